Source: an optimization exercise on an open RTL-to-GDS flow (aim: small area, a short achievable clock period and few clock cycles). Production flows keep margins and buffers that such runs may drop. RTL that was checked went through simulation tests only; none was proved equivalent to the original. Order is by start time. A run may have started before the one above it ended, and the first run may already hold edits. The series may have gaps, and a smaller design here may also do less where the tests do not look. No functional check of the RTL was part of runs 3 to 6, 9 to 11, 15, 17, 18 and 22.

==> flow/design.v <==
package battle_pkg;
    localparam int x_w      = 10;
    localparam int hp_w     = 12;
    localparam int slot_cnt = 8;
    localparam int slot_w   = 3;
    localparam int type_w   = 2;
    localparam int state_w  = 2;
    localparam logic [state_w-1:0] st_move    = 2'd0;
    localparam logic [state_w-1:0] st_windup  = 2'd1;
    localparam logic [state_w-1:0] st_strike  = 2'd2;
    localparam logic [state_w-1:0] st_recover = 2'd3;
    localparam logic [1:0] ph_idle    = 2'd0;
    localparam logic [1:0] ph_scan    = 2'd1;
    localparam logic [1:0] ph_resolve = 2'd2;
    localparam logic [1:0] ph_over    = 2'd3;   
    localparam logic [x_w-1:0]  enemy_spawn_x = 10'd10;
    localparam logic [x_w-1:0]  army_spawn_x  = 10'd570;
    localparam logic [x_w-1:0]  tower_e_x     = 10'd70;    
    localparam logic [x_w-1:0]  tower_a_x     = 10'd570;   
    localparam logic [hp_w-1:0] tower_hp_init = 12'd4000;
    function automatic logic [hp_w-1:0] unit_hp(input logic [type_w-1:0] t);
        case (t)
            2'd0: unit_hp = 12'd300;
            2'd1: unit_hp = 12'd800;
            2'd2: unit_hp = 12'd500;
            default: unit_hp = 12'd1500;
        endcase
    endfunction
    function automatic logic [hp_w-1:0] unit_atk(input logic [type_w-1:0] t);
        case (t)
            2'd0: unit_atk = 12'd60;
            2'd1: unit_atk = 12'd120;
            2'd2: unit_atk = 12'd90;
            default: unit_atk = 12'd250;
        endcase
    endfunction
    function automatic logic [3:0] unit_cd(input logic [type_w-1:0] t);
        case (t)
            2'd0: unit_cd = 4'd2;
            2'd1: unit_cd = 4'd4;
            2'd2: unit_cd = 4'd3;
            default: unit_cd = 4'd6;
        endcase
    endfunction
    function automatic logic [4:0] unit_speed(input logic [type_w-1:0] t);
        case (t)
            2'd0: unit_speed = 5'd6;
            2'd1: unit_speed = 5'd3;
            2'd2: unit_speed = 5'd4;
            default: unit_speed = 5'd2;
        endcase
    endfunction
    function automatic logic [7:0] unit_range(input logic [type_w-1:0] t);
        case (t)
            2'd0: unit_range = 8'd40;
            2'd1: unit_range = 8'd20;
            2'd2: unit_range = 8'd100;
            default: unit_range = 8'd25;
        endcase
    endfunction
endpackage
`timescale 1ns/1ps
module unit_squad #(
    parameter bit side_enemy = 1'b1
) (
    input  logic                          clk_25MHz,
    input  logic                          rst,
    input  logic                          start,
    input  logic                          spawn_go,
    input  logic [battle_pkg::type_w-1:0] spawn_type,
    input  logic                          step,
    input  logic                          opp_front_alive,
    input  logic [battle_pkg::x_w-1:0]    opp_front_x,
    input  logic                          hit_valid,
    input  logic [battle_pkg::hp_w-1:0]   hit_amount,
    output logic                          has_free,
    output logic [battle_pkg::slot_w:0]   alive_count,
    output logic                          front_alive,
    output logic [battle_pkg::x_w-1:0]    front_x,
    output logic [battle_pkg::hp_w-1:0]   dmg_unit,
    output logic [battle_pkg::hp_w-1:0]   dmg_tower,
    output logic                          scan_done
);
    logic [battle_pkg::slot_cnt-1:0] alive_q;
    logic [battle_pkg::type_w-1:0]   type_q  [battle_pkg::slot_cnt];
    logic [battle_pkg::x_w-1:0]      x_q     [battle_pkg::slot_cnt];
    logic [battle_pkg::hp_w-1:0]     hp_q    [battle_pkg::slot_cnt];
    logic [battle_pkg::state_w-1:0]  state_q [battle_pkg::slot_cnt];
    logic [3:0]                      phase_q [battle_pkg::slot_cnt];
    logic [battle_pkg::type_w-1:0] spawn_type_q;
    logic [battle_pkg::slot_w-1:0] free_idx;
    logic [battle_pkg::slot_w-1:0] front_idx;
    logic [battle_pkg::slot_w-1:0] scan_idx;
    logic                          scanning;
    logic                          opp_alive_q;
    logic [battle_pkg::x_w-1:0]    opp_x_q;
    logic [battle_pkg::hp_w-1:0]   unit_acc;
    logic [battle_pkg::hp_w-1:0]   tower_acc;
    logic [battle_pkg::type_w-1:0] cur_type;
    logic [battle_pkg::x_w-1:0]    cur_x;
    logic [battle_pkg::x_w-1:0]    move_x;
    logic [battle_pkg::hp_w-1:0]   cur_atk;
    logic [3:0]                    cur_cd;
    logic [4:0]                    cur_speed;
    logic [7:0]                    cur_range;
    logic                          visit;
    logic                          phase_end;
    logic                          strike_now;
    logic                          opp_in;
    logic                          tower_in;
    logic                          hit_kill;
    assign cur_type  = type_q[scan_idx];
    assign cur_x     = x_q[scan_idx];
    assign cur_atk   = battle_pkg::unit_atk(cur_type);
    assign cur_cd    = battle_pkg::unit_cd(cur_type);
    assign cur_speed = battle_pkg::unit_speed(cur_type);
    assign cur_range = battle_pkg::unit_range(cur_type);
    assign visit      = scanning && alive_q[scan_idx];
    assign phase_end  = (phase_q[scan_idx] == cur_cd);
    assign strike_now = visit && (state_q[scan_idx] == battle_pkg::st_strike);
    assign move_x     = side_enemy ? cur_x + {5'd0, cur_speed} : cur_x - {5'd0, cur_speed};
    assign scan_done = scanning && (&scan_idx);   
    assign has_free  = ~&alive_q;
    assign hit_kill  = (hit_amount >= hp_q[front_idx]);
    assign dmg_unit  = unit_acc + ((strike_now && opp_in) ? cur_atk : '0);
    assign dmg_tower = tower_acc + ((strike_now && !opp_in) ? cur_atk : '0);
    always_comb begin
        if (side_enemy) begin   
            opp_in   = opp_alive_q && ({1'b0, opp_x_q} <= {1'b0, cur_x} + {3'd0, cur_range});
            tower_in = ({1'b0, cur_x} + {3'd0, cur_range} >= {1'b0, battle_pkg::tower_a_x});
        end else begin
            opp_in   = opp_alive_q && ({1'b0, cur_x} <= {1'b0, opp_x_q} + {3'd0, cur_range});
            tower_in = ({1'b0, cur_x} <= {1'b0, battle_pkg::tower_e_x} + {3'd0, cur_range});
        end
    end
    always_comb begin
        front_alive = 1'b0;
        front_x     = side_enemy ? battle_pkg::enemy_spawn_x : battle_pkg::army_spawn_x;
        front_idx   = '0;
        free_idx    = '0;
        alive_count = '0;
        for (int i = battle_pkg::slot_cnt - 1; i >= 0; i--) begin
            if (!alive_q[i])
                free_idx = i[battle_pkg::slot_w-1:0];
        end
        for (int i = 0; i < battle_pkg::slot_cnt; i++) begin
            if (alive_q[i]) begin
                alive_count = alive_count + 1'b1;
                if (!front_alive || (side_enemy ? x_q[i] > front_x : x_q[i] < front_x)) begin
                    front_alive = 1'b1;
                    front_x     = x_q[i];
                    front_idx   = i[battle_pkg::slot_w-1:0];
                end
            end
        end
    end
    always_ff @(posedge clk_25MHz) begin
        if (rst || start) begin
            scanning <= 1'b0;
            scan_idx <= '0;
        end else if (step) begin
            scanning <= 1'b1;
            scan_idx <= '0;
        end else if (scanning) begin
            scan_idx <= scan_idx + 1'b1;
            if (scan_done)
                scanning <= 1'b0;
        end
    end
    always_ff @(posedge clk_25MHz) begin
        if (rst || start) begin
            alive_q <= '0;
        end else begin
            if (spawn_go)
                alive_q[free_idx] <= 1'b1;
            if (hit_valid && front_alive && hit_kill)
                alive_q[front_idx] <= 1'b0;
        end
    end
    always_ff @(posedge clk_25MHz) begin
        spawn_type_q <= spawn_type;   
        if (step) begin
            opp_alive_q <= opp_front_alive;
            opp_x_q     <= opp_front_x;
            unit_acc    <= '0;
            tower_acc   <= '0;
        end else if (scanning) begin
            unit_acc  <= dmg_unit;
            tower_acc <= dmg_tower;
        end
        if (spawn_go) begin
            type_q[free_idx]  <= spawn_type_q;
            x_q[free_idx]     <= side_enemy ? battle_pkg::enemy_spawn_x : battle_pkg::army_spawn_x;
            hp_q[free_idx]    <= battle_pkg::unit_hp(spawn_type_q);
            state_q[free_idx] <= battle_pkg::st_move;
            phase_q[free_idx] <= '0;
        end
        if (visit) begin
            case (state_q[scan_idx])
                battle_pkg::st_move: begin
                    if (opp_in || tower_in) begin
                        state_q[scan_idx] <= battle_pkg::st_windup;
                        phase_q[scan_idx] <= '0;
                    end else begin
                        x_q[scan_idx] <= move_x;
                    end
                end
                battle_pkg::st_windup, battle_pkg::st_recover: begin
                    if (phase_end) begin
                        state_q[scan_idx] <= (state_q[scan_idx] == battle_pkg::st_windup) ?
                                             battle_pkg::st_strike : battle_pkg::st_move;
                        phase_q[scan_idx] <= '0;
                    end else begin
                        phase_q[scan_idx] <= phase_q[scan_idx] + 4'd1;
                    end
                end
                battle_pkg::st_strike: begin   
                    state_q[scan_idx] <= battle_pkg::st_recover;
                    phase_q[scan_idx] <= '0;
                end
            endcase
        end
        if (hit_valid && front_alive && !hit_kill)
            hp_q[front_idx] <= hp_q[front_idx] - hit_amount;
    end
endmodule
`timescale 1ns/1ps
module battle_referee (
    input  logic                        clk_25MHz,
    input  logic                        rst,
    input  logic                        start,
    input  logic                        frame_valid,
    input  logic                        spawn_valid,
    input  logic                        spawn_enemy,
    input  logic                        has_free_e,
    input  logic                        has_free_a,
    input  logic                        scan_done,
    input  logic [battle_pkg::hp_w-1:0] dmg_unit_e,
    input  logic [battle_pkg::hp_w-1:0] dmg_tower_e,
    input  logic [battle_pkg::hp_w-1:0] dmg_unit_a,
    input  logic [battle_pkg::hp_w-1:0] dmg_tower_a,
    output logic                        frame_ready,
    output logic                        spawn_ready,
    output logic                        spawn_go_e,
    output logic                        spawn_go_a,
    output logic                        step,
    output logic                        hit_valid,
    output logic [battle_pkg::hp_w-1:0] hit_amount_e,
    output logic [battle_pkg::hp_w-1:0] hit_amount_a,
    output logic [battle_pkg::hp_w-1:0] tower_hp_enemy,
    output logic [battle_pkg::hp_w-1:0] tower_hp_army,
    output logic                        game_win,
    output logic                        game_lose
);
    logic [1:0] phase;
    logic       frame_go;
    logic       spawn_go;
    assign frame_ready = (phase == battle_pkg::ph_idle);
    assign spawn_ready = frame_ready && !spawn_go_e && !spawn_go_a &&
                         (spawn_enemy ? has_free_e : has_free_a);
    assign frame_go = frame_valid && frame_ready;
    assign spawn_go = spawn_valid && spawn_ready;
    always_ff @(posedge clk_25MHz) begin
        if (rst) begin
            phase          <= battle_pkg::ph_over;
            step           <= 1'b0;
            hit_valid      <= 1'b0;
            spawn_go_e     <= 1'b0;
            spawn_go_a     <= 1'b0;
            game_win       <= 1'b0;
            game_lose      <= 1'b0;
            tower_hp_enemy <= '0;
            tower_hp_army  <= '0;
        end else if (start) begin
            phase          <= battle_pkg::ph_idle;
            step           <= 1'b0;
            hit_valid      <= 1'b0;
            spawn_go_e     <= 1'b0;
            spawn_go_a     <= 1'b0;
            game_win       <= 1'b0;
            game_lose      <= 1'b0;
            tower_hp_enemy <= battle_pkg::tower_hp_init;
            tower_hp_army  <= battle_pkg::tower_hp_init;
        end else begin
            step       <= frame_go;
            spawn_go_e <= spawn_go && spawn_enemy;
            spawn_go_a <= spawn_go && !spawn_enemy;
            hit_valid  <= 1'b0;
            case (phase)
                battle_pkg::ph_idle: begin
                    if (frame_go)
                        phase <= battle_pkg::ph_scan;
                end
                battle_pkg::ph_scan: begin
                    if (scan_done) begin
                        phase     <= battle_pkg::ph_resolve;
                        hit_valid <= 1'b1;
                        tower_hp_army  <= (dmg_tower_e >= tower_hp_army) ? '0 :
                                          tower_hp_army - dmg_tower_e;
                        tower_hp_enemy <= (dmg_tower_a >= tower_hp_enemy) ? '0 :
                                          tower_hp_enemy - dmg_tower_a;
                    end
                end
                battle_pkg::ph_resolve: begin
                    if (!hit_valid) begin
                        phase <= battle_pkg::ph_idle;
                    end else if (tower_hp_army == '0) begin   
                        game_lose <= 1'b1;
                        phase     <= battle_pkg::ph_over;
                    end else if (tower_hp_enemy == '0) begin
                        game_win <= 1'b1;
                        phase    <= battle_pkg::ph_over;
                    end
                end
                default: ;   
            endcase
        end
    end
    always_ff @(posedge clk_25MHz) begin
        if (phase == battle_pkg::ph_scan && scan_done) begin
            hit_amount_e <= dmg_unit_a;
            hit_amount_a <= dmg_unit_e;
        end
    end
endmodule
`timescale 1ns/1ps
module battle_engine (
    input  logic                          clk_25MHz,
    input  logic                          rst,
    input  logic                          start,
    input  logic                          frame_valid,
    output logic                          frame_ready,
    input  logic                          spawn_valid,
    output logic                          spawn_ready,
    input  logic                          spawn_enemy,
    input  logic [battle_pkg::type_w-1:0] spawn_type,
    output logic [battle_pkg::hp_w-1:0]   tower_hp_enemy,
    output logic [battle_pkg::hp_w-1:0]   tower_hp_army,
    output logic [battle_pkg::slot_w:0]   enemy_count,
    output logic [battle_pkg::slot_w:0]   army_count,
    output logic [battle_pkg::x_w-1:0]    enemy_front_x,
    output logic [battle_pkg::x_w-1:0]    army_front_x,
    output logic                          game_win,
    output logic                          game_lose
);
    logic                        spawn_go_e;
    logic                        spawn_go_a;
    logic                        step;
    logic                        hit_valid;
    logic [battle_pkg::hp_w-1:0] hit_amount_e;
    logic [battle_pkg::hp_w-1:0] hit_amount_a;
    logic                        has_free_e;
    logic                        has_free_a;
    logic                        enemy_front_alive;
    logic                        army_front_alive;
    logic [battle_pkg::hp_w-1:0] dmg_unit_e;
    logic [battle_pkg::hp_w-1:0] dmg_tower_e;
    logic [battle_pkg::hp_w-1:0] dmg_unit_a;
    logic [battle_pkg::hp_w-1:0] dmg_tower_a;
    logic                        scan_done;
    unit_squad #(.side_enemy(1'b1)) u_enemy (
        .clk_25MHz(clk_25MHz), .rst(rst), .start(start),
        .spawn_go(spawn_go_e), .spawn_type(spawn_type), .step(step),
        .opp_front_alive(army_front_alive), .opp_front_x(army_front_x),
        .hit_valid(hit_valid), .hit_amount(hit_amount_e),
        .has_free(has_free_e), .alive_count(enemy_count),
        .front_alive(enemy_front_alive), .front_x(enemy_front_x),
        .dmg_unit(dmg_unit_e), .dmg_tower(dmg_tower_e),
        .scan_done(scan_done)
    );
    unit_squad #(.side_enemy(1'b0)) u_army (
        .clk_25MHz(clk_25MHz), .rst(rst), .start(start),
        .spawn_go(spawn_go_a), .spawn_type(spawn_type), .step(step),
        .opp_front_alive(enemy_front_alive), .opp_front_x(enemy_front_x),
        .hit_valid(hit_valid), .hit_amount(hit_amount_a),
        .has_free(has_free_a), .alive_count(army_count),
        .front_alive(army_front_alive), .front_x(army_front_x),
        .dmg_unit(dmg_unit_a), .dmg_tower(dmg_tower_a),
        .scan_done()
    );
    battle_referee u_ref (
        .clk_25MHz(clk_25MHz), .rst(rst), .start(start),
        .frame_valid(frame_valid), .spawn_valid(spawn_valid), .spawn_enemy(spawn_enemy),
        .has_free_e(has_free_e), .has_free_a(has_free_a), .scan_done(scan_done),
        .dmg_unit_e(dmg_unit_e), .dmg_tower_e(dmg_tower_e),
        .dmg_unit_a(dmg_unit_a), .dmg_tower_a(dmg_tower_a),
        .frame_ready(frame_ready), .spawn_ready(spawn_ready),
        .spawn_go_e(spawn_go_e), .spawn_go_a(spawn_go_a), .step(step),
        .hit_valid(hit_valid), .hit_amount_e(hit_amount_e), .hit_amount_a(hit_amount_a),
        .tower_hp_enemy(tower_hp_enemy), .tower_hp_army(tower_hp_army),
        .game_win(game_win), .game_lose(game_lose)
    );
endmodule
==> flow/run.sh <==
#!/bin/bash
# synth_recipe.tcl (not shown) runs the flow's synth.tcl, then flattens the netlist and writes it again
# the make line also repeats each setting of config.mk as NAME=value (left out here)
make -C /OpenROAD-flow-scripts/flow DESIGN_CONFIG=/design/flow/config.mk WORK_HOME=/design/flow/orfs CLKGATE_MAP_FILE= SYNTH_SCRIPT=/design/flow/synth_recipe.tcl finish
==> flow/config.mk <==
export PLATFORM = sky130hd
export DESIGN_NAME = battle_engine
export DESIGN_NICKNAME = battle_engine
export VERILOG_FILES = /design/flow/design.v
export SDC_FILE = /design/flow/constraint.sdc
export NUM_CORES = 4
export LEC_CHECK = 0
export CAP_MARGIN = 20
export CORE_MARGIN = 2
export CORE_UTILIZATION = 40
export SLEW_MARGIN = 20
==> flow/constraint.sdc <==
create_clock -name core_clock -period 18.0 [get_ports {clk_25MHz}]
set_input_delay 3.6000 -clock core_clock [delete_from_list [all_inputs] [get_ports {clk_25MHz}]]
set_output_delay 3.6000 -clock core_clock [all_outputs]
set_load 0.01 [all_outputs]
==> flow_summary_export.csv, run 1 <==
group,metric,value,unit
global_route,grt_pass1_vias,30870,
floorplan,core_area,98420,um2
yosys,synth_edf_count,524,
finish,nFillCells,8957,
sta,min_period_over_period,97.52,%
floorplan,io_pins,64,
drt,routedWlPerCell,22.62,um
worst_setup_path,cp_common_cell,"ha_4",
sta,relSlewSlack,20.21,%
clocking,clock-sinks,632,
finish,final-instance-count-excl-fill,5436,
worst_setup_path,critical_path_class,"flip-flop to output pin",
job,cap_violations,0,
sta,tns,0,ns
clocking,h-tree-depth,3,
yosys,synth_fa_ha_area_share,10.12,%
yosys,yosysMostFrequentCell,"edfxtp_1",
drt,drt_iter0_markers,2940,
drt,vias,31400,
yosys,syn_area,39710,um2
global_route,top_usage_layer,"met2",
worst_setup_path,cp-end-kind,"output pin",
worst_setup_path,crit_path_max_incr_delay,0.49,ns
global_route,met1_usage,32.30,%
worst_setup_path,critical_path_required,14.40,ns
yosys,synth_area_per_cell,10.57,um2
finish,nets,4412,
yosys,ys_async_sr_fraction,0,%
drt,routed_via_density,5.776,
global_route,grt_pass1_wl,184.9,mm
yosys,ys_seq_elements,632,
sta,fin_crit,17.55,ns
clocking,clk_pin_slew,0.06,ns
drt,wirelength,123.0,mm
floorplan,die_area,101800,um2
yosys,ys_seq_area_share,45.07,%
clocking,cts_root_buf,"clkbuf_16",
finish,ff_latch_area,17910,um2
floorplan,rows,115,
place,dp_hpwl,90.84,mm
global_route,track_usage,23.64,%
worst_setup_path,cp_max_fo,8,
yosys,synth_largest_area_cell,"edfxtp_1",
finish,final_area,48190,um2
worst_setup_path,slowest_stage,"or4b_1",
place,dpl-instance-area,43820,um2
clocking,cts_buffer_depth,3,
place,pre_cts_slack,-0.5860,ns
place,gp_congestion,0.9224,
global_route,globalRouteOverflowTotal,0,
place,dp_cells,5233,
global_route,antenna_found_initial,4,
finish,syn_to_final_growth,21.38,%
yosys,synth_compound_area_share,12.78,%
floorplan,initial_core_util,40.34,%
floorplan,dieHeight,319.1,um
global_route,grt_max_degree,70,
finish,drive_gt1_share,21.14,%
clocking,clk_latency,0.65,ns
sta,fin_ws,0.4467,ns
yosys,yosys-top-cells-area,"edfxtp_1 (40%), ha_1 (9.6%), dfxtp_1 (5.4%), mux2i_1 (4.2%), mux4_2 (4.1%)",
sta,finalSetupViolCount,0,
yosys,synth_comb_area_leader,"simple AND/OR/NAND/NOR gates",
drt,ant_nets,0,
worst_setup_path,arrival,13.95,ns
worst_hold_path,hold_class,"flip-flop to flip-flop",
run_status,status,"finished clean",
floorplan,die_x,319.1,um
finish,diodes,0,
yosys,synth_flop_cell,"edfxtp_1",
clocking,numCtsBuffers,77,
yosys,synth_top_area_share,39.63,%
worst_setup_path,critPathLaunchType,"flip-flop",
finish,multiInputGateArea,21370,um2
sta,hold_violations,0,
sta,clock_skew,0.03038,ns
place,portBuffers,63,
sta,fmax,56.97,MHz
clocking,cts_tree,"built",
yosys,yosys-top-cells-count,"edfxtp_1 (524), nor2_1 (387), ha_1 (305)",
global_route,met3_usage,5.004,%
yosys,syn_inst,3756,
yosys,synthDistinctLibCells,96,
sta,slew_viol_final,0,
yosys,synthMuxAreaShare,10.43,%
drt,drt_pass1_iterations,6,
yosys,ys_warn_count,3,
global_route,use_met2,37.27,%
sta,tightestPinTransition,1.184,ns
drt,route.detailed.drc,0,
yosys,yosys.area_share.simple,13.87,%
yosys,synthXorXnorAreaFrac,3.529,%
-- layout make-up --
cell class,count,area share [%]
clock buffers,99,4.315
clock inverters,40,1.166
inverters,247,1.950
multi-input cells,2691,44.34
flip-flops and latches,632,37.16
well taps,1287,3.341
repair buffers,440,7.731
-- sequential cells by signal, indices dropped and copies added, names as in the netlist, 12 cells and up, named ones only --
name,cells
u_army.hp_q,96
u_enemy.hp_q,96
u_army.x_q,80
u_enemy.x_q,80
u_army.phase_q,32
u_enemy.phase_q,32
u_army.state_q,16
u_army.type_q,16
u_enemy.state_q,16
u_enemy.type_q,16
u_ref.tower_hp_army,12
u_ref.tower_hp_enemy,12
-- layout by cell type (no fill, tap or decap), types with 26 or more instances in the layout --
| cell type | instances |
|---|---|
| nand4_1 | 42 |
| inv_1 | 234 |
| clkbuf_16 | 77 |
| nor2b_1 | 48 |
| nand3_1 | 107 |
| buf_4 | 338 |
| xnor2_1 | 96 |
| o21ai_0 | 119 |
| mux2_2 | 42 |
| nor2_1 | 370 |
| edfxtp_1 | 524 |
| dfxtp_1 | 101 |
| a21o_1 | 70 |
| xor2_1 | 63 |
| and3_1 | 31 |
| nor3_1 | 106 |
| mux4_2 | 72 |
| nand2_1 | 233 |
| mux2i_1 | 148 |
| clkdlybuf4s50_1 | 43 |
| a21oi_1 | 138 |
| ha_1 | 276 |
| nand2b_1 | 38 |
| o21a_1 | 50 |
| o21bai_1 | 37 |
| a31oi_1 | 26 |
-- metal layers --
layer | wire, um | vias to the layer above
met3 | 10490 | 224
met4 | 4024 | 0
li1 | - | 14580
met5 | 0 | -
met1 | 52800 | 15360
met2 | 55640 | 1237
-- kinds of logic after synthesis --
logic type,count (synthesis)
compound gates,742
xor+xnor,160
fa+ha+maj,315
buf+inv,437
flops,632
mux,314
other cells,1
simple gates,1155
-- what timing repair did --
item	in CTS	in global routing
hold buffers	0	0
setup endpoints to repair	197	402
pin swaps	21	114
setup buffers	12	48
cloned	4	0
resized for setup	109	230
-- critical path, delay by kind of cell (launching register included) --
family          cells  cell delay (ns)
simple gates       17             2.99
compound gates     31             6.55
fa+ha+maj           7             1.79
flops               1             0.38
mux                 3             0.76
buf+inv             7             0.81
-- path summary, 6_finish.rpt --
path / from / to / slack [ns] / cells after the start
max reg2reg: u_army.alive_q[0] / u_army.hp_q[4][4] / 0.68 / 81
min: u_ref.game_win / u_ref.game_win / 0.48 / 2
min reg2reg: u_ref.game_win / u_ref.game_win / 0.48 / 2
max: u_army.alive_q[0] / army_front_x[2] / 0.45 / 65
-- metrics by stage --
stage	hold slack (ns)	utilization [%]
global route	0.5170	48.97
floorplan	0.4647	-
global placement	0.4602	44.52
finish	0.4786	48.97
CTS	0.4845	47.52
detailed placement	0.4622	44.53
Testbench counts, summed over its fixed seeds: cycles 270,542.
Power of run 1 is not shown: the default activity estimate is doubtful for this run.
==> run 2, diff against run 1 <==
==> flow/design.v (replaced) <==
package battle_pkg;
    localparam int x_w      = 10;
    localparam int hp_w     = 12;
    localparam int slot_cnt = 8;
    localparam int slot_w   = 3;
    localparam int type_w   = 2;
    localparam int uhp_w    = 8;    
    localparam int dmg_w    = 8;    
    localparam int thp_w    = 9;    
    localparam int cnt_w    = 4;    
    localparam int ae_w     = 10;   
    localparam int aa_w     = 9;    
    localparam logic [x_w-1:0]   enemy_spawn_x = 10'd10;
    localparam logic [x_w-1:0]   army_spawn_x  = 10'd570;
    localparam logic [thp_w-1:0] tower_hp_init = 9'd400;
    function automatic logic [uhp_w-1:0] unit_hp(input logic [type_w-1:0] t);
        case (t)
            2'd0: unit_hp = 8'd30;
            2'd1: unit_hp = 8'd80;
            2'd2: unit_hp = 8'd50;
            default: unit_hp = 8'd150;
        endcase
    endfunction
    function automatic logic [4:0] unit_atk(input logic [type_w-1:0] t);
        case (t)
            2'd0: unit_atk = 5'd6;
            2'd1: unit_atk = 5'd12;
            2'd2: unit_atk = 5'd9;
            default: unit_atk = 5'd25;
        endcase
    endfunction
    function automatic logic [cnt_w-1:0] unit_strike(input logic [type_w-1:0] t);
        case (t)
            2'd0: unit_strike = 4'd4;
            2'd1: unit_strike = 4'd6;
            2'd2: unit_strike = 4'd5;
            default: unit_strike = 4'd8;
        endcase
    endfunction
    function automatic logic [cnt_w-1:0] unit_last(input logic [type_w-1:0] t);
        case (t)
            2'd0: unit_last = 4'd7;
            2'd1: unit_last = 4'd11;
            2'd2: unit_last = 4'd9;
            default: unit_last = 4'd15;
        endcase
    endfunction
    function automatic logic [2:0] unit_speed(input logic [type_w-1:0] t);
        case (t)
            2'd0: unit_speed = 3'd6;
            2'd1: unit_speed = 3'd3;
            2'd2: unit_speed = 3'd4;
            default: unit_speed = 3'd2;
        endcase
    endfunction
    function automatic logic [6:0] unit_range(input logic [type_w-1:0] t);
        case (t)
            2'd0: unit_range = 7'd40;
            2'd1: unit_range = 7'd20;
            2'd2: unit_range = 7'd100;
            default: unit_range = 7'd25;
        endcase
    endfunction
endpackage
`timescale 1ns/1ps
module unit_squad #(
    parameter bit side_enemy = 1'b1,
    parameter int aw = side_enemy ? battle_pkg::ae_w : battle_pkg::aa_w
) (
    input  logic                          clk_25MHz,
    input  logic                          rst,
    input  logic                          start,
    input  logic                          spawn_go,
    input  logic [battle_pkg::type_w-1:0] spawn_type,
    input  logic                          frame_go,
    input  logic                          opp_alive,      
    input  logic [battle_pkg::x_w-1:0]    opp_front_x,    
    input  logic [battle_pkg::dmg_w-1:0]  dmg_in,         
    output logic                          has_free,
    output logic                          any_alive,
    output logic [battle_pkg::slot_w:0]   alive_count,
    output logic [aw-1:0]                 front_a,        
    output logic [battle_pkg::dmg_w-1:0]  dmg_unit,       
    output logic [battle_pkg::dmg_w-1:0]  dmg_tower       
);
    localparam int n = battle_pkg::slot_cnt;
    localparam logic [aw-1:0] spawn_a = side_enemy ? aw'(10) : aw'(0);
    localparam logic [10:0]   tower_k = side_enemy ? 11'd570 : 11'd500;
    logic [n-1:0]                    alive_q;
    logic [battle_pkg::type_w-1:0]   type_q [n];
    logic [aw-1:0]                   a_q    [n];
    logic [battle_pkg::uhp_w-1:0]    hp_q   [n];
    logic [battle_pkg::cnt_w-1:0]    c_q    [n];
    logic [battle_pkg::slot_w:0]     count_q;
    logic [aw-1:0]                   front_q;
    logic [10:0] opp_t;
    assign opp_t = side_enemy ? {1'b0, opp_front_x} : 11'd570 - {1'b0, opp_front_x};
    logic [n-1:0]               opp_in, tower_in, strike, mv;
    logic [aw-1:0]              a_nx   [n];
    logic [battle_pkg::cnt_w-1:0] c_nx [n];
    logic [4:0]                 atk_u  [n];
    logic [4:0]                 atk_t  [n];
    for (genvar i = 0; i < n; i++) begin : g_step
        logic [10:0] reach;
        logic [battle_pkg::cnt_w-1:0] c;
        assign c        = c_q[i];
        assign reach    = 11'(a_q[i]) + 11'(battle_pkg::unit_range(type_q[i]));
        assign opp_in[i]   = opp_alive && (reach >= opp_t);
        assign tower_in[i] = (reach >= tower_k);
        assign strike[i]   = alive_q[i] && (c == battle_pkg::unit_strike(type_q[i]));
        assign mv[i]       = (c == '0) && !(opp_in[i] || tower_in[i]);
        assign a_nx[i]     = mv[i] ? a_q[i] + aw'(battle_pkg::unit_speed(type_q[i])) : a_q[i];
        assign c_nx[i]     = (c == '0) ? {3'd0, opp_in[i] || tower_in[i]} :
                             (c == battle_pkg::unit_last(type_q[i])) ? '0 : c + 1'b1;
        assign atk_u[i]    = (strike[i] && opp_in[i])  ? battle_pkg::unit_atk(type_q[i]) : '0;
        assign atk_t[i]    = (strike[i] && !opp_in[i]) ? battle_pkg::unit_atk(type_q[i]) : '0;
    end
    always_comb begin
        dmg_unit  = '0;
        dmg_tower = '0;
        for (int i = 0; i < n; i++) begin
            dmg_unit  = dmg_unit  + battle_pkg::dmg_w'(atk_u[i]);
            dmg_tower = dmg_tower + battle_pkg::dmg_w'(atk_t[i]);
        end
    end
    logic [n-1:0] beats [n];    
    logic [n-1:0] is_f, is_s;
    for (genvar i = 0; i < n; i++) begin : g_cmp
        for (genvar j = 0; j < n; j++) begin : g_j
            if (i < j) begin : g_lt
                assign beats[i][j] = (a_nx[i] >= a_nx[j]);
            end else if (i > j) begin : g_gt
                assign beats[i][j] = !(a_nx[j] >= a_nx[i]);
            end else begin : g_eq
                assign beats[i][j] = 1'b1;
            end
        end
        assign is_f[i] = alive_q[i] && &(beats[i] | ~alive_q);
        assign is_s[i] = alive_q[i] && !is_f[i] && &(beats[i] | ~alive_q | is_f);
    end
    logic [battle_pkg::uhp_w-1:0] f_hp;
    logic [aw-1:0]                f_a, s_a;
    logic                         kill;
    logic [battle_pkg::uhp_w:0]   hp_left;
    always_comb begin
        f_hp = '0;
        f_a  = '0;
        s_a  = '0;
        for (int i = 0; i < n; i++) begin
            f_hp = f_hp | (is_f[i] ? hp_q[i] : '0);
            f_a  = f_a  | (is_f[i] ? a_nx[i] : '0);
            s_a  = s_a  | (is_s[i] ? a_nx[i] : '0);
        end
        if (!side_enemy) begin
        end else begin
            if (!(|is_f)) f_a = spawn_a;
            if (!(|is_s)) s_a = spawn_a;
        end
    end
    assign hp_left  = {1'b0, f_hp} - {1'b0, dmg_in};
    assign kill     = (|alive_q) && (dmg_in >= f_hp);
    logic [n-1:0] free_1h;
    always_comb begin
        free_1h = '0;
        for (int i = n - 1; i >= 0; i--)
            if (!alive_q[i]) free_1h = n'(1) << i;
    end
    assign alive_count = count_q;
    assign has_free    = !count_q[battle_pkg::slot_w];
    assign any_alive   = |count_q;
    assign front_a     = front_q;
    always_ff @(posedge clk_25MHz) begin
        if (rst || start) begin
            alive_q <= '0;
            count_q <= '0;
            front_q <= spawn_a;
        end else if (frame_go) begin
            alive_q <= alive_q & ~(kill ? is_f : '0);
            count_q <= count_q - kill;
            front_q <= kill ? s_a : f_a;
        end else if (spawn_go) begin
            alive_q <= alive_q | free_1h;
            count_q <= count_q + 1'b1;
        end
    end
    for (genvar i = 0; i < n; i++) begin : g_slot
        always_ff @(posedge clk_25MHz) begin
            if (spawn_go && free_1h[i]) begin
                type_q[i] <= spawn_type;
                a_q[i]    <= spawn_a;
                hp_q[i]   <= battle_pkg::unit_hp(spawn_type);
                c_q[i]    <= '0;
            end else if (frame_go) begin
                a_q[i] <= a_nx[i];
                c_q[i] <= c_nx[i];
                if (is_f[i])
                    hp_q[i] <= hp_left[battle_pkg::uhp_w-1:0];
            end
        end
    end
endmodule
`timescale 1ns/1ps
module battle_referee (
    input  logic                         clk_25MHz,
    input  logic                         rst,
    input  logic                         start,
    input  logic                         frame_valid,
    input  logic                         spawn_valid,
    input  logic                         spawn_enemy,
    input  logic                         has_free_e,
    input  logic                         has_free_a,
    input  logic [battle_pkg::dmg_w-1:0] dmg_tower_e,    
    input  logic [battle_pkg::dmg_w-1:0] dmg_tower_a,    
    output logic                         frame_ready,
    output logic                         spawn_ready,
    output logic                         frame_go,
    output logic                         spawn_go_e,
    output logic                         spawn_go_a,
    output logic [battle_pkg::hp_w-1:0]  tower_hp_enemy,
    output logic [battle_pkg::hp_w-1:0]  tower_hp_army,
    output logic                         game_win,
    output logic                         game_lose
);
    logic                         run_q;    
    logic [battle_pkg::thp_w-1:0] tw_e_q, tw_a_q;
    logic [battle_pkg::thp_w-1:0] tw_e_nx, tw_a_nx;
    assign frame_ready = run_q;
    assign spawn_ready = run_q && (spawn_enemy ? has_free_e : has_free_a);
    assign frame_go    = frame_valid && run_q;
    assign spawn_go_e  = spawn_valid && spawn_enemy && run_q && has_free_e;
    assign spawn_go_a  = spawn_valid && !spawn_enemy && run_q && has_free_a;
    assign tw_a_nx = (battle_pkg::thp_w'(dmg_tower_e) >= tw_a_q) ? '0 :
                     tw_a_q - battle_pkg::thp_w'(dmg_tower_e);
    assign tw_e_nx = (battle_pkg::thp_w'(dmg_tower_a) >= tw_e_q) ? '0 :
                     tw_e_q - battle_pkg::thp_w'(dmg_tower_a);
    always_ff @(posedge clk_25MHz) begin
        if (rst) begin
            run_q     <= 1'b0;
            game_win  <= 1'b0;
            game_lose <= 1'b0;
            tw_e_q    <= '0;
            tw_a_q    <= '0;
        end else if (start) begin
            run_q     <= 1'b1;
            game_win  <= 1'b0;
            game_lose <= 1'b0;
            tw_e_q    <= battle_pkg::tower_hp_init;
            tw_a_q    <= battle_pkg::tower_hp_init;
        end else if (frame_go) begin
            tw_e_q <= tw_e_nx;
            tw_a_q <= tw_a_nx;
            if (tw_a_nx == '0) begin   
                game_lose <= 1'b1;
                run_q     <= 1'b0;
            end else if (tw_e_nx == '0) begin
                game_win <= 1'b1;
                run_q    <= 1'b0;
            end
        end
    end
    assign tower_hp_enemy = {tw_e_q, 3'b000} + {2'b00, tw_e_q, 1'b0};
    assign tower_hp_army  = {tw_a_q, 3'b000} + {2'b00, tw_a_q, 1'b0};
endmodule
`timescale 1ns/1ps
module battle_engine (
    input  logic                          clk_25MHz,
    input  logic                          rst,
    input  logic                          start,
    input  logic                          frame_valid,
    output logic                          frame_ready,
    input  logic                          spawn_valid,
    output logic                          spawn_ready,
    input  logic                          spawn_enemy,
    input  logic [battle_pkg::type_w-1:0] spawn_type,
    output logic [battle_pkg::hp_w-1:0]   tower_hp_enemy,
    output logic [battle_pkg::hp_w-1:0]   tower_hp_army,
    output logic [battle_pkg::slot_w:0]   enemy_count,
    output logic [battle_pkg::slot_w:0]   army_count,
    output logic [battle_pkg::x_w-1:0]    enemy_front_x,
    output logic [battle_pkg::x_w-1:0]    army_front_x,
    output logic                          game_win,
    output logic                          game_lose
);
    logic                           frame_go;
    logic                           spawn_go_e;
    logic                           spawn_go_a;
    logic                           has_free_e;
    logic                           has_free_a;
    logic                           alive_e;
    logic                           alive_a;
    logic [battle_pkg::ae_w-1:0]    front_a_e;
    logic [battle_pkg::aa_w-1:0]    front_a_a;
    logic [battle_pkg::dmg_w-1:0]   dmg_unit_e;
    logic [battle_pkg::dmg_w-1:0]   dmg_tower_e;
    logic [battle_pkg::dmg_w-1:0]   dmg_unit_a;
    logic [battle_pkg::dmg_w-1:0]   dmg_tower_a;
    assign enemy_front_x = front_a_e;
    assign army_front_x  = battle_pkg::army_spawn_x - battle_pkg::x_w'(front_a_a);
    unit_squad #(.side_enemy(1'b1)) u_enemy (
        .clk_25MHz(clk_25MHz), .rst(rst), .start(start),
        .spawn_go(spawn_go_e), .spawn_type(spawn_type), .frame_go(frame_go),
        .opp_alive(alive_a), .opp_front_x(army_front_x), .dmg_in(dmg_unit_a),
        .has_free(has_free_e), .any_alive(alive_e), .alive_count(enemy_count),
        .front_a(front_a_e), .dmg_unit(dmg_unit_e), .dmg_tower(dmg_tower_e)
    );
    unit_squad #(.side_enemy(1'b0)) u_army (
        .clk_25MHz(clk_25MHz), .rst(rst), .start(start),
        .spawn_go(spawn_go_a), .spawn_type(spawn_type), .frame_go(frame_go),
        .opp_alive(alive_e), .opp_front_x(enemy_front_x), .dmg_in(dmg_unit_e),
        .has_free(has_free_a), .any_alive(alive_a), .alive_count(army_count),
        .front_a(front_a_a), .dmg_unit(dmg_unit_a), .dmg_tower(dmg_tower_a)
    );
    battle_referee u_ref (
        .clk_25MHz(clk_25MHz), .rst(rst), .start(start),
        .frame_valid(frame_valid), .spawn_valid(spawn_valid), .spawn_enemy(spawn_enemy),
        .has_free_e(has_free_e), .has_free_a(has_free_a),
        .dmg_tower_e(dmg_tower_e), .dmg_tower_a(dmg_tower_a),
        .frame_ready(frame_ready), .spawn_ready(spawn_ready), .frame_go(frame_go),
        .spawn_go_e(spawn_go_e), .spawn_go_a(spawn_go_a),
        .tower_hp_enemy(tower_hp_enemy), .tower_hp_army(tower_hp_army),
        .game_win(game_win), .game_lose(game_lose)
    );
endmodule
==> run 2 against run 1 <==
  * Final cell count rose by 71%
  * Still clean
  * Via count is 89% higher
  * Utilization decreased by 4.7 points
  * Highest routed layer is now met5
  * Register-to-register slack gained 3.5 ns
  * Synthesized cell count rose by 93%
  * Sequential cell count shrank 192
  * First-iteration DRC count increased by 130%
  * Critical path type is now flip-flop to flip-flop
  * Worst hold slack better by 0.0016 ns
==> flow_summary_export.csv, run 2 <==
group,metric,value,unit
run_status,status,"finished clean",
global_route,grt_pass1_wl,394.5,mm
sta,fin_crit,13.77,ns
yosys,synth_area_per_cell,8.131,um2
yosys,ys_async_sr_fraction,0,%
drt,route.detailed.drc,0,
drt,drt_iter0_markers,6672,
yosys,yosysMostFrequentCell,"ha_1",
yosys,ys_warn_count,21,
yosys,synth_top_area_share,21.13,%
place,pre_cts_slack,4.822,ns
yosys,ys_seq_area_share,17.68,%
sta,clock_skew,0.06062,ns
yosys,synth_flop_cell,"dfxtp_1",
drt,routedWlPerCell,29.68,um
yosys,synth_edf_count,160,
sta,relSlewSlack,16.86,%
clocking,clk_latency,0.73,ns
global_route,track_usage,35.45,%
yosys,yosys-top-cells-count,"ha_1 (994), nor2_1 (617), nand2_1 (565)",
place,dp_hpwl,217.8,mm
sta,grt_setup_unrepaired,"false",
sta,tns,0,ns
place,gp_congestion,1.057,
sta,finalSetupViolCount,0,
yosys,synth_largest_area_cell,"ha_1",
sta,fin_ws,4.228,ns
worst_setup_path,critPathLaunchType,"flip-flop",
clocking,clk_pin_slew,0.07,ns
clocking,cts_buffer_depth,3,
yosys,syn_area,58870,um2
finish,final_util,44.24,%
worst_setup_path,cp-end-kind,"flip-flop",
place,portBuffers,61,
clocking,postCtsSetupRepairBufs,0,
worst_setup_path,cp_common_cell,"nand2_1",
drt,drt_pass1_iterations,9,
finish,largest-register,"u_enemy.a_q",
worst_setup_path,arrival,14.35,ns
worst_setup_path,critical_path_required,18.58,ns
worst_hold_path,hold_class,"flip-flop to flip-flop",
floorplan,die_area,150200,um2
yosys,synthDistinctLibCells,139,
floorplan,rows,140,
global_route,globalRouteOverflowTotal,0,
yosys,yosys-top-cells-area,"ha_1 (21%), dfxtp_1 (9.5%), edfxtp_1 (8.2%), a21oi_1 (4.1%), fa_1 (4.1%)",
floorplan,core_area,145900,um2
clocking,cts_tree,"built",
floorplan,initial_core_util,40.34,%
clocking,h-tree-depth,2,
global_route,grt_pass1_vias,55580,
finish,final_cell_mix,"ha_1 (992), nor2_1 (616), nand2_1 (564)",
drt,routed_via_density,6.399,
clocking,numCtsBuffers,58,
floorplan,io_pins,64,
finish,final_common_cell,"ha_1",
clocking,cts_root_buf,"clkbuf_16",
drt,wirelength,275.6,mm
finish,nets,8438,
finish,reg.largest.list,"u_enemy.a_q (80), u_army.a_q (72)",
yosys,syn_inst,7240,
clocking,hold_buffers,0,
clocking,post_cts_resized,0,
finish,syn_to_final_growth,9.652,%
drt,ant_nets,0,
finish,drive_gt1_share,7.059,%
worst_setup_path,slowest_stage,"xnor2_1",
clocking,clock-sinks,440,
worst_setup_path,critical_path_class,"flip-flop to flip-flop",
job,cap_violations,0,
sta,min_period_over_period,76.51,%
worst_setup_path,crit_path_max_incr_delay,0.89,ns
sta,hold_violations,0,
worst_setup_path,cp_max_fo,12,
global_route,antenna_found_initial,16,
global_route,grt_max_degree,72,
sta,slew_viol_final,0,
floorplan,dieHeight,387.6,um
sta,fmax,72.61,MHz
finish,largest_reg_flops,80,
sta,tightestPinTransition,1.246,ns
yosys,ys_seq_elements,440,
worst_setup_path,r2r_slack,4.23,ns
drt,vias,59430,
floorplan,die_x,387.6,um
[run 2: area by class of cell]
class	count	area, um2
Inverter	578	2181
Fill cell	14510	81370
Clock buffer	80	1614
Tap cell	1917	2399
Antenna cell	4	10.01
Clock inverter	30	315.3
Multi-Input combinational cell	5976	45450
Timing Repair Buffer	262	2167
Sequential cell	440	10410
[run 2: logic make-up (layout without fill, tap and decap cells)]
logic type | after synthesis | after routing | share of synthesized area, %
AO/OA/AOI/OAI | 2099 | 2099 | 24.86
flip-flops | 440 | 440 | 17.68
buffers and inverters | 825 | 950 | 5.512
adder cells (fa/ha/maj) | 1134 | 1134 | 25.56
XOR/XNOR | 405 | 405 | 6.026
other | 1 | 6 | 0.006370
AND/OR/NAND/NOR | 2295 | 2295 | 19.60
multiplexers | 41 | 41 | 0.7567
[run 2: per-stage QoR]
stage,cells,hold slack [ns],instance area [um2]
3_5_place_dp,9171,0.4609,62530
5_1_grt,9283,0.5046,64540
3_3_place_gp,9170,0.4673,62500
4_1_cts,9281,0.4878,64460
6_report,9287,0.4802,64550
2_1_floorplan,7241,0.4671,58870
[run 2: critical path: cells and delay by family (launching register included)]
family                     cells  cell delay, ns
AOI/OAI and AO/OA             25            5.65
and+or+nand+nor               15            3.33
DFF                            1            0.86
buffers and inverters          5            1.17
adders and majority gates      5            1.51
xor gates and xnor gates       2            1.06
[run 2: worst paths after layout]
check / depth (start not counted) / to / from
min reg2reg: 2 / u_ref.game_lose / u_ref.game_lose
max reg2reg: 52 / u_enemy.count_q[3] / u_army.front_q[0]
max: 52 / u_enemy.count_q[3] / u_army.front_q[0]
min: 2 / u_ref.game_lose / u_ref.game_lose
[run 2: per-layer routing]
layer	share of wire, %	global-route usage (%)	vias up
met2	42	53.14	2896
li1	-	-	26960
met4	5.3	15.77	12
met3	10	7.804	609
met5	0.033	0	-
met1	43	48.46	28950
Testbench counts for the RTL of run 2, summed over its fixed seeds: cycles 24,292.
Power of run 2 is not shown: the default activity estimate is doubtful for this run.
==> run 3, diff against run 2 <==
--- a/flow/design.v
+++ b/flow/design.v
@@ -8,8 +8,6 @@
     localparam int dmg_w    = 8;    
     localparam int thp_w    = 9;    
     localparam int cnt_w    = 4;    
-    localparam int ae_w     = 10;   
-    localparam int aa_w     = 9;    
     localparam logic [x_w-1:0]   enemy_spawn_x = 10'd10;
     localparam logic [x_w-1:0]   army_spawn_x  = 10'd570;
     localparam logic [thp_w-1:0] tower_hp_init = 9'd400;
@@ -64,8 +62,7 @@
 endpackage
 `timescale 1ns/1ps
 module unit_squad #(
-    parameter bit side_enemy = 1'b1,
-    parameter int aw = side_enemy ? battle_pkg::ae_w : battle_pkg::aa_w
+    parameter bit side_enemy = 1'b1
 ) (
     input  logic                          clk_25MHz,
     input  logic                          rst,
@@ -79,38 +76,47 @@
     output logic                          has_free,
     output logic                          any_alive,
     output logic [battle_pkg::slot_w:0]   alive_count,
-    output logic [aw-1:0]                 front_a,        
+    output logic [battle_pkg::x_w-1:0]    front_x,
     output logic [battle_pkg::dmg_w-1:0]  dmg_unit,       
     output logic [battle_pkg::dmg_w-1:0]  dmg_tower       
 );
-    localparam int n = battle_pkg::slot_cnt;
-    localparam logic [aw-1:0] spawn_a = side_enemy ? aw'(10) : aw'(0);
-    localparam logic [10:0]   tower_k = side_enemy ? 11'd570 : 11'd500;
+    localparam int n  = battle_pkg::slot_cnt;
+    localparam int xw = battle_pkg::x_w;
+    localparam logic [xw-1:0] spawn_x = side_enemy ? battle_pkg::enemy_spawn_x :
+                                                     battle_pkg::army_spawn_x;
     logic [n-1:0]                    alive_q;
     logic [battle_pkg::type_w-1:0]   type_q [n];
-    logic [aw-1:0]                   a_q    [n];
+    logic [xw-1:0]                   x_q    [n];
     logic [battle_pkg::uhp_w-1:0]    hp_q   [n];
     logic [battle_pkg::cnt_w-1:0]    c_q    [n];
     logic [battle_pkg::slot_w:0]     count_q;
-    logic [aw-1:0]                   front_q;
-    logic [10:0] opp_t;
-    assign opp_t = side_enemy ? {1'b0, opp_front_x} : 11'd570 - {1'b0, opp_front_x};
-    logic [n-1:0]               opp_in, tower_in, strike, mv;
-    logic [aw-1:0]              a_nx   [n];
-    logic [battle_pkg::cnt_w-1:0] c_nx [n];
-    logic [4:0]                 atk_u  [n];
-    logic [4:0]                 atk_t  [n];
+    logic [xw-1:0]                   front_q;
+    logic [n-1:0]                 opp_in, tower_in, strike;
+    logic [xw-1:0]                x_nx   [n];
+    logic [battle_pkg::cnt_w-1:0] c_nx   [n];
+    logic [4:0]                   atk_u  [n];
+    logic [4:0]                   atk_t  [n];
     for (genvar i = 0; i < n; i++) begin : g_step
-        logic [10:0] reach;
+        logic [10:0] reach;    
         logic [battle_pkg::cnt_w-1:0] c;
-        assign c        = c_q[i];
-        assign reach    = 11'(a_q[i]) + 11'(battle_pkg::unit_range(type_q[i]));
-        assign opp_in[i]   = opp_alive && (reach >= opp_t);
-        assign tower_in[i] = (reach >= tower_k);
+        logic go;
+        assign c = c_q[i];
+        if (side_enemy) begin : g_e
+            assign reach       = 11'(x_q[i]) + 11'(battle_pkg::unit_range(type_q[i]));
+            assign opp_in[i]   = opp_alive && (reach >= 11'(opp_front_x));
+            assign tower_in[i] = (reach >= 11'd570);
+            assign x_nx[i]     = (c == '0) && !go ?
+                                 x_q[i] + xw'(battle_pkg::unit_speed(type_q[i])) : x_q[i];
+        end else begin : g_a
+            assign reach       = 11'(x_q[i]) - 11'(battle_pkg::unit_range(type_q[i]));
+            assign opp_in[i]   = opp_alive && (reach <= 11'(opp_front_x));
+            assign tower_in[i] = (reach <= 11'd70);
+            assign x_nx[i]     = (c == '0) && !go ?
+                                 x_q[i] - xw'(battle_pkg::unit_speed(type_q[i])) : x_q[i];
+        end
+        assign go          = opp_in[i] || tower_in[i];
         assign strike[i]   = alive_q[i] && (c == battle_pkg::unit_strike(type_q[i]));
-        assign mv[i]       = (c == '0) && !(opp_in[i] || tower_in[i]);
-        assign a_nx[i]     = mv[i] ? a_q[i] + aw'(battle_pkg::unit_speed(type_q[i])) : a_q[i];
-        assign c_nx[i]     = (c == '0) ? {3'd0, opp_in[i] || tower_in[i]} :
+        assign c_nx[i]     = (c == '0) ? {3'd0, go} :
                              (c == battle_pkg::unit_last(type_q[i])) ? '0 : c + 1'b1;
         assign atk_u[i]    = (strike[i] && opp_in[i])  ? battle_pkg::unit_atk(type_q[i]) : '0;
         assign atk_t[i]    = (strike[i] && !opp_in[i]) ? battle_pkg::unit_atk(type_q[i]) : '0;
@@ -128,9 +134,9 @@
     for (genvar i = 0; i < n; i++) begin : g_cmp
         for (genvar j = 0; j < n; j++) begin : g_j
             if (i < j) begin : g_lt
-                assign beats[i][j] = (a_nx[i] >= a_nx[j]);
+                assign beats[i][j] = side_enemy ? (x_nx[i] >= x_nx[j]) : (x_nx[i] <= x_nx[j]);
             end else if (i > j) begin : g_gt
-                assign beats[i][j] = !(a_nx[j] >= a_nx[i]);
+                assign beats[i][j] = !beats[j][i];
             end else begin : g_eq
                 assign beats[i][j] = 1'b1;
             end
@@ -139,26 +145,21 @@
         assign is_s[i] = alive_q[i] && !is_f[i] && &(beats[i] | ~alive_q | is_f);
     end
     logic [battle_pkg::uhp_w-1:0] f_hp;
-    logic [aw-1:0]                f_a, s_a;
+    logic [xw-1:0]                f_x, s_x;
     logic                         kill;
-    logic [battle_pkg::uhp_w:0]   hp_left;
     always_comb begin
         f_hp = '0;
-        f_a  = '0;
-        s_a  = '0;
+        f_x  = '0;
+        s_x  = '0;
         for (int i = 0; i < n; i++) begin
             f_hp = f_hp | (is_f[i] ? hp_q[i] : '0);
-            f_a  = f_a  | (is_f[i] ? a_nx[i] : '0);
-            s_a  = s_a  | (is_s[i] ? a_nx[i] : '0);
-        end
-        if (!side_enemy) begin
-        end else begin
-            if (!(|is_f)) f_a = spawn_a;
-            if (!(|is_s)) s_a = spawn_a;
+            f_x  = f_x  | (is_f[i] ? x_nx[i] : '0);
+            s_x  = s_x  | (is_s[i] ? x_nx[i] : '0);
         end
+        if (!(|is_f)) f_x = spawn_x;
+        if (!(|is_s)) s_x = spawn_x;
     end
-    assign hp_left  = {1'b0, f_hp} - {1'b0, dmg_in};
-    assign kill     = (|alive_q) && (dmg_in >= f_hp);
+    assign kill = (|alive_q) && (dmg_in >= f_hp);
     logic [n-1:0] free_1h;
     always_comb begin
         free_1h = '0;
@@ -168,16 +169,16 @@
     assign alive_count = count_q;
     assign has_free    = !count_q[battle_pkg::slot_w];
     assign any_alive   = |count_q;
-    assign front_a     = front_q;
+    assign front_x     = front_q;
     always_ff @(posedge clk_25MHz) begin
         if (rst || start) begin
             alive_q <= '0;
             count_q <= '0;
-            front_q <= spawn_a;
+            front_q <= spawn_x;
         end else if (frame_go) begin
             alive_q <= alive_q & ~(kill ? is_f : '0);
             count_q <= count_q - kill;
-            front_q <= kill ? s_a : f_a;
+            front_q <= kill ? s_x : f_x;
         end else if (spawn_go) begin
             alive_q <= alive_q | free_1h;
             count_q <= count_q + 1'b1;
@@ -187,14 +188,14 @@
         always_ff @(posedge clk_25MHz) begin
             if (spawn_go && free_1h[i]) begin
                 type_q[i] <= spawn_type;
-                a_q[i]    <= spawn_a;
+                x_q[i]    <= spawn_x;
                 hp_q[i]   <= battle_pkg::unit_hp(spawn_type);
                 c_q[i]    <= '0;
             end else if (frame_go) begin
-                a_q[i] <= a_nx[i];
+                x_q[i] <= x_nx[i];
                 c_q[i] <= c_nx[i];
                 if (is_f[i])
-                    hp_q[i] <= hp_left[battle_pkg::uhp_w-1:0];
+                    hp_q[i] <= f_hp - dmg_in;
             end
         end
     end
@@ -229,10 +230,11 @@
     assign frame_go    = frame_valid && run_q;
     assign spawn_go_e  = spawn_valid && spawn_enemy && run_q && has_free_e;
     assign spawn_go_a  = spawn_valid && !spawn_enemy && run_q && has_free_a;
-    assign tw_a_nx = (battle_pkg::thp_w'(dmg_tower_e) >= tw_a_q) ? '0 :
-                     tw_a_q - battle_pkg::thp_w'(dmg_tower_e);
-    assign tw_e_nx = (battle_pkg::thp_w'(dmg_tower_a) >= tw_e_q) ? '0 :
-                     tw_e_q - battle_pkg::thp_w'(dmg_tower_a);
+    logic fall_e, fall_a;
+    assign fall_a  = (battle_pkg::thp_w'(dmg_tower_e) >= tw_a_q);
+    assign fall_e  = (battle_pkg::thp_w'(dmg_tower_a) >= tw_e_q);
+    assign tw_a_nx = fall_a ? '0 : tw_a_q - battle_pkg::thp_w'(dmg_tower_e);
+    assign tw_e_nx = fall_e ? '0 : tw_e_q - battle_pkg::thp_w'(dmg_tower_a);
     always_ff @(posedge clk_25MHz) begin
         if (rst) begin
             run_q     <= 1'b0;
@@ -249,10 +251,10 @@
         end else if (frame_go) begin
             tw_e_q <= tw_e_nx;
             tw_a_q <= tw_a_nx;
-            if (tw_a_nx == '0) begin   
+            if (fall_a) begin   
                 game_lose <= 1'b1;
                 run_q     <= 1'b0;
-            end else if (tw_e_nx == '0) begin
+            end else if (fall_e) begin
                 game_win <= 1'b1;
                 run_q    <= 1'b0;
             end
@@ -288,27 +290,23 @@
     logic                           has_free_a;
     logic                           alive_e;
     logic                           alive_a;
-    logic [battle_pkg::ae_w-1:0]    front_a_e;
-    logic [battle_pkg::aa_w-1:0]    front_a_a;
     logic [battle_pkg::dmg_w-1:0]   dmg_unit_e;
     logic [battle_pkg::dmg_w-1:0]   dmg_tower_e;
     logic [battle_pkg::dmg_w-1:0]   dmg_unit_a;
     logic [battle_pkg::dmg_w-1:0]   dmg_tower_a;
-    assign enemy_front_x = front_a_e;
-    assign army_front_x  = battle_pkg::army_spawn_x - battle_pkg::x_w'(front_a_a);
     unit_squad #(.side_enemy(1'b1)) u_enemy (
         .clk_25MHz(clk_25MHz), .rst(rst), .start(start),
         .spawn_go(spawn_go_e), .spawn_type(spawn_type), .frame_go(frame_go),
         .opp_alive(alive_a), .opp_front_x(army_front_x), .dmg_in(dmg_unit_a),
         .has_free(has_free_e), .any_alive(alive_e), .alive_count(enemy_count),
-        .front_a(front_a_e), .dmg_unit(dmg_unit_e), .dmg_tower(dmg_tower_e)
+        .front_x(enemy_front_x), .dmg_unit(dmg_unit_e), .dmg_tower(dmg_tower_e)
     );
     unit_squad #(.side_enemy(1'b0)) u_army (
         .clk_25MHz(clk_25MHz), .rst(rst), .start(start),
         .spawn_go(spawn_go_a), .spawn_type(spawn_type), .frame_go(frame_go),
         .opp_alive(alive_e), .opp_front_x(enemy_front_x), .dmg_in(dmg_unit_e),
         .has_free(has_free_a), .any_alive(alive_a), .alive_count(army_count),
-        .front_a(front_a_a), .dmg_unit(dmg_unit_a), .dmg_tower(dmg_tower_a)
+        .front_x(army_front_x), .dmg_unit(dmg_unit_a), .dmg_tower(dmg_tower_a)
     );
     battle_referee u_ref (
         .clk_25MHz(clk_25MHz), .rst(rst), .start(start),
--- a/flow/config.mk
+++ b/flow/config.mk
@@ -8,4 +8,5 @@
 export CAP_MARGIN = 20
 export CORE_MARGIN = 2
 export CORE_UTILIZATION = 40
+export SETUP_SLACK_MARGIN = 5
 export SLEW_MARGIN = 20
==> run 3 against run 2 <==
  * Setup slack improved by 1.3 ns
  * Clock skew is 0.0026 ns lower
  * Register-to-register slack improved by 1.3 ns
  * Design area up 2.7%
  * Sequential cell count rose by 9
  * Sequential share of layout area down 0.15 points
  * Global-route usage fell by 0.74 points
  * Worst hold slack worse by 0.0042 ns
  * Die area increased by 2.2%
  * Synthesized cell count grew 3.4%
==> flow_summary_export.csv, run 3 <==
group,metric,value,unit
run_status,status,"finished clean",
yosys,yosys-top-cells-count,"ha_1 (1019), nor2_1 (609), nand2_1 (580)",
worst_setup_path,cp_common_cell,"ha_1",
yosys,yosys-top-cells-area,"ha_1 (21%), dfxtp_1 (9.6%), edfxtp_1 (8.0%), a21oi_1 (4.0%), fa_1 (4.0%)",
clocking,numCtsBuffers,59,
yosys,ys_seq_elements,449,
drt,drt_iter0_markers,6162,
finish,nets,8699,
finish,nFillCells,15080,
worst_setup_path,cp_max_fo,11,
finish,reg.largest.list,"u_army.x_q (80), u_enemy.x_q (80)",
worst_setup_path,r2r-start,"u_army.type_q[5][0]",
global_route,globalRouteOverflowTotal,0,
global_route,grt_pass1_vias,57620,
yosys,synth_flop_cell,"dfxtp_1",
yosys,synthMuxAreaShare,0.5531,%
floorplan,core_area,149600,um2
job,cap_violations,0,
yosys,syn_area,60170,um2
sta,tightestPinTransition,1.290,ns
worst_hold_path,hold_path_depth,2,
worst_setup_path,cp-end-kind,"flip-flop",
place,portBuffers,61,
floorplan,io_pins,64,
worst_setup_path,arrival,12.98,ns
worst_setup_path,r2r_slack,5.56,ns
global_route,track_usage,34.70,%
yosys,yosys.area_share.simple,20.15,%
yosys,synth_compound_area_share,24.34,%
global_route,grt_pass1_wl,394.6,mm
sta,finalSetupViolCount,0,
worst_hold_path,hold_start,"u_army.x_q[7][0]",
place,gp_congestion,1.065,
yosys,synth_area_per_cell,8.039,um2
yosys,synth_fa_ha_area_share,25.55,%
clocking,clk_pin_slew,0.06,ns
sta,slew_viol_final,0,
floorplan,initial_core_util,40.22,%
global_route,antenna_found_initial,5,
yosys,ys_async_sr_fraction,0,%
sta,fin_crit,12.44,ns
clocking,postCtsSetupRepairBufs,0,
sta,tns,0,ns
drt,route.detailed.drc,0,
drt,ant_nets,0,
drt,drt_pass1_iterations,7,
yosys,synthDistinctLibCells,129,
drt,wirelength,273.3,mm
worst_hold_path,hold_end,"u_army.x_q[7][0]",
sta,hold_violations,0,
yosys,yosysMostFrequentCell,"ha_1",
sta,relSlewSlack,13.60,%
clocking,cts_tree,"built",
clocking,clock-sinks,449,
global_route,grt_max_degree,126,
drt,routed_via_density,6.279,
finish,drive_gt1_share,6.775,%
worst_setup_path,slowest_stage,"a21oi_2",
floorplan,dieHeight,391.8,um
clocking,clk_latency,0.71,ns
yosys,synthXorXnorAreaFrac,6.417,%
floorplan,die_x,391.8,um
yosys,ys_seq_area_share,17.60,%
floorplan,die_area,153500,um2
yosys,synth_top_area_share,21.19,%
sta,grt_setup_unrepaired,"true",
finish,syn_to_final_growth,10.15,%
worst_setup_path,reg2reg_depth,41,
clocking,cts_root_buf,"clkbuf_16",
clocking,h-tree-depth,2,
worst_hold_path,hold_class,"flip-flop to flip-flop",
yosys,syn_inst,7485,
yosys,synth_edf_count,160,
yosys,synth_comb_area_leader,"adder cells",
drt,vias,60400,
worst_setup_path,critical_path_required,18.55,ns
clocking,hold_buffers,0,
sta,fmax,80.41,MHz
floorplan,rows,142,
worst_setup_path,rr_endpoint,"u_army.front_q[0]",
worst_setup_path,critical_path_class,"flip-flop to flip-flop",
yosys,ys_warn_count,21,
drt,routedWlPerCell,28.41,um
sta,clock_skew,0.05805,ns
finish,final_cell_mix,"ha_1 (1018), nor2_1 (609), nand2_1 (579)",
sta,min_period_over_period,69.09,%
clocking,cts_buffer_depth,3,
yosys,synth_largest_area_cell,"ha_1",
finish,final_common_cell,"ha_1",
worst_setup_path,crit_path_max_incr_delay,0.94,ns
place,dp_hpwl,217.0,mm
worst_setup_path,critPathLaunchType,"flip-flop",
==> run 3: routing by layer <==
layer / vias up / part of all wire [%] / global-route usage (%)
met4: 2 / 8.3 / 24.03
met2: 2728 / 45 / 56.82
met1: 29000 / 40 / 41.98
met5: - / 0.0044 / 0
met3: 825 / 7.1 / 4.917
li1: 27840 / - / -
==> run 3: timing repair <==
item	in CTS	in global routing
gates resized for setup	1	15
cloned	0	0
setup endpoints to repair	7	35
==> run 3: cells by family after synthesis <==
family,Yosys count
AO/OA/AOI/OAI,2160
XOR/XNOR,440
adder cells (fa/ha/maj),1161
buffers and inverters,840
flip-flops,449
multiplexers,32
other,1
AND/OR/NAND/NOR,2402
==> run 3: layout make-up <==
class / count / area (um2) / share of cell area, %
inverter: 577 / 2173 / 3.279
clock inverter: 38 / 367.9 / 0.5550
tap: 2016 / 2522 / 3.806
antenna: 1 / 2.502 / 0.003776
timing repair buffer: 268 / 2190 / 3.304
clock buffer: 73 / 1642 / 2.477
multi-input combinational: 6197 / 46790 / 70.60
sequential: 449 / 10590 / 15.98
==> run 3: through the flow <==
stage | cells | hold slack [ns] | util [%] | setup WS [ns] | area, um2
after detailed placement | 9507 | 0.4685 | 42.87 | 4.811 | 64140
final | 9619 | 0.4760 | 44.30 | 5.564 | 66280
after floorplan | 7486 | 0.4496 | - | 7.034 | 60170
after global placement | 9507 | 0.4544 | 42.86 | 5.145 | 64120
after global routing | 9618 | 0.5085 | 44.30 | 4.974 | 66270
after CTS | 9618 | 0.4766 | 44.22 | 5.068 | 66150
==> run 3: critical path, delay by kind of cell, from the launching register on <==
kind / cells / cell delay (ns)
AO/OA/AOI/OAI: 22 / 5.32
adder cells (fa/ha/maj): 5 / 1.66
buffers and inverters: 3 / 0.92
flip-flops: 1 / 0.48
AND/OR/NAND/NOR: 11 / 3.85
==> run 3: worst max-delay path by stage <==
stage	endpoint	slack [ns]	startpoint
after global routing	u_army.front_q[8]	4.97	u_army.type_q[4][0]
final	u_army.front_q[0]	5.56	u_army.type_q[5][0]
after CTS	u_army.front_q[8]	5.07	u_army.type_q[4][0]
after global placement	u_army.front_q[0]	5.14	u_army.type_q[4][0]
after floorplan	u_army.front_q[0]	7.03	u_army.type_q[4][0]
after detailed placement	u_army.front_q[8]	4.81	u_army.type_q[4][0]
Power of run 3 is not shown: the default activity estimate is doubtful for this run.
==> run 4, diff against run 3 <==
--- a/flow/config.mk
+++ b/flow/config.mk
@@ -7,6 +7,6 @@
 export LEC_CHECK = 0
 export CAP_MARGIN = 20
 export CORE_MARGIN = 2
-export CORE_UTILIZATION = 40
-export SETUP_SLACK_MARGIN = 5
+export CORE_UTILIZATION = 60
+export PLACE_DENSITY = 0.7
 export SLEW_MARGIN = 20
==> run 4 against run 3 <==
  * Clock-buffer cell count decreased by 10
  * Die area decreased by 33%
  * Maximum frequency decreased by 4.9%
  * Via count increased by 5.1%
  * Sequential cell count unchanged
  * Largest cell class unchanged
  * Routed wire length decreased by 3.1%
  * Still clean on timing, DRC and antenna
==> flow_summary_export.csv, run 4 <==
group,metric,value,unit
run_status,status,"finished clean",
worst_setup_path,r2r_slack,4.92,ns
yosys,synth_edf_count,160,
yosys,synth_area_per_cell,8.039,um2
yosys,synthMuxAreaShare,0.5531,%
floorplan,io_pins,64,
drt,route.detailed.drc,0,
global_route,grt_pass1_wl,384.5,mm
worst_setup_path,path_delay_family,"compound AO/OA/AOI/OAI gates",
sta,fin_crit,13.08,ns
sta,min_period_over_period,72.68,%
yosys,ys_seq_area_share,17.60,%
drt,vias,63500,
worst_setup_path,cp-end-kind,"flip-flop",
finish,final_area,64980,um2
worst_hold_path,hold_path_depth,2,
clocking,h-tree-depth,2,
yosys,syn_area,60170,um2
place,portBuffers,61,
place,dpl-instance-area,63000,um2
global_route,grt_max_degree,145,
worst_setup_path,reg2reg_depth,52,
job,cap_violations,0,
drt,drt_pass1_iterations,21,
finish,drive_gt1_share,6.177,%
worst_setup_path,slowest_stage,"xnor2_1",
sta,grt_setup_unrepaired,"false",
clocking,cts_buffer_depth,3,
floorplan,die_x,320.7,um
worst_setup_path,crit_buf_inv,7,
global_route,antenna_found_initial,15,
yosys,synthXorXnorAreaFrac,6.417,%
clocking,cts_root_buf,"clkbuf_16",
yosys,yosys.area_share.simple,20.15,%
global_route,globalRouteOverflowTotal,0,
yosys,syn_inst,7485,
yosys,yosys-top-cells-count,"ha_1 (1019), nor2_1 (609), nand2_1 (580)",
yosys,yosys-top-cells-area,"ha_1 (21%), dfxtp_1 (9.6%), edfxtp_1 (8.0%), a21oi_1 (4.0%), fa_1 (4.0%)",
sta,slew_viol_final,0,
floorplan,core_area,99710,um2
finish,final_common_cell,"ha_1",
global_route,grt_pass1_vias,59940,
worst_setup_path,arrival,13.60,ns
floorplan,dieHeight,320.7,um
clocking,clk_pin_slew,0.06,ns
yosys,synth_compound_area_share,24.34,%
drt,drt_iter0_markers,8455,
worst_setup_path,critPathLaunchType,"flip-flop",
yosys,synth_fa_ha_area_share,25.55,%
yosys,ys_seq_elements,449,
finish,reg.largest.list,"u_army.x_q (80), u_enemy.x_q (80)",
sta,tns,0,ns
worst_setup_path,crit_path_max_incr_delay,0.90,ns
clocking,post_cts_resized,0,
sta,relSlewSlack,11.45,%
floorplan,rows,116,
clocking,clk_latency,0.72,ns
place,dp_hpwl,203.7,mm
sta,finalSetupViolCount,0,
sta,hold_violations,0,
finish,syn_to_final_growth,7.987,%
worst_hold_path,hold_class,"flip-flop to flip-flop",
yosys,synth_flop_cell,"dfxtp_1",
sta,clock_skew,0.05698,ns
global_route,track_usage,49.81,%
sta,fmax,76.44,MHz
finish,nets,8677,
sta,tightestPinTransition,1.327,ns
worst_setup_path,cp.depth,52,
worst_setup_path,critical_path_class,"flip-flop to flip-flop",
clocking,cts_tree,"built",
finish,final_util,65.16,%
worst_setup_path,cp_max_fo,14,
yosys,synth_comb_area_leader,"adder cells",
yosys,yosysMostFrequentCell,"ha_1",
floorplan,die_area,102800,um2
clocking,numCtsBuffers,56,
yosys,ys_warn_count,21,
yosys,ys_async_sr_fraction,0,%
clocking,hold_buffers,0,
drt,routedWlPerCell,29.80,um
finish,final_cell_mix,"ha_1 (1017), nor2_1 (609), nand2_1 (579)",
floorplan,initial_core_util,60.34,%
clocking,postCtsSetupRepairBufs,0,
drt,ant_nets,0,
yosys,synth_top_area_share,21.19,%
clocking,clock-sinks,449,
place,gp_congestion,1.152,
drt,routed_via_density,7.148,
worst_setup_path,critical_path_required,18.52,ns
yosys,synth_largest_area_cell,"ha_1",
drt,wirelength,264.8,mm
yosys,synthDistinctLibCells,129,
-- run 4: cell count changes in the layout (fill, tap and decap cells not counted), moves of 7 or more --
cell | before | now
buf_4 | 205 | 186
diode_2 | 1 | 9
xnor2_2 | 19 | 12
nor4_1 | 77 | 85
clkinv_2 | 17 | 8
nor4_2 | 16 | 9
-- run 4: cells by family (layout without fill, tap and decap cells) --
family,after synthesis,after routing
AO/OA/AOI/OAI,2160,2160
XOR/XNOR,440,440
adder cells (fa/ha/maj),1161,1161
buffers and inverters,840,931
flip-flops,449,449
multiplexers,32,32
other,1,11
AND/OR/NAND/NOR,2402,2402
-- run 4: cell type report --
type	count	area [um2]
antenna	9	22.52
clock buffer	63	1490
clock inverter	42	421.7
fill	8522	34730
inverter	577	2173
multi-input combinational	6197	46620
sequential	449	10590
tap	1298	1624
timing repair buffer	249	2032
-- run 4: final timing paths --
| path | end | start |
|---|---|---|
| worst max register to register | u_enemy.count_q[3] | u_enemy.type_q[5][0] |
| worst min-delay path | u_army.x_q[6][0] | u_army.x_q[6][0] |
| worst max-delay path | u_enemy.count_q[3] | u_enemy.type_q[5][0] |
| worst min register to register | u_army.x_q[6][0] | u_army.x_q[6][0] |
-- run 4: metrics by stage --
stage | hold slack [ns] | setup WS [ns] | instances
2_1_floorplan | 0.4496 | 7.034 | 7486
3_3_place_gp | 0.4574 | 5.763 | 8769
3_5_place_dp | 0.4747 | 5.563 | 8769
4_1_cts | 0.4910 | 5.470 | 8874
5_1_grt | 0.5185 | 4.224 | 8876
6_report | 0.4941 | 4.918 | 8884
-- run 4: worst reg2reg max path: cells and delay by family (launching register included) --
| kind | cells | cell delay (ns) |
|---|---|---|
| simple gates | 14 | 3.44 |
| fa+ha+maj | 6 | 1.87 |
| buf+inv | 7 | 1.23 |
| compound gates | 23 | 4.70 |
| flops | 1 | 0.46 |
| xor+xnor | 2 | 1.20 |
-- run 4: metal layers --
| metal | up-vias | routed length [um] | part of all wire, % | GRT usage, % |
|---|---|---|---|---|
| li1 | 27800 | - | - | - |
| met1 | 29680 | 91370 | 35 | 55.74 |
| met2 | 4474 | 111800 | 42 | 76.43 |
| met3 | 1532 | 31800 | 12 | 15.05 |
| met4 | 12 | 29690 | 11 | 44.79 |
| met5 | - | 114 | 0.043 | 0 |
Power of run 4 is not shown: the default activity estimate is doubtful for this run.
==> run 5, diff against run 4 <==
--- a/flow/design.v
+++ b/flow/design.v
@@ -96,6 +96,8 @@
     logic [battle_pkg::cnt_w-1:0] c_nx   [n];
     logic [4:0]                   atk_u  [n];
     logic [4:0]                   atk_t  [n];
+    logic [n-1:0]                 k_hit;
+    logic [battle_pkg::uhp_w:0]   hp_left [n];
     for (genvar i = 0; i < n; i++) begin : g_step
         logic [10:0] reach;    
         logic [battle_pkg::cnt_w-1:0] c;
@@ -120,15 +122,21 @@
                              (c == battle_pkg::unit_last(type_q[i])) ? '0 : c + 1'b1;
         assign atk_u[i]    = (strike[i] && opp_in[i])  ? battle_pkg::unit_atk(type_q[i]) : '0;
         assign atk_t[i]    = (strike[i] && !opp_in[i]) ? battle_pkg::unit_atk(type_q[i]) : '0;
+        assign hp_left[i]  = {1'b0, hp_q[i]} - {1'b0, dmg_in};
+        assign k_hit[i]    = hp_left[i][battle_pkg::uhp_w] || (hp_left[i][battle_pkg::uhp_w-1:0] == '0);
     end
-    always_comb begin
-        dmg_unit  = '0;
-        dmg_tower = '0;
-        for (int i = 0; i < n; i++) begin
-            dmg_unit  = dmg_unit  + battle_pkg::dmg_w'(atk_u[i]);
-            dmg_tower = dmg_tower + battle_pkg::dmg_w'(atk_t[i]);
-        end
+    logic [6:0] su1 [4], st1 [4];
+    logic [7:0] su2 [2], st2 [2];
+    for (genvar k = 0; k < 4; k++) begin : g_s1
+        assign su1[k] = 7'(atk_u[2*k]) + 7'(atk_u[2*k+1]);
+        assign st1[k] = 7'(atk_t[2*k]) + 7'(atk_t[2*k+1]);
+    end
+    for (genvar k = 0; k < 2; k++) begin : g_s2
+        assign su2[k] = 8'(su1[2*k]) + 8'(su1[2*k+1]);
+        assign st2[k] = 8'(st1[2*k]) + 8'(st1[2*k+1]);
     end
+    assign dmg_unit  = su2[0] + su2[1];
+    assign dmg_tower = st2[0] + st2[1];
     logic [n-1:0] beats [n];    
     logic [n-1:0] is_f, is_s;
     for (genvar i = 0; i < n; i++) begin : g_cmp
@@ -144,28 +152,27 @@
         assign is_f[i] = alive_q[i] && &(beats[i] | ~alive_q);
         assign is_s[i] = alive_q[i] && !is_f[i] && &(beats[i] | ~alive_q | is_f);
     end
-    logic [battle_pkg::uhp_w-1:0] f_hp;
     logic [xw-1:0]                f_x, s_x;
     logic                         kill;
     always_comb begin
-        f_hp = '0;
         f_x  = '0;
         s_x  = '0;
         for (int i = 0; i < n; i++) begin
-            f_hp = f_hp | (is_f[i] ? hp_q[i] : '0);
             f_x  = f_x  | (is_f[i] ? x_nx[i] : '0);
             s_x  = s_x  | (is_s[i] ? x_nx[i] : '0);
         end
         if (!(|is_f)) f_x = spawn_x;
         if (!(|is_s)) s_x = spawn_x;
     end
-    assign kill = (|alive_q) && (dmg_in >= f_hp);
+    assign kill = |(is_f & k_hit);
     logic [n-1:0] free_1h;
     always_comb begin
         free_1h = '0;
         for (int i = n - 1; i >= 0; i--)
             if (!alive_q[i]) free_1h = n'(1) << i;
     end
+    logic [battle_pkg::slot_w:0] count_m1;
+    assign count_m1    = count_q - 1'b1;
     assign alive_count = count_q;
     assign has_free    = !count_q[battle_pkg::slot_w];
     assign any_alive   = |count_q;
@@ -177,7 +184,7 @@
             front_q <= spawn_x;
         end else if (frame_go) begin
             alive_q <= alive_q & ~(kill ? is_f : '0);
-            count_q <= count_q - kill;
+            if (kill) count_q <= count_m1;
             front_q <= kill ? s_x : f_x;
         end else if (spawn_go) begin
             alive_q <= alive_q | free_1h;
@@ -195,7 +202,7 @@
                 x_q[i] <= x_nx[i];
                 c_q[i] <= c_nx[i];
                 if (is_f[i])
-                    hp_q[i] <= f_hp - dmg_in;
+                    hp_q[i] <= hp_left[i][battle_pkg::uhp_w-1:0];
             end
         end
     end
--- a/flow/config.mk
+++ b/flow/config.mk
@@ -7,6 +7,6 @@
 export LEC_CHECK = 0
 export CAP_MARGIN = 20
 export CORE_MARGIN = 2
-export CORE_UTILIZATION = 60
-export PLACE_DENSITY = 0.7
+export CORE_UTILIZATION = 40
+export SETUP_SLACK_MARGIN = 5
 export SLEW_MARGIN = 20
==> run 5 against run 4 <==
  * Still clean on timing, DRC and antenna
  * Sequential share of layout area fell by 1.1 points
  * Highest routed layer unchanged
  * Clock-buffer cell count rose by 33
  * Sequential cell count did not move
  * First-iteration DRC count fell by 26%
==> flow_summary_export.csv, run 5 <==
group,metric,value,unit
run_status,status,"finished clean",
yosys,synth_edf_count,160,
sta,min_period_over_period,64.79,%
yosys,yosys-top-cells-count,"ha_1 (1256), nor2_1 (666), inv_1 (649)",
sta,hold_ws,0.4799,ns
place,pre_cts_slack,6.552,ns
clocking,cts_buffer_depth,3,
finish,reg.largest.list,"u_army.x_q (80), u_enemy.x_q (80)",
worst_setup_path,crit_path_max_incr_delay,0.80,ns
clocking,post_cts_resized,0,
drt,vias,62330,
yosys,synth_flop_cell,"dfxtp_1",
yosys,ys_async_sr_fraction,0,%
clocking,numCtsBuffers,66,
worst_setup_path,critPathLaunchType,"flip-flop",
place,dp_cells,9930,
worst_setup_path,slowest_stage,"nor4_4",
yosys,synth_top_area_share,24.81,%
yosys,ys_seq_elements,449,
global_route,antenna_found_initial,5,
floorplan,dieHeight,402.0,um
clocking,cts_root_buf,"clkbuf_16",
global_route,grt_pass1_vias,58930,
worst_setup_path,arrival,12.18,ns
yosys,synth_largest_area_cell,"ha_1",
drt,drt_iter0_markers,6272,
global_route,grt_pass1_wl,385.9,mm
drt,wirelength,263.9,mm
yosys,synth_area_per_cell,8.127,um2
worst_setup_path,cp_common_cell,"inv_1",
sta,tns,0,ns
worst_hold_path,hold_class,"flip-flop to flip-flop",
clocking,hold_buffers,0,
worst_setup_path,cp_max_fo,10,
finish,final_cell_mix,"ha_1 (1255), nor2_1 (666), inv_1 (649)",
clocking,postCtsSetupRepairBufs,0,
yosys,ys_warn_count,31,
yosys,ys_seq_area_share,16.72,%
yosys,yosysMostFrequentCell,"ha_1",
global_route,grt_max_degree,64,
sta,grt_setup_unrepaired,"false",
place,gp_congestion,1.052,
clocking,h-tree-depth,3,
drt,ant_nets,0,
clocking,clock-sinks,449,
yosys,syn_inst,7795,
floorplan,io_pins,64,
finish,drive_gt1_share,6.418,%
clocking,cts_tree,"built",
sta,finalSetupViolCount,0,
yosys,syn_area,63350,um2
sta,slew_viol_final,0,
place,portBuffers,61,
worst_setup_path,critical_path_required,18.52,ns
sta,fin_ws,6.337,ns
sta,relSlewSlack,16.50,%
drt,route.detailed.drc,0,
drt,routed_via_density,6.198,
worst_setup_path,reg2reg_depth,38,
floorplan,core_area,157800,um2
drt,routedWlPerCell,26.24,um
finish,final-instance-count-excl-fill,10060,
job,cap_violations,0,
floorplan,die_area,161600,um2
clocking,clk_latency,0.69,ns
floorplan,rows,146,
yosys,yosys-top-cells-area,"ha_1 (25%), dfxtp_1 (9.1%), edfxtp_1 (7.6%), a21oi_1 (4.5%), xnor2_1 (4.1%)",
sta,fmax,85.74,MHz
worst_setup_path,critical_path_class,"flip-flop to flip-flop",
worst_setup_path,cp-end-kind,"flip-flop",
global_route,track_usage,31.66,%
sta,clock_skew,0.03824,ns
floorplan,initial_core_util,40.14,%
floorplan,die_x,402.0,um
worst_hold_path,hold_path_depth,2,
sta,fin_crit,11.66,ns
sta,hold_violations,0,
finish,final_common_cell,"ha_1",
place,dp_hpwl,202.3,mm
yosys,synthDistinctLibCells,120,
finish,syn_to_final_growth,10.11,%
finish,nets,9292,
sta,tightestPinTransition,1.239,ns
global_route,globalRouteOverflowTotal,0,
clocking,clk_pin_slew,0.06,ns
drt,drt_pass1_iterations,9,
[run 5: worst paths after layout]
check | from | to | slack [ns]
setup / recovery | u_army.type_q[5][0] | u_enemy.front_q[3] | 6.34
setup reg to reg | u_army.type_q[5][0] | u_enemy.front_q[3] | 6.34
hold reg to reg | u_army.x_q[5][0] | u_army.x_q[5][0] | 0.48
hold / removal | u_army.x_q[5][0] | u_army.x_q[5][0] | 0.48
[run 5: final cells by class]
cell class              instances  area (um2)
diodes                          7       17.52
clock buffers                  96        1939
clock inverters                24       245.2
fillers                     15820       88080
inverters                     660        2485
multi-input cells            6469       49640
flip-flops and latches        449       10590
well taps                    2072        2592
repair buffers                280        2245
[run 5: kinds of logic after synthesis]
logic type | share of synthesized area, %
flops | 16.72
mux | 0.9046
xor+xnor | 7.504
other cells | 0.005920
simple gates | 18.50
buf+inv | 5.286
compound gates | 22.92
fa+ha+maj | 28.16
[run 5: worst max-delay path: cells and delay by family, from the launching register on]
kind	cells	cell delay (ns)
AOI/OAI and AO/OA	14	4.06
adders and majority gates	10	3.84
and+or+nand+nor	5	1.67
buffers and inverters	7	0.94
DFF	1	0.46
muxes	1	0.35
xor gates and xnor gates	1	0.14
[run 5: per-stage QoR]
step | utilization, % | cell area (um2)
after floorplan | - | 63350
after global placement | 42.79 | 67540
after detailed placement | 42.80 | 67550
after CTS | 44.18 | 69740
after global routing | 44.18 | 69740
final | 44.19 | 69750
[run 5: metal layers]
metal / global-route usage (%) / share of wire [%] / vias up
met3: 6.184 / 8.4 / 785
met5: 0 / 0.014 / -
li1: - / - / 29020
met1: 40.55 / 42 / 29830
met2: 49.25 / 43 / 2700
met4: 18.85 / 7.2 / 4
Power of run 5 is not shown: the default activity estimate is doubtful for this run.
==> run 6, diff against run 5 <==
--- a/flow/design.v
+++ b/flow/design.v
@@ -84,6 +84,11 @@
     localparam int xw = battle_pkg::x_w;
     localparam logic [xw-1:0] spawn_x = side_enemy ? battle_pkg::enemy_spawn_x :
                                                      battle_pkg::army_spawn_x;
+    function automatic logic ge_f(input logic [10:0] a, input logic [10:0] b);
+        ge_f = 1'b1;
+        for (int k = 0; k < 11; k++)
+            ge_f = (a[k] & ~b[k]) | (~(~a[k] & b[k]) & ge_f);
+    endfunction
     logic [n-1:0]                    alive_q;
     logic [battle_pkg::type_w-1:0]   type_q [n];
     logic [xw-1:0]                   x_q    [n];
@@ -94,10 +99,7 @@
     logic [n-1:0]                 opp_in, tower_in, strike;
     logic [xw-1:0]                x_nx   [n];
     logic [battle_pkg::cnt_w-1:0] c_nx   [n];
-    logic [4:0]                   atk_u  [n];
-    logic [4:0]                   atk_t  [n];
-    logic [n-1:0]                 k_hit;
-    logic [battle_pkg::uhp_w:0]   hp_left [n];
+    logic [4:0]                   atk    [n];
     for (genvar i = 0; i < n; i++) begin : g_step
         logic [10:0] reach;    
         logic [battle_pkg::cnt_w-1:0] c;
@@ -105,44 +107,44 @@
         assign c = c_q[i];
         if (side_enemy) begin : g_e
             assign reach       = 11'(x_q[i]) + 11'(battle_pkg::unit_range(type_q[i]));
-            assign opp_in[i]   = opp_alive && (reach >= 11'(opp_front_x));
+            assign opp_in[i]   = opp_alive && ge_f(reach, 11'(opp_front_x));
             assign tower_in[i] = (reach >= 11'd570);
             assign x_nx[i]     = (c == '0) && !go ?
                                  x_q[i] + xw'(battle_pkg::unit_speed(type_q[i])) : x_q[i];
         end else begin : g_a
             assign reach       = 11'(x_q[i]) - 11'(battle_pkg::unit_range(type_q[i]));
-            assign opp_in[i]   = opp_alive && (reach <= 11'(opp_front_x));
+            assign opp_in[i]   = opp_alive && ge_f(11'(opp_front_x), reach);
             assign tower_in[i] = (reach <= 11'd70);
             assign x_nx[i]     = (c == '0) && !go ?
                                  x_q[i] - xw'(battle_pkg::unit_speed(type_q[i])) : x_q[i];
         end
-        assign go          = opp_in[i] || tower_in[i];
-        assign strike[i]   = alive_q[i] && (c == battle_pkg::unit_strike(type_q[i]));
-        assign c_nx[i]     = (c == '0) ? {3'd0, go} :
-                             (c == battle_pkg::unit_last(type_q[i])) ? '0 : c + 1'b1;
-        assign atk_u[i]    = (strike[i] && opp_in[i])  ? battle_pkg::unit_atk(type_q[i]) : '0;
-        assign atk_t[i]    = (strike[i] && !opp_in[i]) ? battle_pkg::unit_atk(type_q[i]) : '0;
-        assign hp_left[i]  = {1'b0, hp_q[i]} - {1'b0, dmg_in};
-        assign k_hit[i]    = hp_left[i][battle_pkg::uhp_w] || (hp_left[i][battle_pkg::uhp_w-1:0] == '0);
-    end
-    logic [6:0] su1 [4], st1 [4];
-    logic [7:0] su2 [2], st2 [2];
-    for (genvar k = 0; k < 4; k++) begin : g_s1
-        assign su1[k] = 7'(atk_u[2*k]) + 7'(atk_u[2*k+1]);
-        assign st1[k] = 7'(atk_t[2*k]) + 7'(atk_t[2*k+1]);
-    end
-    for (genvar k = 0; k < 2; k++) begin : g_s2
-        assign su2[k] = 8'(su1[2*k]) + 8'(su1[2*k+1]);
-        assign st2[k] = 8'(st1[2*k]) + 8'(st1[2*k+1]);
+        assign go        = opp_in[i] || tower_in[i];
+        assign strike[i] = alive_q[i] && (c == battle_pkg::unit_strike(type_q[i]));
+        assign c_nx[i]   = (c == '0) ? {3'd0, go} :
+                           (c == battle_pkg::unit_last(type_q[i])) ? '0 : c + 1'b1;
+        assign atk[i]    = battle_pkg::unit_atk(type_q[i]);
+    end
+    logic [5:0] pu [4], pt [4];
+    for (genvar k = 0; k < 4; k++) begin : g_pair
+        logic [5:0] both;
+        logic       u0, u1, t0, t1;
+        assign both = 6'(atk[2*k]) + 6'(atk[2*k+1]);
+        assign u0 = strike[2*k]   &&  opp_in[2*k];
+        assign u1 = strike[2*k+1] &&  opp_in[2*k+1];
+        assign t0 = strike[2*k]   && !opp_in[2*k];
+        assign t1 = strike[2*k+1] && !opp_in[2*k+1];
+        assign pu[k] = (u0 && u1) ? both : u0 ? 6'(atk[2*k]) : u1 ? 6'(atk[2*k+1]) : '0;
+        assign pt[k] = (t0 && t1) ? both : t0 ? 6'(atk[2*k]) : t1 ? 6'(atk[2*k+1]) : '0;
     end
-    assign dmg_unit  = su2[0] + su2[1];
-    assign dmg_tower = st2[0] + st2[1];
+    assign dmg_unit  = (8'(pu[0]) + 8'(pu[1])) + (8'(pu[2]) + 8'(pu[3]));
+    assign dmg_tower = (8'(pt[0]) + 8'(pt[1])) + (8'(pt[2]) + 8'(pt[3]));
     logic [n-1:0] beats [n];    
     logic [n-1:0] is_f, is_s;
     for (genvar i = 0; i < n; i++) begin : g_cmp
         for (genvar j = 0; j < n; j++) begin : g_j
             if (i < j) begin : g_lt
-                assign beats[i][j] = side_enemy ? (x_nx[i] >= x_nx[j]) : (x_nx[i] <= x_nx[j]);
+                assign beats[i][j] = side_enemy ? ge_f(11'(x_nx[i]), 11'(x_nx[j])) :
+                                                  ge_f(11'(x_nx[j]), 11'(x_nx[i]));
             end else if (i > j) begin : g_gt
                 assign beats[i][j] = !beats[j][i];
             end else begin : g_eq
@@ -152,19 +154,24 @@
         assign is_f[i] = alive_q[i] && &(beats[i] | ~alive_q);
         assign is_s[i] = alive_q[i] && !is_f[i] && &(beats[i] | ~alive_q | is_f);
     end
+    logic [battle_pkg::uhp_w-1:0] f_hp;
     logic [xw-1:0]                f_x, s_x;
+    logic [battle_pkg::uhp_w:0]   hp_left;
     logic                         kill;
     always_comb begin
+        f_hp = '0;
         f_x  = '0;
         s_x  = '0;
         for (int i = 0; i < n; i++) begin
+            f_hp = f_hp | (is_f[i] ? hp_q[i] : '0);
             f_x  = f_x  | (is_f[i] ? x_nx[i] : '0);
             s_x  = s_x  | (is_s[i] ? x_nx[i] : '0);
         end
         if (!(|is_f)) f_x = spawn_x;
         if (!(|is_s)) s_x = spawn_x;
     end
-    assign kill = |(is_f & k_hit);
+    assign hp_left = {1'b0, f_hp} - {1'b0, dmg_in};
+    assign kill    = (|alive_q) && (hp_left[battle_pkg::uhp_w] || hp_left[battle_pkg::uhp_w-1:0] == '0);
     logic [n-1:0] free_1h;
     always_comb begin
         free_1h = '0;
@@ -202,7 +209,7 @@
                 x_q[i] <= x_nx[i];
                 c_q[i] <= c_nx[i];
                 if (is_f[i])
-                    hp_q[i] <= hp_left[i][battle_pkg::uhp_w-1:0];
+                    hp_q[i] <= hp_left[battle_pkg::uhp_w-1:0];
             end
         end
     end
--- a/flow/config.mk
+++ b/flow/config.mk
@@ -5,6 +5,7 @@
 export SDC_FILE = /design/flow/constraint.sdc
 export NUM_CORES = 4
 export LEC_CHECK = 0
+export ABC_AREA = 1
 export CAP_MARGIN = 20
 export CORE_MARGIN = 2
 export CORE_UTILIZATION = 40
==> run 6 against run 5 <==
  * Final cell count rose by 12%
  * Clock skew rose by 0.010 ns
  * Maximum frequency rose by 15%
  * Setup slack improved by 1.5 ns
  * Worst hold slack got worse by 0.0047 ns
  * Non-clock buffer count fell by 100
  * Design area fell by 11%
  * Still clean
==> flow_summary_export.csv, run 6 <==
group,metric,value,unit
run_status,status,"finished clean",
drt,route.detailed.drc,0,
floorplan,initial_core_util,40.28,%
finish,ff_latch_area,10590,um2
global_route,grt_pass1_vias,59780,
sta,slew_viol_final,0,
clocking,numCtsBuffers,58,
worst_setup_path,arrival,10.74,ns
finish,drive_gt1_share,7.528,%
yosys,ys_seq_elements,449,
drt,wirelength,253.0,mm
yosys,syn_area,57870,um2
worst_setup_path,critPathLaunchType,"flip-flop",
clocking,cts_tree,"built",
yosys,synth_top_area_share,18.81,%
yosys,synth_flop_cell,"dfxtp_1",
clocking,clock-sinks,449,
worst_hold_path,hold_path_depth,2,
yosys,ys_async_sr_fraction,0,%
sta,fmax,98.19,MHz
clocking,cts_root_buf,"clkbuf_16",
sta,tightestPinTransition,1.247,ns
global_route,grt_pass1_wl,374.0,mm
clocking,clk_pin_slew,0.06,ns
yosys,synth_edf_count,160,
job,cap_violations,0,
worst_setup_path,cp.depth,48,
worst_setup_path,cp_common_cell,"nand2_1",
floorplan,core_area,143700,um2
yosys,synthDistinctLibCells,80,
yosys,syn_inst,9377,
worst_setup_path,path_delay_family,"simple AND/OR/NAND/NOR gates",
worst_setup_path,slowest_stage,"xor2_1",
floorplan,io_pins,64,
floorplan,dieHeight,384.4,um
drt,drt_iter0_markers,6860,
drt,routedWlPerCell,22.40,um
yosys,yosysMostFrequentCell,"nand2_1",
clocking,clk_latency,0.71,ns
worst_setup_path,cp_max_fo,12,
yosys,synth_area_per_cell,6.171,um2
worst_setup_path,crit_path_max_incr_delay,0.85,ns
floorplan,rows,139,
sta,grt_setup_unrepaired,"false",
clocking,hold_buffers,0,
yosys,synth_largest_area_cell,"nand2_1",
yosys,yosys-top-cells-count,"nand2_1 (2900), inv_1 (1241), nand3_1 (709)",
worst_setup_path,cp-end-kind,"flip-flop",
floorplan,die_area,147700,um2
clocking,postCtsSetupRepairBufs,0,
global_route,track_usage,33.13,%
place,gp_congestion,1.060,
sta,tns,0,ns
sta,relSlewSlack,16.58,%
finish,final_cell_mix,"nand2_1 (2899), inv_1 (1240), nand3_1 (708)",
yosys,ys_warn_count,23,
worst_setup_path,crit_buf_inv,6,
worst_setup_path,critical_path_required,18.55,ns
yosys,ys_seq_area_share,18.30,%
sta,min_period_over_period,56.58,%
worst_setup_path,critical_path_class,"flip-flop to flip-flop",
finish,syn_to_final_growth,7.749,%
finish,nFillCells,15410,
sta,clock_skew,0.04854,ns
worst_setup_path,reg2reg_depth,48,
drt,drt_pass1_iterations,27,
place,portBuffers,61,
finish,multiInputGateArea,40580,um2
drt,ant_nets,0,
drt,vias,64080,
sta,finalSetupViolCount,0,
finish,final_common_cell,"nand2_1",
drt,routed_via_density,5.673,
clocking,post_cts_resized,0,
finish,reg.largest.list,"u_army.x_q (80), u_enemy.x_q (80)",
global_route,antenna_found_initial,4,
place,dp_hpwl,195.6,mm
global_route,globalRouteOverflowTotal,0,
sta,hold_violations,0,
finish,nets,9846,
floorplan,die_x,384.4,um
clocking,h-tree-depth,2,
yosys,yosys-top-cells-area,"nand2_1 (19%), dfxtp_1 (10%), ha_1 (9.7%), edfxtp_1 (8.3%), inv_1 (8.0%)",
global_route,grt_max_degree,163,
sta,fin_crit,10.18,ns
clocking,cts_buffer_depth,3,
worst_hold_path,hold_class,"flip-flop to flip-flop",
[run 6: changes by cell type after synthesis, moves of 179 or more]
cell     before   now
a21o_1      199    20
ha_1       1256   448
inv_1       649  1241
nand2_1     495  2900
nand3_1     192   709
nor2_1      666   455
xnor2_1     294    78
[run 6: cell type report]
class / instances / area share, %
sequential: 449 / 16.99
multi-input combinational: 7243 / 65.08
clock buffer: 73 / 2.619
clock inverter: 33 / 0.5217
antenna: 1 / 0.004013
inverter: 1414 / 8.544
timing repair buffer: 180 / 2.424
tap: 1903 / 3.819
[run 6: worst min-delay path: cells and delay by family (launching register included)]
family / cells / cell delay (ns)
flip-flops: 1 / 0.32
AO/OA/AOI/OAI: 1 / 0.05
buffers and inverters: 1 / 0.05
[run 6: cells by family after synthesis]
group	synth area share, %
fa+ha+maj	11.21
buf+inv	11.72
other cells	0.006480
xor+xnor	5.364
simple gates	35.46
compound gates	17.93
mux	0.01730
flops	18.30
[run 6: layer usage]
layer  share of wire [%]  global-route usage, %  up-vias
met5              0.0095                      0        -
met4                 8.2                  23.31        4
met3                 7.7                  4.956      675
met2                  45                  54.81     2874
met1                  39                  39.32    29800
li1                    -                      -    30730
[run 6: final timing paths]
kind                        startpoint                 end  slack [ns]
setup / recovery  u_enemy.type_q[3][0]  u_enemy.count_q[1]        7.82
hold / removal         u_ref.game_lose     u_ref.game_lose        0.48
setup reg to reg  u_enemy.type_q[3][0]  u_enemy.count_q[1]        7.82
hold reg to reg        u_ref.game_lose     u_ref.game_lose        0.48
[run 6: stage by stage]
step	hold slack (ns)	util, %	area, um2	cells	setup WS [ns]
5_1_grt	0.4925	43.40	62350	11300	7.064
6_report	0.4752	43.40	62350	11300	7.816
2_1_floorplan	0.4586	-	57870	9378	10.39
3_3_place_gp	0.4601	42.03	60380	11190	8.238
4_1_cts	0.4809	43.39	62330	11290	7.983
3_5_place_dp	0.4716	42.03	60370	11190	8.053
Power of run 6 is not shown: the default activity estimate is doubtful for this run.
==> run 7, diff against run 6 <==
--- a/flow/design.v
+++ b/flow/design.v
@@ -84,11 +84,6 @@
     localparam int xw = battle_pkg::x_w;
     localparam logic [xw-1:0] spawn_x = side_enemy ? battle_pkg::enemy_spawn_x :
                                                      battle_pkg::army_spawn_x;
-    function automatic logic ge_f(input logic [10:0] a, input logic [10:0] b);
-        ge_f = 1'b1;
-        for (int k = 0; k < 11; k++)
-            ge_f = (a[k] & ~b[k]) | (~(~a[k] & b[k]) & ge_f);
-    endfunction
     logic [n-1:0]                    alive_q;
     logic [battle_pkg::type_w-1:0]   type_q [n];
     logic [xw-1:0]                   x_q    [n];
@@ -99,7 +94,15 @@
     logic [n-1:0]                 opp_in, tower_in, strike;
     logic [xw-1:0]                x_nx   [n];
     logic [battle_pkg::cnt_w-1:0] c_nx   [n];
-    logic [4:0]                   atk    [n];
+    logic [4:0]                   atk_u  [n];
+    logic [4:0]                   atk_t  [n];
+    logic [n-1:0]                 k_hit;
+    logic [battle_pkg::uhp_w:0]   hp_left [n];
+    function automatic logic ge_f(input logic [10:0] a, input logic [10:0] b);
+        ge_f = 1'b1;
+        for (int k = 0; k < 11; k++)
+            ge_f = (a[k] & ~b[k]) | (~(~a[k] & b[k]) & ge_f);
+    endfunction
     for (genvar i = 0; i < n; i++) begin : g_step
         logic [10:0] reach;    
         logic [battle_pkg::cnt_w-1:0] c;
@@ -118,33 +121,33 @@
             assign x_nx[i]     = (c == '0) && !go ?
                                  x_q[i] - xw'(battle_pkg::unit_speed(type_q[i])) : x_q[i];
         end
-        assign go        = opp_in[i] || tower_in[i];
-        assign strike[i] = alive_q[i] && (c == battle_pkg::unit_strike(type_q[i]));
-        assign c_nx[i]   = (c == '0) ? {3'd0, go} :
-                           (c == battle_pkg::unit_last(type_q[i])) ? '0 : c + 1'b1;
-        assign atk[i]    = battle_pkg::unit_atk(type_q[i]);
-    end
-    logic [5:0] pu [4], pt [4];
-    for (genvar k = 0; k < 4; k++) begin : g_pair
-        logic [5:0] both;
-        logic       u0, u1, t0, t1;
-        assign both = 6'(atk[2*k]) + 6'(atk[2*k+1]);
-        assign u0 = strike[2*k]   &&  opp_in[2*k];
-        assign u1 = strike[2*k+1] &&  opp_in[2*k+1];
-        assign t0 = strike[2*k]   && !opp_in[2*k];
-        assign t1 = strike[2*k+1] && !opp_in[2*k+1];
-        assign pu[k] = (u0 && u1) ? both : u0 ? 6'(atk[2*k]) : u1 ? 6'(atk[2*k+1]) : '0;
-        assign pt[k] = (t0 && t1) ? both : t0 ? 6'(atk[2*k]) : t1 ? 6'(atk[2*k+1]) : '0;
+        assign go          = opp_in[i] || tower_in[i];
+        assign strike[i]   = alive_q[i] && (c == battle_pkg::unit_strike(type_q[i]));
+        assign c_nx[i]     = (c == '0) ? {3'd0, go} :
+                             (c == battle_pkg::unit_last(type_q[i])) ? '0 : c + 1'b1;
+        assign atk_u[i]    = (strike[i] && opp_in[i])  ? battle_pkg::unit_atk(type_q[i]) : '0;
+        assign atk_t[i]    = (strike[i] && !opp_in[i]) ? battle_pkg::unit_atk(type_q[i]) : '0;
+        assign hp_left[i]  = {1'b0, hp_q[i]} - {1'b0, dmg_in};
+        assign k_hit[i]    = hp_left[i][battle_pkg::uhp_w] || (hp_left[i][battle_pkg::uhp_w-1:0] == '0);
+    end
+    logic [6:0] su1 [4], st1 [4];
+    logic [7:0] su2 [2], st2 [2];
+    for (genvar k = 0; k < 4; k++) begin : g_s1
+        assign su1[k] = 7'(atk_u[2*k]) + 7'(atk_u[2*k+1]);
+        assign st1[k] = 7'(atk_t[2*k]) + 7'(atk_t[2*k+1]);
+    end
+    for (genvar k = 0; k < 2; k++) begin : g_s2
+        assign su2[k] = 8'(su1[2*k]) + 8'(su1[2*k+1]);
+        assign st2[k] = 8'(st1[2*k]) + 8'(st1[2*k+1]);
     end
-    assign dmg_unit  = (8'(pu[0]) + 8'(pu[1])) + (8'(pu[2]) + 8'(pu[3]));
-    assign dmg_tower = (8'(pt[0]) + 8'(pt[1])) + (8'(pt[2]) + 8'(pt[3]));
+    assign dmg_unit  = su2[0] + su2[1];
+    assign dmg_tower = st2[0] + st2[1];
     logic [n-1:0] beats [n];    
     logic [n-1:0] is_f, is_s;
     for (genvar i = 0; i < n; i++) begin : g_cmp
         for (genvar j = 0; j < n; j++) begin : g_j
             if (i < j) begin : g_lt
-                assign beats[i][j] = side_enemy ? ge_f(11'(x_nx[i]), 11'(x_nx[j])) :
-                                                  ge_f(11'(x_nx[j]), 11'(x_nx[i]));
+                assign beats[i][j] = side_enemy ? ge_f(11'(x_nx[i]), 11'(x_nx[j])) : ge_f(11'(x_nx[j]), 11'(x_nx[i]));
             end else if (i > j) begin : g_gt
                 assign beats[i][j] = !beats[j][i];
             end else begin : g_eq
@@ -154,24 +157,19 @@
         assign is_f[i] = alive_q[i] && &(beats[i] | ~alive_q);
         assign is_s[i] = alive_q[i] && !is_f[i] && &(beats[i] | ~alive_q | is_f);
     end
-    logic [battle_pkg::uhp_w-1:0] f_hp;
     logic [xw-1:0]                f_x, s_x;
-    logic [battle_pkg::uhp_w:0]   hp_left;
     logic                         kill;
     always_comb begin
-        f_hp = '0;
         f_x  = '0;
         s_x  = '0;
         for (int i = 0; i < n; i++) begin
-            f_hp = f_hp | (is_f[i] ? hp_q[i] : '0);
             f_x  = f_x  | (is_f[i] ? x_nx[i] : '0);
             s_x  = s_x  | (is_s[i] ? x_nx[i] : '0);
         end
         if (!(|is_f)) f_x = spawn_x;
         if (!(|is_s)) s_x = spawn_x;
     end
-    assign hp_left = {1'b0, f_hp} - {1'b0, dmg_in};
-    assign kill    = (|alive_q) && (hp_left[battle_pkg::uhp_w] || hp_left[battle_pkg::uhp_w-1:0] == '0);
+    assign kill = |(is_f & k_hit);
     logic [n-1:0] free_1h;
     always_comb begin
         free_1h = '0;
@@ -209,7 +207,7 @@
                 x_q[i] <= x_nx[i];
                 c_q[i] <= c_nx[i];
                 if (is_f[i])
-                    hp_q[i] <= hp_left[battle_pkg::uhp_w-1:0];
+                    hp_q[i] <= hp_left[i][battle_pkg::uhp_w-1:0];
             end
         end
     end
==> run 7 against run 6 <==
  * Die area is 3.3% higher
  * Via count grew 1.9%
  * Synthesized area grew 3.3%
  * Routed wire length up 2.3%
  * Worst hold slack worse by 0.017 ns
  * Clock skew shrank 0.00087 ns
  * Critical path type unchanged
  * Critical endpoint unchanged
  * Largest cell class unchanged
==> flow_summary_export.csv, run 7 <==
group,metric,value,unit
run_status,status,"finished clean",
place,dpl-instance-area,62510,um2
worst_setup_path,crit_path_max_incr_delay,0.93,ns
floorplan,core_area,148000,um2
finish,final_cell_mix,"nand2_1 (2853), inv_1 (1357), nand3_1 (768)",
drt,drt_pass1_iterations,8,
clocking,clock-sinks,449,
worst_hold_path,hold_path_depth,2,
yosys,syn_inst,9443,
yosys,synth_edf_count,160,
global_route,antenna_found_initial,15,
yosys,ys_seq_area_share,17.71,%
floorplan,die_area,152600,um2
clocking,post_cts_resized,0,
clocking,cts_buffer_depth,3,
drt,route.detailed.drc,0,
yosys,synthDistinctLibCells,80,
floorplan,dieHeight,390.6,um
yosys,ys_warn_count,31,
worst_setup_path,cp-end-kind,"flip-flop",
sta,tns,0,ns
drt,routed_via_density,5.718,
worst_setup_path,cp_max_fo,14,
worst_setup_path,path_delay_family,"adder cells",
clocking,clk_latency,0.71,ns
sta,hold_violations,0,
sta,fin_crit,9.837,ns
worst_setup_path,slowest_stage,"o32ai_1",
sta,relSlewSlack,16.47,%
yosys,synth_area_per_cell,6.332,um2
yosys,syn_area,59790,um2
worst_setup_path,arrival,10.44,ns
sta,clock_skew,0.04768,ns
worst_setup_path,critical_path_class,"flip-flop to flip-flop",
drt,routedWlPerCell,22.67,um
yosys,yosys-top-cells-count,"nand2_1 (2855), inv_1 (1357), nand3_1 (768)",
finish,reg.largest.list,"u_army.x_q (80), u_enemy.x_q (80)",
worst_setup_path,cp_common_cell,"nand2_1",
global_route,grt_pass1_vias,59730,
yosys,yosysMostFrequentCell,"nand2_1",
global_route,grt_max_degree,78,
clocking,clk_pin_slew,0.06,ns
finish,drive_gt1_share,7.287,%
floorplan,initial_core_util,40.39,%
global_route,grt_pass1_wl,382.2,mm
sta,tightestPinTransition,1.248,ns
floorplan,io_pins,64,
job,cap_violations,0,
worst_setup_path,cp-startpoint,"u_army.type_q[6][1]",
yosys,synth_top_area_share,17.92,%
clocking,postCtsSetupRepairBufs,0,
drt,vias,65300,
global_route,track_usage,32.92,%
finish,final_area,64660,um2
yosys,synth_flop_cell,"dfxtp_1",
worst_setup_path,critPathLaunchType,"flip-flop",
worst_setup_path,r2r-start,"u_army.type_q[6][1]",
place,gp_congestion,1.043,
clocking,h-tree-depth,2,
clocking,cts_root_buf,"clkbuf_16",
clocking,hold_buffers,0,
floorplan,rows,141,
sta,grt_setup_unrepaired,"false",
worst_setup_path,critical_path_required,18.60,ns
drt,drt_iter0_markers,8791,
place,dp_hpwl,198.5,mm
clocking,numCtsBuffers,60,
sta,fmax,101.7,MHz
worst_hold_path,hold_class,"flip-flop to flip-flop",
sta,slew_viol_final,0,
drt,wirelength,258.9,mm
sta,finalSetupViolCount,0,
worst_setup_path,reg2reg_depth,44,
floorplan,die_x,390.6,um
yosys,ys_async_sr_fraction,0,%
sta,min_period_over_period,54.65,%
worst_setup_path,r2r_slack,8.16,ns
clocking,cts_tree,"built",
global_route,globalRouteOverflowTotal,0,
yosys,synth_largest_area_cell,"nand2_1",
yosys,yosys-top-cells-area,"nand2_1 (18%), ha_1 (10%), dfxtp_1 (9.7%), inv_1 (8.5%), edfxtp_1 (8.0%)",
finish,syn_to_final_growth,8.145,%
drt,ant_nets,0,
place,portBuffers,61,
worst_hold_path,hold_start,"u_ref.game_lose",
yosys,ys_seq_elements,449,
worst_setup_path,rr_endpoint,"u_enemy.count_q[1]",
finish,nets,10080,
worst_setup_path,crit_buf_inv,8,
finish,final_common_cell,"nand2_1",
worst_hold_path,hold_end,"u_ref.game_lose",
==> run 7: cell count changes after synthesis, moves of 20 or more <==
cell / change
inv_1: +116
fa_1: +110
a21oi_1: -87
nand3_1: +59
o21ai_0: -53
a22oi_1: -49
o22ai_1: +48
nand2_1: -45
nand4_1: -42
ha_1: +34
nor2_1: +28
xor2_1: +28
o21bai_1: +23
nand3_2: -20
==> run 7: metrics by stage <==
stage / util, % / hold WS (ns) / setup slack [ns] / cells
floorplan: - / 0.4552 / 10.24 / 9444
global placement: 42.22 / 0.4448 / 8.651 / 11300
detailed placement: 42.23 / 0.4505 / 8.449 / 11300
CTS: 43.64 / 0.4600 / 8.403 / 11410
global route: 43.67 / 0.4823 / 7.582 / 11410
finish: 43.68 / 0.4580 / 8.163 / 11420
==> run 7: kinds of logic after synthesis <==
family                   synth area share [%]
AND/OR/NAND/NOR                         33.48
buffers and inverters                   11.89
AO/OA/AOI/OAI                           15.86
adder cells (fa/ha/maj)                 15.24
flip-flops                              17.71
XOR/XNOR                                5.803
other                                0.006272
==> run 7: worst max path at each step <==
| stage | end | slack, ns | cells past startpoint |
|---|---|---|---|
| 6_report | u_enemy.count_q[1] | 8.16 | 44 |
| 5_1_grt | u_enemy.count_q[1] | 7.58 | 43 |
| 4_1_cts | u_enemy.count_q[1] | 8.40 | 44 |
| 3_5_place_dp | u_enemy.count_q[1] | 8.45 | 42 |
| 3_3_place_gp | u_army.front_q[1] | 8.65 | 41 |
| 2_1_floorplan | u_enemy.count_q[1] | 10.24 | 46 |
==> run 7: final cells by class <==
cell class	count	area, um2
fillers	15610	83360
multi-input cells	7215	42220
flip-flops and latches	449	10590
inverters	1510	5692
well taps	1930	2415
clock buffers	81	1788
repair buffers	198	1634
clock inverters	30	297.8
diodes	8	20.02
==> run 7: worst reg2reg max path: cells and delay by family, from the launching register on <==
kind | cells | cell delay (ns)
fa+ha+maj | 9 | 3.83
simple gates | 18 | 2.12
compound gates | 8 | 2.06
buf+inv | 8 | 1.05
flops | 1 | 0.47
xor+xnor | 1 | 0.20
==> run 7: layer usage <==
metal / up-vias / share of wire, % / global-route usage (%)
met5: - / 0.012 / 0
met4: 4 / 5.1 / 14.50
met3: 587 / 12 / 7.952
met2: 3591 / 39 / 46.12
met1: 30420 / 44 / 47.29
li1: 30690 / - / -
Testbench counts for the RTL of run 7, summed over its fixed seeds: cycles 24,292.
Power of run 7 is not shown: the default activity estimate is doubtful for this run.
==> run 8, diff against run 7 <==
==> flow/flow/run.sh (new file) <==
#!/bin/bash
set -euo pipefail
bash standard.sh SETUP_SLACK_MARGIN=8 finish > standard_make.log 2>&1
==> flow/standard.sh (new file) <==
#!/bin/bash
# synth_recipe.tcl (not shown) runs the flow's synth.tcl, then flattens the netlist and writes it again
# the make line also repeats each setting of config.mk as NAME=value (left out here)
make -C /OpenROAD-flow-scripts/flow DESIGN_CONFIG=/design/flow/config.mk WORK_HOME=/design/flow/orfs CLKGATE_MAP_FILE= SYNTH_SCRIPT=/design/flow/synth_recipe.tcl "${@:-finish}"
removed: flow/run.sh
==> run 8 against run 7 <==
  * Worst hold slack hardly changed
  * Via count hardly changed
  * Setup slack better by 0.37 ns
  * Sequential share of layout area hardly changed
  * First-iteration DRC count is 4.8% lower
  * Die area stayed put
  * Maximum frequency is 3.9% higher
  * Global-route usage stayed put
==> flow_summary_export.csv, run 8 <==
group,metric,value,unit
finish,final_util,43.73,%
sta,fin_crit,9.465,ns
sta,slew_viol_final,0,
place,gp_congestion,1.043,
worst_setup_path,critical_path_required,18.60,ns
floorplan,die_x,390.6,um
clocking,cts_root_buf,"clkbuf_16",
yosys,synth_flop_cell,"dfxtp_1",
job,cap_violations,0,
worst_setup_path,cp_common_cell,"nand2_1",
worst_setup_path,rr_endpoint,"u_enemy.count_q[1]",
worst_setup_path,slowest_stage,"fa_1",
worst_setup_path,arrival,10.06,ns
finish,final_cell_mix,"nand2_1 (2853), inv_1 (1356), nand3_1 (768)",
worst_hold_path,hold_path_depth,2,
place,dp_hpwl,198.5,mm
global_route,antenna_found_initial,15,
drt,routedWlPerCell,22.67,um
sta,hold_violations,0,
yosys,synth_edf_count,160,
finish,reg.largest.list,"u_army.x_q (80), u_enemy.x_q (80)",
clocking,cts_tree,"built",
worst_setup_path,cp_max_fo,14,
sta,min_period_over_period,52.58,%
worst_setup_path,cp-end-kind,"flip-flop",
floorplan,initial_core_util,40.39,%
worst_setup_path,reg2reg_depth,44,
worst_setup_path,r2r_slack,8.54,ns
yosys,yosysMostFrequentCell,"nand2_1",
drt,vias,65300,
run_status,status,"finished clean",
sta,clock_skew,0.04424,ns
finish,nets,10080,
sta,relSlewSlack,18.65,%
global_route,globalRouteOverflowTotal,0,
finish,final_common_cell,"nand2_1",
worst_setup_path,critical_path_class,"flip-flop to flip-flop",
yosys,syn_inst,9443,
clocking,numCtsBuffers,60,
worst_setup_path,r2r-start,"u_army.type_q[7][0]",
global_route,grt_pass1_wl,382.2,mm
sta,finalSetupViolCount,0,
global_route,track_usage,32.92,%
sta,grt_setup_unrepaired,"false",
floorplan,io_pins,64,
worst_hold_path,hold_start,"u_ref.game_lose",
drt,routed_via_density,5.718,
sta,tightestPinTransition,1.216,ns
drt,route.detailed.drc,0,
yosys,synth_top_area_share,17.92,%
finish,syn_to_final_growth,8.260,%
global_route,grt_max_degree,78,
global_route,grt_pass1_vias,59730,
worst_setup_path,crit_path_max_incr_delay,0.57,ns
drt,drt_iter0_markers,8368,
drt,ant_nets,0,
floorplan,core_area,148000,um2
yosys,ys_async_sr_fraction,0,%
worst_setup_path,critPathLaunchType,"flip-flop",
yosys,synthDistinctLibCells,80,
yosys,ys_seq_elements,449,
yosys,yosys-top-cells-count,"nand2_1 (2855), inv_1 (1357), nand3_1 (768)",
floorplan,rows,141,
clocking,clk_pin_slew,0.06,ns
clocking,clock-sinks,449,
yosys,ys_seq_area_share,17.71,%
floorplan,die_area,152600,um2
yosys,ys_warn_count,31,
yosys,synth_largest_area_cell,"nand2_1",
place,dp_cells,11300,
clocking,cts_buffer_depth,3,
drt,wirelength,258.9,mm
yosys,synth_area_per_cell,6.332,um2
yosys,syn_area,59790,um2
sta,tns,0,ns
floorplan,dieHeight,390.6,um
worst_hold_path,hold_end,"u_ref.game_lose",
clocking,clk_latency,0.71,ns
yosys,yosys-top-cells-area,"nand2_1 (18%), ha_1 (10%), dfxtp_1 (9.7%), inv_1 (8.5%), edfxtp_1 (8.0%)",
clocking,h-tree-depth,2,
finish,final-instance-count-excl-fill,11420,
sta,fmax,105.7,MHz
drt,drt_pass1_iterations,7,
worst_hold_path,hold_class,"flip-flop to flip-flop",
place,portBuffers,61,
finish,drive_gt1_share,7.412,%
finish,nFillCells,15600,
run 8: worst max-delay path by stage:
stage | startpoint | slack, ns | end | depth (start not counted)
global placement | u_enemy.type_q[5][0] | 8.65 | u_army.front_q[1] | 41
detailed placement | u_army.type_q[6][0] | 8.45 | u_enemy.count_q[1] | 42
global route | u_army.type_q[6][0] | 8.04 | u_enemy.count_q[1] | 44
CTS | u_army.type_q[6][1] | 8.40 | u_enemy.count_q[1] | 44
floorplan | u_army.type_q[2][0] | 10.24 | u_enemy.count_q[1] | 46
finish | u_army.type_q[7][0] | 8.54 | u_enemy.count_q[1] | 44
run 8: area by class of cell:
cell class	count	area (um2)	share of cell area, %
well taps	1930	2415	3.731
clock buffers	81	1788	2.762
repair buffers	200	1662	2.567
inverters	1510	5695	8.799
clock inverters	30	297.8	0.4601
multi-input cells	7215	42270	65.30
diodes	6	15.01	0.02320
flip-flops and latches	449	10590	16.36
run 8: worst max-delay path, delay by kind of cell, from the launching register on:
kind / cells / cell delay [ns]
buf+inv: 8 / 0.80
xor+xnor: 2 / 0.44
compound gates: 6 / 1.14
simple gates: 19 / 2.40
flops: 1 / 0.51
fa+ha+maj: 9 / 4.05
run 8: what timing repair did:
action | in CTS | in global routing
hold buffers | 0 | 0
hold endpoints to repair | 0 | 0
resized for setup | 0 | 11
setup buffers | 0 | 2
setup endpoints to repair | 0 | 31
run 8: routing by layer:
| metal | track usage, % | wire length, um | share of wire, % |
|---|---|---|---|
| met5 | 0 | 48 | 0.019 |
| met4 | 14.50 | 12560 | 4.9 |
| met2 | 46.12 | 101400 | 39 |
| met1 | 47.29 | 112300 | 43 |
| met3 | 7.952 | 32570 | 13 |
run 8: through the flow:
stage	hold slack [ns]	setup WS, ns	area, um2
final	0.4582	8.535	64730
after global placement	0.4448	8.651	62490
after detailed placement	0.4505	8.449	62510
after CTS	0.4600	8.403	64590
after global routing	0.4823	8.035	64710
after floorplan	0.4552	10.24	59790
run 8: cell families after synthesis:
group           after synthesis  synth area share [%]
compound gates             1637                 15.86
flops                       449                 17.71
xor+xnor                    337                 5.803
buf+inv                    1780                 11.89
fa+ha+maj                   636                 15.24
simple gates               4603                 33.48
other cells                   1              0.006272
Power of run 8 is not shown: the default activity estimate is doubtful for this run.
==> run 9, diff against run 8 <==
--- a/flow/design.v
+++ b/flow/design.v
@@ -84,70 +84,69 @@
     localparam int xw = battle_pkg::x_w;
     localparam logic [xw-1:0] spawn_x = side_enemy ? battle_pkg::enemy_spawn_x :
                                                      battle_pkg::army_spawn_x;
+    function automatic logic ge_f(input logic [10:0] a, input logic [10:0] b);
+        ge_f = 1'b1;
+        for (int k = 0; k < 11; k++)
+            ge_f = (a[k] & ~b[k]) | (~(~a[k] & b[k]) & ge_f);
+    endfunction
     logic [n-1:0]                    alive_q;
     logic [battle_pkg::type_w-1:0]   type_q [n];
-    logic [xw-1:0]                   x_q    [n];
+    logic [xw-1:0]                   r_q    [n];    
     logic [battle_pkg::uhp_w-1:0]    hp_q   [n];
     logic [battle_pkg::cnt_w-1:0]    c_q    [n];
     logic [battle_pkg::slot_w:0]     count_q;
     logic [xw-1:0]                   front_q;
     logic [n-1:0]                 opp_in, tower_in, strike;
+    logic [xw-1:0]                r_nx   [n];
     logic [xw-1:0]                x_nx   [n];
     logic [battle_pkg::cnt_w-1:0] c_nx   [n];
-    logic [4:0]                   atk_u  [n];
-    logic [4:0]                   atk_t  [n];
-    logic [n-1:0]                 k_hit;
-    logic [battle_pkg::uhp_w:0]   hp_left [n];
-    function automatic logic ge_f(input logic [10:0] a, input logic [10:0] b);
-        ge_f = 1'b1;
-        for (int k = 0; k < 11; k++)
-            ge_f = (a[k] & ~b[k]) | (~(~a[k] & b[k]) & ge_f);
-    endfunction
+    logic [4:0]                   atk    [n];
     for (genvar i = 0; i < n; i++) begin : g_step
-        logic [10:0] reach;    
         logic [battle_pkg::cnt_w-1:0] c;
+        logic [xw-1:0] rng;
         logic go;
-        assign c = c_q[i];
+        assign c   = c_q[i];
+        assign rng = xw'(battle_pkg::unit_range(type_q[i]));
         if (side_enemy) begin : g_e
-            assign reach       = 11'(x_q[i]) + 11'(battle_pkg::unit_range(type_q[i]));
-            assign opp_in[i]   = opp_alive && ge_f(reach, 11'(opp_front_x));
-            assign tower_in[i] = (reach >= 11'd570);
-            assign x_nx[i]     = (c == '0) && !go ?
-                                 x_q[i] + xw'(battle_pkg::unit_speed(type_q[i])) : x_q[i];
+            assign opp_in[i]   = opp_alive && ge_f(11'(r_q[i]), 11'(opp_front_x));
+            assign tower_in[i] = (r_q[i] >= 10'd570);
+            assign r_nx[i]     = (c == '0) && !go ?
+                                 r_q[i] + xw'(battle_pkg::unit_speed(type_q[i])) : r_q[i];
+            assign x_nx[i]     = r_nx[i] - rng;
         end else begin : g_a
-            assign reach       = 11'(x_q[i]) - 11'(battle_pkg::unit_range(type_q[i]));
-            assign opp_in[i]   = opp_alive && ge_f(11'(opp_front_x), reach);
-            assign tower_in[i] = (reach <= 11'd70);
-            assign x_nx[i]     = (c == '0) && !go ?
-                                 x_q[i] - xw'(battle_pkg::unit_speed(type_q[i])) : x_q[i];
+            assign opp_in[i]   = opp_alive && ge_f(11'(opp_front_x), 11'(r_q[i]));
+            assign tower_in[i] = (r_q[i] <= 10'd70);
+            assign r_nx[i]     = (c == '0) && !go ?
+                                 r_q[i] - xw'(battle_pkg::unit_speed(type_q[i])) : r_q[i];
+            assign x_nx[i]     = r_nx[i] + rng;
         end
-        assign go          = opp_in[i] || tower_in[i];
-        assign strike[i]   = alive_q[i] && (c == battle_pkg::unit_strike(type_q[i]));
-        assign c_nx[i]     = (c == '0) ? {3'd0, go} :
-                             (c == battle_pkg::unit_last(type_q[i])) ? '0 : c + 1'b1;
-        assign atk_u[i]    = (strike[i] && opp_in[i])  ? battle_pkg::unit_atk(type_q[i]) : '0;
-        assign atk_t[i]    = (strike[i] && !opp_in[i]) ? battle_pkg::unit_atk(type_q[i]) : '0;
-        assign hp_left[i]  = {1'b0, hp_q[i]} - {1'b0, dmg_in};
-        assign k_hit[i]    = hp_left[i][battle_pkg::uhp_w] || (hp_left[i][battle_pkg::uhp_w-1:0] == '0);
-    end
-    logic [6:0] su1 [4], st1 [4];
-    logic [7:0] su2 [2], st2 [2];
-    for (genvar k = 0; k < 4; k++) begin : g_s1
-        assign su1[k] = 7'(atk_u[2*k]) + 7'(atk_u[2*k+1]);
-        assign st1[k] = 7'(atk_t[2*k]) + 7'(atk_t[2*k+1]);
-    end
-    for (genvar k = 0; k < 2; k++) begin : g_s2
-        assign su2[k] = 8'(su1[2*k]) + 8'(su1[2*k+1]);
-        assign st2[k] = 8'(st1[2*k]) + 8'(st1[2*k+1]);
+        assign go        = opp_in[i] || tower_in[i];
+        assign strike[i] = alive_q[i] && (c == battle_pkg::unit_strike(type_q[i]));
+        assign c_nx[i]   = (c == '0) ? {3'd0, go} :
+                           (c == battle_pkg::unit_last(type_q[i])) ? '0 : c + 1'b1;
+        assign atk[i]    = battle_pkg::unit_atk(type_q[i]);
+    end
+    logic [5:0] pu [4], pt [4];
+    for (genvar k = 0; k < 4; k++) begin : g_pair
+        logic [5:0] both;
+        logic       u0, u1, t0, t1;
+        assign both = 6'(atk[2*k]) + 6'(atk[2*k+1]);
+        assign u0 = strike[2*k]   &&  opp_in[2*k];
+        assign u1 = strike[2*k+1] &&  opp_in[2*k+1];
+        assign t0 = strike[2*k]   && !opp_in[2*k];
+        assign t1 = strike[2*k+1] && !opp_in[2*k+1];
+        assign pu[k] = (u0 && u1) ? both : u0 ? 6'(atk[2*k]) : u1 ? 6'(atk[2*k+1]) : '0;
+        assign pt[k] = (t0 && t1) ? both : t0 ? 6'(atk[2*k]) : t1 ? 6'(atk[2*k+1]) : '0;
     end
-    assign dmg_unit  = su2[0] + su2[1];
-    assign dmg_tower = st2[0] + st2[1];
+    assign dmg_unit  = (8'(pu[0]) + 8'(pu[1])) + (8'(pu[2]) + 8'(pu[3]));
+    assign dmg_tower = (8'(pt[0]) + 8'(pt[1])) + (8'(pt[2]) + 8'(pt[3]));
     logic [n-1:0] beats [n];    
     logic [n-1:0] is_f, is_s;
     for (genvar i = 0; i < n; i++) begin : g_cmp
         for (genvar j = 0; j < n; j++) begin : g_j
             if (i < j) begin : g_lt
-                assign beats[i][j] = side_enemy ? ge_f(11'(x_nx[i]), 11'(x_nx[j])) : ge_f(11'(x_nx[j]), 11'(x_nx[i]));
+                assign beats[i][j] = side_enemy ? ge_f(11'(x_nx[i]), 11'(x_nx[j])) :
+                                                  ge_f(11'(x_nx[j]), 11'(x_nx[i]));
             end else if (i > j) begin : g_gt
                 assign beats[i][j] = !beats[j][i];
             end else begin : g_eq
@@ -157,19 +156,24 @@
         assign is_f[i] = alive_q[i] && &(beats[i] | ~alive_q);
         assign is_s[i] = alive_q[i] && !is_f[i] && &(beats[i] | ~alive_q | is_f);
     end
+    logic [battle_pkg::uhp_w-1:0] f_hp;
     logic [xw-1:0]                f_x, s_x;
+    logic [battle_pkg::uhp_w:0]   hp_left;
     logic                         kill;
     always_comb begin
+        f_hp = '0;
         f_x  = '0;
         s_x  = '0;
         for (int i = 0; i < n; i++) begin
+            f_hp = f_hp | (is_f[i] ? hp_q[i] : '0);
             f_x  = f_x  | (is_f[i] ? x_nx[i] : '0);
             s_x  = s_x  | (is_s[i] ? x_nx[i] : '0);
         end
         if (!(|is_f)) f_x = spawn_x;
         if (!(|is_s)) s_x = spawn_x;
     end
-    assign kill = |(is_f & k_hit);
+    assign hp_left = {1'b0, f_hp} - {1'b0, dmg_in};
+    assign kill    = (|alive_q) && (hp_left[battle_pkg::uhp_w] || hp_left[battle_pkg::uhp_w-1:0] == '0);
     logic [n-1:0] free_1h;
     always_comb begin
         free_1h = '0;
@@ -200,14 +204,15 @@
         always_ff @(posedge clk_25MHz) begin
             if (spawn_go && free_1h[i]) begin
                 type_q[i] <= spawn_type;
-                x_q[i]    <= spawn_x;
+                r_q[i]    <= side_enemy ? spawn_x + xw'(battle_pkg::unit_range(spawn_type)) :
+                                          spawn_x - xw'(battle_pkg::unit_range(spawn_type));
                 hp_q[i]   <= battle_pkg::unit_hp(spawn_type);
                 c_q[i]    <= '0;
             end else if (frame_go) begin
-                x_q[i] <= x_nx[i];
+                r_q[i] <= r_nx[i];
                 c_q[i] <= c_nx[i];
                 if (is_f[i])
-                    hp_q[i] <= hp_left[i][battle_pkg::uhp_w-1:0];
+                    hp_q[i] <= hp_left[battle_pkg::uhp_w-1:0];
             end
         end
     end
==> flow/run.sh (new file) <==
#!/bin/bash
# synth_recipe.tcl (not shown) runs the flow's synth.tcl, then flattens the netlist and writes it again
# the make line also repeats each setting of config.mk as NAME=value (left out here)
make -C /OpenROAD-flow-scripts/flow DESIGN_CONFIG=/design/flow/config.mk WORK_HOME=/design/flow/orfs CLKGATE_MAP_FILE= SYNTH_SCRIPT=/design/flow/synth_recipe.tcl finish
removed: flow/flow/run.sh
removed: flow/standard.sh
==> run 9 against run 8 <==
  * Still clean
  * Global-route usage up 5.6 points
  * Synthesized cell count down 7.6%
  * Clock-buffer cell count down 11
  * First-iteration DRC count about the same
  * Highest routed layer unchanged
==> flow_summary_export.csv, run 9 <==
group,metric,value,unit
run_status,status,"finished clean",
yosys,yosysMostFrequentCell,"nand2_1",
floorplan,initial_core_util,40.26,%
clocking,postCtsSetupRepairBufs,0,
drt,routedWlPerCell,26.68,um
floorplan,die_x,378.5,um
floorplan,core_area,139400,um2
sta,fmax,80.85,MHz
global_route,track_usage,38.53,%
sta,grt_setup_unrepaired,"false",
place,portBuffers,61,
clocking,post_cts_resized,0,
sta,hold_violations,0,
sta,fin_crit,12.37,ns
clocking,hold_buffers,0,
drt,wirelength,285.1,mm
worst_setup_path,cp_max_fo,12,
drt,wl_met3,34.53,mm
yosys,ys_async_sr_fraction,0,%
clocking,numCtsBuffers,60,
drt,wirelength_met1,116.2,mm
clocking,clk_latency,0.70,ns
finish,nets,9245,
yosys,synth_flop_cell,"edfxtp_1",
yosys,yosys-top-cells-count,"nand2_1 (2679), inv_1 (1149), nand3_1 (839)",
sta,finalSetupViolCount,0,
floorplan,dieHeight,378.5,um
clocking,cts_root_buf,"clkbuf_16",
yosys,yosys-top-cells-area,"nand2_1 (18%), edfxtp_1 (17%), ha_1 (9.9%), inv_1 (7.7%), nand3_1 (7.5%)",
worst_setup_path,crit_path_max_incr_delay,1.20,ns
global_route,globalRouteOverflowTotal,0,
sta,tightestPinTransition,1.314,ns
drt,drt_pass1_iterations,6,
global_route,grt_max_degree,57,
finish,syn_to_final_growth,8.694,%
finish,multiInputGateArea,38180,um2
worst_setup_path,reg2reg_depth,57,
yosys,ys_warn_count,25,
drt,maxUsedRoutingLayer,"met5",
yosys,syn_inst,8723,
sta,slew_viol_final,0,
worst_setup_path,cp-end-kind,"flip-flop",
yosys,synth_top_area_share,17.92,%
yosys,ys_seq_area_share,21.73,%
worst_setup_path,slowest_stage,"dfxtp_1",
floorplan,rows,137,
yosys,synthDistinctLibCells,87,
finish,drive_gt1_share,7.089,%
place,gp_congestion,1.077,
worst_setup_path,critical_path_required,18.63,ns
worst_setup_path,critPathLaunchType,"flip-flop",
job,cap_violations,0,
yosys,ys_seq_elements,449,
drt,route.detailed.drc,0,
worst_hold_path,hold_class,"flip-flop to flip-flop",
clocking,cts_tree,"built",
yosys,syn_area,56110,um2
drt,drt_iter0_markers,8365,
worst_hold_path,hold_path_depth,2,
drt,vias,63900,
finish,ff_latch_area,12190,um2
yosys,synth_edf_count,320,
global_route,grt_pass1_wl,404.6,mm
yosys,synth_area_per_cell,6.433,um2
finish,reg.largest.list,"u_army.r_q (80), u_enemy.r_q (80)",
drt,routed_via_density,5.979,
sta,clock_skew,0.03091,ns
finish,final_cell_mix,"nand2_1 (2678), inv_1 (1148), nand3_1 (839)",
worst_setup_path,arrival,13.00,ns
floorplan,io_pins,64,
drt,route.met2.wl,117.7,mm
worst_setup_path,critical_path_class,"flip-flop to flip-flop",
global_route,antenna_found_initial,27,
worst_setup_path,cp_common_cell,"nand2_1",
clocking,clock-sinks,449,
yosys,synth_largest_area_cell,"nand2_1",
drt,ant_nets,0,
finish,final_common_cell,"nand2_1",
clocking,clk_pin_slew,0.06,ns
clocking,h-tree-depth,2,
clocking,cts_buffer_depth,3,
floorplan,die_area,143300,um2
sta,relSlewSlack,12.26,%
sta,min_period_over_period,68.71,%
place,dp_hpwl,226.6,mm
global_route,grt_pass1_vias,57430,
sta,tns,0,ns
finish,nFillCells,14800,
[run 9: metal layers]
| metal | up-vias | GRT usage [%] |
|---|---|---|
| met5 | - | 0 |
| met4 | 28 | 19.98 |
| met3 | 739 | 9.819 |
| met2 | 3907 | 56.51 |
| met1 | 30150 | 51.79 |
| li1 | 29070 | - |
[run 9: logic make-up (layout without fill, tap and decap cells)]
kind of cell    after synthesis  after routing  synth area share [%]
flops                       449            449                 21.73
fa+ha+maj                   489            489                 11.48
buf+inv                    1465           1543                 10.54
xor+xnor                    290            290                 4.995
mux                           7              7                0.1249
compound gates             1517           1517                 15.73
simple gates               4505           4505                 35.40
other cells                   1             11              0.006683
[run 9: path summary, 6_finish.rpt]
check / start / endpoint / slack, ns
setup / recovery: u_enemy.front_q[4] / u_army.count_q[3] / 5.63
hold / removal: u_ref.game_lose / u_ref.game_lose / 0.45
setup reg to reg: u_enemy.front_q[4] / u_army.count_q[3] / 5.63
hold reg to reg: u_ref.game_lose / u_ref.game_lose / 0.45
[run 9: worst max-delay path, delay by kind of cell (launching register included)]
| kind | cells | cell delay [ns] |
|---|---|---|
| simple gates | 32 | 4.79 |
| compound gates | 13 | 3.01 |
| buf+inv | 8 | 1.70 |
| flops | 1 | 1.20 |
| xor+xnor | 2 | 0.84 |
| fa+ha+maj | 2 | 0.71 |
[run 9: per-stage QoR]
stage | worst slack (ns) | instances | area [um2] | hold slack [ns] | util, %
finish | 5.632 | 10690 | 60990 | 0.4494 | 43.77
global route | 5.263 | 10680 | 60970 | 0.4947 | 43.75
CTS | 6.268 | 10680 | 60950 | 0.4543 | 43.74
detailed placement | 6.280 | 10570 | 58850 | 0.4455 | 42.23
global placement | 6.209 | 10560 | 58800 | 0.4390 | 42.19
floorplan | 10.39 | 8724 | 56120 | 0.4740 | -
[run 9: final cells by class]
cell class,count,area share (%)
Sequential cell,449,19.99
Antenna cell,9,0.03693
Clock buffer,70,2.591
Multi-Input combinational cell,6810,62.60
Inverter,1270,7.880
Clock inverter,43,0.8493
Timing Repair Buffer,160,2.199
Tap cell,1876,3.849
Power of run 9 is not shown: the default activity estimate is doubtful for this run.
==> run 10, diff against run 9 <==
--- a/flow/design.v
+++ b/flow/design.v
@@ -160,6 +160,7 @@
     logic [xw-1:0]                f_x, s_x;
     logic [battle_pkg::uhp_w:0]   hp_left;
     logic                         kill;
+    logic [n-1:0]                 k_hit;    
     always_comb begin
         f_hp = '0;
         f_x  = '0;
@@ -173,7 +174,10 @@
         if (!(|is_s)) s_x = spawn_x;
     end
     assign hp_left = {1'b0, f_hp} - {1'b0, dmg_in};
-    assign kill    = (|alive_q) && (hp_left[battle_pkg::uhp_w] || hp_left[battle_pkg::uhp_w-1:0] == '0);
+    for (genvar i = 0; i < n; i++) begin : g_kill
+        assign k_hit[i] = (dmg_in >= hp_q[i]);
+    end
+    assign kill    = |(is_f & k_hit);
     logic [n-1:0] free_1h;
     always_comb begin
         free_1h = '0;
==> run 10 against run 9 <==
  * Sequential share of layout area down 0.96 points
  * Critical path depth decreased by 5
  * Clock skew is 0.015 ns higher
  * Synthesized cell count increased by 5.5%
  * First-iteration DRC count grew 5.9%
  * Maximum frequency rose by 24%
  * Global-route usage shrank 2.2 points
  * Die area increased by 5.6%
  * Worst hold slack hardly changed
  * Largest cell class unchanged
==> flow_summary_export.csv, run 10 <==
group,metric,value,unit
run_status,status,"finished clean",
floorplan,die_area,151300,um2
worst_setup_path,cp-end-kind,"flip-flop",
global_route,grt_max_degree,49,
clocking,postCtsSetupRepairBufs,0,
sta,slew_viol_final,0,
yosys,yosysMostFrequentCell,"nand2_1",
yosys,synth_top_area_share,17.29,%
clocking,cts_tree,"built",
finish,final_common_cell,"nand2_1",
sta,relSlewSlack,18.06,%
yosys,synth_largest_area_cell,"nand2_1",
sta,hold_violations,0,
global_route,grt_pass1_wl,410.5,mm
drt,drt_pass1_iterations,8,
yosys,ys_seq_area_share,20.57,%
drt,drt_iter0_markers,8861,
yosys,syn_area,59280,um2
floorplan,dieHeight,389.0,um
drt,routedWlPerCell,25.50,um
global_route,globalRouteOverflowTotal,0,
drt,vias,66290,
finish,drive_gt1_share,6.803,%
clocking,cts_root_buf,"clkbuf_16",
sta,grt_setup_unrepaired,"false",
clocking,clk_latency,0.72,ns
sta,tightestPinTransition,1.229,ns
global_route,met3_usage,11.11,%
sta,finalSetupViolCount,0,
floorplan,io_pins,64,
sta,fin_crit,9.991,ns
place,gp_congestion,1.042,
floorplan,die_x,389.0,um
finish,final_cell_mix,"nand2_1 (2729), inv_1 (1304), nand3_1 (921)",
yosys,yosys-top-cells-count,"nand2_1 (2730), inv_1 (1305), nand3_1 (921)",
clocking,clk_pin_slew,0.07,ns
floorplan,initial_core_util,40.19,%
global_route,top_usage_layer,"met1",
clocking,numCtsBuffers,60,
worst_hold_path,hold_class,"flip-flop to flip-flop",
worst_setup_path,crit_buf_inv,6,
clocking,clock-sinks,449,
worst_setup_path,crit_path_max_incr_delay,1.05,ns
clocking,h-tree-depth,2,
drt,route.detailed.drc,0,
yosys,synth_area_per_cell,6.440,um2
finish,syn_to_final_growth,8.095,%
place,portBuffers,61,
yosys,synth_edf_count,320,
clocking,cts_buffer_depth,3,
clocking,post_cts_resized,0,
global_route,antenna_found_initial,25,
worst_setup_path,cp_max_fo,13,
worst_setup_path,path_delay_family,"simple AND/OR/NAND/NOR gates",
drt,wirelength,285.9,mm
job,cap_violations,0,
drt,ant_nets,0,
global_route,grt_pass1_vias,59900,
floorplan,core_area,147500,um2
sta,clock_skew,0.04639,ns
worst_setup_path,slowest_stage,"dfxtp_1",
yosys,syn_inst,9205,
yosys,ys_seq_elements,449,
worst_setup_path,critical_path_class,"flip-flop to flip-flop",
clocking,hold_buffers,0,
global_route,use_met2,51.38,%
worst_setup_path,cp_common_cell,"nand2_1",
yosys,synthDistinctLibCells,92,
sta,tns,0,ns
yosys,synth_flop_cell,"edfxtp_1",
worst_setup_path,critical_path_required,18.56,ns
worst_setup_path,critPathLaunchType,"flip-flop",
yosys,ys_warn_count,25,
place,dp_hpwl,228.7,mm
finish,reg.largest.list,"u_army.r_q (80), u_enemy.r_q (80)",
yosys,ys_async_sr_fraction,0,%
yosys,yosys-top-cells-area,"nand2_1 (17%), edfxtp_1 (16%), ha_1 (12%), inv_1 (8.3%), nand3_1 (7.8%)",
global_route,met1_usage,52.32,%
finish,nets,9855,
sta,fmax,100.1,MHz
floorplan,rows,141,
sta,min_period_over_period,55.51,%
worst_setup_path,arrival,10.55,ns
drt,routed_via_density,5.913,
global_route,track_usage,36.36,%
## run 10: cell count changes after synthesis, moves of 14 or more
| cell | change |
|---|---|
| nand2_1 | +51 |
| buf_4 | +28 |
| nand4_1 | -81 |
| a21oi_1 | +66 |
| xor2_1 | -21 |
| inv_1 | +156 |
| o21a_1 | +30 |
| nand3_1 | +82 |
| o21ai_0 | +28 |
| a221oi_1 | -14 |
| ha_1 | +136 |
| nor2_1 | +24 |
## run 10: stage by stage
| stage | hold WS (ns) | setup WS (ns) | instance area [um2] | utilization [%] | cells |
|---|---|---|---|---|---|
| finish | 0.4489 | 8.009 | 64080 | 43.45 | 11210 |
| global route | 0.4732 | 7.621 | 64060 | 43.44 | 11210 |
| CTS | 0.4549 | 8.530 | 64020 | 43.41 | 11210 |
| detailed placement | 0.4463 | 8.549 | 62090 | 42.10 | 11090 |
| global placement | 0.4452 | 8.607 | 62050 | 42.07 | 11090 |
| floorplan | 0.4740 | 10.52 | 59280 | - | 9206 |
## run 10: path summary, 6_finish.rpt
path / cells past startpoint / startpoint / slack (ns) / end
setup / recovery: 52 / u_enemy.front_q[0] / 8.01 / u_army.hp_q[1][7]
hold / removal: 2 / u_ref.game_lose / 0.45 / u_ref.game_lose
setup reg to reg: 52 / u_enemy.front_q[0] / 8.01 / u_army.hp_q[1][7]
hold reg to reg: 2 / u_ref.game_lose / 0.45 / u_ref.game_lose
## run 10: layer usage
layer	up-vias	share of wire, %
met5	-	0.037
li1	30480	-
met3	574	13
met1	31190	43
met2	4032	40
met4	16	3.4
## run 10: logic make-up (layout without fill, tap and decap cells)
kind of cell             count (synthesis)  count (layout)  synth area share, %
other                                    1               7             0.006326
XOR/XNOR                               284             284                4.791
adder cells (fa/ha/maj)                628             628                13.79
flip-flops                             449             449                20.57
AO/OA/AOI/OAI                         1642            1642                16.24
multiplexers                             6               6               0.1013
AND/OR/NAND/NOR                       4571            4571                33.54
buffers and inverters                 1624            1694                10.97
## run 10: final cells by class
type,instances,area [um2]
fill,15630,83410
antenna,5,12.51
clock buffer,88,1707
clock inverter,25,224.0
tap,1930,2415
sequential,449,12190
timing repair buffer,167,1414
inverter,1414,5345
multi-input combinational,7133,40770
## run 10: worst reg2reg max path: cells and delay by family, from the launching register on
family	cells	cell delay [ns]
buf+inv	6	1.90
fa+ha+maj	2	0.55
compound gates	5	0.62
xor+xnor	3	0.89
flops	1	1.05
simple gates	36	4.88
Power of run 10 is not shown: the default activity estimate is doubtful for this run.
==> run 11, diff against run 10 <==
--- a/flow/design.v
+++ b/flow/design.v
@@ -160,7 +160,6 @@
     logic [xw-1:0]                f_x, s_x;
     logic [battle_pkg::uhp_w:0]   hp_left;
     logic                         kill;
-    logic [n-1:0]                 k_hit;    
     always_comb begin
         f_hp = '0;
         f_x  = '0;
@@ -174,10 +173,7 @@
         if (!(|is_s)) s_x = spawn_x;
     end
     assign hp_left = {1'b0, f_hp} - {1'b0, dmg_in};
-    for (genvar i = 0; i < n; i++) begin : g_kill
-        assign k_hit[i] = (dmg_in >= hp_q[i]);
-    end
-    assign kill    = |(is_f & k_hit);
+    assign kill    = (|alive_q) && (hp_left[battle_pkg::uhp_w] || hp_left[battle_pkg::uhp_w-1:0] == '0);
     logic [n-1:0] free_1h;
     always_comb begin
         free_1h = '0;
==> flow/flow/run.sh (new file) <==
#!/bin/bash
set -euo pipefail
bash standard.sh SETUP_SLACK_MARGIN=9.5 finish > standard_make.log 2>&1
==> flow/standard.sh (new file) <==
#!/bin/bash
# synth_recipe.tcl (not shown) runs the flow's synth.tcl, then flattens the netlist and writes it again
# the make line also repeats each setting of config.mk as NAME=value (left out here)
make -C /OpenROAD-flow-scripts/flow DESIGN_CONFIG=/design/flow/config.mk WORK_HOME=/design/flow/orfs CLKGATE_MAP_FILE= SYNTH_SCRIPT=/design/flow/synth_recipe.tcl "${@:-finish}"
removed: flow/run.sh
==> run 11 against run 10 <==
  * Critical path depth decreased by 1
  * Sequential cell count unchanged
  * Synthesized area decreased by 5.3%
  * Non-clock buffer count increased by 326
  * Synthesized cell count decreased by 5.2%
  * Maximum frequency increased by 20%
  * Routed wire length increased by 3.0%
  * Clock-buffer cell count decreased by 18
  * Register-to-register slack improved by 1.6 ns
  * Sequential share of layout area decreased by 0.77 points
  * Utilization increased by 4.6 points
  * First-iteration DRC count decreased by 3.5%
==> flow_summary_export.csv, run 11 <==
group,metric,value,unit
floorplan,rows,137,
yosys,ys_seq_elements,449,
global_route,grt_max_degree,57,
drt,drt_iter0_markers,8550,
worst_setup_path,r2r-start,"u_enemy.front_q[6]",
yosys,synthDistinctLibCells,87,
global_route,antenna_found_initial,21,
global_route,track_usage,39.08,%
yosys,syn_area,56110,um2
clocking,clk_latency,0.71,ns
run_status,status,"finished clean",
sta,fmax,119.8,MHz
clocking,numCtsBuffers,60,
clocking,hold_buffers,0,
sta,finalSetupViolCount,0,
worst_setup_path,critical_path_class,"flip-flop to flip-flop",
floorplan,dieHeight,378.5,um
floorplan,core_area,139400,um2
finish,nets,9584,
worst_setup_path,crit_path_max_incr_delay,0.36,ns
yosys,yosys-top-cells-count,"nand2_1 (2679), inv_1 (1149), nand3_1 (839)",
clocking,clk_pin_slew,0.06,ns
yosys,ys_async_sr_fraction,0,%
worst_setup_path,r2r_slack,9.66,ns
finish,final_cell_mix,"nand2_1 (2589), inv_1 (1102), nand3_1 (787)",
clocking,clock-sinks,449,
yosys,synth_edf_count,320,
sta,slew_viol_final,0,
drt,routed_via_density,5.970,
worst_setup_path,cp_max_fo,13,
global_route,grt_pass1_vias,58560,
drt,ant_nets,0,
drt,wirelength,294.4,mm
yosys,ys_seq_area_share,21.73,%
clocking,cts_root_buf,"clkbuf_16",
finish,drive_gt1_share,15.44,%
drt,vias,65810,
yosys,synth_area_per_cell,6.433,um2
floorplan,io_pins,64,
finish,reg.largest.list,"u_army.r_q (80), u_enemy.r_q (80)",
place,portBuffers,61,
worst_setup_path,cp_common_cell,"nand2_1",
worst_setup_path,arrival,8.96,ns
sta,grt_setup_unrepaired,"true",
worst_setup_path,slowest_stage,"ha_2",
yosys,synth_largest_area_cell,"nand2_1",
worst_setup_path,reg2reg_depth,51,
yosys,yosys-top-cells-area,"nand2_1 (18%), edfxtp_1 (17%), ha_1 (9.9%), inv_1 (7.7%), nand3_1 (7.5%)",
global_route,globalRouteOverflowTotal,0,
sta,tns,0,ns
worst_setup_path,critPathLaunchType,"flip-flop",
place,gp_congestion,1.077,
worst_setup_path,cp-end-kind,"flip-flop",
worst_hold_path,hold_end,"u_ref.game_lose",
worst_hold_path,hold_class,"flip-flop to flip-flop",
floorplan,initial_core_util,40.26,%
floorplan,die_area,143300,um2
yosys,synth_flop_cell,"edfxtp_1",
sta,hold_ws,0.4498,ns
job,cap_violations,0,
worst_hold_path,hold_start,"u_ref.game_lose",
global_route,grt_pass1_wl,410.2,mm
clocking,cts_tree,"built",
place,dp_hpwl,226.6,mm
yosys,yosysMostFrequentCell,"nand2_1",
sta,relSlewSlack,12.69,%
sta,tightestPinTransition,1.305,ns
finish,final_common_cell,"nand2_1",
drt,routedWlPerCell,26.71,um
sta,hold_violations,0,
worst_setup_path,rr_endpoint,"u_army.front_q[3]",
clocking,h-tree-depth,2,
worst_hold_path,hold_path_depth,2,
yosys,syn_inst,8723,
worst_setup_path,critical_path_required,18.62,ns
finish,syn_to_final_growth,19.29,%
floorplan,die_x,378.5,um
clocking,cts_buffer_depth,3,
sta,clock_skew,0.03498,ns
yosys,synth_top_area_share,17.92,%
drt,route.detailed.drc,0,
drt,drt_pass1_iterations,7,
sta,fin_crit,8.345,ns
yosys,ys_warn_count,25,
sta,min_period_over_period,46.36,%
==> run 11: cell types whose count changed in the layout (fill, tap and decap cells not counted), sizes merged, moves of 14 or more <==
cell	delta
clkbuf	-17
clkinvlp	+34
o21ai	-30
a221oi	+14
nand4	+84
buf	+327
o21a	-30
ha	-136
nand2	-44
xor2	+19
inv	-169
nand3	-76
a21oi	-67
==> run 11: cells by family after synthesis <==
group | synth area share [%]
and+or+nand+nor | 35.40
AOI/OAI and AO/OA | 15.73
buffers and inverters | 10.54
adders and majority gates | 11.48
DFF | 21.73
xor gates and xnor gates | 4.995
muxes | 0.1249
other | 0.006683
==> run 11: critical path, delay by kind of cell, from the launching register on <==
kind	cells	cell delay (ns)
and+or+nand+nor	25	3.23
AOI/OAI and AO/OA	12	2.14
buffers and inverters	10	1.35
adders and majority gates	2	0.70
xor gates and xnor gates	2	0.47
DFF	1	0.33
==> run 11: per-layer routing <==
layer  global-route usage (%)  vias to the layer above  routed length [um]
li1                         -                    29750                   -
met1                    52.30                    31050              118100
met2                    57.06                     4106              120700
met3                    9.983                      879               35770
met4                    21.39                       26               19700
met5                        0                        -                 171
==> run 11: final cells by class <==
type | instances | area [um2]
Fill cell | 14500 | 72420
Timing Repair Buffer | 493 | 4249
Inverter | 1270 | 5117
Timing Repair inverter | 1 | 5.005
Multi-Input combinational cell | 6815 | 40880
Antenna cell | 7 | 17.52
Clock inverter | 43 | 518.0
Clock buffer | 70 | 1580
Tap cell | 1876 | 2347
Sequential cell | 449 | 12220
==> run 11: how the worst max path moves through the flow <==
stage,startpoint,endpoint,slack (ns)
2_1_floorplan,spawn_enemy,spawn_ready,10.39
3_3_place_gp,u_enemy.front_q[1],u_army.count_q[3],6.21
3_5_place_dp,u_enemy.front_q[4],u_army.count_q[3],6.28
4_1_cts,u_enemy.type_q[5][1],u_enemy.count_q[3],9.50
5_1_grt,u_army.front_q[2],u_enemy.count_q[3],9.30
6_report,u_enemy.front_q[6],u_army.front_q[3],9.66
==> run 11: per-stage QoR <==
stage,setup slack [ns],area (um2),util (%),cells
after floorplan,10.39,56120,-,8724
after global placement,6.209,58800,42.19,10560
after detailed placement,6.280,58850,42.23,10570
after CTS,9.502,62860,45.10,10790
after global routing,9.301,66920,48.02,11020
final,9.655,66940,48.03,11020
==> run 11: timing repair <==
item	CTS	global route
setup buffers	112	219
pin swaps	29	137
gates cloned	2	6
endpoints found under the hold margin	0	0
gates resized for setup	230	523
setup endpoints to repair	152	54
Power of run 11 is not shown: the default activity estimate is doubtful for this run.
==> run 12, diff against run 11 <==
--- a/flow/design.v
+++ b/flow/design.v
@@ -160,6 +160,7 @@
     logic [xw-1:0]                f_x, s_x;
     logic [battle_pkg::uhp_w:0]   hp_left;
     logic                         kill;
+    logic [n-1:0]                 k_hit;    
     always_comb begin
         f_hp = '0;
         f_x  = '0;
@@ -173,7 +174,10 @@
         if (!(|is_s)) s_x = spawn_x;
     end
     assign hp_left = {1'b0, f_hp} - {1'b0, dmg_in};
-    assign kill    = (|alive_q) && (hp_left[battle_pkg::uhp_w] || hp_left[battle_pkg::uhp_w-1:0] == '0);
+    for (genvar i = 0; i < n; i++) begin : g_kill
+        assign k_hit[i] = (dmg_in >= hp_q[i]);
+    end
+    assign kill    = |(is_f & k_hit);
     logic [n-1:0] free_1h;
     always_comb begin
         free_1h = '0;
@@ -200,19 +204,21 @@
             count_q <= count_q + 1'b1;
         end
     end
+    logic [battle_pkg::uhp_w-1:0] hp_wr;
+    assign hp_wr = frame_go ? hp_left[battle_pkg::uhp_w-1:0] : battle_pkg::unit_hp(spawn_type);
     for (genvar i = 0; i < n; i++) begin : g_slot
+        always_ff @(posedge clk_25MHz)
+            if ((spawn_go && free_1h[i]) || (frame_go && is_f[i]))
+                hp_q[i] <= hp_wr;
         always_ff @(posedge clk_25MHz) begin
             if (spawn_go && free_1h[i]) begin
                 type_q[i] <= spawn_type;
                 r_q[i]    <= side_enemy ? spawn_x + xw'(battle_pkg::unit_range(spawn_type)) :
                                           spawn_x - xw'(battle_pkg::unit_range(spawn_type));
-                hp_q[i]   <= battle_pkg::unit_hp(spawn_type);
                 c_q[i]    <= '0;
             end else if (frame_go) begin
                 r_q[i] <= r_nx[i];
                 c_q[i] <= c_nx[i];
-                if (is_f[i])
-                    hp_q[i] <= hp_left[battle_pkg::uhp_w-1:0];
             end
         end
     end
==> run 12 against run 11 <==
  * Synthesized cell count is 3.2% higher
  * Final cell count is 0.70% higher
  * Via count is 1.3% lower
  * Synthesized area is 3.9% higher
  * Worst hold slack better by 0.0071 ns
  * Global-route usage is 2.9 points lower
  * Highest routed layer unchanged
  * Register-to-register slack better by 0.20 ns
  * Utilization is 3.5 points lower
  * Sequential share of layout area is 0.61 points higher
  * Critical path type is now input port to output pin
  * Design area is 3.3% lower
  * Still clean
  * Setup slack worse by 0.0049 ns
==> flow_summary_export.csv, run 12 <==
group,metric,value,unit
finish,final_common_cell,"nand2_1",
place,dp_cells,10910,
yosys,synthMuxAreaShare,0.1030,%
place,gp_congestion,1.054,
place,portBuffers,61,
floorplan,dieHeight,385.8,um
drt,routedWlPerCell,25.15,um
yosys,synth_comb_area_leader,"simple AND/OR/NAND/NOR gates",
yosys,syn_area,58300,um2
sta,fmax,119.8,MHz
yosys,synth_edf_count,320,
worst_setup_path,cp_common_cell,"dlygate4sd2_1",
clocking,numCtsBuffers,61,
place,dp_hpwl,219.2,mm
drt,route.detailed.drc,0,
run_status,status,"finished clean",
yosys,yosys-top-cells-area,"edfxtp_1 (16%), nand2_1 (16%), ha_1 (12%), inv_1 (8.4%), nand3_1 (8.3%)",
sta,finalSetupViolCount,0,
global_route,globalRouteOverflowTotal,0,
yosys,synthDistinctLibCells,79,
clocking,h-tree-depth,2,
worst_setup_path,critical_path_required,14.40,ns
worst_setup_path,crit_path_max_incr_delay,0.40,ns
clocking,clk_latency,0.74,ns
sta,slew_viol_final,0,
global_route,grt_pass1_vias,58750,
finish,drive_gt1_share,8.734,%
sta,min_period_over_period,46.39,%
global_route,grt_max_degree,55,
sta,relSlewSlack,13.21,%
sta,hold_violations,0,
drt,ant_nets,0,
clocking,clk_pin_slew,0.06,ns
yosys,ys_seq_elements,449,
drt,drt_pass1_iterations,9,
floorplan,die_area,148800,um2
clocking,hold_buffers,0,
floorplan,io_pins,64,
floorplan,core_area,145200,um2
worst_setup_path,critical_path_class,"input port to output pin",
drt,wirelength,279.2,mm
worst_setup_path,cp_max_fo,2,
sta,tns,0,ns
clocking,clock-sinks,449,
finish,reg.largest.list,"u_army.r_q (80), u_enemy.r_q (80)",
global_route,track_usage,36.20,%
worst_setup_path,path_cells,"dlygate4sd2_1 > inv_1 > nor2_1 > o21a_1 > dlygate4sd2_1",
yosys,synth_area_per_cell,6.476,um2
yosys,yosysMostFrequentCell,"nand2_1",
sta,fin_crit,8.350,ns
floorplan,die_x,385.8,um
place,dpl-instance-area,61200,um2
clocking,cts_root_buf,"clkbuf_16",
worst_setup_path,path_delay_family,"buffers and inverters",
global_route,grt_pass1_wl,399.9,mm
worst_setup_path,r2r_slack,9.86,ns
yosys,synth_compound_area_share,15.81,%
finish,final_area,64740,um2
finish,nets,9759,
clocking,cts_tree,"built",
floorplan,initial_core_util,40.15,%
finish,final-instance-count-excl-fill,11100,
clocking,cts_buffer_depth,3,
yosys,synth_flop_cell,"edfxtp_1",
job,cap_violations,0,
yosys,syn_inst,9002,
yosys,ys_async_sr_fraction,0,%
yosys,yosys.area_share.simple,33.64,%
worst_setup_path,cp-end-kind,"output pin",
drt,drt_iter0_markers,8111,
worst_setup_path,crit_buf_inv,3,
sta,grt_setup_unrepaired,"true",
finish,final_cell_mix,"nand2_1 (2497), inv_1 (1283), nand3_1 (965)",
worst_setup_path,critPathLaunchType,"input port",
worst_hold_path,hold_class,"flip-flop to flip-flop",
drt,vias,64950,
global_route,antenna_found_initial,15,
floorplan,rows,140,
yosys,synth_largest_area_cell,"edfxtp_1",
finish,syn_to_final_growth,11.05,%
sta,tightestPinTransition,1.293,ns
yosys,ys_seq_area_share,20.91,%
sta,clock_skew,0.06850,ns
worst_setup_path,slowest_stage,"dlygate4sd2_1",
drt,routed_via_density,5.851,
yosys,synth_fa_ha_area_share,13.89,%
yosys,yosys-top-cells-count,"nand2_1 (2519), inv_1 (1300), nand3_1 (965)",
worst_setup_path,arrival,4.75,ns
yosys,synthXorXnorAreaFrac,4.773,%
yosys,synth_top_area_share,16.48,%
yosys,ys_warn_count,25,
==> run 12: cell types whose count changed after synthesis, sizes merged, moves of 24 or more <==
cell	before	now
nand2	2796	2639
inv	1238	1392
ha	442	577
nand3	873	989
a21oi	403	471
nor2	539	602
nand4	144	92
o21ai	604	572
clkbuf	118	94
==> run 12: worst paths after layout <==
path,from,to,cells past startpoint
setup / recovery,spawn_enemy,spawn_ready,5
hold / removal,u_ref.game_lose,u_ref.game_lose,2
setup reg to reg,u_enemy.front_q[8],u_army.hp_q[5][6],45
hold reg to reg,u_ref.game_lose,u_ref.game_lose,2
==> run 12: what timing repair did <==
action,CTS,global route
setup buffers,3,72
resized for setup,22,148
pin swaps,0,20
setup endpoints to repair,57,88
==> run 12: per-layer routing <==
metal  global-route usage (%)  vias up  wire length, um
met5                        0        -              101
met4                    11.95       14            10620
met3                    9.248      587            33150
met2                    52.58     3609           113200
met1                    51.67    30580           122200
li1                         -    30160                -
==> run 12: through the flow <==
stage          hold WS, ns  setup slack, ns  utilization (%)
2_1_floorplan       0.4740            10.52                -
3_3_place_gp        0.4401            8.770            42.13
3_5_place_dp        0.4568            8.783            42.15
4_1_cts             0.4679            9.518            43.74
5_1_grt             0.4909            9.453            44.58
6_report            0.4569            9.650            44.58
==> run 12: tightest hold or removal path: stages, from the launching register on <==
cell and delay [ns]:
dfxtp_1 0.31, inv_1 0.05, a21oi_1 0.06
==> run 12: kinds of logic after synthesis <==
logic type | after synthesis
buffers and inverters | 1594
AOI/OAI and AO/OA | 1580
DFF | 449
other | 1
and+or+nand+nor | 4465
xor gates and xnor gates | 286
adders and majority gates | 621
muxes | 6
==> run 12: layout make-up <==
type                    instances  area [um2]
fillers                     15270       80480
multi-input cells            6960       40430
flip-flops and latches        449       12220
inverters                    1411        5415
well taps                    1917        2399
repair buffers                247        2097
clock buffers                  76        1685
clock inverters                40       493.0
diodes                          1       2.502
Testbench counts for the RTL of run 12, summed over its fixed seeds: cycles 24,292.
Power of run 12 is not shown: the default activity estimate is doubtful for this run.
==> run 13, diff against run 12 <==
--- a/flow/config.mk
+++ b/flow/config.mk
@@ -9,5 +9,6 @@
 export CAP_MARGIN = 20
 export CORE_MARGIN = 2
 export CORE_UTILIZATION = 40
+export CTS_BUF_LIST = sky130_fd_sc_hd__clkbuf_8
 export SETUP_SLACK_MARGIN = 5
 export SLEW_MARGIN = 20
==> run 13 against run 12 <==
  * Critical endpoint unchanged
  * Critical path depth stayed put
  * Via count grew 0.34%
  * Highest routed layer unchanged
  * Register-to-register slack better by 0.07 ns
==> flow_summary_export.csv, run 13 <==
group,metric,value,unit
run_status,status,"finished clean",
worst_setup_path,crit_path_max_incr_delay,0.39,ns
sta,grt_setup_unrepaired,"true",
worst_setup_path,path_cells,"dlygate4sd2_1 > inv_1 > nor2_1 > o21a_1 > dlygate4sd2_1",
finish,reg.largest.list,"u_army.r_q (80), u_enemy.r_q (80)",
sta,clock_skew,0.09091,ns
floorplan,die_x,385.8,um
drt,drt_pass1_iterations,9,
worst_setup_path,critical_path_required,14.40,ns
place,portBuffers,61,
place,dp_cells,10910,
sta,fin_ws,9.669,ns
sta,fin_crit,8.331,ns
clocking,numCtsBuffers,92,
clocking,cts_tree,"built",
worst_hold_path,hold_path_depth,2,
worst_setup_path,cp_max_fo,2,
drt,ant_nets,0,
yosys,synth_largest_area_cell,"edfxtp_1",
clocking,h-tree-depth,3,
sta,finalSetupViolCount,0,
yosys,ys_seq_area_share,20.91,%
drt,vias,65170,
yosys,yosys-top-cells-count,"nand2_1 (2519), inv_1 (1300), nand3_1 (965)",
clocking,hold_buffers,0,
sta,tightestPinTransition,1.305,ns
global_route,globalRouteOverflowTotal,0,
floorplan,dieHeight,385.8,um
global_route,grt_max_degree,55,
place,gp_congestion,1.054,
clocking,cts_root_buf,"clkbuf_8",
yosys,syn_inst,9002,
worst_setup_path,crit_buf_inv,3,
drt,routedWlPerCell,25.07,um
floorplan,initial_core_util,40.15,%
place,dpl-instance-area,61200,um2
worst_setup_path,cp-end-kind,"output pin",
finish,final_area,64640,um2
sta,fmax,120.0,MHz
worst_setup_path,r2r_slack,9.93,ns
place,pre_cts_slack,8.783,ns
worst_setup_path,cp.depth,5,
floorplan,core_area,145200,um2
sta,tns,0,ns
worst_setup_path,arrival,4.73,ns
finish,final_common_cell,"nand2_1",
finish,nFillCells,15330,
sta,min_period_over_period,46.28,%
worst_setup_path,cp_common_cell,"dlygate4sd2_1",
finish,drive_gt1_share,9.039,%
sta,relSlewSlack,12.67,%
yosys,ys_warn_count,25,
worst_hold_path,hold_class,"flip-flop to flip-flop",
yosys,ys_seq_elements,449,
yosys,yosys-top-cells-area,"edfxtp_1 (16%), nand2_1 (16%), ha_1 (12%), inv_1 (8.4%), nand3_1 (8.3%)",
yosys,ys_async_sr_fraction,0,%
yosys,synth_flop_cell,"edfxtp_1",
yosys,synth_top_area_share,16.48,%
yosys,synth_area_per_cell,6.476,um2
yosys,yosysMostFrequentCell,"nand2_1",
finish,final-instance-count-excl-fill,11150,
worst_setup_path,slowest_stage,"dlygate4sd2_1",
global_route,grt_pass1_wl,400.6,mm
clocking,clk_pin_slew,0.07,ns
clocking,clock-sinks,449,
floorplan,io_pins,64,
worst_setup_path,critPathLaunchType,"input port",
worst_setup_path,path_delay_family,"buffers and inverters",
worst_setup_path,reg2reg_depth,35,
yosys,synthDistinctLibCells,79,
drt,drt_iter0_markers,8312,
drt,wirelength,279.5,mm
floorplan,die_area,148800,um2
finish,final_cell_mix,"nand2_1 (2497), inv_1 (1299), nand3_1 (964)",
global_route,antenna_found_initial,11,
sta,slew_viol_final,0,
yosys,syn_area,58300,um2
worst_setup_path,critical_path_class,"input port to output pin",
global_route,track_usage,36.30,%
yosys,synth_edf_count,320,
finish,syn_to_final_growth,10.88,%
place,dp_hpwl,219.2,mm
drt,routed_via_density,5.844,
clocking,cts_buffer_depth,3,
floorplan,rows,140,
global_route,grt_pass1_vias,59080,
sta,hold_violations,0,
clocking,clk_latency,0.87,ns
job,cap_violations,0,
finish,nets,9776,
drt,route.detailed.drc,0,
==> run 13: cell counts after synthesis <==
Identical to the previous run, type by type.
==> run 13: path summary, 6_finish.rpt <==
check,start,end
worst max register to register,u_army.type_q[4][0],u_enemy.front_q[0]
worst min register to register,u_ref.game_lose,u_ref.game_lose
worst max-delay path,spawn_enemy,spawn_ready
worst min-delay path,u_ref.game_lose,u_ref.game_lose
==> run 13: cell type report <==
cell class	count	area [um2]	area share (%)
multi-input cells	6960	40410	62.51
flip-flops and latches	449	12220	18.90
inverters	1411	5408	8.366
well taps	1917	2399	3.711
repair buffers	233	2029	3.140
clock buffers	97	1335	2.065
clock inverters	77	827.0	1.279
diodes	7	17.52	0.02710
==> run 13: cell families (layout without fill, tap and decap cells) <==
| kind of cell | Yosys count | count (layout) | synth area share [%] |
|---|---|---|---|
| XOR/XNOR | 286 | 286 | 4.773 |
| AO/OA/AOI/OAI | 1580 | 1580 | 15.81 |
| buffers and inverters | 1594 | 1818 | 10.86 |
| other | 1 | 9 | 0.006433 |
| multiplexers | 6 | 6 | 0.1030 |
| AND/OR/NAND/NOR | 4465 | 4465 | 33.64 |
| flip-flops | 449 | 449 | 20.91 |
| adder cells (fa/ha/maj) | 621 | 621 | 13.89 |
==> run 13: worst min-delay path, cell delays in order, from the launching register on <==
cell,delay (ns)
dfxtp_1,0.31
inv_1,0.05
a21oi_1,0.06
==> run 13: stage by stage <==
stage                     hold WS, ns  utilization [%]
after floorplan                0.4740                -
after global routing           0.4920            44.51
after detailed placement       0.4568            42.15
after global placement         0.4401            42.13
after CTS                      0.4684            43.72
final                          0.4581            44.51
==> run 13: layer usage <==
metal	share of wire, %	GRT usage [%]	vias up
li1	-	-	30220
met1	44	51.59	30610
met2	40	52.11	3707
met3	12	9.261	630
met4	4.2	13.93	4
met5	0.0082	0	-
==> run 13: repair_timing <==
action | 4_1_cts | 5_1_grt
gates resized for setup | 23 | 142
pin swaps | 0 | 19
endpoints found under the setup margin | 64 | 94
setup buffers | 3 | 58
Power of run 13 is not shown: the default activity estimate is doubtful for this run.
==> run 14, diff against run 13 <==
--- a/flow/design.v
+++ b/flow/design.v
@@ -89,6 +89,30 @@
         for (int k = 0; k < 11; k++)
             ge_f = (a[k] & ~b[k]) | (~(~a[k] & b[k]) & ge_f);
     endfunction
+    function automatic logic [5:0] pair_atk(input logic [1:0] ta, input logic [1:0] tb);
+        case ({ta, tb})
+            4'h0: pair_atk = 6'd12;  4'h1: pair_atk = 6'd18;  4'h2: pair_atk = 6'd15;  4'h3: pair_atk = 6'd31;
+            4'h4: pair_atk = 6'd18;  4'h5: pair_atk = 6'd24;  4'h6: pair_atk = 6'd21;  4'h7: pair_atk = 6'd37;
+            4'h8: pair_atk = 6'd15;  4'h9: pair_atk = 6'd21;  4'ha: pair_atk = 6'd18;  4'hb: pair_atk = 6'd34;
+            default: pair_atk = (tb == 2'd0) ? 6'd31 : (tb == 2'd1) ? 6'd37 : (tb == 2'd2) ? 6'd34 : 6'd50;
+        endcase
+    endfunction
+    function automatic logic [9:0] spawn_r(input logic [1:0] t);
+        if (side_enemy)
+            case (t)
+                2'd0: spawn_r = 10'd50;
+                2'd1: spawn_r = 10'd30;
+                2'd2: spawn_r = 10'd110;
+                default: spawn_r = 10'd35;
+            endcase
+        else
+            case (t)
+                2'd0: spawn_r = 10'd530;
+                2'd1: spawn_r = 10'd550;
+                2'd2: spawn_r = 10'd470;
+                default: spawn_r = 10'd545;
+            endcase
+    endfunction
     logic [n-1:0]                    alive_q;
     logic [battle_pkg::type_w-1:0]   type_q [n];
     logic [xw-1:0]                   r_q    [n];    
@@ -130,7 +154,7 @@
     for (genvar k = 0; k < 4; k++) begin : g_pair
         logic [5:0] both;
         logic       u0, u1, t0, t1;
-        assign both = 6'(atk[2*k]) + 6'(atk[2*k+1]);
+        assign both = pair_atk(type_q[2*k], type_q[2*k+1]);
         assign u0 = strike[2*k]   &&  opp_in[2*k];
         assign u1 = strike[2*k+1] &&  opp_in[2*k+1];
         assign t0 = strike[2*k]   && !opp_in[2*k];
@@ -175,7 +199,7 @@
     end
     assign hp_left = {1'b0, f_hp} - {1'b0, dmg_in};
     for (genvar i = 0; i < n; i++) begin : g_kill
-        assign k_hit[i] = (dmg_in >= hp_q[i]);
+        assign k_hit[i] = ge_f(11'(dmg_in), 11'(hp_q[i]));
     end
     assign kill    = |(is_f & k_hit);
     logic [n-1:0] free_1h;
@@ -213,8 +237,7 @@
         always_ff @(posedge clk_25MHz) begin
             if (spawn_go && free_1h[i]) begin
                 type_q[i] <= spawn_type;
-                r_q[i]    <= side_enemy ? spawn_x + xw'(battle_pkg::unit_range(spawn_type)) :
-                                          spawn_x - xw'(battle_pkg::unit_range(spawn_type));
+                r_q[i]    <= spawn_r(spawn_type);
                 c_q[i]    <= '0;
             end else if (frame_go) begin
                 r_q[i] <= r_nx[i];
--- a/flow/config.mk
+++ b/flow/config.mk
@@ -9,6 +9,5 @@
 export CAP_MARGIN = 20
 export CORE_MARGIN = 2
 export CORE_UTILIZATION = 40
-export CTS_BUF_LIST = sky130_fd_sc_hd__clkbuf_8
 export SETUP_SLACK_MARGIN = 5
 export SLEW_MARGIN = 20
==> run 14 against run 13 <==
  * Critical path depth increased by 26
  * Routed wire length is 4.1% higher
  * Synthesized area is 3.2% lower
  * Synthesized cell count shrank 1.6%
  * Via count is 0.21% lower
  * Critical endpoint is now u_enemy.front_q[0]
  * Sequential share of layout area rose by 0.46 points
  * Sequential cell count is the same
  * Maximum frequency grew 0.41%
  * Clock skew decreased by 0.060 ns
  * Register-to-register slack got worse by 0.23 ns
  * Final cell count down 2.1%
==> flow_summary_export.csv, run 14 <==
group,metric,value,unit
run_status,status,"finished clean",
clocking,cts_buffer_depth,3,
sta,slew_viol_final,0,
worst_setup_path,arrival,8.89,ns
finish,reg.largest.list,"u_army.r_q (80), u_enemy.r_q (80)",
worst_setup_path,critPathLaunchType,"flip-flop",
yosys,syn_inst,8858,
clocking,clk_latency,0.72,ns
yosys,ys_seq_elements,449,
yosys,synth_edf_count,320,
floorplan,io_pins,64,
clocking,cts_tree,"built",
yosys,synth_flop_cell,"edfxtp_1",
yosys,ys_seq_area_share,21.61,%
drt,drt_pass1_iterations,6,
drt,routed_via_density,5.956,
worst_setup_path,critical_path_required,18.59,ns
worst_setup_path,critical_path_class,"flip-flop to flip-flop",
clocking,h-tree-depth,2,
global_route,grt_pass1_vias,58700,
yosys,synth_largest_area_cell,"nand2_1",
place,portBuffers,61,
global_route,globalRouteOverflowTotal,0,
sta,fin_crit,8.297,ns
yosys,synth_area_per_cell,6.369,um2
sta,hold_violations,0,
finish,nets,9452,
floorplan,die_area,144100,um2
finish,syn_to_final_growth,11.89,%
floorplan,initial_core_util,40.39,%
worst_setup_path,crit_path_max_incr_delay,0.73,ns
clocking,numCtsBuffers,57,
global_route,antenna_found_initial,10,
worst_setup_path,crit_buf_inv,5,
yosys,yosys-top-cells-count,"nand2_1 (2639), inv_1 (1132), nand3_1 (888)",
sta,grt_setup_unrepaired,"false",
worst_setup_path,path_delay_family,"simple AND/OR/NAND/NOR gates",
yosys,yosys-top-cells-area,"nand2_1 (18%), edfxtp_1 (17%), ha_1 (9.2%), nand3_1 (7.9%), inv_1 (7.5%)",
place,gp_congestion,1.043,
yosys,ys_async_sr_fraction,0,%
clocking,hold_buffers,0,
drt,ant_nets,0,
worst_setup_path,cp_max_fo,17,
floorplan,core_area,139700,um2
finish,drive_gt1_share,10.11,%
yosys,synth_top_area_share,17.56,%
floorplan,die_x,379.6,um
finish,final_common_cell,"nand2_1",
floorplan,rows,137,
drt,routedWlPerCell,26.65,um
job,cap_violations,0,
clocking,clock-sinks,449,
yosys,yosysMostFrequentCell,"nand2_1",
drt,route.detailed.drc,0,
sta,fmax,120.5,MHz
worst_setup_path,cp_common_cell,"a21oi_1",
yosys,ys_warn_count,25,
worst_hold_path,hold_class,"flip-flop to flip-flop",
sta,relSlewSlack,17.43,%
clocking,clk_pin_slew,0.06,ns
sta,min_period_over_period,46.09,%
yosys,synthDistinctLibCells,91,
yosys,syn_area,56420,um2
global_route,track_usage,38.37,%
global_route,grt_max_degree,50,
floorplan,dieHeight,379.6,um
worst_setup_path,slowest_stage,"dfxtp_1",
drt,drt_iter0_markers,9185,
sta,tightestPinTransition,1.239,ns
clocking,cts_root_buf,"clkbuf_16",
drt,wirelength,291.0,mm
sta,tns,0,ns
drt,vias,65030,
global_route,grt_pass1_wl,411.2,mm
finish,final_cell_mix,"nand2_1 (2611), inv_1 (1106), nand3_1 (883)",
sta,finalSetupViolCount,0,
worst_setup_path,cp-end-kind,"flip-flop",
sta,clock_skew,0.03066,ns
place,dp_hpwl,228.6,mm
run 14: cell count changes after synthesis, sizes merged, moves of 17 or more:
| cell | before | now |
|---|---|---|
| nor2 | 602 | 574 |
| a31oi | 6 | 31 |
| inv | 1392 | 1241 |
| ha | 577 | 414 |
| nand2 | 2639 | 2766 |
| xor2 | 233 | 197 |
| nand3 | 989 | 920 |
| clkbuf | 94 | 111 |
| o21a | 38 | 6 |
| o21bai | 50 | 31 |
| o21ai | 572 | 673 |
| a21oi | 471 | 436 |
run 14: cell type report:
type	instances	area, um2
Sequential cell	449	12230
Fill cell	14760	76570
Antenna cell	2	5.005
Clock buffer	65	1456
Clock inverter	41	501.7
Multi-Input combinational cell	6945	39300
Timing Repair Buffer	276	2387
Tap cell	1876	2347
Inverter	1265	4908
run 14: worst reg2reg max path, delay by kind of cell (launching register included):
family                   cells  cell delay [ns]
AO/OA/AOI/OAI               10             1.78
XOR/XNOR                     1             0.55
adder cells (fa/ha/maj)      5             1.81
buffers and inverters        5             1.45
flip-flops                   1             0.73
AND/OR/NAND/NOR             10             1.86
run 14: layer usage:
metal  routed length [um]  global-route usage [%]  share of wire [%]  vias up
met5                   55                       0              0.019        -
met4                15440                   17.81                5.3        8
met3                33110                   8.368                 11      628
met2               118600                   55.81                 41     3701
met1               123800                   53.72                 43    30820
li1                     -                       -                  -    29870
run 14: through the flow:
step / cell area [um2] / cells / utilization (%) / setup slack, ns / hold slack, ns
2_1_floorplan: 56420 / 8859 / - / 10.52 / 0.4740
3_3_place_gp: 59400 / 10720 / 42.52 / 8.954 / 0.4436
3_5_place_dp: 59420 / 10720 / 42.53 / 8.995 / 0.4547
4_1_cts: 61530 / 10830 / 44.05 / 9.513 / 0.4628
5_1_grt: 63120 / 10920 / 45.18 / 9.439 / 0.4975
6_report: 63130 / 10920 / 45.19 / 9.703 / 0.4626
run 14: final timing paths:
check	endpoint	start	slack (ns)	cells after the start
max	u_enemy.front_q[0]	u_army.alive_q[2]	9.70	31
min	u_ref.game_lose	u_ref.game_lose	0.46	2
max reg2reg	u_enemy.front_q[0]	u_army.alive_q[2]	9.70	31
min reg2reg	u_ref.game_lose	u_ref.game_lose	0.46	2
run 14: cells by family (layout without fill, tap and decap cells):
kind of cell / count (synthesis) / count (layout) / synth area share [%]
mux: 2 / 2 / 0.03548
simple gates: 4557 / 4558 / 35.68
compound gates: 1671 / 1671 / 17.27
flops: 449 / 449 / 21.61
fa+ha+maj: 461 / 461 / 10.65
other cells: 1 / 4 / 0.006647
buf+inv: 1466 / 1647 / 10.19
xor+xnor: 251 / 251 / 4.555
run 14: timing repair:
item / 4_1_cts / 5_1_grt
pin swaps: 1 / 22
resized for setup: 31 / 195
setup buffers: 4 / 87
endpoints found under the hold margin: 0 / 0
setup endpoints to repair: 73 / 114
gates cloned: 0 / 1
Testbench counts for the RTL of run 14, summed over its fixed seeds: cycles 24,292.
Power of run 14 is not shown: the default activity estimate is doubtful for this run.
==> run 15, diff against run 14 <==
--- a/flow/design.v
+++ b/flow/design.v
@@ -180,26 +180,23 @@
         assign is_f[i] = alive_q[i] && &(beats[i] | ~alive_q);
         assign is_s[i] = alive_q[i] && !is_f[i] && &(beats[i] | ~alive_q | is_f);
     end
-    logic [battle_pkg::uhp_w-1:0] f_hp;
     logic [xw-1:0]                f_x, s_x;
-    logic [battle_pkg::uhp_w:0]   hp_left;
+    logic [battle_pkg::uhp_w:0]   hp_left [n];    
     logic                         kill;
     logic [n-1:0]                 k_hit;    
     always_comb begin
-        f_hp = '0;
         f_x  = '0;
         s_x  = '0;
         for (int i = 0; i < n; i++) begin
-            f_hp = f_hp | (is_f[i] ? hp_q[i] : '0);
             f_x  = f_x  | (is_f[i] ? x_nx[i] : '0);
             s_x  = s_x  | (is_s[i] ? x_nx[i] : '0);
         end
         if (!(|is_f)) f_x = spawn_x;
         if (!(|is_s)) s_x = spawn_x;
     end
-    assign hp_left = {1'b0, f_hp} - {1'b0, dmg_in};
     for (genvar i = 0; i < n; i++) begin : g_kill
-        assign k_hit[i] = ge_f(11'(dmg_in), 11'(hp_q[i]));
+        assign hp_left[i] = {1'b0, hp_q[i]} - {1'b0, dmg_in};
+        assign k_hit[i]   = hp_left[i][battle_pkg::uhp_w] || (hp_left[i][battle_pkg::uhp_w-1:0] == '0);
     end
     assign kill    = |(is_f & k_hit);
     logic [n-1:0] free_1h;
@@ -228,12 +225,12 @@
             count_q <= count_q + 1'b1;
         end
     end
-    logic [battle_pkg::uhp_w-1:0] hp_wr;
-    assign hp_wr = frame_go ? hp_left[battle_pkg::uhp_w-1:0] : battle_pkg::unit_hp(spawn_type);
+    logic [battle_pkg::uhp_w-1:0] hp_sp;
+    assign hp_sp = battle_pkg::unit_hp(spawn_type);
     for (genvar i = 0; i < n; i++) begin : g_slot
         always_ff @(posedge clk_25MHz)
             if ((spawn_go && free_1h[i]) || (frame_go && is_f[i]))
-                hp_q[i] <= hp_wr;
+                hp_q[i] <= frame_go ? hp_left[i][battle_pkg::uhp_w-1:0] : hp_sp;
         always_ff @(posedge clk_25MHz) begin
             if (spawn_go && free_1h[i]) begin
                 type_q[i] <= spawn_type;
==> flow/flow/run.sh (replaced) <==
#!/bin/bash
set -euo pipefail
bash standard.sh SETUP_SLACK_MARGIN=9.8 \
    'BUFFER_PORTS_ARGS=-buffer_cell sky130_fd_sc_hd__buf_2' \
    finish > standard_make.log 2>&1
--- a/flow/config.mk
+++ b/flow/config.mk
@@ -9,5 +9,6 @@
 export CAP_MARGIN = 20
 export CORE_MARGIN = 2
 export CORE_UTILIZATION = 40
+export CTS_BUF_LIST = sky130_fd_sc_hd__clkbuf_8
 export SETUP_SLACK_MARGIN = 5
 export SLEW_MARGIN = 20
==> run 15 against run 14 <==
  * Sequential share of layout area decreased by 0.24 points
  * Maximum frequency increased by 3.6%
  * Die area increased by 4.3%
  * Final cell count increased by 3.6%
  * Utilization decreased by 1.5 points
==> flow_summary_export.csv, run 15 <==
group,metric,value,unit
global_route,grt_max_degree,96,
worst_setup_path,r2r_slack,9.99,ns
clocking,clock-sinks,449,
clocking,clk_latency,0.91,ns
finish,final_cell_mix,"nand2_1 (2811), inv_1 (1244), nand3_1 (988)",
run_status,status,"finished clean",
worst_hold_path,hold_class,"flip-flop to flip-flop",
job,cap_violations,0,
drt,vias,66430,
yosys,yosys.area_share.simple,34.80,%
yosys,synth_fa_ha_area_share,12.88,%
worst_setup_path,critical_path_class,"flip-flop to flip-flop",
floorplan,die_x,387.7,um
yosys,yosys-top-cells-area,"nand2_1 (18%), edfxtp_1 (16%), ha_1 (11%), nand3_1 (8.4%), inv_1 (7.7%)",
sta,tns,0,ns
yosys,ys_seq_area_share,20.71,%
worst_setup_path,cp-end-kind,"flip-flop",
clocking,hold_buffers,0,
finish,final_common_cell,"nand2_1",
place,gp_congestion,1.072,
finish,final_util,43.72,%
worst_hold_path,hold_start,"u_ref.game_lose",
global_route,track_usage,34.52,%
floorplan,io_pins,64,
worst_setup_path,cp_common_cell,"nand2_1",
floorplan,initial_core_util,40.35,%
global_route,use_met2,51.11,%
worst_setup_path,r2r-start,"u_army.front_q[8]",
clocking,clk_pin_slew,0.06,ns
floorplan,die_area,150300,um2
worst_setup_path,rr_endpoint,"u_army.front_q[5]",
global_route,grt_pass1_wl,394.4,mm
floorplan,core_area,145900,um2
yosys,synth_comb_area_leader,"simple AND/OR/NAND/NOR gates",
drt,ant_nets,0,
yosys,ys_seq_elements,449,
floorplan,dieHeight,387.7,um
global_route,met1_usage,46.78,%
worst_setup_path,critPathLaunchType,"flip-flop",
worst_setup_path,slowest_stage,"dfxtp_1",
finish,nets,9896,
floorplan,rows,140,
finish,syn_to_final_growth,8.354,%
sta,relSlewSlack,19.99,%
yosys,synth_top_area_share,17.93,%
sta,slew_viol_final,0,
worst_setup_path,reg2reg_depth,34,
sta,fmax,124.8,MHz
worst_setup_path,crit_path_max_incr_delay,0.91,ns
sta,hold_violations,0,
yosys,synthXorXnorAreaFrac,5.636,%
drt,wirelength,269.3,mm
drt,routedWlPerCell,23.80,um
global_route,antenna_found_initial,22,
yosys,synth_flop_cell,"edfxtp_1",
clocking,cts_buffer_depth,3,
yosys,synth_largest_area_cell,"nand2_1",
global_route,top_usage_layer,"met2",
drt,routed_via_density,5.871,
clocking,numCtsBuffers,92,
yosys,yosysMostFrequentCell,"nand2_1",
clocking,cts_root_buf,"clkbuf_8",
yosys,ys_warn_count,27,
worst_setup_path,cp_max_fo,11,
worst_setup_path,critical_path_required,18.72,ns
yosys,synth_area_per_cell,6.382,um2
place,dp_hpwl,208.1,mm
yosys,ys_async_sr_fraction,0,%
drt,drt_pass1_iterations,7,
drt,route.detailed.drc,0,
sta,grt_setup_unrepaired,"false",
yosys,synth_edf_count,320,
global_route,met3_usage,8.077,%
yosys,yosys-top-cells-count,"nand2_1 (2813), inv_1 (1205), nand3_1 (990)",
worst_setup_path,arrival,8.73,ns
worst_hold_path,hold_end,"u_ref.game_lose",
finish,reg.largest.list,"u_army.r_q (80), u_enemy.r_q (80)",
sta,tightestPinTransition,1.196,ns
drt,drt_iter0_markers,9209,
finish,drive_gt1_share,7.359,%
sta,min_period_over_period,44.50,%
yosys,synthDistinctLibCells,90,
place,portBuffers,61,
sta,finalSetupViolCount,0,
clocking,h-tree-depth,3,
global_route,globalRouteOverflowTotal,0,
yosys,syn_area,58880,um2
clocking,cts_tree,"built",
yosys,syn_inst,9225,
sta,fin_crit,8.010,ns
global_route,grt_pass1_vias,61040,
yosys,synthMuxAreaShare,0.1190,%
sta,clock_skew,0.09793,ns
yosys,synth_compound_area_share,15.86,%
worst_hold_path,hold_path_depth,2,
run 15: changes by cell type after synthesis, sizes merged, moves of 15 or more:
cell	change
inv	+38
xnor2	+20
o21bai	+20
a21oi	+69
nand2	+137
xor2	+71
o22ai	-29
nand3	+92
nand4	-34
ha	+112
a31oi	-15
o21ai	-100
nor2	+17
run 15: layer usage:
metal	part of all wire, %	wire (um)
met1	42	112000
met2	41	111200
met3	12	31220
met4	5.5	14810
met5	0.030	81
run 15: logic make-up (layout without fill, tap and decap cells):
| kind of cell | Yosys count | in the layout |
|---|---|---|
| adders and majority gates | 576 | 576 |
| xor gates and xnor gates | 342 | 342 |
| and+or+nand+nor | 4752 | 4752 |
| muxes | 7 | 7 |
| other | 1 | 10 |
| DFF | 449 | 449 |
| buffers and inverters | 1498 | 1662 |
| AOI/OAI and AO/OA | 1600 | 1600 |
run 15: worst max-delay path by stage:
stage / slack (ns) / start / end
after floorplan: 10.52 / spawn_enemy / spawn_ready
after global placement: 9.65 / u_army.front_q[9] / u_army.front_q[4]
after detailed placement: 9.58 / u_army.front_q[9] / u_army.front_q[5]
after CTS: 9.84 / u_army.front_q[7] / u_army.front_q[5]
after global routing: 9.76 / u_enemy.type_q[6][0] / u_enemy.front_q[3]
final: 9.99 / u_army.front_q[8] / u_army.front_q[5]
run 15: repair_timing:
item                                    in CTS  in global routing
pin swaps                                    0                  2
setup buffers                                0                 16
cloned                                       0                  0
endpoints found under the setup margin      19                 42
gates resized for setup                      1                 60
run 15: cell type report:
cell class / instances / area, um2
well taps: 1917 / 2399
multi-input cells: 7279 / 41080
inverters: 1311 / 4979
clock inverters: 67 / 426.7
fillers: 15400 / 82120
clock buffers: 105 / 1445
diodes: 8 / 20.02
flip-flops and latches: 449 / 12200
repair buffers: 179 / 1241
run 15: critical path: cells and delay by family, from the launching register on:
family | cells | cell delay [ns]
fa+ha+maj | 4 | 2.16
simple gates | 17 | 1.86
buf+inv | 8 | 1.73
compound gates | 4 | 1.05
flops | 1 | 0.91
xor+xnor | 1 | 0.14
run 15: metrics by stage:
stage,std cells,hold slack [ns],worst slack [ns],instance area (um2)
floorplan,9226,0.4740,10.52,58880
global placement,11120,0.4404,9.647,61510
detailed placement,11120,0.4417,9.585,61510
CTS,11290,0.4505,9.839,63380
global route,11310,0.4865,9.763,63780
finish,11320,0.4481,9.990,63790
Power of run 15 is not shown: the default activity estimate is doubtful for this run.
==> run 16, diff against run 15 <==
--- a/flow/design.v
+++ b/flow/design.v
@@ -180,23 +180,26 @@
         assign is_f[i] = alive_q[i] && &(beats[i] | ~alive_q);
         assign is_s[i] = alive_q[i] && !is_f[i] && &(beats[i] | ~alive_q | is_f);
     end
+    logic [battle_pkg::uhp_w-1:0] f_hp;
     logic [xw-1:0]                f_x, s_x;
-    logic [battle_pkg::uhp_w:0]   hp_left [n];    
+    logic [battle_pkg::uhp_w:0]   hp_left;
     logic                         kill;
     logic [n-1:0]                 k_hit;    
     always_comb begin
+        f_hp = '0;
         f_x  = '0;
         s_x  = '0;
         for (int i = 0; i < n; i++) begin
+            f_hp = f_hp | (is_f[i] ? hp_q[i] : '0);
             f_x  = f_x  | (is_f[i] ? x_nx[i] : '0);
             s_x  = s_x  | (is_s[i] ? x_nx[i] : '0);
         end
         if (!(|is_f)) f_x = spawn_x;
         if (!(|is_s)) s_x = spawn_x;
     end
+    assign hp_left = {1'b0, f_hp} - {1'b0, dmg_in};
     for (genvar i = 0; i < n; i++) begin : g_kill
-        assign hp_left[i] = {1'b0, hp_q[i]} - {1'b0, dmg_in};
-        assign k_hit[i]   = hp_left[i][battle_pkg::uhp_w] || (hp_left[i][battle_pkg::uhp_w-1:0] == '0);
+        assign k_hit[i] = ge_f(11'(dmg_in), 11'(hp_q[i]));
     end
     assign kill    = |(is_f & k_hit);
     logic [n-1:0] free_1h;
@@ -225,12 +228,12 @@
             count_q <= count_q + 1'b1;
         end
     end
-    logic [battle_pkg::uhp_w-1:0] hp_sp;
-    assign hp_sp = battle_pkg::unit_hp(spawn_type);
+    logic [battle_pkg::uhp_w-1:0] hp_wr;
+    assign hp_wr = frame_go ? hp_left[battle_pkg::uhp_w-1:0] : battle_pkg::unit_hp(spawn_type);
     for (genvar i = 0; i < n; i++) begin : g_slot
         always_ff @(posedge clk_25MHz)
             if ((spawn_go && free_1h[i]) || (frame_go && is_f[i]))
-                hp_q[i] <= frame_go ? hp_left[i][battle_pkg::uhp_w-1:0] : hp_sp;
+                hp_q[i] <= hp_wr;
         always_ff @(posedge clk_25MHz) begin
             if (spawn_go && free_1h[i]) begin
                 type_q[i] <= spawn_type;
==> run 16 against run 15 <==
  * Clock skew is 0.056 ns lower
  * First-iteration DRC count is 2.3% lower
  * Synthesized cell count down 4.0%
  * Worst hold slack improved by 0.0079 ns
==> flow_summary_export.csv, run 16 <==
group,metric,value,unit
run_status,status,"finished clean",
finish,final_cell_mix,"nand2_1 (2607), inv_1 (1130), nand3_1 (881)",
yosys,yosysMostFrequentCell,"nand2_1",
global_route,track_usage,37.25,%
drt,routed_via_density,5.984,
finish,nFillCells,14800,
worst_setup_path,crit_path_max_incr_delay,0.27,ns
global_route,top_usage_layer,"met2",
worst_setup_path,cp-startpoint,"spawn_enemy",
global_route,met1_usage,48.79,%
sta,tns,0,ns
clocking,h-tree-depth,3,
sta,hold_violations,0,
clocking,cts_root_buf,"clkbuf_8",
worst_setup_path,slowest_stage,"clkinvlp_4",
clocking,hold_buffers,0,
worst_setup_path,critPathLaunchType,"input port",
finish,syn_to_final_growth,12.29,%
place,dp_hpwl,218.5,mm
finish,reg.largest.list,"u_army.r_q (80), u_enemy.r_q (80)",
sta,finalSetupViolCount,0,
worst_hold_path,hold_class,"flip-flop to flip-flop",
sta,slew_viol_final,0,
global_route,grt_pass1_vias,59860,
yosys,synthDistinctLibCells,91,
yosys,ys_warn_count,25,
clocking,numCtsBuffers,93,
worst_setup_path,cp_max_fo,2,
finish,drive_gt1_share,11.90,%
yosys,yosys-top-cells-area,"nand2_1 (18%), edfxtp_1 (17%), ha_1 (9.2%), nand3_1 (7.9%), inv_1 (7.5%)",
global_route,use_met2,56.33,%
finish,nets,9507,
global_route,grt_max_degree,50,
yosys,yosys-top-cells-count,"nand2_1 (2639), inv_1 (1132), nand3_1 (888)",
sta,tightestPinTransition,1.185,ns
drt,wirelength,281.8,mm
yosys,ys_seq_area_share,21.61,%
floorplan,die_area,144100,um2
clocking,clk_latency,0.83,ns
clocking,clock-sinks,449,
sta,min_period_over_period,45.47,%
global_route,met3_usage,7.696,%
drt,route.detailed.drc,0,
yosys,synth_top_area_share,17.56,%
place,gp_congestion,1.061,
clocking,cts_tree,"built",
worst_setup_path,cp-end-kind,"output pin",
yosys,syn_area,56420,um2
finish,final_common_cell,"nand2_1",
sta,fmax,122.2,MHz
floorplan,rows,137,
clocking,clk_pin_slew,0.05,ns
floorplan,die_x,379.6,um
global_route,grt_pass1_wl,403.6,mm
worst_setup_path,critical_path_class,"input port to output pin",
worst_setup_path,r2r_slack,10.09,ns
job,cap_violations,0,
worst_setup_path,reg2reg_depth,38,
global_route,globalRouteOverflowTotal,0,
worst_setup_path,arrival,4.59,ns
floorplan,core_area,139700,um2
sta,clock_skew,0.04195,ns
yosys,synth_largest_area_cell,"nand2_1",
yosys,synth_flop_cell,"edfxtp_1",
floorplan,initial_core_util,40.39,%
floorplan,io_pins,64,
floorplan,dieHeight,379.6,um
drt,routedWlPerCell,25.60,um
worst_setup_path,cp_common_cell,"buf_2",
yosys,ys_async_sr_fraction,0,%
sta,grt_setup_unrepaired,"false",
worst_setup_path,crit_buf_inv,4,
drt,drt_pass1_iterations,9,
worst_setup_path,crit_end,"spawn_ready",
yosys,synth_area_per_cell,6.369,um2
drt,drt_iter0_markers,8997,
place,portBuffers,61,
worst_setup_path,r2r-start,"u_army.type_q[3][0]",
global_route,antenna_found_initial,15,
yosys,syn_inst,8858,
clocking,cts_buffer_depth,3,
drt,ant_nets,0,
sta,fin_crit,8.185,ns
worst_setup_path,cp.depth,6,
drt,vias,65880,
yosys,synth_edf_count,320,
worst_setup_path,rr_endpoint,"u_enemy.front_q[1]",
worst_setup_path,path_cells,"buf_2 > clkinvlp_4 > nor2_4 > buf_12 > o21a_1 > buf_2",
worst_setup_path,path_delay_family,"buffers and inverters",
sta,relSlewSlack,20.48,%
worst_setup_path,critical_path_required,14.40,ns
yosys,ys_seq_elements,449,
## run 16: layer usage
layer | wire length (um) | up-vias
li1 | - | 30020
met1 | 111700 | 30960
met2 | 118600 | 3979
met3 | 31120 | 915
met4 | 20360 | 6
met5 | 43 | -
## run 16: timing repair
item / in CTS / in global routing
gates cloned: 0 / 0
gates resized for setup: 71 / 243
endpoints found under the setup margin: 123 / 137
setup buffers: 34 / 97
pin swaps: 13 / 22
## run 16: area by class of cell
type	count	area (um2)	share of cell area, %
diodes	4	10.01	0.01580
multi-input cells	6944	39620	62.54
flip-flops and latches	449	12240	19.32
well taps	1876	2347	3.705
clock inverters	75	521.8	0.8235
clock buffers	100	1376	2.172
repair buffers	296	2312	3.650
inverters	1265	4926	7.775
## run 16: cells by family after synthesis
logic type | share of synthesized area [%]
buffers and inverters | 10.19
xor gates and xnor gates | 4.555
and+or+nand+nor | 35.68
other | 0.006647
AOI/OAI and AO/OA | 17.27
adders and majority gates | 10.65
muxes | 0.03548
DFF | 21.61
## run 16: tightest hold or removal path, cell delays in order, from the launching register on
cell and delay (ns):
dfxtp_1 0.31, inv_1 0.05, a21oi_1 0.05
## run 16: worst min-delay path by stage
stage               depth (start not counted)  slack, ns             from               to
global route                                2       0.49  u_ref.game_lose  u_ref.game_lose
detailed placement                          2       0.45  u_ref.game_lose  u_ref.game_lose
floorplan                                   2       0.47  u_ref.game_lose  u_ref.game_lose
finish                                      2       0.46  u_ref.game_lose  u_ref.game_lose
CTS                                         2       0.46  u_ref.game_lose  u_ref.game_lose
global placement                            2       0.44  u_ref.game_lose  u_ref.game_lose
## run 16: metrics by stage
step | instances | instance area [um2] | hold slack [ns] | utilization [%] | worst slack [ns]
after floorplan | 8859 | 56420 | 0.4740 | - | 10.52
after global placement | 10700 | 58980 | 0.4394 | 42.22 | 8.764
after detailed placement | 10700 | 58990 | 0.4537 | 42.23 | 8.761
after CTS | 10910 | 61490 | 0.4624 | 44.02 | 9.805
after global routing | 11010 | 63350 | 0.4901 | 45.35 | 9.746
final | 11010 | 63350 | 0.4560 | 45.35 | 9.815
Testbench counts for the RTL of run 16, summed over its fixed seeds: cycles 24,292.
Power of run 16 is not shown: the default activity estimate is doubtful for this run.
==> run 17, diff against run 16 <==
--- a/flow/design.v
+++ b/flow/design.v
@@ -180,26 +180,23 @@
         assign is_f[i] = alive_q[i] && &(beats[i] | ~alive_q);
         assign is_s[i] = alive_q[i] && !is_f[i] && &(beats[i] | ~alive_q | is_f);
     end
-    logic [battle_pkg::uhp_w-1:0] f_hp;
     logic [xw-1:0]                f_x, s_x;
-    logic [battle_pkg::uhp_w:0]   hp_left;
+    logic [battle_pkg::uhp_w:0]   hp_left [n];    
     logic                         kill;
     logic [n-1:0]                 k_hit;    
     always_comb begin
-        f_hp = '0;
         f_x  = '0;
         s_x  = '0;
         for (int i = 0; i < n; i++) begin
-            f_hp = f_hp | (is_f[i] ? hp_q[i] : '0);
             f_x  = f_x  | (is_f[i] ? x_nx[i] : '0);
             s_x  = s_x  | (is_s[i] ? x_nx[i] : '0);
         end
         if (!(|is_f)) f_x = spawn_x;
         if (!(|is_s)) s_x = spawn_x;
     end
-    assign hp_left = {1'b0, f_hp} - {1'b0, dmg_in};
     for (genvar i = 0; i < n; i++) begin : g_kill
-        assign k_hit[i] = ge_f(11'(dmg_in), 11'(hp_q[i]));
+        assign hp_left[i] = {1'b0, hp_q[i]} - {1'b0, dmg_in};
+        assign k_hit[i]   = hp_left[i][battle_pkg::uhp_w] || (hp_left[i][battle_pkg::uhp_w-1:0] == '0);
     end
     assign kill    = |(is_f & k_hit);
     logic [n-1:0] free_1h;
@@ -228,12 +225,12 @@
             count_q <= count_q + 1'b1;
         end
     end
-    logic [battle_pkg::uhp_w-1:0] hp_wr;
-    assign hp_wr = frame_go ? hp_left[battle_pkg::uhp_w-1:0] : battle_pkg::unit_hp(spawn_type);
+    logic [battle_pkg::uhp_w-1:0] hp_sp;
+    assign hp_sp = battle_pkg::unit_hp(spawn_type);
     for (genvar i = 0; i < n; i++) begin : g_slot
         always_ff @(posedge clk_25MHz)
             if ((spawn_go && free_1h[i]) || (frame_go && is_f[i]))
-                hp_q[i] <= hp_wr;
+                hp_q[i] <= frame_go ? hp_left[i][battle_pkg::uhp_w-1:0] : hp_sp;
         always_ff @(posedge clk_25MHz) begin
             if (spawn_go && free_1h[i]) begin
                 type_q[i] <= spawn_type;
==> flow/flow/run.sh (replaced) <==
#!/bin/bash
set -euo pipefail
bash standard.sh SETUP_SLACK_MARGIN=10 \
    'BUFFER_PORTS_ARGS=-buffer_cell sky130_fd_sc_hd__buf_2' \
    'PLACE_PINS_ARGS=-group_pins {spawn_enemy spawn_ready}' \
    finish > standard_make.log 2>&1
==> run 17 against run 16 <==
  * Design area rose by 1.0%
  * Global-route usage decreased by 3.3 points
  * Synthesized cell count is 4.1% higher
  * Setup slack gained 0.31 ns
  * Final cell count up 2.9%
==> flow_summary_export.csv, run 17 <==
group,metric,value,unit
run_status,status,"finished clean",
finish,syn_to_final_growth,8.730,%
yosys,ys_warn_count,27,
worst_setup_path,cp.depth,40,
sta,min_period_over_period,43.77,%
worst_setup_path,reg2reg_depth,40,
worst_setup_path,cp-startpoint,"u_army.front_q[3]",
global_route,grt_pass1_vias,61060,
finish,nets,9902,
sta,slew_viol_final,0,
finish,reg.largest.list,"u_army.r_q (80), u_enemy.r_q (80)",
sta,finalSetupViolCount,0,
sta,clock_skew,0.1085,ns
yosys,synthDistinctLibCells,90,
global_route,antenna_found_initial,11,
clocking,cts_buffer_depth,3,
yosys,ys_async_sr_fraction,0,%
worst_setup_path,cp-end-kind,"flip-flop",
clocking,clk_latency,0.89,ns
sta,fmax,126.9,MHz
place,dp_hpwl,205.7,mm
clocking,numCtsBuffers,94,
sta,hold_ws,0.4500,ns
sta,grt_setup_unrepaired,"true",
clocking,cts_root_buf,"clkbuf_8",
yosys,yosys-top-cells-count,"nand2_1 (2813), inv_1 (1205), nand3_1 (990)",
global_route,globalRouteOverflowTotal,0,
job,cap_violations,0,
clocking,h-tree-depth,3,
sta,tightestPinTransition,1.128,ns
drt,ant_nets,0,
floorplan,die_area,150300,um2
yosys,synth_edf_count,320,
floorplan,initial_core_util,40.35,%
worst_setup_path,r2r_slack,10.12,ns
worst_setup_path,crit_path_max_incr_delay,0.77,ns
floorplan,core_area,145900,um2
yosys,ys_seq_area_share,20.71,%
place,portBuffers,61,
clocking,hold_buffers,0,
finish,drive_gt1_share,7.586,%
worst_setup_path,cp_common_cell,"nand2_1",
global_route,grt_pass1_wl,390.3,mm
global_route,grt_max_degree,67,
sta,fin_crit,7.878,ns
floorplan,io_pins,64,
worst_setup_path,cp_max_fo,11,
drt,wirelength,264.9,mm
yosys,synth_flop_cell,"edfxtp_1",
yosys,yosys-top-cells-area,"nand2_1 (18%), edfxtp_1 (16%), ha_1 (11%), nand3_1 (8.4%), inv_1 (7.7%)",
worst_setup_path,r2r-start,"u_army.front_q[3]",
yosys,synth_top_area_share,17.93,%
drt,vias,66790,
worst_setup_path,rr_endpoint,"u_enemy.front_q[8]",
yosys,synth_largest_area_cell,"nand2_1",
drt,drt_iter0_markers,8494,
yosys,syn_area,58880,um2
finish,final_cell_mix,"nand2_1 (2809), inv_1 (1229), nand3_1 (988)",
sta,tns,0,ns
floorplan,die_x,387.7,um
yosys,ys_seq_elements,449,
clocking,clk_pin_slew,0.06,ns
worst_setup_path,arrival,8.57,ns
finish,final_common_cell,"nand2_1",
worst_setup_path,critical_path_required,18.69,ns
yosys,synth_area_per_cell,6.382,um2
worst_setup_path,path_delay_family,"simple AND/OR/NAND/NOR gates",
worst_setup_path,crit_end,"u_enemy.front_q[8]",
worst_setup_path,slowest_stage,"xor2_1",
floorplan,rows,140,
global_route,track_usage,33.94,%
drt,route.detailed.drc,0,
yosys,yosysMostFrequentCell,"nand2_1",
place,gp_congestion,1.065,
drt,routedWlPerCell,23.39,um
sta,hold_violations,0,
clocking,clock-sinks,449,
floorplan,dieHeight,387.7,um
drt,routed_via_density,5.896,
worst_setup_path,critPathLaunchType,"flip-flop",
drt,drt_pass1_iterations,7,
worst_hold_path,hold_class,"flip-flop to flip-flop",
yosys,syn_inst,9225,
sta,relSlewSlack,24.52,%
clocking,cts_tree,"built",
worst_setup_path,crit_buf_inv,5,
worst_setup_path,critical_path_class,"flip-flop to flip-flop",
## run 17: changes by cell type after synthesis, sizes merged, moves of 15 or more
cell,delta
a31oi,-15
nand3,+92
xnor2,+20
ha,+112
inv,+38
a21oi,+69
o21ai,-100
nor2,+17
xor2,+71
nand4,-34
o21bai,+20
nand2,+137
o22ai,-29
## run 17: final cells by class
cell class                      instances  area [um2]
Tap cell                             1917        2399
Antenna cell                           12       30.03
Fill cell                           15380       81900
Multi-Input combinational cell       7279       41180
Inverter                             1311        4972
Clock buffer                          106        1459
Clock inverter                         71       515.5
Timing Repair Buffer                  183        1256
Sequential cell                       449       12200
## run 17: worst min-delay path by stage
stage	from	end	slack (ns)	depth (start not counted)
2_1_floorplan	u_ref.game_lose	u_ref.game_lose	0.47	2
3_3_place_gp	u_ref.game_lose	u_ref.game_lose	0.44	2
3_5_place_dp	u_ref.game_lose	u_ref.game_lose	0.44	2
4_1_cts	u_ref.game_lose	u_ref.game_lose	0.45	2
5_1_grt	u_ref.game_lose	u_ref.game_lose	0.49	2
6_report	u_ref.game_lose	u_ref.game_lose	0.45	2
## run 17: layer usage
layer | track usage, % | up-vias | share of wire [%]
met3 | 9.043 | 825 | 12
met4 | 17.84 | 2 | 6.0
met5 | 0 | - | 0.0049
met1 | 44.64 | 31270 | 41
met2 | 50.64 | 3805 | 42
li1 | - | 30890 | -
## run 17: cell families (layout without fill, tap and decap cells)
group                    after synthesis  count (layout)  share of synthesized area, %
buffers and inverters               1498            1671                         9.990
XOR/XNOR                             342             342                         5.636
AND/OR/NAND/NOR                     4752            4752                         34.80
flip-flops                           449             449                         20.71
other                                  1              14                      0.006369
adder cells (fa/ha/maj)              576             576                         12.88
multiplexers                           7               7                        0.1190
AO/OA/AOI/OAI                       1600            1600                         15.86
## run 17: timing repair
item,in CTS,in global routing
setup buffers,0,16
pin swaps,0,4
setup endpoints to repair,6,57
resized for setup,16,60
## run 17: through the flow
| step | cell area [um2] | util [%] | instances | setup slack (ns) |
|---|---|---|---|---|
| final | 64020 | 43.87 | 11330 | 10.12 |
| after CTS | 63560 | 43.56 | 11300 | 10.00 |
| after floorplan | 58880 | - | 9226 | 10.52 |
| after detailed placement | 61530 | 42.17 | 11120 | 9.650 |
| after global placement | 61520 | 42.16 | 11120 | 9.342 |
| after global routing | 64000 | 43.86 | 11320 | 9.838 |
## run 17: worst min-delay path: cells and delay by family, from the launching register on
kind            cells  cell delay (ns)
buf+inv             1             0.05
flops               1             0.31
compound gates      1             0.05
Power of run 17 is not shown: the default activity estimate is doubtful for this run.
==> run 18, diff against run 17 <==
==> flow/flow/run.sh (replaced) <==
#!/bin/bash
set -euo pipefail
R=orfs/results/$FLOW_PLATFORM/battle_engine/base
L=orfs/logs/$FLOW_PLATFORM/battle_engine/base
LIB=$FLOW_HOME/platforms/$FLOW_PLATFORM/lib/sky130_fd_sc_hd__tt_025C_1v80.lib
YOSYS=$(command -v yosys || echo "$FLOW_HOME/../tools/install/yosys/bin/yosys")

bash standard.sh synth > standard_synth.log 2>&1

cp $R/1_2_yosys.v $R/1_2_yosys_standard.v
DU=$(grep -o -- "-dont_use [^ ]*" $L/1_2_yosys.log | sort -u | tr '\n' ' ')
KEEP=$(grep -o "sky130_fd_sc_hd__[a-z0-9_]*" $R/1_2_yosys_standard.v | sort -u \
       | grep -E "__(df|edf|sdf|dl|conb)" | tr '\n' ' ')
sed -e "s#@LIB@#$LIB#g" -e "s#@DU@#$DU#" -e "s#@KEEP@#$KEEP#" \
    -e "s#@IN@#$R/1_2_yosys_standard.v#" -e "s#@OUT@#$R/1_2_yosys.v#" \
    flow/remap.ys > remap_run.ys
"$YOSYS" -s remap_run.ys > remap.log 2>&1
rm -f $R/1_synth.odb $R/1_synth.sdc

bash standard.sh SETUP_SLACK_MARGIN=10.2 \
    'BUFFER_PORTS_ARGS=-buffer_cell sky130_fd_sc_hd__buf_2' \
    'PLACE_PINS_ARGS=-group_pins {spawn_enemy spawn_ready}' \
    finish > standard_make.log 2>&1
==> flow/flow/remap.ys (new file) <==
# Re-map the combinational logic of the standard synthesis netlist with an
# area-oriented ABC script. Registers (and tie cells) are kept as they are:
# same instances, names and cell types.
read_liberty -ignore_miss_func @LIB@
read_verilog @IN@
hierarchy -top battle_engine
blackbox @KEEP@
flatten
opt_clean -purge
abc -liberty @LIB@ @DU@ -script +strash;dc2;dch;map,-B,0.5;topo;
splitnets
opt_clean -purge
hilomap -singleton -hicell sky130_fd_sc_hd__conb_1 HI -locell sky130_fd_sc_hd__conb_1 LO
insbuf -buf sky130_fd_sc_hd__buf_4 A X
opt_clean -purge
tee -o remap_stat.txt stat -liberty @LIB@
write_verilog -noattr -noexpr -nohex -nodec @OUT@
==> run 18 against run 17 <==
  * Worst hold slack worse by 0.0087 ns
  * Routed wire length rose by 21%
  * Critical path depth up 1
  * Clock-buffer cell count down 1
  * Critical path type unchanged
  * Critical endpoint is now u_army.count_q[1]
  * Largest cell class unchanged
==> flow_summary_export.csv, run 18 <==
group,metric,value,unit
run_status,status,"finished clean",
drt,wirelength,320.2,mm
sta,finalSetupViolCount,0,
drt,wirelength_met1,119.4,mm
global_route,grt_pass1_vias,65950,
drt,routed_via_density,6.287,
place,dp_hpwl,249.4,mm
worst_hold_path,hold_class,"flip-flop to flip-flop",
clocking,numCtsBuffers,94,
worst_hold_path,hold_end,"u_ref.game_win",
drt,vias,73090,
worst_setup_path,r2r_slack,10.27,ns
sta,min_period_over_period,42.93,%
finish,reg.largest.list,"u_army.r_q (80), u_enemy.r_q (80)",
yosys,ys_warn_count,27,
floorplan,core_area,135000,um2
worst_setup_path,arrival,8.48,ns
sta,fmax,129.4,MHz
floorplan,io_pins,64,
global_route,antenna_found_initial,8,
yosys,syn_area,54180,um2
clocking,clk_pin_slew,0.06,ns
drt,route.detailed.drc,0,
place,portBuffers,61,
sta,tns,0,ns
worst_hold_path,hold_path_depth,2,
worst_hold_path,hold_start,"u_ref.game_win",
worst_setup_path,critical_path_class,"flip-flop to flip-flop",
finish,drive_gt1_share,7.133,%
floorplan,rows,135,
global_route,globalRouteOverflowTotal,0,
worst_setup_path,crit_path_max_incr_delay,0.59,ns
worst_setup_path,cp-startpoint,"u_enemy.front_q[2]",
worst_setup_path,cp_max_fo,10,
global_route,track_usage,44.64,%
sta,tightestPinTransition,1.221,ns
worst_setup_path,slowest_stage,"a21boi_0",
worst_setup_path,r2r-start,"u_enemy.front_q[2]",
job,cap_violations,0,
finish,syn_to_final_growth,11.73,%
drt,drt_pass1_iterations,9,
worst_setup_path,cp_common_cell,"nand2_1",
clocking,h-tree-depth,3,
sta,slew_viol_final,0,
drt,route.met2.wl,133.9,mm
finish,nets,9758,
sta,grt_setup_unrepaired,"false",
yosys,synth_area_per_cell,5.734,um2
yosys,syn_inst,9448,
finish,final_cell_mix,"nand2_1 (3524), nand3_1 (1337), clkinv_1 (989)",
worst_setup_path,cp-end-kind,"flip-flop",
place,gp_congestion,1.143,
sta,clock_skew,0.07135,ns
worst_setup_path,reg2reg_depth,41,
sta,hold_violations,0,
sta,relSlewSlack,18.12,%
sta,fin_crit,7.727,ns
drt,maxUsedRoutingLayer,"met5",
drt,ant_nets,0,
floorplan,initial_core_util,40.14,%
worst_setup_path,rr_endpoint,"u_army.count_q[1]",
floorplan,dieHeight,372.0,um
clocking,cts_buffer_depth,3,
clocking,clk_latency,0.88,ns
clocking,clock-sinks,449,
drt,routedWlPerCell,27.55,um
worst_setup_path,critPathLaunchType,"flip-flop",
finish,final_common_cell,"nand2_1",
global_route,grt_max_degree,81,
clocking,cts_tree,"built",
worst_setup_path,critical_path_required,18.75,ns
floorplan,die_area,138400,um2
drt,wl_met3,35.08,mm
drt,drt_iter0_markers,9743,
floorplan,die_x,372.0,um
global_route,grt_pass1_wl,452.6,mm
clocking,cts_root_buf,"clkbuf_8",
-- run 18: changes by cell type in the layout (fill, tap and decap cells not counted), moves of 60 or more --
cell      previous run  this run
a22oi_1             20       162
buf_4              118       178
a21oi_1            493       366
clkinv_1            44       989
nand4_1             70       292
xor2_1             243       140
nand2_1           2809      3524
o22ai_1            206        99
inv_2               69         0
nand3_1            988      1337
nor2_1             525       674
inv_1             1229        27
ha_1               520         0
-- run 18: cell type report --
class                           instances  area [um2]
Antenna cell                           18       45.04
Clock buffer                          105        1445
Clock inverter                         68       494.2
Fill cell                           14770       74430
Inverter                             1024        3955
Multi-Input combinational cell       7942       38520
Sequential cell                       449       12200
Tap cell                             1781        2228
Timing Repair Buffer                  239        1642
-- run 18: what timing repair did --
action	CTS	global route
setup buffers	3	46
pin swaps	0	15
setup endpoints to repair	120	99
endpoints found under the hold margin	0	0
resized for setup	82	142
hold buffers	0	0
-- run 18: per-layer routing --
layer  vias to the layer above  GRT usage [%]
li1                      33070              -
met2                      4831          66.94
met4                         4          37.48
met3                      1282          10.54
met1                     33900          53.96
met5                         -              0
-- run 18: stage by stage --
step | cells | hold WS [ns] | setup slack, ns | util, % | instance area (um2)
floorplan | 9449 | 0.4660 | 10.49 | - | 54190
global placement | 11390 | 0.4294 | 8.778 | 42.64 | 57550
detailed placement | 11390 | 0.4350 | 8.590 | 42.65 | 57560
CTS | 11560 | 0.4442 | 10.21 | 44.24 | 59710
global route | 11610 | 0.4684 | 10.18 | 44.82 | 60500
finish | 11630 | 0.4413 | 10.27 | 44.85 | 60530
-- run 18: worst max-delay path, delay by kind of cell, from the launching register on --
kind,cells,cell delay [ns]
AOI/OAI and AO/OA,6,1.73
buffers and inverters,6,1.69
and+or+nand+nor,29,3.87
DFF,1,0.29
-- run 18: how the worst max path moves through the flow --
stage                             end  slack (ns)
floorplan                 spawn_ready       10.49
global placement    u_army.front_q[5]        8.78
detailed placement  u_army.front_q[6]        8.59
CTS                 u_army.count_q[0]       10.21
global route        u_army.count_q[3]       10.18
finish              u_army.count_q[1]       10.27
Power of run 18 is not shown: the default activity estimate is doubtful for this run.
==> run 19, diff against run 18 <==
--- a/flow/design.v
+++ b/flow/design.v
@@ -180,23 +180,26 @@
         assign is_f[i] = alive_q[i] && &(beats[i] | ~alive_q);
         assign is_s[i] = alive_q[i] && !is_f[i] && &(beats[i] | ~alive_q | is_f);
     end
+    logic [battle_pkg::uhp_w-1:0] f_hp;
     logic [xw-1:0]                f_x, s_x;
-    logic [battle_pkg::uhp_w:0]   hp_left [n];    
+    logic [battle_pkg::uhp_w:0]   hp_left;
     logic                         kill;
     logic [n-1:0]                 k_hit;    
     always_comb begin
+        f_hp = '0;
         f_x  = '0;
         s_x  = '0;
         for (int i = 0; i < n; i++) begin
+            f_hp = f_hp | (is_f[i] ? hp_q[i] : '0);
             f_x  = f_x  | (is_f[i] ? x_nx[i] : '0);
             s_x  = s_x  | (is_s[i] ? x_nx[i] : '0);
         end
         if (!(|is_f)) f_x = spawn_x;
         if (!(|is_s)) s_x = spawn_x;
     end
+    assign hp_left = {1'b0, f_hp} - {1'b0, dmg_in};
     for (genvar i = 0; i < n; i++) begin : g_kill
-        assign hp_left[i] = {1'b0, hp_q[i]} - {1'b0, dmg_in};
-        assign k_hit[i]   = hp_left[i][battle_pkg::uhp_w] || (hp_left[i][battle_pkg::uhp_w-1:0] == '0);
+        assign k_hit[i] = ge_f(11'(dmg_in), 11'(hp_q[i]));
     end
     assign kill    = |(is_f & k_hit);
     logic [n-1:0] free_1h;
@@ -225,12 +228,12 @@
             count_q <= count_q + 1'b1;
         end
     end
-    logic [battle_pkg::uhp_w-1:0] hp_sp;
-    assign hp_sp = battle_pkg::unit_hp(spawn_type);
+    logic [battle_pkg::uhp_w-1:0] hp_wr;
+    assign hp_wr = frame_go ? hp_left[battle_pkg::uhp_w-1:0] : battle_pkg::unit_hp(spawn_type);
     for (genvar i = 0; i < n; i++) begin : g_slot
         always_ff @(posedge clk_25MHz)
             if ((spawn_go && free_1h[i]) || (frame_go && is_f[i]))
-                hp_q[i] <= frame_go ? hp_left[i][battle_pkg::uhp_w-1:0] : hp_sp;
+                hp_q[i] <= hp_wr;
         always_ff @(posedge clk_25MHz) begin
             if (spawn_go && free_1h[i]) begin
                 type_q[i] <= spawn_type;
--- a/flow/flow/run.sh
+++ b/flow/flow/run.sh
@@ -17,7 +17,7 @@
 "$YOSYS" -s remap_run.ys > remap.log 2>&1
 rm -f $R/1_synth.odb $R/1_synth.sdc
 
-bash standard.sh SETUP_SLACK_MARGIN=10.2 \
+bash standard.sh SETUP_SLACK_MARGIN=9.8 \
     'BUFFER_PORTS_ARGS=-buffer_cell sky130_fd_sc_hd__buf_2' \
     'PLACE_PINS_ARGS=-group_pins {spawn_enemy spawn_ready}' \
     finish > standard_make.log 2>&1
==> run 19 against run 18 <==
  * Synthesized cell count is 14% lower
  * Clock skew is 0.023 ns lower
  * Routed wire length is 13% lower
  * Global-route usage is 2.3 points lower
  * First-iteration DRC count is 12% lower
  * Highest routed layer unchanged
  * Critical endpoint is now u_army.front_q[2]
  * Final cell count is 13% lower
==> flow_summary_export.csv, run 19 <==
group,metric,value,unit
global_route,antenna_found_initial,9,
yosys,syn_area,49490,um2
worst_setup_path,critPathLaunchType,"flip-flop",
sta,tns,0,ns
job,cap_violations,0,
sta,fin_ws,9.803,ns
drt,drt_iter0_markers,8615,
worst_hold_path,hold_path_depth,2,
sta,slew_viol_final,0,
drt,wirelength,277.4,mm
clocking,cts_buffer_depth,3,
finish,final_common_cell,"nand2_1",
floorplan,core_area,123300,um2
floorplan,rows,129,
global_route,grt_pass1_wl,395.4,mm
clocking,clk_pin_slew,0.07,ns
finish,syn_to_final_growth,11.69,%
clocking,numCtsBuffers,91,
sta,tightestPinTransition,1.231,ns
global_route,globalRouteOverflowTotal,0,
worst_setup_path,critical_path_class,"flip-flop to flip-flop",
clocking,cts_tree,"built",
drt,route.detailed.drc,0,
sta,finalSetupViolCount,0,
drt,drt_pass1_iterations,7,
finish,final_cell_mix,"nand2_1 (2753), clkinv_1 (949), nand3_1 (921)",
sta,hold_violations,0,
worst_setup_path,r2r_slack,9.80,ns
drt,vias,63360,
clocking,clk_latency,0.84,ns
finish,reg.largest.list,"u_army.r_q (80), u_enemy.r_q (80)",
place,portBuffers,61,
place,gp_congestion,1.103,
worst_setup_path,rr_endpoint,"u_army.front_q[2]",
sta,fmax,122.0,MHz
sta,fin_crit,8.197,ns
global_route,track_usage,42.34,%
floorplan,die_x,355.8,um
place,dp_hpwl,213.5,mm
clocking,h-tree-depth,3,
worst_setup_path,crit_path_max_incr_delay,0.53,ns
clocking,cts_root_buf,"clkbuf_8",
worst_setup_path,crit_buf_inv,6,
sta,grt_setup_unrepaired,"true",
drt,routedWlPerCell,27.30,um
worst_setup_path,cp_max_fo,10,
drt,ant_nets,0,
clocking,clock-sinks,449,
worst_hold_path,hold_end,"u_ref.game_lose",
clocking,hold_buffers,0,
worst_setup_path,path_delay_family,"simple AND/OR/NAND/NOR gates",
worst_setup_path,cp-end-kind,"flip-flop",
worst_setup_path,critical_path_required,18.68,ns
yosys,ys_warn_count,25,
sta,relSlewSlack,17.38,%
floorplan,io_pins,64,
global_route,grt_pass1_vias,58050,
worst_setup_path,arrival,8.88,ns
yosys,syn_inst,8167,
finish,final_util,44.83,%
worst_setup_path,r2r-start,"u_enemy.front_q[3]",
worst_setup_path,reg2reg_depth,38,
finish,nets,8446,
yosys,synth_area_per_cell,6.060,um2
drt,routed_via_density,6.236,
finish,drive_gt1_share,7.526,%
global_route,grt_max_degree,80,
worst_setup_path,cp_common_cell,"nand2_1",
worst_hold_path,hold_class,"flip-flop to flip-flop",
sta,min_period_over_period,45.54,%
floorplan,initial_core_util,40.13,%
floorplan,die_area,126600,um2
worst_hold_path,hold_start,"u_ref.game_lose",
sta,clock_skew,0.04846,ns
worst_setup_path,slowest_stage,"nor3b_2",
place,pre_cts_slack,8.490,ns
floorplan,dieHeight,355.8,um
run_status,status,"finished clean",
run 19: area by class of cell:
type                       count  area, um2
inverter                     981       3817
timing repair buffer         211       1444
tap                         1637       2048
fill                       13370      68040
sequential                   449      12200
clock inverter                68      478.0
multi-input combinational   6704      33850
antenna                        6      15.01
clock buffer                 104       1431
run 19: through the flow:
stage          cells  hold WS (ns)  area (um2)
2_1_floorplan   8168        0.4667       49500
3_5_place_dp    9957        0.4429       52620
3_3_place_gp    9957        0.4415       52610
5_1_grt        10160        0.4856       55260
6_report       10160        0.4461       55280
4_1_cts        10130        0.4509       54640
run 19: worst max path at each step:
stage / startpoint / to / slack (ns) / cells after the start
3_3_place_gp: u_enemy.front_q[3] / u_army.hp_q[5][6] / 8.57 / 41
3_5_place_dp: u_enemy.front_q[3] / u_army.hp_q[0][5] / 8.49 / 40
6_report: u_enemy.front_q[3] / u_army.front_q[2] / 9.80 / 38
5_1_grt: u_enemy.type_q[1][0] / u_army.front_q[2] / 9.67 / 29
4_1_cts: u_enemy.type_q[1][0] / u_army.front_q[2] / 9.81 / 29
2_1_floorplan: frame_valid / u_army.count_q[1] / 10.21 / 7
run 19: tightest hold or removal path, cell delays in order, from the launching register on:
cell      delay, ns
dfxtp_1        0.31
clkinv_1       0.04
a21oi_1        0.05
run 19: repair_timing:
action                                  in CTS  in global routing
gates resized for setup                     36                128
pin swaps                                    0                  3
endpoints found under the setup margin     104                140
setup buffers                                0                 23
run 19: routing by layer:
metal	routed length, um	global-route usage (%)	vias to the layer above
met1	100700	49.09	29250
met2	120600	66.65	4077
met3	27510	8.922	1033
met5	29	0	-
li1	-	-	28990
met4	28540	36.34	4
Testbench counts for the RTL of run 19, summed over its fixed seeds: cycles 24,292.
Power of run 19 is not shown: the default activity estimate is doubtful for this run.
==> run 20, diff against run 19 <==
--- a/flow/flow/run.sh
+++ b/flow/flow/run.sh
@@ -17,7 +17,7 @@
 "$YOSYS" -s remap_run.ys > remap.log 2>&1
 rm -f $R/1_synth.odb $R/1_synth.sdc
 
-bash standard.sh SETUP_SLACK_MARGIN=9.8 \
+bash standard.sh SETUP_SLACK_MARGIN=10.3 \
     'BUFFER_PORTS_ARGS=-buffer_cell sky130_fd_sc_hd__buf_2' \
     'PLACE_PINS_ARGS=-group_pins {spawn_enemy spawn_ready}' \
     finish > standard_make.log 2>&1
==> run 20 against run 19 <==
  * Still clean on timing, DRC and antenna
  * Setup slack improved by 0.52 ns
  * Highest routed layer unchanged
  * Via count rose by 0.71%
  * Sequential share of layout area fell by 0.36 points
  * Largest cell class unchanged
  * Design area rose by 1.7%
  * Worst hold slack improved by 0.0080 ns
==> flow_summary_export.csv, run 20 <==
group,metric,value,unit
finish,nFillCells,13310,
sta,finalSetupViolCount,0,
worst_setup_path,cp_max_fo,2,
clocking,hold_buffers,0,
global_route,grt_pass1_wl,400.6,mm
floorplan,io_pins,64,
finish,multiInputGateArea,34310,um2
worst_setup_path,crit_buf_inv,3,
drt,routed_via_density,6.266,
sta,tns,0,ns
run_status,status,"finished clean",
global_route,grt_max_degree,72,
global_route,antenna_found_initial,14,
drt,wirelength,282.6,mm
sta,clock_skew,0.09099,ns
worst_setup_path,path_cells,"buf_6 > inv_2 > nor2_2 > o21a_1 > buf_2",
worst_setup_path,arrival,4.07,ns
job,cap_violations,0,
clocking,clk_latency,0.91,ns
yosys,syn_inst,8167,
global_route,track_usage,43.09,%
drt,drt_iter0_markers,8231,
place,dp_hpwl,218.6,mm
sta,grt_setup_unrepaired,"true",
drt,vias,63800,
worst_setup_path,crit_path_max_incr_delay,0.18,ns
worst_setup_path,path_delay_family,"buffers and inverters",
worst_setup_path,cp-end-kind,"output pin",
drt,route.detailed.drc,0,
global_route,globalRouteOverflowTotal,0,
clocking,cts_root_buf,"clkbuf_8",
place,gp_congestion,1.090,
sta,fmax,130.3,MHz
finish,ff_latch_area,12200,um2
place,portBuffers,61,
global_route,grt_pass1_vias,58460,
finish,reg.largest.list,"u_army.r_q (80), u_enemy.r_q (80)",
clocking,cts_buffer_depth,3,
worst_setup_path,critical_path_class,"input port to output pin",
finish,final_common_cell,"nand2_1",
sta,fin_crit,7.675,ns
clocking,cts_tree,"built",
sta,slew_viol_final,0,
sta,min_period_over_period,42.64,%
finish,final_cell_mix,"nand2_1 (2699), nand3_1 (914), clkinv_1 (905)",
clocking,clock-sinks,449,
worst_setup_path,critPathLaunchType,"input port",
sta,tightestPinTransition,1.302,ns
floorplan,initial_core_util,40.13,%
clocking,numCtsBuffers,93,
worst_setup_path,slowest_stage,"o21a_1",
drt,ant_nets,0,
drt,drt_pass1_iterations,7,
floorplan,core_area,123300,um2
worst_setup_path,critical_path_required,14.40,ns
yosys,ys_warn_count,25,
sta,hold_violations,0,
finish,syn_to_final_growth,13.61,%
clocking,clk_pin_slew,0.06,ns
yosys,syn_area,49490,um2
finish,nets,8469,
yosys,synth_area_per_cell,6.060,um2
floorplan,die_x,355.8,um
drt,routedWlPerCell,27.75,um
sta,relSlewSlack,13.21,%
clocking,h-tree-depth,3,
floorplan,die_area,126600,um2
floorplan,rows,129,
finish,drive_gt1_share,9.460,%
floorplan,dieHeight,355.8,um
worst_hold_path,hold_class,"flip-flop to flip-flop",
run 20: timing repair:
action | 4_1_cts | 5_1_grt
pin swaps | 2 | 7
gates resized for setup | 121 | 223
setup endpoints to repair | 205 | 182
setup buffers | 9 | 39
run 20: worst paths after layout:
kind,start,cells past startpoint,end,slack [ns]
worst max register to register,u_army.type_q[2][1],36,u_army.front_q[1],10.45
worst min register to register,u_ref.game_lose,2,u_ref.game_lose,0.45
worst max-delay path,spawn_enemy,5,spawn_ready,10.33
worst min-delay path,u_ref.game_lose,2,u_ref.game_lose,0.45
run 20: tightest hold or removal path: cells and delay by family, from the launching register on:
kind / cells / cell delay, ns
buffers and inverters: 1 / 0.04
AO/OA/AOI/OAI: 1 / 0.05
flip-flops: 1 / 0.31
run 20: metrics by stage:
stage / hold WS [ns] / cell area, um2 / cells / worst slack, ns / utilization [%]
2_1_floorplan: 0.4667 / 49500 / 8168 / 10.49 / -
3_3_place_gp: 0.4331 / 52570 / 9953 / 8.278 / 42.63
3_5_place_dp: 0.4388 / 52610 / 9954 / 8.234 / 42.66
4_1_cts: 0.4529 / 55110 / 10140 / 10.30 / 44.69
5_1_grt: 0.4920 / 56220 / 10180 / 10.11 / 45.59
6_report: 0.4541 / 56230 / 10180 / 10.33 / 45.60
run 20: layer usage:
layer  vias to the layer above  routed length, um  part of all wire, %  global-route usage [%]
met1                     29850             102200                   36                   49.85
met2                      3864             123900                   44                   68.27
met5                         -                 59                0.021                       0
met4                         8              29630                   10                   37.59
li1                      29000                  -                    -                       -
met3                      1085              26810                  9.5                   8.307
run 20: layout make-up:
class | count | share of cell area (%)
Tap cell | 1637 | 3.643
Clock buffer | 106 | 2.595
Clock inverter | 69 | 1.144
Sequential cell | 449 | 21.70
Multi-Input combinational cell | 6704 | 61.01
Timing Repair Buffer | 232 | 2.913
Inverter | 981 | 6.967
Antenna cell | 5 | 0.02225
Power of run 20 is not shown: the default activity estimate is doubtful for this run.
==> run 21, diff against run 20 <==
--- a/flow/flow/run.sh
+++ b/flow/flow/run.sh
@@ -17,7 +17,7 @@
 "$YOSYS" -s remap_run.ys > remap.log 2>&1
 rm -f $R/1_synth.odb $R/1_synth.sdc
 
-bash standard.sh SETUP_SLACK_MARGIN=10.3 \
+bash standard.sh SETUP_SLACK_MARGIN=10.6 \
     'BUFFER_PORTS_ARGS=-buffer_cell sky130_fd_sc_hd__buf_2' \
     'PLACE_PINS_ARGS=-group_pins {spawn_enemy spawn_ready}' \
     finish > standard_make.log 2>&1
==> run 21 against run 20 <==
  * Still clean
  * First-iteration DRC count rose by 0.94%
  * Non-clock buffer count rose by 30
  * Maximum frequency grew 0.12%
  * Setup slack better by 0.0093 ns
  * Die area unchanged
  * Critical path type unchanged
==> flow_summary_export.csv, run 21 <==
group,metric,value,unit
global_route,grt_pass1_wl,390.1,mm
drt,vias,63560,
global_route,grt_pass1_vias,58120,
clocking,cts_tree,"built",
worst_setup_path,slowest_stage,"o21a_1",
worst_setup_path,cp_max_fo,2,
worst_setup_path,cp-startpoint,"spawn_enemy",
sta,tightestPinTransition,1.302,ns
finish,final_cell_mix,"nand2_1 (2669), nand3_1 (903), clkinv_1 (900)",
worst_setup_path,cp-end-kind,"output pin",
yosys,ys_warn_count,25,
run_status,status,"finished clean",
sta,fin_crit,7.666,ns
floorplan,die_x,355.8,um
drt,routed_via_density,6.222,
clocking,clock-sinks,449,
worst_setup_path,rr_endpoint,"u_army.front_q[2]",
clocking,h-tree-depth,3,
sta,clock_skew,0.08036,ns
yosys,synth_area_per_cell,6.060,um2
clocking,cts_buffer_depth,3,
worst_setup_path,cp.depth,5,
finish,multiInputGateArea,34750,um2
finish,ff_latch_area,12210,um2
worst_setup_path,critical_path_required,14.40,ns
sta,min_period_over_period,42.59,%
finish,nets,8499,
global_route,top_usage_layer,"met2",
yosys,syn_area,49490,um2
worst_setup_path,crit_buf_inv,3,
finish,final_common_cell,"nand2_1",
drt,wirelength,273.5,mm
global_route,track_usage,41.60,%
worst_hold_path,hold_class,"flip-flop to flip-flop",
drt,ant_nets,0,
global_route,met3_usage,8.031,%
sta,hold_violations,0,
clocking,numCtsBuffers,93,
clocking,clk_latency,0.88,ns
place,portBuffers,61,
worst_setup_path,path_delay_family,"buffers and inverters",
sta,tns,0,ns
finish,drive_gt1_share,10.69,%
global_route,grt_max_degree,47,
worst_setup_path,r2r_slack,10.72,ns
worst_setup_path,crit_path_max_incr_delay,0.16,ns
clocking,clk_pin_slew,0.06,ns
floorplan,initial_core_util,40.13,%
yosys,syn_inst,8167,
drt,route.detailed.drc,0,
worst_setup_path,arrival,4.07,ns
floorplan,die_area,126600,um2
worst_setup_path,crit_end,"spawn_ready",
finish,reg.largest.list,"u_army.r_q (80), u_enemy.r_q (80)",
job,cap_violations,0,
worst_setup_path,critical_path_class,"input port to output pin",
floorplan,io_pins,64,
clocking,cts_root_buf,"clkbuf_8",
global_route,antenna_found_initial,11,
global_route,use_met2,65.63,%
drt,routedWlPerCell,26.77,um
worst_setup_path,critPathLaunchType,"input port",
worst_setup_path,reg2reg_depth,35,
place,gp_congestion,1.086,
floorplan,rows,129,
global_route,globalRouteOverflowTotal,0,
finish,nFillCells,13240,
sta,relSlewSlack,12.74,%
floorplan,core_area,123300,um2
drt,drt_pass1_iterations,12,
global_route,met1_usage,48.23,%
worst_setup_path,path_cells,"buf_12 > clkinv_8 > nor2_4 > o21a_1 > buf_2",
finish,syn_to_final_growth,14.80,%
drt,drt_iter0_markers,8308,
place,dp_hpwl,210.5,mm
sta,finalSetupViolCount,0,
floorplan,dieHeight,355.8,um
sta,grt_setup_unrepaired,"true",
worst_setup_path,r2r-start,"u_enemy.front_q[5]",
sta,fmax,130.5,MHz
sta,slew_viol_final,0,
-- run 21: changes by cell type in the layout (fill, tap and decap cells not counted), sizes merged --
cell | previous run | this run
inv | 33 | 35
bufinv | 11 | 5
clkinv | 957 | 968
buf | 232 | 262
clkinvlp | 49 | 39
diode | 5 | 7
clkbuf | 106 | 110
-- run 21: area by class of cell --
| cell class | count | area share (%) |
|---|---|---|
| Tap cell | 1637 | 3.605 |
| Clock buffer | 110 | 2.665 |
| Antenna cell | 7 | 0.03083 |
| Clock inverter | 66 | 0.8214 |
| Inverter | 981 | 6.937 |
| Multi-Input combinational cell | 6704 | 61.16 |
| Sequential cell | 449 | 21.49 |
| Timing Repair Buffer | 262 | 3.288 |
-- run 21: per-stage QoR --
step / setup WS [ns] / instance area [um2] / hold WS, ns / utilization, % / instances
2_1_floorplan: 10.52 / 49520 / 0.4667 / - / 8168
3_3_place_gp: 8.550 / 52570 / 0.4300 / 42.63 / 9951
3_5_place_dp: 8.567 / 52580 / 0.4362 / 42.64 / 9951
4_1_cts: 10.33 / 55210 / 0.4456 / 44.77 / 10140
5_1_grt: 10.32 / 56810 / 0.4599 / 46.07 / 10210
6_report: 10.33 / 56820 / 0.4406 / 46.07 / 10220
-- run 21: worst min-delay path: stages (launching register included) --
cell      delay (ns)
dfxtp_1         0.31
clkinv_1        0.04
a21oi_1         0.05
-- run 21: how the worst min path moves through the flow --
stage,startpoint,to,cells after the start
2_1_floorplan,u_enemy.count_q[0],u_enemy.count_q[0],1
3_3_place_gp,u_ref.game_lose,u_ref.game_lose,2
3_5_place_dp,u_ref.game_lose,u_ref.game_lose,2
4_1_cts,u_ref.game_lose,u_ref.game_lose,2
5_1_grt,u_ref.game_lose,u_ref.game_lose,2
6_report,u_ref.game_lose,u_ref.game_lose,2
-- run 21: per-layer routing --
metal  vias to the layer above  wire length [um]
met5                         -                33
met4                         4             27980
met3                      1032             25450
met2                      3887            119900
met1                     29550            100200
li1                      29090                 -
-- run 21: what timing repair did --
item                       in CTS  in global routing
hold endpoints to repair        0                  0
setup endpoints to repair     287                203
gates resized for setup       198                279
pin swaps                       3                 16
hold buffers                    0                  0
setup buffers                  12                 70
Power of run 21 is not shown: the default activity estimate is doubtful for this run.
==> run 22, diff against run 21 <==
==> flow/design.v: back to that of run 9 <==
==> run 22 against run 21 <==
  * Still clean
  * Setup slack got worse by 0.011 ns
  * Non-clock buffer count increased by 135
  * Worst hold slack improved by 0.019 ns
  * Die area decreased by 1.8%
  * Sequential share of layout area decreased by 0.46 points
  * Clock-buffer cell count decreased by 9
  * Sequential cell count unchanged
  * Synthesized cell count decreased by 1.3%
  * Critical path depth unchanged
==> flow_summary_export.csv, run 22 <==
group,metric,value,unit
finish,final_util,48.30,%
clocking,cts_tree,"built",
global_route,grt_pass1_vias,57460,
floorplan,io_pins,64,
worst_setup_path,path_cells,"buf_12 > clkinv_8 > nor2_4 > o21a_1 > buf_2",
global_route,antenna_found_initial,14,
worst_setup_path,path_delay_family,"buffers and inverters",
sta,relSlewSlack,10.66,%
place,dp_cells,9836,
run_status,status,"finished clean",
drt,ant_nets,0,
drt,drt_pass1_iterations,9,
drt,drt_iter0_markers,8996,
sta,tns,0,ns
clocking,clock-sinks,449,
place,gp_congestion,1.105,
finish,nets,8524,
floorplan,dieHeight,352.6,um
drt,wirelength,294.2,mm
floorplan,die_x,352.6,um
worst_setup_path,critical_path_class,"input port to output pin",
worst_hold_path,hold_class,"flip-flop to flip-flop",
sta,fin_crit,7.676,ns
worst_setup_path,cp-end-kind,"output pin",
sta,tightestPinTransition,1.328,ns
worst_setup_path,crit_path_max_incr_delay,0.17,ns
global_route,track_usage,44.88,%
worst_setup_path,crit_buf_inv,3,
drt,routed_via_density,6.323,
sta,min_period_over_period,42.65,%
sta,clock_skew,0.07330,ns
worst_setup_path,cp_max_fo,2,
place,portBuffers,61,
drt,routedWlPerCell,28.81,um
worst_setup_path,critPathLaunchType,"input port",
clocking,cts_root_buf,"clkbuf_8",
floorplan,die_area,124300,um2
worst_setup_path,slowest_stage,"o21a_1",
finish,syn_to_final_growth,19.55,%
yosys,syn_area,48600,um2
finish,final_common_cell,"nand2_1",
sta,hold_violations,0,
clocking,h-tree-depth,3,
job,cap_violations,0,
finish,final-instance-count-excl-fill,10210,
finish,drive_gt1_share,14.56,%
finish,reg.largest.list,"u_army.r_q (80), u_enemy.r_q (80)",
global_route,globalRouteOverflowTotal,0,
global_route,grt_pass1_wl,408.8,mm
clocking,numCtsBuffers,89,
place,dp_hpwl,226.7,mm
finish,final_cell_mix,"nand2_1 (2595), clkinv_1 (859), nand3_1 (855)",
clocking,clk_latency,0.84,ns
place,pre_cts_slack,6.584,ns
global_route,grt_max_degree,44,
floorplan,core_area,120300,um2
sta,finalSetupViolCount,0,
clocking,clk_pin_slew,0.05,ns
worst_setup_path,arrival,4.08,ns
yosys,synth_area_per_cell,6.032,um2
sta,slew_viol_final,0,
clocking,cts_buffer_depth,3,
drt,route.detailed.drc,0,
worst_setup_path,critical_path_required,14.40,ns
sta,fin_ws,10.32,ns
yosys,ys_warn_count,25,
sta,fmax,130.3,MHz
floorplan,rows,127,
sta,grt_setup_unrepaired,"true",
yosys,syn_inst,8057,
drt,vias,64560,
floorplan,initial_core_util,40.40,%
[run 22: changes by cell type in the layout (fill, tap and decap cells not counted), moves of 21 or more]
cell	previous run	this run
clkinv_1	900	859
o22ai_1	195	216
o221ai_1	71	50
nand2_1	2669	2595
nand3_2	18	44
nand4_1	207	184
nor2_4	17	38
o21ai_0	464	394
a21oi_1	370	313
nand2_2	97	121
buf_4	193	293
nand2_4	27	89
nand3_1	903	855
[run 22: layer usage]
layer,global-route usage [%],part of all wire [%]
met5,0,0.034
met1,52.86,36
met2,68.04,42
met3,10.97,11
met4,39.42,11
[run 22: worst paths after layout]
| check | from | end | depth (start not counted) | slack [ns] |
|---|---|---|---|---|
| max reg2reg | u_enemy.front_q[7] | u_army.front_q[1] | 38 | 10.57 |
| min reg2reg | u_enemy.c_q[5][3] | u_enemy.c_q[5][3] | 2 | 0.46 |
| max | spawn_enemy | spawn_ready | 5 | 10.32 |
| min | u_enemy.c_q[5][3] | u_enemy.c_q[5][3] | 2 | 0.46 |
[run 22: worst min-delay path, delay by kind of cell (launching register included)]
family,cells,cell delay (ns)
flops,1,0.31
simple gates,2,0.10
[run 22: cell type report]
cell class / count / area (um2)
Timing Repair Buffer: 397 / 3124
Antenna cell: 7 / 17.52
Inverter: 974 / 4046
Multi-Input combinational cell: 6605 / 34950
Clock buffer: 101 / 1390
Tap cell: 1612 / 2017
Sequential cell: 449 / 12220
Fill cell: 12840 / 62190
Clock inverter: 65 / 337.8
[run 22: metrics by stage]
stage | hold WS, ns | cell area [um2]
final | 0.4600 | 58100
after global routing | 0.4777 | 58090
after CTS | 0.4633 | 55140
after detailed placement | 0.4557 | 51860
after global placement | 0.4367 | 51810
after floorplan | 0.4267 | 48630
[run 22: timing repair]
item / CTS / global route
cloned: 0 / 4
hold buffers: 0 / 0
setup endpoints to repair: 297 / 109
resized for setup: 382 / 479
pin swaps: 13 / 80
setup buffers: 57 / 140
Power of run 22 is not shown: the default activity estimate is doubtful for this run.
==> run 23, diff against run 22 <==
==> flow/design.v: back to that of run 14 <==
--- a/flow/config.mk
+++ b/flow/config.mk
@@ -10,5 +10,7 @@
 export CORE_MARGIN = 2
 export CORE_UTILIZATION = 40
 export CTS_BUF_LIST = sky130_fd_sc_hd__clkbuf_8
+export CTS_CLUSTER_DIAMETER = 60
+export CTS_CLUSTER_SIZE = 16
 export SETUP_SLACK_MARGIN = 5
 export SLEW_MARGIN = 20
==> run 23 against run 22 <==
  * Register-to-register slack gained 0.22 ns
  * Synthesized cell count is 1.4% higher
  * Critical path depth is the same
  * Critical endpoint unchanged
==> flow_summary_export.csv, run 23 <==
group,metric,value,unit
floorplan,die_x,355.8,um
global_route,grt_pass1_vias,57920,
clocking,h-tree-depth,3,
worst_setup_path,cp_max_fo,2,
sta,slew_viol_final,0,
floorplan,core_area,123300,um2
worst_hold_path,hold_class,"flip-flop to flip-flop",
global_route,use_met2,65.34,%
worst_setup_path,reg2reg_depth,37,
finish,final-instance-count-excl-fill,10150,
finish,syn_to_final_growth,13.54,%
global_route,grt_max_degree,47,
global_route,met3_usage,7.693,%
worst_setup_path,critical_path_required,14.40,ns
finish,reg.largest.list,"u_army.r_q (80), u_enemy.r_q (80)",
clocking,numCtsBuffers,70,
clocking,clock-sinks,449,
yosys,synth_area_per_cell,6.060,um2
finish,final_common_cell,"nand2_1",
clocking,hold_buffers,0,
drt,vias,63310,
finish,final_util,45.57,%
floorplan,initial_core_util,40.13,%
drt,routedWlPerCell,26.89,um
place,portBuffers,61,
sta,min_period_over_period,42.59,%
clocking,clk_pin_slew,0.09,ns
sta,fmax,130.5,MHz
finish,final_cell_mix,"nand2_1 (2673), nand3_1 (902), clkinv_1 (890)",
worst_setup_path,cp-end-kind,"output pin",
global_route,top_usage_layer,"met2",
sta,hold_violations,0,
drt,ant_nets,0,
global_route,globalRouteOverflowTotal,0,
clocking,cts_buffer_depth,3,
sta,grt_setup_unrepaired,"true",
place,pre_cts_slack,8.567,ns
yosys,syn_inst,8167,
worst_setup_path,r2r_slack,10.79,ns
sta,fin_crit,7.666,ns
worst_setup_path,rr_endpoint,"u_army.front_q[2]",
yosys,syn_area,49490,um2
drt,drt_iter0_markers,7823,
yosys,ys_warn_count,25,
worst_setup_path,critPathLaunchType,"input port",
worst_setup_path,cp-startpoint,"spawn_enemy",
sta,relSlewSlack,14.51,%
sta,finalSetupViolCount,0,
floorplan,dieHeight,355.8,um
worst_setup_path,r2r-start,"u_army.type_q[1][0]",
finish,nets,8457,
place,dp_hpwl,210.5,mm
worst_setup_path,arrival,4.07,ns
place,dp_cells,9951,
global_route,grt_pass1_wl,389.6,mm
clocking,cts_tree,"built",
sta,tightestPinTransition,1.269,ns
drt,routed_via_density,6.237,
worst_setup_path,crit_end,"spawn_ready",
global_route,antenna_found_initial,9,
drt,wirelength,272.9,mm
clocking,cts_root_buf,"clkbuf_8",
sta,clock_skew,0.08423,ns
floorplan,io_pins,64,
clocking,clk_latency,0.85,ns
global_route,track_usage,41.54,%
finish,drive_gt1_share,10.25,%
floorplan,die_area,126600,um2
global_route,met1_usage,48.63,%
run_status,status,"finished clean",
sta,fin_ws,10.33,ns
drt,drt_pass1_iterations,10,
place,gp_congestion,1.086,
job,cap_violations,0,
drt,route.detailed.drc,0,
floorplan,rows,129,
sta,tns,0,ns
worst_setup_path,critical_path_class,"input port to output pin",
-- run 23: per-layer routing --
metal / share of wire (%) / routed length [um]
met2: 43 / 118500
met4: 11 / 29360
met5: 0.012 / 33
met3: 9.1 / 24790
met1: 37 / 100200
-- run 23: final cells by class --
| class | instances | area, um2 |
|---|---|---|
| Antenna cell | 7 | 17.52 |
| Clock buffer | 71 | 977.2 |
| Clock inverter | 58 | 651.9 |
| Fill cell | 13300 | 67120 |
| Inverter | 981 | 3941 |
| Multi-Input combinational cell | 6704 | 34630 |
| Sequential cell | 449 | 12210 |
| Tap cell | 1637 | 2048 |
| Timing Repair Buffer | 243 | 1710 |
-- run 23: timing repair --
| action | in CTS | in global routing |
|---|---|---|
| resized for setup | 191 | 269 |
| pin swaps | 3 | 17 |
| hold endpoints to repair | 0 | 0 |
| endpoints found under the setup margin | 280 | 197 |
| setup buffers | 16 | 46 |
-- run 23: per-stage QoR --
step                      cell area, um2  hold WS [ns]
after floorplan                    49520        0.4667
after global placement             52570        0.4300
after detailed placement           52580        0.4362
after CTS                          54870        0.4502
after global routing               56190        0.4647
final                              56190        0.4443
-- run 23: worst min-delay path by stage --
stage / start / depth (start not counted) / slack, ns / end
floorplan: u_enemy.count_q[0] / 1 / 0.47 / u_enemy.count_q[0]
global placement: u_ref.game_lose / 2 / 0.43 / u_ref.game_lose
detailed placement: u_ref.game_lose / 2 / 0.44 / u_ref.game_lose
CTS: u_ref.game_lose / 2 / 0.45 / u_ref.game_lose
global route: u_ref.game_lose / 2 / 0.46 / u_ref.game_lose
finish: u_ref.game_lose / 2 / 0.44 / u_ref.game_lose
-- run 23: worst max-delay path: stages --
cell	delay, ns
buf_12	0.11
clkinv_8	0.04
nor2_4	0.02
o21a_1	0.16
buf_2	0.13
Testbench counts for the RTL of run 23, summed over its fixed seeds: cycles 24,292.
Power of run 23 is not shown: the default activity estimate is doubtful for this run.
==> run 24, diff against run 23 <==
--- a/flow/config.mk
+++ b/flow/config.mk
@@ -9,8 +9,8 @@
 export CAP_MARGIN = 20
 export CORE_MARGIN = 2
 export CORE_UTILIZATION = 40
-export CTS_BUF_LIST = sky130_fd_sc_hd__clkbuf_8
-export CTS_CLUSTER_DIAMETER = 60
-export CTS_CLUSTER_SIZE = 16
+export CTS_BUF_LIST = sky130_fd_sc_hd__clkbuf_16
+export CTS_CLUSTER_DIAMETER = 100
+export CTS_CLUSTER_SIZE = 24
 export SETUP_SLACK_MARGIN = 5
 export SLEW_MARGIN = 20
==> run 24 against run 23 <==
  * Maximum frequency is essentially flat
  * Still clean on timing, DRC and antenna
  * First-iteration DRC count rose by 3.1%
  * Synthesized area stayed put
  * Sequential share of layout area grew 0.14 points
  * Final cell count is 0.67% lower
  * Setup slack got worse by 0.0040 ns
  * Global-route usage fell by 0.24 points
  * Clock skew fell by 0.022 ns
  * Critical path depth unchanged
  * Sequential cell count unchanged
==> flow_summary_export.csv, run 24 <==
group,metric,value,unit
worst_setup_path,slowest_stage,"o21a_1",
drt,drt_iter0_markers,8062,
drt,ant_nets,0,
worst_setup_path,critPathLaunchType,"input port",
yosys,synth_area_per_cell,6.060,um2
finish,nets,8422,
clocking,cts_tree,"built",
global_route,globalRouteOverflowTotal,0,
yosys,syn_inst,8167,
floorplan,die_x,355.8,um
finish,final_common_cell,"nand2_1",
place,dp_hpwl,210.5,mm
global_route,grt_pass1_wl,388.1,mm
floorplan,core_area,123300,um2
drt,routedWlPerCell,26.96,um
sta,fin_crit,7.670,ns
sta,finalSetupViolCount,0,
global_route,grt_max_degree,47,
worst_setup_path,critical_path_required,14.40,ns
drt,drt_pass1_iterations,7,
drt,route.detailed.drc,0,
sta,hold_violations,0,
run_status,status,"finished clean",
clocking,clk_latency,0.67,ns
finish,syn_to_final_growth,12.82,%
yosys,syn_area,49490,um2
place,gp_congestion,1.086,
finish,reg.largest.list,"u_army.r_q (80), u_enemy.r_q (80)",
worst_setup_path,cp-end-kind,"output pin",
finish,drive_gt1_share,9.621,%
floorplan,die_area,126600,um2
worst_setup_path,arrival,4.07,ns
place,portBuffers,61,
clocking,numCtsBuffers,35,
drt,vias,63230,
floorplan,dieHeight,355.8,um
sta,min_period_over_period,42.61,%
worst_setup_path,critical_path_class,"input port to output pin",
drt,routed_via_density,6.272,
job,cap_violations,0,
worst_setup_path,crit_path_max_incr_delay,0.17,ns
clocking,clk_pin_slew,0.08,ns
clocking,cts_root_buf,"clkbuf_16",
clocking,clock-sinks,449,
worst_hold_path,hold_class,"flip-flop to flip-flop",
global_route,antenna_found_initial,11,
floorplan,initial_core_util,40.13,%
worst_setup_path,path_cells,"buf_12 > clkinv_8 > nor2_4 > o21a_1 > buf_2",
finish,final_cell_mix,"nand2_1 (2664), nand3_1 (901), clkinv_1 (892)",
sta,clock_skew,0.06242,ns
sta,slew_viol_final,0,
clocking,cts_buffer_depth,3,
sta,tns,0,ns
drt,wirelength,271.8,mm
yosys,ys_warn_count,25,
finish,nFillCells,13270,
global_route,grt_pass1_vias,57470,
clocking,h-tree-depth,2,
floorplan,rows,129,
global_route,track_usage,41.31,%
worst_setup_path,cp_max_fo,2,
sta,relSlewSlack,13.34,%
sta,grt_setup_unrepaired,"true",
sta,tightestPinTransition,1.286,ns
floorplan,io_pins,64,
sta,fmax,130.4,MHz
run 24: final cells by class:
cell class,instances,area [um2],share of cell area (%)
multi-input combinational,6704,34660,62.07
sequential,449,12210,21.87
inverter,981,3938,7.052
tap,1637,2048,3.668
timing repair buffer,243,1713,3.068
clock buffer,37,925.9,1.658
clock inverter,26,329.1,0.5894
antenna,5,12.51,0.02241
run 24: stage by stage:
| stage | instance area [um2] | utilization (%) | hold WS [ns] | setup WS (ns) | std cells |
|---|---|---|---|---|---|
| final | 55830 | 45.28 | 0.4433 | 10.33 | 10080 |
| after floorplan | 49520 | - | 0.4667 | 10.52 | 8168 |
| after CTS | 54450 | 44.15 | 0.4484 | 10.33 | 10030 |
| after global placement | 52570 | 42.63 | 0.4300 | 8.550 | 9951 |
| after global routing | 55820 | 45.27 | 0.4625 | 10.32 | 10080 |
| after detailed placement | 52580 | 42.64 | 0.4362 | 8.567 | 9951 |
run 24: what timing repair did:
item                       in CTS  in global routing
setup buffers                  13                 50
hold buffers                    0                  0
gates resized for setup       185                283
cloned                          0                  0
setup endpoints to repair     287                205
pin swaps                       2                 16
run 24: final timing paths:
path,from,endpoint,slack (ns),cells past startpoint
max,spawn_enemy,spawn_ready,10.33,5
min,u_ref.game_lose,u_ref.game_lose,0.44,2
max reg2reg,u_army.count_q[0],u_army.front_q[5],10.80,33
min reg2reg,u_ref.game_lose,u_ref.game_lose,0.44,2
run 24: worst max-delay path: cells and delay by family:
| kind | cells | cell delay (ns) |
|---|---|---|
| buf+inv | 3 | 0.28 |
| compound gates | 1 | 0.17 |
| simple gates | 1 | 0.02 |
run 24: layer usage:
metal  wire length, um  track usage [%]  vias up
li1                  -                -    28880
met1             99820            48.66    29490
met2            119200            65.67     3809
met3             24740            7.058     1050
met4             28020            34.71        8
met5                60                0        -
Power of run 24 is not shown: the default activity estimate is doubtful for this run.
==> run 25, diff against run 24 <==
--- a/flow/flow/run.sh
+++ b/flow/flow/run.sh
@@ -17,7 +17,7 @@
 "$YOSYS" -s remap_run.ys > remap.log 2>&1
 rm -f $R/1_synth.odb $R/1_synth.sdc
 
-bash standard.sh SETUP_SLACK_MARGIN=10.6 \
+bash standard.sh SETUP_SLACK_MARGIN=10.4 \
     'BUFFER_PORTS_ARGS=-buffer_cell sky130_fd_sc_hd__buf_2' \
     'PLACE_PINS_ARGS=-group_pins {spawn_enemy spawn_ready}' \
     finish > standard_make.log 2>&1
==> run 25 against run 24 <==
  * Sequential share of layout area barely moved
  * Design area is essentially flat
  * Critical endpoint unchanged
  * Non-clock buffer count grew 2
  * Still clean
  * Final cell count is essentially flat
  * Register-to-register slack lost 0.24 ns
  * Global-route usage rose by 1.6 points
==> flow_summary_export.csv, run 25 <==
group,metric,value,unit
sta,grt_setup_unrepaired,"true",
global_route,grt_max_degree,72,
floorplan,initial_core_util,40.13,%
finish,final_common_cell,"nand2_1",
worst_setup_path,cp-end-kind,"output pin",
global_route,track_usage,42.90,%
run_status,status,"finished clean",
drt,route.detailed.drc,0,
clocking,cts_buffer_depth,3,
drt,vias,63600,
sta,tns,0,ns
floorplan,die_area,126600,um2
place,gp_congestion,1.090,
global_route,globalRouteOverflowTotal,0,
worst_setup_path,reg2reg_depth,38,
drt,wirelength,282.2,mm
finish,syn_to_final_growth,12.89,%
clocking,numCtsBuffers,37,
drt,drt_pass1_iterations,9,
place,portBuffers,61,
worst_setup_path,arrival,4.07,ns
job,cap_violations,0,
clocking,cts_root_buf,"clkbuf_16",
worst_hold_path,hold_path_depth,2,
sta,slew_viol_final,0,
global_route,antenna_found_initial,11,
clocking,clk_latency,0.68,ns
place,dp_hpwl,218.6,mm
yosys,ys_warn_count,25,
yosys,synth_area_per_cell,6.060,um2
drt,drt_iter0_markers,8037,
sta,finalSetupViolCount,0,
sta,clock_skew,0.05725,ns
worst_hold_path,hold_class,"flip-flop to flip-flop",
clocking,cts_tree,"built",
yosys,syn_inst,8167,
floorplan,die_x,355.8,um
worst_setup_path,r2r_slack,10.56,ns
sta,fmax,130.4,MHz
worst_setup_path,critPathLaunchType,"input port",
drt,ant_nets,0,
clocking,clock-sinks,449,
clocking,h-tree-depth,2,
worst_setup_path,critical_path_class,"input port to output pin",
drt,routedWlPerCell,27.97,um
finish,nets,8427,
drt,routed_via_density,6.302,
clocking,clk_pin_slew,0.11,ns
sta,tightestPinTransition,1.216,ns
worst_setup_path,cp_max_fo,2,
sta,relSlewSlack,18.96,%
yosys,syn_area,49490,um2
floorplan,rows,129,
worst_setup_path,critical_path_required,14.40,ns
floorplan,core_area,123300,um2
finish,reg.largest.list,"u_army.r_q (80), u_enemy.r_q (80)",
sta,min_period_over_period,42.59,%
worst_setup_path,crit_path_max_incr_delay,0.16,ns
worst_setup_path,slowest_stage,"o21a_1",
global_route,grt_pass1_wl,399.7,mm
floorplan,io_pins,64,
global_route,grt_pass1_vias,58110,
finish,final_cell_mix,"nand2_1 (2674), nand3_1 (908), clkinv_1 (890)",
finish,drive_gt1_share,9.387,%
worst_setup_path,path_cells,"buf_8 > inv_4 > nor2_4 > o21a_1 > buf_2",
floorplan,dieHeight,355.8,um
sta,hold_violations,0,
sta,fin_crit,7.666,ns
-- run 25: cell type report --
type / count / area (um2)
clock buffer: 40 / 1001
inverter: 981 / 3956
sequential: 449 / 12200
tap: 1637 / 2048
timing repair inverter: 1 / 7.507
multi-input combinational: 6704 / 34570
fill: 13280 / 67440
timing repair buffer: 245 / 1735
clock inverter: 28 / 336.6
antenna: 6 / 15.01
-- run 25: through the flow --
step / area [um2] / hold slack, ns / setup WS, ns / utilization [%] / std cells
floorplan: 49500 / 0.4667 / 10.49 / - / 8168
global placement: 52570 / 0.4331 / 8.278 / 42.63 / 9953
detailed placement: 52610 / 0.4388 / 8.234 / 42.66 / 9954
CTS: 54480 / 0.4584 / 10.33 / 44.18 / 10040
global route: 55860 / 0.4982 / 10.31 / 45.30 / 10090
finish: 55870 / 0.4587 / 10.33 / 45.31 / 10090
-- run 25: path summary, 6_finish.rpt --
kind                                    startpoint                end
worst max-delay path                   spawn_enemy        spawn_ready
worst min-delay path               u_ref.game_lose    u_ref.game_lose
worst max register to register  u_enemy.front_q[5]  u_army.front_q[9]
worst min register to register     u_ref.game_lose    u_ref.game_lose
-- run 25: critical path, delay by kind of cell --
kind,cells,cell delay (ns)
simple gates,1,0.03
compound gates,1,0.16
buf+inv,3,0.28
-- run 25: what timing repair did --
item,in CTS,in global routing
hold buffers,0,0
gates cloned,0,1
pin swaps,4,14
resized for setup,143,295
setup buffers,21,41
setup endpoints to repair,228,188
-- run 25: metal layers --
layer | track usage (%) | up-vias | share of wire (%)
met5 | 0 | - | 0.014
met4 | 37.20 | 6 | 11
met3 | 7.565 | 1107 | 9.4
met2 | 68.31 | 3944 | 44
met1 | 49.85 | 29630 | 36
li1 | - | 28910 | -
Power of run 25 is not shown: the default activity estimate is doubtful for this run.

## port drivers added, routing unchanged
In the flow no input, the clock included, has a driving cell. The finished layouts below were timed again as built, in two steps. Step 1, drivers: a clkbuf_16 drives clk_25MHz and a buf_2 each remaining input, both assumed. Step 2 times the ports against the registers' clock, not the clock port: input delays grow and output delays shrink by t, the midpoint of the rising clock arrivals with the driver on. a / b / c = ideal / step 1 / step 2; a / b = the first two.
| run | shift t [ns] | slack for setup (ns) | worst slew at a driven data input, ns |
|---|---|---|---|
| run 1 | 0.703 | 0.447 / 0.381 / 0.684 | 0.04 |
| run 2 | 0.774 | 4.228 / 4.228 / 4.228 | 0.03 |
| run 3 | 0.758 | 5.564 / 5.564 / 5.564 | 0.05 |
| run 4 | 0.780 | 4.918 / 4.918 / 4.918 | 0.03 |
| run 5 | 0.750 | 6.337 / 6.337 / 6.337 | 0.03 |
| run 6 | 0.774 | 7.816 / 7.816 / 7.816 | 0.04 |
| run 7 | 0.768 | 8.163 / 8.163 / 8.163 | 0.04 |
| run 8 | 0.766 | 8.535 / 8.535 / 8.535 | 0.04 |
| run 9 | 0.767 | 5.632 / 5.632 / 5.632 | 0.05 |
| run 10 | 0.770 | 8.009 / 8.009 / 8.009 | 0.03 |
| run 11 | 0.772 | 9.655 / 9.655 / 9.655 | 0.06 |
| run 12 | 0.791 | 9.650 / 9.612 / 9.612 | 0.09 |
| run 13 | 0.912 | 9.669 / 9.632 / 9.632 | 0.09 |
| run 14 | 0.792 | 9.703 / 9.703 / 9.703 | 0.04 |
| run 15 | 0.934 | 9.990 / 9.990 / 9.990 | 0.03 |
| run 16 | 0.890 | 9.815 / 9.789 / 9.789 | 0.04 |
| run 17 | 0.912 | 10.122 / 10.122 / 10.122 | 0.03 |
| run 18 | 0.931 | 10.273 / 10.263 / 9.487 | 0.04 |
| run 19 | 0.897 | 9.803 / 9.803 / 9.803 | 0.03 |
| run 20 | 0.936 | 10.325 / 10.294 / 10.077 | 0.04 |
| run 21 | 0.914 | 10.334 / 10.286 / 10.207 | 0.06 |
| run 22 | 0.887 | 10.324 / 10.268 / 9.594 | 0.07 |
| run 23 | 0.886 | 10.334 / 10.287 / 10.165 | 0.06 |
| run 24 | 0.719 | 10.330 / 10.282 / 10.276 | 0.06 |
| run 25 | 0.728 | 10.334 / 10.296 / 9.821 | 0.05 |
After both steps every run listed still meets setup and hold. For run 18, which loses most, drivers alone change the setup slack by -0.010 ns; drivers and shift together by -0.786 ns.
